Background: an optimization exercise with open tools, aiming at small area, a short achievable clock period and few clock cycles per item. Do not read the settings as production practice. RTL that was checked went through simulation tests only; none was proved equivalent to the original. The runs stand in the order in which they began. Some may have run side by side, so a run need not build on the results above it, and the first need not be the original design. The series may have gaps, and a smaller design here may also do less where the tests do not look. For runs 2 to 4, 6, 8, 10, 13, 14 and 18, only the layout was checked, not whether the RTL still works. Power is estimated from default activity; no workload was simulated.

==> flow/run.sh <==
#!/bin/bash
# synth_recipe.tcl (not shown) runs the flow's synth.tcl, then flattens the netlist and writes it again
# the make line also repeats each setting of config.mk as NAME=value (left out here)
make -C /OpenROAD-flow-scripts/flow DESIGN_CONFIG=/design/flow/config.mk WORK_HOME=/design/flow/orfs CLKGATE_MAP_FILE= SYNTH_SCRIPT=/design/flow/synth_recipe.tcl finish
==> flow/config.mk <==
export PLATFORM = sky130hd
export DESIGN_NAME = instr_mem_ctrl
export DESIGN_NICKNAME = instr_mem_ctrl
export VERILOG_FILES = /design/flow/design.v
export SDC_FILE = /design/flow/constraint.sdc
export NUM_CORES = 4
export LEC_CHECK = 0
export CAP_MARGIN = 20
export CORE_MARGIN = 2
export CORE_UTILIZATION = 40
export SLEW_MARGIN = 20
==> flow/constraint.sdc <==
create_clock -name core_clock -period 4.0 [get_ports {i_clk}]
set_input_delay 0.8000 -clock core_clock [delete_from_list [all_inputs] [get_ports {i_clk}]]
set_output_delay 0.8000 -clock core_clock [all_outputs]
set_load 0.01 [all_outputs]
==> flow/design.v <==
package instr_mem_pkg;
  typedef enum logic {
    CLEAR = 1'b0,
    RUN   = 1'b1
  } state_t;
  localparam int FAULT_W        = 2;
  localparam int FAULT_MISALIGN = 0;
  localparam int FAULT_RANGE    = 1;
endpackage
module instr_mem_array #(
  parameter int XLEN  = 32,
  parameter int DEPTH = 64,
  localparam int IDX_W = $clog2(DEPTH)
) (
  input  logic             i_clk,
  input  logic             i_we,
  input  logic [IDX_W-1:0] i_waddr,
  input  logic [XLEN-1:0]  i_wdata,
  input  logic             i_re,
  input  logic [IDX_W-1:0] i_raddr,
  output logic [XLEN-1:0]  o_rdata
);
  logic [XLEN-1:0] r_mem [DEPTH];
  logic [XLEN-1:0] r_rdata;
  always_ff @(posedge i_clk) begin
    if (i_we) begin
      r_mem[i_waddr] <= i_wdata;
    end
    if (i_re) begin
      r_rdata <= r_mem[i_raddr];
    end
  end
  assign o_rdata = r_rdata;
endmodule
module instr_mem_ctrl #(
  parameter int XLEN   = 32,
  parameter int DEPTH  = 64,
  parameter int ADDR_W = 32,
  localparam int IDX_W = $clog2(DEPTH)
) (
  input  logic               i_clk,
  input  logic               i_rst,
  input  logic               i_clear,
  output logic               o_busy,
  input  logic               i_req_valid,
  output logic               o_req_ready,
  input  logic [ADDR_W-1:0]  i_req_addr,
  output logic               o_rsp_valid,
  input  logic               i_rsp_ready,
  output logic [XLEN-1:0]    o_rsp_instr,
  output logic [instr_mem_pkg::FAULT_W-1:0] o_rsp_fault,
  input  logic               i_wr_en,
  input  logic [ADDR_W-1:0]  i_wr_addr,
  input  logic [XLEN-1:0]    i_wr_data
);
  localparam logic [ADDR_W-3:0] DEPTH_WORDS = (ADDR_W-2)'(DEPTH);
  localparam logic [IDX_W-1:0]  LAST_IDX    = IDX_W'(DEPTH - 1);
  instr_mem_pkg::state_t               r_state;
  instr_mem_pkg::state_t               w_state_next;
  logic [IDX_W-1:0]     r_clr_cnt;
  logic                 r_rsp_valid;
  logic [instr_mem_pkg::FAULT_W-1:0]   r_rsp_fault;
  logic                 w_req_ready;
  logic                 w_req_fire;
  logic                 w_req_misalign;
  logic                 w_req_range;
  logic                 w_wr_range;
  logic                 w_clear_go;
  logic                 w_unused_wr_lsb;
  logic                 w_we;
  logic [IDX_W-1:0]     w_waddr;
  logic [XLEN-1:0]      w_wdata;
  logic                 w_re;
  logic [IDX_W-1:0]     w_raddr;
  logic [XLEN-1:0]      w_rdata;
  assign w_req_misalign  = |i_req_addr[1:0];
  assign w_req_range     = (i_req_addr[ADDR_W-1:2] >= DEPTH_WORDS);
  assign w_wr_range      = (i_wr_addr[ADDR_W-1:2] >= DEPTH_WORDS);
  assign w_unused_wr_lsb = ^i_wr_addr[1:0];
  assign w_clear_go  = (r_state == instr_mem_pkg::RUN) && i_clear;
  assign w_req_ready = (r_state == instr_mem_pkg::RUN) && !i_clear && (!r_rsp_valid || i_rsp_ready);
  assign w_req_fire  = i_req_valid && w_req_ready;
  always_comb begin
    w_state_next = r_state;
    o_busy       = 1'b0;
    case (r_state)
      instr_mem_pkg::CLEAR: begin
        o_busy = 1'b1;
        if (r_clr_cnt == LAST_IDX) begin
          w_state_next = instr_mem_pkg::RUN;
        end
      end
      instr_mem_pkg::RUN: begin
        if (i_clear) begin
          w_state_next = instr_mem_pkg::CLEAR;
        end
      end
      default: w_state_next = instr_mem_pkg::CLEAR;
    endcase
  end
  always_ff @(posedge i_clk) begin
    if (i_rst) begin
      r_state     <= instr_mem_pkg::CLEAR;
      r_clr_cnt   <= '0;
      r_rsp_valid <= 1'b0;
      r_rsp_fault <= '0;
    end else begin
      r_state <= w_state_next;
      if (r_state == instr_mem_pkg::CLEAR) begin
        r_clr_cnt <= r_clr_cnt + 1'b1;
      end else if (w_clear_go) begin
        r_clr_cnt <= '0;
      end
      if (w_clear_go) begin
        r_rsp_valid <= 1'b0;
      end else if (w_req_fire) begin
        r_rsp_valid                 <= 1'b1;
        r_rsp_fault[instr_mem_pkg::FAULT_MISALIGN] <= w_req_misalign;
        r_rsp_fault[instr_mem_pkg::FAULT_RANGE]    <= w_req_range;
      end else if (i_rsp_ready) begin
        r_rsp_valid <= 1'b0;
      end
    end
  end
  always_comb begin
    w_we    = 1'b0;
    w_waddr = i_wr_addr[IDX_W+1:2];
    w_wdata = i_wr_data;
    if (!i_rst) begin
      if (r_state == instr_mem_pkg::CLEAR) begin
        w_we    = 1'b1;
        w_waddr = r_clr_cnt;
        w_wdata = '0;
      end else if (i_wr_en && !w_wr_range) begin
        w_we = 1'b1;
      end
    end
  end
  assign w_re    = w_req_fire && !w_req_range;
  assign w_raddr = i_req_addr[IDX_W+1:2];
  instr_mem_array #(
    .XLEN  (XLEN),
    .DEPTH (DEPTH)
  ) u_array (
    .i_clk   (i_clk),
    .i_we    (w_we),
    .i_waddr (w_waddr),
    .i_wdata (w_wdata),
    .i_re    (w_re),
    .i_raddr (w_raddr),
    .o_rdata (w_rdata)
  );
  assign o_rsp_instr = (r_rsp_valid && (r_rsp_fault == '0)) ? w_rdata : '0;
  assign o_rsp_valid = r_rsp_valid;
  assign o_rsp_fault = r_rsp_fault;
  assign o_req_ready = w_req_ready;
endmodule
==> results.txt, run 1 <==
Critical path:
- Traced cell by cell, the critical path runs through nor3b_2 > buf_4 > and2_1 > clkdlybuf4s50_1.
- The worst setup path is of the reg -> out kind.
- The worst setup path is captured at an output port.
- The largest delay contributor family on the critical path is buffers and inverters.
- For the worst setup path, the data required time is 3.20 ns.
- The highest cell delay on the worst timing path is 0.60 ns.
- The nature of the critical path startpoint is a flop.
- Of all nets on the critical path, the largest fanout is 32.
- Data arrives at the worst endpoint at 2.74 ns.
- The slowest library cell on the worst path is sky130_fd_sc_hd__clkdlybuf4s50_1.
- The buffer and inverter count on the worst path is 2.

Layout:
- Cells fill 47.3% of the core in the end.
- After filler insertion, the fill cell instance count of the layout stands at 16,200.
- The final cell area excluding filler cells is 94,600 µm².
- At the end of the flow, the number of nets in the layout was 4,122.
- The library cell used most frequently in the layout, excluding fill and tap cells, is sky130_fd_sc_hd__edfxtp_1.
- The fraction of final layout cells with drive strength greater than 1 is 28.6%.
- The post-route non-filler standard cell count is 6,842.
- The area growth from synthesis to layout is 17.3%.
- In the layout the commonest cells are sky130_fd_sc_hd__edfxtp_1, sky130_fd_sc_hd__mux4_2, sky130_fd_sc_hd__mux2i_1.

Clock tree:
- The cell sitting at the root of the clock tree is a sky130_fd_sc_hd__clkbuf_16.
- Clock-pin slew was measured on the worst setup and hold paths at 0.06 ns.
- The post-CTS repair timing setup buffer count is 0.
- The number of hold buffers added after CTS was 0.
- The deepest level of the CTS H-tree is 4.
- The clock latency reported for the late side of the worst-skew pair is 0.85 ns.
- The tree built by TritonCTS fans out to 2,090 sinks.
- Clock tree synthesis inserted a total of 202 buffers.
- After clock tree synthesis, the repair step resized 0 gates.
- The TritonCTS clock tree is done.
- In this run the deepest clock path goes through 3 buffers.

Placed design:
- The number of input and output port buffers inserted is 136.
- The placed instance count is 6,471.
- The area after detailed placement is 88,300 µm².
- The routability congestion estimate is 0.810.
- The HPWL after detailed placement is 119 mm.

Power:
- The leakage component of the power is 0.0301 µW.
- The ratio of total power to cell area is 477 nW/µm².
- Across the VDD grid, the largest voltage drop is 0.472 mV.
- The design draws 45,100 µW.

Floorplan:
- The initial cell density of the core is 40.3%.
- The die covers 205,000 µm².
- The die outline width is 453 µm.
- 139 I/O pins were placed.
- The die span in y is 453 µm.
- The total area inside the core boundary comes to 200,000 µm².
- After floorplanning, the core was divided into 164 placement rows.

Global routing:
- The remaining global-route overflow is 0.
- Global routing used 19.7% of the available tracks.
- The global-route met2 utilization is 32.8%.
- The busiest layer in global routing is met2.
- The number of global-route vias before repair is 39,500.
- In the global route stage, met3 resource usage came out at 2.62%.
- Entering global routing, the biggest net connects 65 pins.
- The met1 track demand over resource in global routing is 27.5%.
- The number of antenna violations at the first check in global routing is 8.
- The first global-routing pass estimated 289 mm of wire.

Timing:
- The transition time at the pin with the least slew margin is 1.12 ns.
- The part of the cycle the worst path needs is 88.6%.
- The worst pin sits at a relative slew slack of 25.6%.
- The final hold slack is 0.550 ns.
- Between clock sinks in the finished design, the worst skew comes to 0.0538 ns.
- The clock period minus final worst setup slack is 3.54 ns.
- The highest achievable clock rate is 282 MHz.
- The number of hold violations in the final report is 0.
- The max-slew violation total from the final report is 0.
- The number of setup violations in the final report is 0.
- Setup repair after global routing left no endpoint under its margin.

Yosys:
- Of all flip-flops after synthesis, the portion carrying an async set or reset was 0%.
- The number of instances in the synthesized netlist is 3,587.
- The synthesized design contains 2,080 enable-type register cells.
- The number of warnings reported in the yosys synthesis log is 2.
- The post-synth net total is 3,690.
- The number of synthesized register bits is 2,090.
- In this run, distinct cell masters in the synthesized netlist total 53.
- Among all flip-flop cells after synthesis, the most frequent one is sky130_fd_sc_hd__edfxtp_1.
- The sequential cell area fraction in the yosys report is 77.6%.
- In this run the mean area of a mapped cell was 22.5 µm².
- The post-synthesis instance area is 80,700 µm².

Outcome:
- The run finished with no timing, DRC or antenna violations.

Drt:
- After detailed routing, the total wire length is 202 mm.
- For this run, design rule violations remaining after detail routing come to 0.
- The number of search-and-repair iterations in the first detailed-routing pass is 5.
- After detailed routing, the number of vias per cell comes to 5.62.
- Dividing the detail-routed wire length by the instance count gives 29.5 µm.
- The total number of vias is 38,500.
- The detailed router finished its first iteration with 4,373 violations.
- The detail route stage leaves a number of antenna-violating nets equal to 0.

Flow run:
- The tool flagged a number of max-cap violations equal to 0.

Worst hold path:
- The tightest min-delay check is of the reg -> reg type.
-- state kept, by name (all words and copies together), names as in the netlist --
signal	flops
u_array.r_mem	2048
u_array.r_rdata	32
r_clr_cnt	6
r_rsp_fault	2
r_rsp_valid	1
r_state	1
-- per-layer routing --
layer  vias up  share of wire [%]
li1      16000                  -
met5         -             0.0064
met4         2                2.1
met2      1251                 50
met1     20900                 42
met3       250                5.7
-- kinds of logic (layout without fill, tap and decap cells) --
| kind of cell | Yosys count | count (layout) | synth area share, % |
|---|---|---|---|
| AO/OA/AOI/OAI | 148 | 148 | 1.21 |
| adder cells (fa/ha/maj) | 1 | 1 | 0.0155 |
| buffers and inverters | 191 | 789 | 1.30 |
| flip-flops | 2090 | 2090 | 77.6 |
| multiplexers | 749 | 749 | 17.4 |
| other | 0 | 1 | 0 |
| AND/OR/NAND/NOR | 408 | 408 | 2.40 |
-- where the power goes --
| part | total, µW | switching, µW | internal, µW |
|---|---|---|---|
| Combinational | 2460 | 1480 | 984 |
| Clock | 18400 | 8160 | 10300 |
| Sequential | 24200 | 22.8 | 24200 |
-- worst reg2reg max path, cell delays in order, from the launching register on --
cell	delay, ns
sky130_fd_sc_hd__dfxtp_1	0.59
sky130_fd_sc_hd__or2_2	0.42
sky130_fd_sc_hd__nand2_1	0.18
sky130_fd_sc_hd__o41ai_1	0.68
sky130_fd_sc_hd__nand2_1	0.34
sky130_fd_sc_hd__buf_4	0.30
sky130_fd_sc_hd__nor2_4	0.12
sky130_fd_sc_hd__buf_12	0.27
-- metrics by stage --
stage,worst slack (ns),setup TNS (ns)
CTS,0.371,0
global placement,-0.0226,-1.65
global route,0.345,0
floorplan,0.264,0
finish,0.457,0
detailed placement,-0.0810,-13.49
-- synth_stat cells (all sizes together), types with 4 or more instances --
master	n	area share, %
edfxtp	2080	77
mux4	523	15
mux2i	210	2.6
buf	132	1.0
nor2	118	0.55
nand2	107	0.50
and2	67	0.52
clkbuf	56	0.26
nor3	49	0.30
o22ai	43	0.33
a21oi	33	0.20
mux2	16	0.22
o21ai	15	0.093
nor4	14	0.11
a211oi	11	0.10
or3	11	0.085
dfxtp	10	0.25
nor2b	10	0.078
a2111oi	8	0.087
a221oi	8	0.087
nand2b	7	0.054
nand3b	7	0.065
nand3	6	0.037
nand4	5	0.039
a211o	4	0.043
o31ai	4	0.037
o41ai	4	0.043
-- area by class of cell --
type / instances / area [µm²] / share of cell area, %
Antenna cell: 1 / 2.50 / 0.00264
Clock buffer: 257 / 5330 / 5.63
Clock inverter: 113 / 1040 / 1.10
Inverter: 3 / 12.5 / 0.0132
Multi-Input combinational cell: 1306 / 17500 / 18.5
Sequential cell: 2090 / 62700 / 66.2
Tap cell: 2656 / 3320 / 3.51
Timing Repair Buffer: 416 / 4730 / 5.00
-- path summary, 6_finish.rpt --
kind | cells past startpoint | slack (ns) | from | endpoint
worst max-delay path | 4 | 0.46 | r_rsp_fault[1]$_SDFFE_PP0P_ | o_rsp_instr[2]
worst min-delay path | 2 | 0.55 | r_rsp_fault[1]$_SDFFE_PP0P_ | r_rsp_fault[1]$_SDFFE_PP0P_
worst max register to register | 7 | 0.66 | r_state$_SDFF_PP0_ | u_array.r_mem[10][15]$_DFFE_PP_
worst min register to register | 2 | 0.55 | r_rsp_fault[1]$_SDFFE_PP0P_ | r_rsp_fault[1]$_SDFFE_PP0P_
Testbench counts, summed over its fixed seeds: cycles 24,008, items 24,000.
==> run 2: changes to the inputs <==
==> flow/design.v (replaced) <==
package instr_mem_pkg;
  typedef enum logic {
    CLEAR = 1'b0,
    RUN   = 1'b1
  } state_t;
  localparam int FAULT_W        = 2;
  localparam int FAULT_MISALIGN = 0;
  localparam int FAULT_RANGE    = 1;
endpackage
module instr_mem_array #(
  parameter int XLEN  = 32,
  parameter int DEPTH = 64,
  localparam int IDX_W = $clog2(DEPTH)
) (
  input  logic             i_clk,
  input  logic [DEPTH-1:0] i_we_row,
  input  logic [XLEN-1:0]  i_wdata,
  input  logic [DEPTH-1:0] i_rsel,
  output logic [XLEN-1:0]  o_rdata
);
  logic [XLEN-1:0] r_mem [DEPTH];
  always_ff @(posedge i_clk) begin
    for (int i = 0; i < DEPTH; i++) begin
      if (i_we_row[i]) begin
        r_mem[i] <= i_wdata;
      end
    end
  end
  always_comb begin
    o_rdata = '0;
    for (int i = 0; i < DEPTH; i++) begin
      o_rdata = o_rdata | (r_mem[i] & {XLEN{i_rsel[i]}});
    end
  end
endmodule
module instr_mem_ctrl #(
  parameter int XLEN   = 32,
  parameter int DEPTH  = 64,
  parameter int ADDR_W = 32,
  localparam int IDX_W = $clog2(DEPTH)
) (
  input  logic               i_clk,
  input  logic               i_rst,
  input  logic               i_clear,
  output logic               o_busy,
  input  logic               i_req_valid,
  output logic               o_req_ready,
  input  logic [ADDR_W-1:0]  i_req_addr,
  output logic               o_rsp_valid,
  input  logic               i_rsp_ready,
  output logic [XLEN-1:0]    o_rsp_instr,
  output logic [instr_mem_pkg::FAULT_W-1:0] o_rsp_fault,
  input  logic               i_wr_en,
  input  logic [ADDR_W-1:0]  i_wr_addr,
  input  logic [XLEN-1:0]    i_wr_data
);
  localparam logic [IDX_W-1:0] LAST_IDX = IDX_W'(DEPTH - 1);
  logic                 r_busy;       
  logic                 r_run;        
  logic                 r_idle;       
  logic [IDX_W-1:0]     r_clr_cnt;
  logic                 r_rsp_valid;
  logic [instr_mem_pkg::FAULT_W-1:0] r_rsp_fault;
  logic [XLEN-1:0]      r_rsp_instr;
  logic                 w_req_ready;
  logic                 w_req_fire;
  logic                 w_req_misalign;
  logic                 w_req_range;
  logic                 w_wr_range;
  logic                 w_clear_go;
  logic                 w_busy_next;
  logic                 w_valid_next;
  logic                 w_unused;
  logic [DEPTH-1:0]     w_we_row;
  logic [DEPTH-1:0]     w_rsel;
  logic [XLEN-1:0]      w_wdata;
  logic [XLEN-1:0]      w_rdata;
  assign w_req_misalign = |i_req_addr[1:0];
  assign w_req_range    = |i_req_addr[ADDR_W-1:IDX_W+2];
  assign w_wr_range     = |i_wr_addr[ADDR_W-1:IDX_W+2];
  assign w_unused       = ^i_wr_addr[1:0];
  assign w_clear_go  = r_run && i_clear;
  assign w_req_ready = r_idle || (r_run && i_rsp_ready);
  assign w_req_fire  = i_req_valid && w_req_ready;
  assign w_busy_next  = r_busy ? (r_clr_cnt != LAST_IDX) : i_clear;
  assign w_valid_next = !w_clear_go && (w_req_fire || (r_rsp_valid && !i_rsp_ready));
  always_ff @(posedge i_clk) begin
    if (i_rst) begin
      r_busy      <= 1'b1;
      r_run       <= 1'b0;
      r_idle      <= 1'b0;
      r_clr_cnt   <= '0;
      r_rsp_valid <= 1'b0;
    end else begin
      r_busy      <= w_busy_next;
      r_run       <= !w_busy_next;
      r_idle      <= !w_busy_next && !w_valid_next;
      r_rsp_valid <= w_valid_next;
      if (r_busy) begin
        r_clr_cnt <= r_clr_cnt + 1'b1;
      end
    end
  end
  always_ff @(posedge i_clk) begin
    if (w_req_fire) begin
      r_rsp_fault <= {w_req_range, w_req_misalign};
      r_rsp_instr <= w_rdata;
    end
  end
  always_comb begin
    for (int i = 0; i < DEPTH; i++) begin
      w_rsel[i]   = (i_req_addr[IDX_W+1:2] == IDX_W'(i)) && !w_req_misalign && !w_req_range;
      w_we_row[i] = !i_rst && (r_busy ? (r_clr_cnt == IDX_W'(i))
                                      : (i_wr_en && !w_wr_range && i_wr_addr[IDX_W+1:2] == IDX_W'(i)));
    end
  end
  assign w_wdata = r_busy ? '0 : i_wr_data;
  instr_mem_array #(
    .XLEN  (XLEN),
    .DEPTH (DEPTH)
  ) u_array (
    .i_clk    (i_clk),
    .i_we_row (w_we_row),
    .i_wdata  (w_wdata),
    .i_rsel   (w_rsel),
    .o_rdata  (w_rdata)
  );
  assign o_busy      = r_busy;
  assign o_req_ready = w_req_ready;
  assign o_rsp_valid = r_rsp_valid;
  assign o_rsp_fault = r_rsp_fault;
  assign o_rsp_instr = r_rsp_instr;
endmodule
--- a/flow/config.mk
+++ b/flow/config.mk
@@ -7,5 +7,7 @@
 export LEC_CHECK = 0
 export CAP_MARGIN = 20
 export CORE_MARGIN = 2
-export CORE_UTILIZATION = 40
+export CORE_UTILIZATION = 60
+export SETUP_SLACK_MARGIN = 2.0
 export SLEW_MARGIN = 20
+export TNS_END_PERCENT = 100
==> run 2 against run 1 <==
Synthesized cell count up 20%. Clock power about the same. Sequential power down 2%. Largest power group unchanged. Routed wire length up 69%. First-iteration DRC count rose to 3.0 times the previous value. Still clean. Sequential share of layout area down 9.4 points. Fmax up 24%. Register-to-register slack better by 0.73 ns.
==> results.txt, run 2 <==
Outcome:
- The flow ran to the end and the layout has no timing, DRC or antenna violations.

Timing:
- The number of setup violations in the final report is 0.
- The max-slew violation total from the final report came to 0.
- The number of hold violations in the final report is 0.
- The highest achievable clock rate is 349 MHz.
- The clock period minus final worst setup slack is 2.86 ns.
- Of the available clock period, the critical path in the final layout requires 71.5%.
- The transition time at the pin with the least slew margin is 1.10 ns.
- Setup repair after global routing could not meet its margin everywhere.
- Headroom to the max-slew limit came out at 26.8%.
- On the final layout, the worst clock skew is 0.0437 ns.
- Once routing completed, OpenROAD measured the worst setup slack at 1.14 ns.

Yosys:
- The sequential cell area fraction in the yosys report is 81.0%.
- The post-synth net total is 4,428.
- The number of warnings reported in the yosys synthesis log is 3.
- The proportion of synthesized flip-flops having asynchronous set or reset is 0%.
- By instance count, the leading cell after synthesis is sky130_fd_sc_hd__edfxtp_1.
- The number of distinct standard cells referenced by the synthesized netlist is 61.
- The per-instance average area after synthesis is 17.9 µm².
- Ranked by total cell area, the synthesized netlist is headed by sky130_fd_sc_hd__edfxtp_1, sky130_fd_sc_hd__a22oi_1, sky130_fd_sc_hd__a22o_1.
- The cell type with the highest aggregate area in the netlist is sky130_fd_sc_hd__edfxtp_1.
- By count the netlist is led by sky130_fd_sc_hd__edfxtp_1, sky130_fd_sc_hd__a22oi_1, sky130_fd_sc_hd__clkbuf_1.
- The synthesized design contains 2,082 enable-type register cells.
- The share of the synthesized area in the top cell type is 80.7%.
- Counting flops and latches in the post-synthesis netlist gives 2,092.
- The most frequently used flop master after synthesis is sky130_fd_sc_hd__edfxtp_1.
- In the synthesized netlist, the number of instances is 4,322.
- The post-synthesis instance area is 77,500 µm².

Placed design:
- The half-perimeter wire length after detailed placement is 140 mm.
- Port buffering added 136 buffers.
- The placed instance count is 6,286.
- Routability-driven placement finished with a final weighted congestion of 0.853.
- The pre-CTS setup slack is -0.315 ns.

Floorplan:
- The die is 363 µm wide.
- The die covers 132,000 µm².
- 139 I/O pins were placed.
- The floorplan step defined a core boundary enclosing 128,000 µm².
- The initial cell density of the core is 60.6%.
- The site row count is 131.
- The die span in y is 363 µm.

Drt:
- The wire length reported by the detailed router is 342 mm.
- The detailed router finished its first iteration with 13,000 violations.
- For this run, design rule violations remaining after detail routing come to 0.
- The mean number of vias per cell is 7.78.
- The count of nets left with antenna violations after detail routing is 0.
- The total number of vias is 58,300.
- Dividing the detail-routed wire length by the instance count gives 45.7 µm.
- The pre-antenna-repair detailed-routing pass consisted of 10 iterations.

Critical path:
- The start-to-end type of the worst setup path is in -> reg.
- STA puts the critical path data arrival time at 3.41 ns.
- The worst register-to-register path ends at u_array.r_mem[40][18]$_DFFE_PP_.
- The worst register-to-register path begins at r_busy$_SDFF_PP1_.
- Across all register-to-register paths, the minimum setup slack is 1.39 ns.
- STA classifies the critical path endpoint as a flop.
- The worst endpoint required time is 4.55 ns.
- Counting cells, the worst reg-to-reg path comes to 15.
- The nature of the critical path startpoint is a primary input.
- The launch point of the critical path is i_req_addr[4].
- The most critical setup path has its endpoint at r_rsp_instr[15]$_DFFE_PP_.
- In this run the worst path has a maximum fanout of 17.

Clock tree:
- The cell sitting at the root of the clock tree is a sky130_fd_sc_hd__clkbuf_16.
- The H-tree was split into 4 levels.
- Hold repair after CTS inserted 0 buffers.
- The tree built by TritonCTS fans out to 2,092 sinks.
- TritonCTS built the clock tree.
- In this run the deepest clock path goes through 3 buffers.
- The clock-pin slew reported for the worst setup and hold paths after clock tree synthesis is 0.07 ns.
- The clock latency reported for the late side of the worst-skew pair is 0.87 ns.
- The total clock buffers created by CTS is 201.

Layout:
- The area added between synthesis and finish is 42.5%.
- At the end of the flow, the number of nets in the layout was 5,775.
- The largest registers in the layout are u_array.r_mem (2048), r_rsp_instr (32), r_clr_cnt (6).
- The filler cell count is 5,029.
- The finished layout holds 7,491 standard cells, fillers aside.
- The fraction of final layout cells with drive strength greater than 1 is 38.1%.
- The commonest non-fill, non-tap cell in the layout is sky130_fd_sc_hd__edfxtp_1.
- In the layout the commonest cells are sky130_fd_sc_hd__edfxtp_1, sky130_fd_sc_hd__a22oi_1, sky130_fd_sc_hd__buf_4.
- The number of flip-flops in the largest register is 2,048.
- The register bank with the most flops is u_array.r_mem.

Power:
- In this run the power density over the cells is 396 nW/µm².
- Across the VDD grid, the largest voltage drop is 0.507 mV.
- The leakage component of the power is 0.0375 µW.

Worst hold path:
- The class of the most critical hold timing path is in -> reg.

Global routing:
- The number of antenna violations at the first check in global routing is 11.
- The number of global-route vias before repair is 52,800.
- The first global-routing pass estimated 427 mm of wire.
- The remaining global-route overflow is 0.
- The overall track demand over capacity in global routing is 47.8%.
- The pin count of the biggest net entering global routing is 65.

Flow run:
- The max-cap check violation count is 0.
-- run 2: kinds of logic (layout without fill, tap and decap cells) --
logic type               after synthesis  after routing  synth area share (%)
buffers and inverters                291           1775                  1.72
AND/OR/NAND/NOR                      618            634                  4.42
multiplexers                          22             22                 0.288
XOR/XNOR                               4              4                0.0452
adder cells (fa/ha/maj)                4              4                0.0646
other                                  0              7                     0
AO/OA/AOI/OAI                       1291           1291                  12.5
flip-flops                          2092           2092                  81.0
-- run 2: stage by stage --
stage | area, µm² | utilization [%] | hold WS [ns] | setup TNS, ns | power [µW]
floorplan | 78800 | - | 0.505 | 0 | 24700
global placement | 86200 | 67.5 | 0.526 | -0.945 | 25100
detailed placement | 86200 | 67.5 | 0.559 | -0.994 | 25100
CTS | 107000 | 83.5 | 0.438 | 0 | 42900
global route | 110000 | 86.3 | 0.488 | 0 | 44300
finish | 110000 | 86.3 | 0.473 | 0 | 43700
-- run 2: repair_timing --
item / CTS / global route
gates cloned: 216 / 28
hold endpoints to repair: 0 / 0
pin swaps: 256 / 185
gates resized for setup: 1174 / 401
setup buffers: 485 / 113
endpoints found under the setup margin: 2392 / 3057
-- run 2: per-layer routing --
| layer | wire length, µm | GRT usage [%] | vias to the layer above |
|---|---|---|---|
| met4 | 30600 | 28.2 | 20 |
| met1 | 105000 | 62.1 | 28600 |
| li1 | - | - | 21100 |
| met5 | 379 | 0 | - |
| met2 | 141000 | 66.9 | 6997 |
| met3 | 65600 | 21.3 | 1605 |
-- run 2: power by group --
part           leakage, µW  internal, µW  switching [µW]
clock network      0.00298          9970            8580
registers           0.0195         23800            30.2
logic               0.0151           537             736
-- run 2: how the worst min path moves through the flow --
stage	start	slack, ns	cells past startpoint	endpoint
2_1_floorplan	r_run$_SDFF_PP0_	0.51	2	r_idle$_SDFF_PP0_
3_3_place_gp	r_run$_SDFF_PP0_	0.53	2	r_idle$_SDFF_PP0_
3_5_place_dp	u_array.r_mem[14][3]$_DFFE_PP_	0.56	2	r_rsp_instr[3]$_DFFE_PP_
4_1_cts	i_rsp_ready	0.44	4	r_idle$_SDFF_PP0_
5_1_grt	i_req_addr[1]	0.49	2	r_rsp_fault[0]$_DFFE_PP_
6_report	i_req_addr[1]	0.47	2	r_rsp_fault[0]$_DFFE_PP_
-- run 2: area by class of cell --
| type | instances | area (µm²) | share of cell area (%) |
|---|---|---|---|
| timing repair inverter | 1 | 7.51 | 0.00680 |
| sequential | 2092 | 62700 | 56.8 |
| tap | 1662 | 2080 | 1.88 |
| multi-input combinational | 1955 | 18100 | 16.4 |
| antenna | 7 | 17.5 | 0.0159 |
| clock inverter | 97 | 791 | 0.716 |
| inverter | 7 | 30.0 | 0.0272 |
| timing repair buffer | 1411 | 21300 | 19.3 |
| clock buffer | 259 | 5330 | 4.83 |
-- run 2: worst max-delay path, stage by stage --
cell	delay (ns)
sky130_fd_sc_hd__buf_8	0.12
sky130_fd_sc_hd__buf_12	0.14
sky130_fd_sc_hd__buf_4	0.14
sky130_fd_sc_hd__buf_4	0.17
sky130_fd_sc_hd__nor2b_4	0.15
sky130_fd_sc_hd__nand2_2	0.14
sky130_fd_sc_hd__buf_4	0.15
sky130_fd_sc_hd__nor4_4	0.05
sky130_fd_sc_hd__buf_12	0.16
sky130_fd_sc_hd__buf_12	0.17
sky130_fd_sc_hd__a22oi_1	0.20
sky130_fd_sc_hd__nand2_1	0.11
sky130_fd_sc_hd__nor3_2	0.55
sky130_fd_sc_hd__nand4_1	0.30
==> run 3: changes to the inputs <==
--- a/flow/config.mk
+++ b/flow/config.mk
@@ -8,6 +8,4 @@
 export CAP_MARGIN = 20
 export CORE_MARGIN = 2
 export CORE_UTILIZATION = 60
-export SETUP_SLACK_MARGIN = 2.0
 export SLEW_MARGIN = 20
-export TNS_END_PERCENT = 100
==> run 3 against run 2 <==
Power down 1.7%. Cell count is 11% lower. Global-route usage is 13 points lower. Sequential share of layout area rose by 12 points. Routed wire length shrank 32%. Die area is the same.
==> results.txt, run 3 <==
Critical path:
- The start-to-end type of the worst setup path is in -> reg.
- The element type at the critical path end is a flop.
- The worst endpoint required time is 4.57 ns.
- Across all register-to-register paths, the minimum setup slack is 1.13 ns.
- The nature of the critical path startpoint is a primary input.
- The slowest stage of the critical path is the sky130_fd_sc_hd__a2111oi_0 cell.
- The cell count of the worst reg-to-reg path is 5.
- Walking the worst path, the cells encountered are clkdlybuf4s50_1 > buf_12 > and4b_2 > buf_4 > a22oi_1 > nand2_1 > a21oi_1 > o22ai_1 > a2111oi_0 > buf_4 > nand4_1.
- Counting stages on the worst path, the most repeated cell is sky130_fd_sc_hd__buf_4.
- In this run the critical register-to-register path is launched from r_busy$_SDFF_PP1_.
- In this run the worst path has a maximum fanout of 25.
- The data arrival time of the worst path is 4.02 ns.
- The largest single stage delay on the critical path is 0.88 ns.
- The terminus of the critical flop-to-flop path is u_array.r_mem[21][3]$_DFFE_PP_.

Power:
- The largest vdd supply drop is 0.499 mV.
- For this design the static power due to leakage is 0.0297 µW.
- The ratio of total power to cell area is 468 nW/µm².
- Summing internal, switching and leakage power gives 42,900 µW.

Yosys:
- By area the synthesized netlist is led by sky130_fd_sc_hd__edfxtp_1, sky130_fd_sc_hd__a22oi_1, sky130_fd_sc_hd__a22o_1.
- After synthesis, the most frequently instantiated cells are sky130_fd_sc_hd__edfxtp_1, sky130_fd_sc_hd__a22oi_1, sky130_fd_sc_hd__clkbuf_1.
- Of all cell types, the one taking the most synthesized area is sky130_fd_sc_hd__edfxtp_1.
- The number of distinct standard cells referenced by the synthesized netlist is 61.
- Among all flip-flop cells after synthesis, the most frequent one is sky130_fd_sc_hd__edfxtp_1.
- The proportion of synthesized flip-flops having asynchronous set or reset is 0%.
- The per-instance average area after synthesis is 17.9 µm².
- In the post-synthesis netlist, the cell with the most instances is sky130_fd_sc_hd__edfxtp_1.
- The number of instances in the synthesized netlist is 4,322.
- In this run, synthesis produced a sequential element count of 2,092.
- The post-synth net total is 4,428.
- The number of warnings reported in the yosys synthesis log is 3.
- The share of the Yosys chip area taken by registers is 81.0%.
- The count of flip-flops with a built-in enable after synthesis is 2,082.
- Summed over its instances, the top area cell type makes up 80.7% of the synthesized netlist area.
- In this run the cell area of the synthesized design comes to 77,500 µm².

Worst hold path:
- The worst-case hold path end point is r_rsp_valid$_SDFF_PP0_.
- The class of the most critical hold timing path is in -> reg.
- The number of stages on the worst hold path is 2.
- The worst hold path begins at i_rst.

Layout:
- The antenna cell count is 0.
- The register cell area after layout is 62,700 µm².
- The largest registers in the layout are u_array.r_mem (2048), r_rsp_instr (32), r_clr_cnt (6).
- The fraction of final layout cells with drive strength greater than 1 is 17.2%.
- The filler cell count is 8,037.
- u_array.r_mem holds more flip-flops than any other register.
- The post-layout utilization of the core is 71.7%.
- The register with the most flip-flops in the layout has 2,048 of them.
- The library cell used most frequently in the layout, excluding fill and tap cells, is sky130_fd_sc_hd__edfxtp_1.
- The finished cells cover 91,600 µm².
- Relative to the synthesized area, the layout overhead comes to 18.3%.
- The total area of multi-input combinational cells is 14,400 µm².
- The library cells used most frequently in the layout, excluding fill and tap cells, are sky130_fd_sc_hd__edfxtp_1, sky130_fd_sc_hd__a22oi_1, sky130_fd_sc_hd__buf_4.
- The net count of the finished layout is 4,911.

Clock tree:
- Clock-pin slew was measured on the worst setup and hold paths at 0.06 ns.
- The clock tree root buffer cell is sky130_fd_sc_hd__clkbuf_16.
- The TritonCTS clock tree is done.
- In this run, post-CTS repair resized a total of 0 instances.
- The worst-case clock buffer depth is 3.
- Once the clock tree was built, the setup fixing pass inserted 0 buffers.
- The number of hold-repair buffers added at the cts stage is 0.
- In this run, CTS created clock tree buffers numbering 201.
- The H-tree generated during clock tree synthesis spans 4 levels.
- The clock latency reported for the late side of the worst-skew pair is 0.84 ns.
- Counting every sink on the clock net gives 2,092.

Timing:
- The largest clock skew in the final design is 0.0375 ns.
- Setup repair after global routing left no endpoint under its margin.
- The part of the cycle the worst path needs is 86.4%.
- The number of hold violations in the final report is 0.
- The headroom to the max-slew limit is 23.7%.
- Setup violations remaining at the end of the flow were counted as 0.
- The max-slew violation total from the final report was 0.
- Timing would allow up to 289 MHz.
- At the pin with the least slew margin, the transition time is 1.14 ns.
- Subtracting the final worst setup slack from the clock period gives 3.46 ns.
- The worst setup margin is 0.542 ns.
- In the final timing run, aggregate negative setup slack is 0 ns.

Placed design:
- The area after detailed placement is 85,300 µm².
- The count of buffers added on input and output ports is 136.
- Prior to clock tree synthesis, the placed netlist has a worst setup slack of -0.396 ns.
- The HPWL after detailed placement is 142 mm.
- The routability congestion estimate is 0.896.

Drt:
- Using the TritonRoute via totals, the vias-per-cell ratio works out to 6.95.
- The wire length reported by the detailed router is 231 mm.
- The detail route stage leaves a number of antenna-violating nets equal to 0.
- The total number of vias is 46,100.
- The residual DRC count is 0.
- The number of search-and-repair iterations in the first detailed-routing pass is 8.
- Dividing the detail-routed wire length by the instance count gives 34.9 µm.
- The first-iteration detailed-routing DRC count is 7,055.

Outcome:
- The run finished with no timing, DRC or antenna violations.

Floorplan:
- The core footprint is 128,000 µm².
- The die outline width is 363 µm.
- The floorplan has 131 rows.
- In this run the vertical extent of the chip is 363 µm.
- The initial utilization of the core area, before any placement, comes to 60.6%.
- The top-level port count is 139.
- The die covers 132,000 µm².

Global routing:
- The number of antenna violations at the first check in global routing is 3.
- The pin count of the biggest net entering global routing is 65.
- The first-pass GRT wire length is 324 mm.
- The number of global-route vias before repair is 44,400.
- Global routing used 35.2% of the available tracks.
- The total overflow left after global routing is 0.

Flow run:
- The max-cap check violation count is 0.
## run 3: cell types whose count changed in the layout (fill, tap and decap cells not counted), moves of 94 or more
| cell | delta |
|---|---|
| sky130_fd_sc_hd__buf_16 | -218 |
| sky130_fd_sc_hd__buf_12 | -196 |
| sky130_fd_sc_hd__a21oi_1 | +94 |
| sky130_fd_sc_hd__buf_6 | -266 |
| sky130_fd_sc_hd__clkdlybuf4s50_1 | +96 |
## run 3: cell type report
| type | instances | area share [%] |
|---|---|---|
| clock buffer | 252 | 5.81 |
| clock inverter | 120 | 1.09 |
| multi-input combinational | 1939 | 15.7 |
| timing repair buffer | 564 | 6.65 |
| tap | 1662 | 2.27 |
| inverter | 7 | 0.0287 |
| sequential | 2092 | 68.4 |
## run 3: worst max-delay path, delay by kind of cell
family,cells,cell delay (ns)
AOI/OAI and AO/OA,4,1.44
buffers and inverters,4,1.17
and+or+nand+nor,3,0.57
## run 3: logic make-up after synthesis
family,Yosys count,share of synthesized area (%)
flops,2092,81.0
compound gates,1291,12.5
simple gates,618,4.42
buf+inv,291,1.72
mux,22,0.288
xor+xnor,4,0.0452
fa+ha+maj,4,0.0646
## run 3: worst max-delay path by stage
stage,start,to,slack [ns],cells after the start
floorplan,i_wr_addr[9],u_array.r_mem[12][0]$_DFFE_PP_,0.11,6
global placement,i_req_addr[4],r_rsp_instr[15]$_DFFE_PP_,-0.33,11
detailed placement,i_req_addr[4],r_rsp_instr[15]$_DFFE_PP_,-0.40,11
CTS,i_req_addr[4],r_rsp_instr[15]$_DFFE_PP_,0.48,11
global route,i_req_addr[4],r_rsp_instr[15]$_DFFE_PP_,0.45,11
finish,i_req_addr[4],r_rsp_instr[15]$_DFFE_PP_,0.54,11
## run 3: power by group
part / total, µW / internal, µW / switching [µW]
registers: 23800 / 23800 / 19.4
clock network: 18300 / 10300 / 7990
logic: 804 / 326 / 477
## run 3: metal layers
layer | up-vias | track usage, % | share of wire (%)
met5 | - | 0 | 0
met1 | 23700 | 50.2 | 38
met4 | 0 | 14.5 | 4.4
met3 | 378 | 6.47 | 11
met2 | 2918 | 54.4 | 46
li1 | 19200 | - | -
## run 3: stage by stage
step | cells | hold slack [ns]
final | 6636 | 0.503
after detailed placement | 6263 | 0.547
after CTS | 6635 | 0.472
after floorplan | 4322 | 0.505
after global routing | 6636 | 0.540
after global placement | 6262 | 0.533
==> run 4: changes to the inputs <==
==> flow/design.v (replaced) <==
package instr_mem_pkg;
  typedef enum logic {
    CLEAR = 1'b0,
    RUN   = 1'b1
  } state_t;
  localparam int FAULT_W        = 2;
  localparam int FAULT_MISALIGN = 0;
  localparam int FAULT_RANGE    = 1;
endpackage
module instr_mem_array #(
  parameter int XLEN  = 32,
  parameter int DEPTH = 64
) (
  input  logic             i_clk,
  input  logic [DEPTH-1:0] i_we_row,
  input  logic [XLEN-1:0]  i_wdata,
  input  logic [DEPTH-1:0] i_rsel,
  output logic [XLEN-1:0]  o_rdata
);
  logic [XLEN-1:0] r_mem [DEPTH];
  always_ff @(posedge i_clk) begin
    for (int i = 0; i < DEPTH; i++) begin
      if (i_we_row[i]) begin
        r_mem[i] <= i_wdata;
      end
    end
  end
  always_comb begin
    o_rdata = '0;
    for (int i = 0; i < DEPTH; i++) begin
      o_rdata = o_rdata | (r_mem[i] & {XLEN{i_rsel[i]}});
    end
  end
endmodule
module instr_mem_ctrl #(
  parameter int XLEN   = 32,
  parameter int DEPTH  = 64,
  parameter int ADDR_W = 32,
  localparam int IDX_W = $clog2(DEPTH)
) (
  input  logic               i_clk,
  input  logic               i_rst,
  input  logic               i_clear,
  output logic               o_busy,
  input  logic               i_req_valid,
  output logic               o_req_ready,
  input  logic [ADDR_W-1:0]  i_req_addr,
  output logic               o_rsp_valid,
  input  logic               i_rsp_ready,
  output logic [XLEN-1:0]    o_rsp_instr,
  output logic [instr_mem_pkg::FAULT_W-1:0] o_rsp_fault,
  input  logic               i_wr_en,
  input  logic [ADDR_W-1:0]  i_wr_addr,
  input  logic [XLEN-1:0]    i_wr_data
);
  localparam int RSP_W = XLEN + instr_mem_pkg::FAULT_W;
  localparam int QN    = 4;    
  logic                 r_busy;
  logic                 r_busy_port;
  logic                 r_ready;
  logic [DEPTH-1:0]     r_we_row;
  logic [XLEN-1:0]      r_wdata;
  logic                 r_sel_valid;
  logic [DEPTH-1:0]     r_rsel;
  logic [instr_mem_pkg::FAULT_W-1:0] r_sel_fault;
  logic                 r_rd_valid;
  logic [RSP_W-1:0]     r_rd;
  logic [QN-1:0]        r_q_valid;
  logic                 r_q0_valid_port;
  logic [RSP_W-1:0]     r_q [QN];
  logic                 w_req_misalign;
  logic                 w_req_range;
  logic                 w_wr_range;
  logic                 w_wr_go;
  logic                 w_clear_go;
  logic                 w_start;
  logic                 w_busy_next;
  logic                 w_req_fire;
  logic                 w_sel_valid_next;
  logic                 w_rd_valid_next;
  logic                 w_shift;
  logic [QN:0]          w_qv;           
  logic [QN-1:0]        w_q_valid_next;
  logic [2:0]           w_taken;        
  logic                 w_unused;
  logic [XLEN-1:0]      w_rdata;
  assign w_req_misalign = |i_req_addr[1:0];
  assign w_req_range    = |i_req_addr[ADDR_W-1:IDX_W+2];
  assign w_wr_range     = |i_wr_addr[ADDR_W-1:IDX_W+2];
  assign w_unused       = ^i_wr_addr[1:0];
  assign w_clear_go  = !r_busy && i_clear;
  assign w_start     = i_rst || w_clear_go;
  assign w_busy_next = w_start || (r_busy && !r_we_row[DEPTH-1]);
  assign w_wr_go     = i_wr_en && !w_wr_range && !r_busy && !i_clear && !i_rst;
  always_ff @(posedge i_clk) begin
    r_busy      <= w_busy_next;
    r_busy_port <= w_busy_next;
    for (int i = 0; i < DEPTH; i++) begin
      r_we_row[i] <= (w_wr_go && (i_wr_addr[IDX_W+1:2] == IDX_W'(i)))
                   || ((i == 0) ? w_start : (r_busy && !i_rst && r_we_row[(i + DEPTH - 1) % DEPTH]));
    end
    r_wdata <= w_busy_next ? '0 : i_wr_data;
  end
  assign w_req_fire       = i_req_valid && r_ready;
  assign w_sel_valid_next = w_req_fire && !w_start;
  assign w_rd_valid_next  = r_sel_valid && !w_start;
  always_ff @(posedge i_clk) begin
    r_sel_valid <= w_sel_valid_next;
    r_sel_fault <= {w_req_range, w_req_misalign};
    for (int i = 0; i < DEPTH; i++) begin
      r_rsel[i] <= (i_req_addr[IDX_W+1:2] == IDX_W'(i)) && !w_req_misalign && !w_req_range;
    end
    r_rd_valid <= w_rd_valid_next;
    r_rd       <= {r_sel_fault, w_rdata};
  end
  instr_mem_array #(
    .XLEN  (XLEN),
    .DEPTH (DEPTH)
  ) u_array (
    .i_clk    (i_clk),
    .i_we_row (r_we_row),
    .i_wdata  (r_wdata),
    .i_rsel   (r_rsel),
    .o_rdata  (w_rdata)
  );
  assign w_shift = !r_q_valid[0] || i_rsp_ready;
  assign w_qv    = {1'b0, r_q_valid};
  always_comb begin
    for (int k = 0; k < QN; k++) begin
      if (w_shift) begin
        w_q_valid_next[k] = w_qv[k+1] || ((k == 0 || w_qv[k]) && r_rd_valid);
      end else begin
        w_q_valid_next[k] = w_qv[k] || ((k != 0 && w_qv[(k + QN - 1) % QN]) && r_rd_valid);
      end
      if (w_start) begin
        w_q_valid_next[k] = 1'b0;
      end
    end
    w_taken = 3'(w_q_valid_next[0]) + 3'(w_q_valid_next[1]) + 3'(w_q_valid_next[2])
            + 3'(w_q_valid_next[3]) + 3'(w_rd_valid_next) + 3'(w_sel_valid_next);
  end
  always_ff @(posedge i_clk) begin
    r_q_valid       <= w_q_valid_next;
    r_q0_valid_port <= w_q_valid_next[0];
    r_ready <= !w_busy_next && (w_taken < 3'(QN));
    for (int k = 0; k < QN; k++) begin
      if (w_shift) begin
        if (k + 1 < QN && w_qv[k+1]) r_q[k] <= r_q[(k + 1) % QN];
        else                         r_q[k] <= r_rd;
      end else if (k != 0 && !w_qv[k]) begin
        r_q[k] <= r_rd;
      end
    end
  end
  assign o_busy      = r_busy_port;
  assign o_req_ready = r_ready;
  assign o_rsp_valid = r_q0_valid_port;
  assign o_rsp_fault = r_q[0][XLEN +: instr_mem_pkg::FAULT_W];
  assign o_rsp_instr = r_q[0][XLEN-1:0];
endmodule
--- a/flow/config.mk
+++ b/flow/config.mk
@@ -8,4 +8,8 @@
 export CAP_MARGIN = 20
 export CORE_MARGIN = 2
 export CORE_UTILIZATION = 60
+export CTS_CLUSTER_DIAMETER = 100
+export CTS_CLUSTER_SIZE = 30
+export SETUP_SLACK_MARGIN = 1.9
 export SLEW_MARGIN = 20
+export TNS_END_PERCENT = 100
==> run 4 against run 3 <==
Global-route usage decreased by 0.99 points. Fmax rose by 29%. Design area rose by 0.54%. Still clean on timing, DRC and antenna. Via count up 0.44%. First-iteration DRC count down 8.1%.
==> results.txt, run 4 <==
Outcome:
- The flow ran to the end and the layout has no timing, DRC or antenna violations.

Clock tree:
- The clock tree root buffer cell is sky130_fd_sc_hd__clkbuf_16.
- The clock latency reported for the late side of the worst-skew pair is 0.76 ns.
- TritonCTS built the clock tree.
- The number of hold-repair buffers added at the cts stage is 0.
- After clock tree synthesis, the clock-pin slew on the worst setup and hold paths is 0.11 ns.
- The total number of clock tree sinks is 2,388.
- The total clock buffers created by CTS is 89.
- The deepest level of the CTS H-tree is 3.
- The clock passes through at most 3 buffers.

Yosys:
- After technology mapping, the gate count stands at 4,417.
- The post-synthesis instance area is 83,600 µm².
- The count of flip-flops with a built-in enable after synthesis is 2,082.
- Summed over its instances, the top area cell type makes up 74.8% of the synthesized netlist area.
- In the synthesized netlist the dominant register cell turns out to be sky130_fd_sc_hd__edfxtp_1.
- Among all cell types in the netlist, the one instantiated most often is sky130_fd_sc_hd__edfxtp_1.
- The per-instance average area after synthesis is 18.9 µm².
- Sorting the synthesized cells by area gives the leading types as sky130_fd_sc_hd__edfxtp_1, sky130_fd_sc_hd__dfxtp_1, sky130_fd_sc_hd__a221oi_1.
- The number of distinct standard cells referenced by the synthesized netlist is 39.
- For this run, the register share of the synthesized area comes to 82.1%.
- The Yosys step of the flow raised 4 warnings.
- The number of synthesized register bits is 2,388.
- Sorting the synthesized cells by how often they occur yields sky130_fd_sc_hd__edfxtp_1, sky130_fd_sc_hd__a221oi_1, sky130_fd_sc_hd__a22o_1.
- For this run, asynchronously set or reset flops after synthesis account for 0%.
- The cell type with the highest aggregate area in the netlist is sky130_fd_sc_hd__edfxtp_1.
- Counting every net in the synthesized netlist gives 4,522.

Layout:
- The final-stage net count is 4,756.
- The library cell used most frequently in the layout, excluding fill and tap cells, is sky130_fd_sc_hd__edfxtp_1.
- In the final layout, the registers with the most flip-flops are u_array.r_mem (2048), r_q (136).
- The register with the most flip-flops in the layout has 2,048 of them.
- The filler cell count is 9,294.
- The area added between synthesis and finish is 10.3%.
- Leaving out fill and tap cells, the most frequent cells in the layout are sky130_fd_sc_hd__edfxtp_1, sky130_fd_sc_hd__a22o_1, sky130_fd_sc_hd__a221oi_1.
- The fraction of final layout cells with drive strength greater than 1 is 15.4%.
- For this run, the share of the core covered by cells in the final layout is 66.9%.
- The register bank with the most flops is u_array.r_mem.

Worst hold path:
- The class of the most critical hold timing path is reg -> reg.

Drt:
- For this run, design rule violations remaining after detail routing come to 0.
- In this run the remaining antenna-violating nets after routing total 0.
- The number of search-and-repair iterations in the first detailed-routing pass is 5.
- The wire length reported by the detailed router is 244 mm.
- The mean number of vias per cell is 7.09.
- The total number of vias is 46,300.
- The first-iteration detailed-routing DRC count is 6,482.
- After detailed routing, the average wire length per cell comes to 37.4 µm.

Critical path:
- For the worst setup path, the data required time is 4.62 ns.
- Along the worst path, the maximum fanout reaches 8.
- The flop-to-flop setup slack is 1.32 ns.
- The nature of the critical path startpoint is a flop.
- The element type at the critical path end is a flop.
- The data arrival time of the worst path is 3.31 ns.
- The start-to-end type of the worst setup path is reg -> reg.

Placed design:
- Routability-driven placement finished with a final weighted congestion of 0.874.
- The number of input and output port buffers inserted is 136.
- The half-perimeter wire length after detailed placement is 135 mm.

Global routing:
- The overall track demand over capacity in global routing is 34.2%.
- The number of antenna violations at the first check in global routing is 38.
- Entering global routing, the biggest net connects 66 pins.
- The number of global-route vias before repair is 43,300.
- The remaining global-route overflow is 0.
- The first-pass GRT wire length is 335 mm.

Timing:
- The highest achievable clock rate is 373 MHz.
- The largest clock skew in the final design is 0.0347 ns.
- The max-slew violation total from the final report is 0.
- The number of setup violations in the final report is 0.
- The sum of negative setup slack is 0 ns.
- The transition time at the pin with the least slew margin is 1.24 ns.
- The number of hold violations in the final report is 0.
- Measured against its own limit, the worst slew margin works out to 17.0%.
- The worst path needs 2.68 ns of the cycle, external delays included.
- The final hold slack is 0.469 ns.
- The worst path uses 67.1% of the clock period.
- Setup repair after global routing could not meet its margin everywhere.

Floorplan:
- The core region is 138,000 µm².
- Pin placement for this block handled 139 I/O pins.
- The floorplan step defined a die boundary enclosing 142,000 µm².
- The site row count is 136.
- In this run the horizontal extent of the chip is 377 µm.
- The die is 377 µm tall.
- For this configuration, the core starts out at a cell density of 60.6%.

Flow run:
- The max-cap check violation count is 0.
==> run 4: cell types whose count changed in the layout (fill, tap and decap cells not counted), sizes merged, moves of 83 or more <==
cell / delta
clkbuf: -89
a221oi: +397
buf: -140
dfxtp: +296
clkinv: -96
o21ai: +97
a21oi: -152
nor2: -83
a22oi: -640
a22o: +389
==> run 4: final cells by class <==
type / instances / area [µm²] / area share, %
antenna: 11 / 27.5 / 0.0299
clock buffer: 162 / 2590 / 2.81
clock inverter: 3 / 33.8 / 0.0367
inverter: 5 / 25.0 / 0.0272
multi-input combinational: 1777 / 14500 / 15.7
sequential: 2388 / 68900 / 74.8
tap: 1794 / 2240 / 2.44
timing repair buffer: 390 / 3860 / 4.19
==> run 4: repair_timing <==
item,4_1_cts,5_1_grt
cloned,3,1
setup buffers,84,10
hold endpoints to repair,0,0
pin swaps,92,70
setup endpoints to repair,139,108
resized for setup,349,66
==> run 4: path summary, 6_finish.rpt <==
check / depth (start not counted) / to / from
max: 5 / r_rd[14]$_DFF_P_ / r_rsel[10]$_DFF_P_
min: 0 / r_rd[33]$_DFF_P_ / r_sel_fault[1]$_DFF_P_
max reg2reg: 5 / r_rd[14]$_DFF_P_ / r_rsel[10]$_DFF_P_
min reg2reg: 0 / r_rd[33]$_DFF_P_ / r_sel_fault[1]$_DFF_P_
==> run 4: per-layer routing <==
metal | track usage, % | vias up | wire length (µm)
met4 | 11.4 | 28 | 8830
met3 | 8.76 | 399 | 28900
met5 | 0 | - | 227
li1 | - | 19000 | -
met2 | 52.1 | 2711 | 111000
met1 | 48.8 | 24100 | 95100
==> run 4: logic make-up (layout without fill, tap and decap cells) <==
family	count (synthesis)	count (layout)	synth area share (%)
flip-flops	2388	2388	82.1
AO/OA/AOI/OAI	1165	1165	11.6
AND/OR/NAND/NOR	506	506	3.15
buffers and inverters	252	560	1.66
multiplexers	103	103	1.34
adder cells (fa/ha/maj)	3	3	0.0629
other	0	11	0
==> run 4: worst max-delay path, stage by stage, from the launching register on <==
cell,delay (ns)
sky130_fd_sc_hd__dfxtp_4,0.39
sky130_fd_sc_hd__buf_4,0.19
sky130_fd_sc_hd__a22o_1,0.22
sky130_fd_sc_hd__a221oi_1,0.25
sky130_fd_sc_hd__nand4_1,0.76
sky130_fd_sc_hd__or4_4,0.74
==> run 4: stage by stage <==
step	setup slack, ns	instances	instance area (µm²)
5_1_grt	1.36	6522	92100
6_report	1.32	6530	92100
3_5_place_dp	0.448	6256	87200
4_1_cts	1.45	6508	91600
2_1_floorplan	0.771	4417	83600
3_3_place_gp	0.453	6254	87100
Power of run 4 is not shown: the default activity estimate is doubtful for this run.
==> run 5: changes to the inputs <==
--- a/flow/design.v
+++ b/flow/design.v
@@ -54,20 +54,21 @@
   input  logic [XLEN-1:0]    i_wr_data
 );
   localparam int RSP_W = XLEN + instr_mem_pkg::FAULT_W;
-  localparam int QN    = 4;    
   logic                 r_busy;
   logic                 r_busy_port;
   logic                 r_ready;
   logic [DEPTH-1:0]     r_we_row;
   logic [XLEN-1:0]      r_wdata;
-  logic                 r_sel_valid;
+  logic                 r_rd_valid;
   logic [DEPTH-1:0]     r_rsel;
-  logic [instr_mem_pkg::FAULT_W-1:0] r_sel_fault;
-  logic                 r_rd_valid;
-  logic [RSP_W-1:0]     r_rd;
-  logic [QN-1:0]        r_q_valid;
+  logic [instr_mem_pkg::FAULT_W-1:0] r_rd_fault;
+  logic                 r_q0_valid;
   logic                 r_q0_valid_port;
-  logic [RSP_W-1:0]     r_q [QN];
+  logic                 r_q1_valid;
+  logic                 r_q2_valid;
+  logic [RSP_W-1:0]     r_q0;
+  logic [RSP_W-1:0]     r_q1;
+  logic [RSP_W-1:0]     r_q2;
   logic                 w_req_misalign;
   logic                 w_req_range;
   logic                 w_wr_range;
@@ -76,14 +77,14 @@
   logic                 w_start;
   logic                 w_busy_next;
   logic                 w_req_fire;
-  logic                 w_sel_valid_next;
   logic                 w_rd_valid_next;
   logic                 w_shift;
-  logic [QN:0]          w_qv;           
-  logic [QN-1:0]        w_q_valid_next;
-  logic [2:0]           w_taken;        
+  logic                 w_q0_valid_next;
+  logic                 w_q1_valid_next;
+  logic                 w_q2_valid_next;
   logic                 w_unused;
   logic [XLEN-1:0]      w_rdata;
+  logic [RSP_W-1:0]     w_rsp;
   assign w_req_misalign = |i_req_addr[1:0];
   assign w_req_range    = |i_req_addr[ADDR_W-1:IDX_W+2];
   assign w_wr_range     = |i_wr_addr[ADDR_W-1:IDX_W+2];
@@ -101,17 +102,14 @@
     end
     r_wdata <= w_busy_next ? '0 : i_wr_data;
   end
-  assign w_req_fire       = i_req_valid && r_ready;
-  assign w_sel_valid_next = w_req_fire && !w_start;
-  assign w_rd_valid_next  = r_sel_valid && !w_start;
+  assign w_req_fire      = i_req_valid && r_ready;
+  assign w_rd_valid_next = w_req_fire && !w_start;
   always_ff @(posedge i_clk) begin
-    r_sel_valid <= w_sel_valid_next;
-    r_sel_fault <= {w_req_range, w_req_misalign};
+    r_rd_valid <= w_rd_valid_next;
+    r_rd_fault <= {w_req_range, w_req_misalign};
     for (int i = 0; i < DEPTH; i++) begin
       r_rsel[i] <= (i_req_addr[IDX_W+1:2] == IDX_W'(i)) && !w_req_misalign && !w_req_range;
     end
-    r_rd_valid <= w_rd_valid_next;
-    r_rd       <= {r_sel_fault, w_rdata};
   end
   instr_mem_array #(
     .XLEN  (XLEN),
@@ -123,38 +121,42 @@
     .i_rsel   (r_rsel),
     .o_rdata  (w_rdata)
   );
-  assign w_shift = !r_q_valid[0] || i_rsp_ready;
-  assign w_qv    = {1'b0, r_q_valid};
+  assign w_rsp = {r_rd_fault, w_rdata};
+  assign w_shift = !r_q0_valid || i_rsp_ready;
   always_comb begin
-    for (int k = 0; k < QN; k++) begin
-      if (w_shift) begin
-        w_q_valid_next[k] = w_qv[k+1] || ((k == 0 || w_qv[k]) && r_rd_valid);
-      end else begin
-        w_q_valid_next[k] = w_qv[k] || ((k != 0 && w_qv[(k + QN - 1) % QN]) && r_rd_valid);
-      end
-      if (w_start) begin
-        w_q_valid_next[k] = 1'b0;
-      end
+    if (w_shift) begin
+      w_q0_valid_next = r_q1_valid || r_rd_valid;
+      w_q1_valid_next = r_q2_valid || (r_q1_valid && r_rd_valid);
+      w_q2_valid_next = r_q2_valid && r_rd_valid;
+    end else begin
+      w_q0_valid_next = 1'b1;
+      w_q1_valid_next = r_q1_valid || r_rd_valid;
+      w_q2_valid_next = r_q2_valid || (r_q1_valid && r_rd_valid);
     end
-    w_taken = 3'(w_q_valid_next[0]) + 3'(w_q_valid_next[1]) + 3'(w_q_valid_next[2])
-            + 3'(w_q_valid_next[3]) + 3'(w_rd_valid_next) + 3'(w_sel_valid_next);
+    if (w_start) begin
+      w_q0_valid_next = 1'b0;
+      w_q1_valid_next = 1'b0;
+      w_q2_valid_next = 1'b0;
+    end
   end
   always_ff @(posedge i_clk) begin
-    r_q_valid       <= w_q_valid_next;
-    r_q0_valid_port <= w_q_valid_next[0];
-    r_ready <= !w_busy_next && (w_taken < 3'(QN));
-    for (int k = 0; k < QN; k++) begin
-      if (w_shift) begin
-        if (k + 1 < QN && w_qv[k+1]) r_q[k] <= r_q[(k + 1) % QN];
-        else                         r_q[k] <= r_rd;
-      end else if (k != 0 && !w_qv[k]) begin
-        r_q[k] <= r_rd;
-      end
+    r_q0_valid      <= w_q0_valid_next;
+    r_q0_valid_port <= w_q0_valid_next;
+    r_q1_valid      <= w_q1_valid_next;
+    r_q2_valid      <= w_q2_valid_next;
+    r_ready <= !w_busy_next && !w_q2_valid_next && !(w_q1_valid_next && w_rd_valid_next);
+    if (w_shift) begin
+      r_q0 <= r_q1_valid ? r_q1 : w_rsp;
+      r_q1 <= r_q2_valid ? r_q2 : w_rsp;
+      r_q2 <= w_rsp;
+    end else begin
+      if (!r_q1_valid) r_q1 <= w_rsp;
+      if (!r_q2_valid) r_q2 <= w_rsp;
     end
   end
   assign o_busy      = r_busy_port;
   assign o_req_ready = r_ready;
   assign o_rsp_valid = r_q0_valid_port;
-  assign o_rsp_fault = r_q[0][XLEN +: instr_mem_pkg::FAULT_W];
-  assign o_rsp_instr = r_q[0][XLEN-1:0];
+  assign o_rsp_fault = r_q0[XLEN +: instr_mem_pkg::FAULT_W];
+  assign o_rsp_instr = r_q0[XLEN-1:0];
 endmodule
==> run 5 against run 4 <==
Still clean. Die area fell by 2.9%. Count of clock-buffer cells in the layout fell by 24. Fmax is 2.1% lower. Design area fell by 0.42%. First-iteration DRC count is 3.6% higher. Clock skew is 0.0049 ns lower. Global-route usage increased by 0.22 points. Synthesized cell count fell by 4.9%. Worst setup slack worse by 0.057 ns. Critical endpoint is now r_q0[18]$_DFFE_PN_.
==> results.txt, run 5 <==
Clock tree:
- The worst-case clock buffer depth is 3.
- The clock tree root buffer cell is sky130_fd_sc_hd__clkbuf_16.
- TritonCTS built the clock tree.
- Clock tree synthesis found a total of 2,318 sinks.
- For the worst-skew pair, the clock arrives at the later sink with an insertion delay of 0.75 ns.
- Clock tree synthesis inserted a total of 87 buffers.
- The deepest level of the CTS H-tree is 3.
- Clock-pin slew was measured on the worst setup and hold paths at 0.12 ns.

Layout:
- The number of flip-flops in the largest register is 2,048.
- The register bank with the most flops is u_array.r_mem.
- The net count of the finished layout is 4,653.
- The library cells used most frequently in the layout, excluding fill and tap cells, are sky130_fd_sc_hd__edfxtp_1, sky130_fd_sc_hd__a22o_1, sky130_fd_sc_hd__a221oi_1.
- The commonest non-fill, non-tap cell in the layout is sky130_fd_sc_hd__edfxtp_1.
- The filler cell count is 8,670.
- From synthesis to final layout, the design area changed by 13.1%.
- In the final layout, the registers with the most flip-flops are u_array.r_mem (2048), r_rsel (64), r_we_row (64).
- The fraction of final layout cells with drive strength greater than 1 is 19.7%.

Critical path:
- Data on the critical path arrives at its endpoint at 3.21 ns.
- The start-to-end type of the worst setup path is reg -> reg.
- The cell count of the worst reg-to-reg path is 8.
- The setup check on the worst reg-to-reg path leaves a slack of 1.26 ns.
- The top fanout value on the critical path is 7.
- In this run the critical register-to-register path is launched from r_rsel[23]$_DFF_P_.
- The nature of the critical path startpoint is a flop.
- The worst endpoint required time is 4.47 ns.
- The worst register-to-register path ends at r_q0[18]$_DFFE_PN_.
- The element type at the critical path end is a flop.

Drt:
- The final layout contains routed wiring with a total length of 240 mm.
- The residual DRC count is 0.
- The count of nets left with antenna violations after detail routing is 0.
- The average detailed-routed wire length per instance is 37.7 µm.
- Before antenna repair, the detailed router went through 6 iterations.
- Using the TritonRoute via totals, the vias-per-cell ratio works out to 7.15.
- The first-iteration detailed-routing DRC count is 6,716.
- The routed layout has 45,600 vias.

Yosys:
- After synthesis, the share of cell area in mux cells is 0.0802%.
- The post-synth net total is 4,304.
- In the synthesized netlist, the cells that appear most often are sky130_fd_sc_hd__edfxtp_1, sky130_fd_sc_hd__a22o_1, sky130_fd_sc_hd__a221oi_1.
- The simple-gate share of the synthesized area is 3.17%.
- Counting flops and latches in the post-synthesis netlist gives 2,318.
- The share of the synthesized area in the top cell type is 77.0%.
- The synthesized design spends more area on one cell type than any other, namely sky130_fd_sc_hd__edfxtp_1.
- The adder-cell area share of the yosys netlist is 0%.
- The post-synthesis instance area is 81,100 µm².
- Counting flops with a built-in enable in the synthesized netlist gives 2,082.
- After synthesis, the share of flip-flops with an asynchronous set or reset is 0%.
- Summing the areas of all compound-gate instances in the mapped netlist gives 12.6% of the synthesized area.
- The most used flip-flop cell after synthesis is sky130_fd_sc_hd__edfxtp_1.
- The sequential cell area fraction in the yosys report is 82.9%.
- The per-instance average area after synthesis is 19.3 µm².
- sky130_fd_sc_hd__edfxtp_1 is the most common cell in the netlist.
- By area, the combinational part of the netlist is dominated by compound AO/OA/AOI/OAI gates.
- In this run, distinct cell masters in the synthesized netlist total 37.
- By area the synthesized netlist is led by sky130_fd_sc_hd__edfxtp_1, sky130_fd_sc_hd__a22o_1, sky130_fd_sc_hd__a221oi_1.
- The number of instances in the synthesized netlist is 4,202.
- Summing the areas of all xor and xnor instances in the mapped netlist gives 0% of the synthesized area.
- The number of warnings reported in the yosys synthesis log is 3.

Floorplan:
- 139 I/O pins were placed.
- The core footprint is 134,000 µm².
- The die span in y is 372 µm.
- The die outline width is 372 µm.
- The site row count is 134.
- The die covers 138,000 µm².
- For this configuration, the core starts out at a cell density of 60.6%.

Timing:
- The number of hold violations in the final report came to 0.
- Setup violations remaining at the end of the flow were counted as 0.
- Summed over all failing endpoints, the final setup total negative slack is 0 ns.
- Setup repair after global routing could not meet its margin everywhere.
- The clock arrives with 0.0297 ns of skew.
- The clock period minus final worst setup slack is 2.74 ns.
- The max-slew violation total from the final report is 0.
- Static timing analysis puts the maximum clock frequency at 365 MHz.
- Of the available clock period, the critical path in the final layout requires 68.5%.
- At the pin with the least slew margin, the transition time is 1.22 ns.
- The worst pin sits at a relative slew slack of 18.7%.

Placed design:
- The half-perimeter wire length after detailed placement is 135 mm.
- The number of input and output port buffers inserted is 136.
- The routability congestion estimate is 0.871.

Global routing:
- The first global-routing pass estimated 327 mm of wire.
- Entering global routing, the biggest net connects 65 pins.
- The number of global-route vias before repair is 42,400.
- The remaining global-route overflow is 0.
- The number of antenna violations at the first check in global routing is 15.
- The overall track demand over capacity in global routing is 34.4%.

Worst hold path:
- The worst hold path terminates at r_we_row[19]$_DFF_P_.
- The startpoint identified for the worst hold timing path is r_we_row[18]$_DFF_P_.
- Counting instances, the worst hold path has a depth of 1.
- The class of the most critical hold timing path is reg -> reg.

Outcome:
- The flow ran to the end and the layout has no timing, DRC or antenna violations.

Flow run:
- The max-cap check violation count is 0.
## run 5: area by class of cell
type / instances / area, µm² / share of cell area [%]
Antenna cell: 1 / 2.50 / 0.00273
Clock buffer: 138 / 2410 / 2.63
Clock inverter: 5 / 65.1 / 0.0709
Inverter: 4 / 18.8 / 0.0205
Multi-Input combinational cell: 1639 / 14500 / 15.8
Sequential cell: 2318 / 67500 / 73.6
Tap cell: 1768 / 2210 / 2.41
Timing Repair Buffer: 501 / 5030 / 5.48
## run 5: cell families after synthesis
logic type | Yosys count
AND/OR/NAND/NOR | 437
multiplexers | 6
AO/OA/AOI/OAI | 1195
flip-flops | 2318
buffers and inverters | 246
## run 5: routing by layer
metal | routed length [µm] | global-route usage [%] | vias to the layer above
met4 | 7050 | 9.97 | 18
met5 | 112 | 0 | -
met3 | 25900 | 7.03 | 328
met2 | 113000 | 54.2 | 2648
met1 | 94000 | 49.4 | 24000
li1 | - | - | 18600
## run 5: how the worst max path moves through the flow
stage	startpoint	end	slack (ns)	cells past startpoint
after floorplan	i_rsp_ready	r_q1[2]$_DFF_P_	1.67	6
after global placement	i_req_addr[27]	r_rsel[56]$_DFF_P_	0.76	6
after detailed placement	i_req_addr[21]	r_rsel[56]$_DFF_P_	0.74	6
after CTS	r_rsel[23]$_DFF_P_	r_q0[16]$_DFFE_PN_	1.37	7
after global routing	r_rsel[11]$_DFF_P_	r_q0[4]$_DFFE_PN_	1.20	7
final	r_rsel[23]$_DFF_P_	r_q0[18]$_DFFE_PN_	1.26	8
## run 5: stage by stage
stage                     util (%)  cells  area [µm²]  worst slack (ns)  hold slack [ns]
after floorplan                  -   4202       81200              1.67            0.458
after global placement        63.8   6061       85300             0.756            0.449
after detailed placement      63.8   6063       85400             0.739            0.452
after CTS                     67.7   6327       90500              1.37            0.478
after global routing          68.6   6373       91800              1.20            0.500
final                         68.6   6374       91800              1.26            0.477
## run 5: critical path: stages, from the launching register on
cell and delay [ns]:
sky130_fd_sc_hd__dfxtp_4 0.43, sky130_fd_sc_hd__buf_12 0.17, sky130_fd_sc_hd__buf_6 0.12, sky130_fd_sc_hd__a22o_1 0.22
sky130_fd_sc_hd__a221oi_2 0.20, sky130_fd_sc_hd__nand4_1 0.61, sky130_fd_sc_hd__nor4_4 0.43, sky130_fd_sc_hd__buf_6 0.19
sky130_fd_sc_hd__a21oi_1 0.07
## run 5: repair_timing
action | in CTS | in global routing
hold buffers | 0 | 0
pin swaps | 107 | 81
endpoints found under the setup margin | 275 | 242
setup buffers | 112 | 41
endpoints found under the hold margin | 0 | 0
cloned | 9 | 4
gates resized for setup | 459 | 160
Testbench counts for the RTL of run 5, summed over its fixed seeds: cycles 24,016, items 24,000.
Power of run 5 is not shown: the default activity estimate is doubtful for this run.
==> run 6: changes to the inputs <==
==> flow/design.v (replaced) <==
package instr_mem_pkg;
  typedef enum logic {
    CLEAR = 1'b0,
    RUN   = 1'b1
  } state_t;
  localparam int FAULT_W        = 2;
  localparam int FAULT_MISALIGN = 0;
  localparam int FAULT_RANGE    = 1;
endpackage
module instr_mem_array #(
  parameter int XLEN  = 32,
  parameter int DEPTH = 64
) (
  input  logic             i_clk,
  input  logic [DEPTH-1:0] i_we_row,
  input  logic [XLEN-1:0]  i_wdata,
  input  logic [DEPTH-1:0] i_rsel,
  output logic [XLEN-1:0]  o_rdata_lo,
  output logic [XLEN-1:0]  o_rdata_hi
);
  logic [XLEN-1:0] r_mem [DEPTH];
  always_ff @(posedge i_clk) begin
    for (int i = 0; i < DEPTH; i++) begin
      if (i_we_row[i]) begin
        r_mem[i] <= i_wdata;
      end
    end
  end
  always_comb begin
    o_rdata_lo = '0;
    o_rdata_hi = '0;
    for (int i = 0; i < DEPTH / 2; i++) begin
      o_rdata_lo = o_rdata_lo | (r_mem[i] & {XLEN{i_rsel[i]}});
      o_rdata_hi = o_rdata_hi | (r_mem[i + DEPTH / 2] & {XLEN{i_rsel[i + DEPTH / 2]}});
    end
  end
endmodule
module instr_mem_ctrl #(
  parameter int XLEN   = 32,
  parameter int DEPTH  = 64,
  parameter int ADDR_W = 32,
  localparam int IDX_W = $clog2(DEPTH)
) (
  input  logic               i_clk,
  input  logic               i_rst,
  input  logic               i_clear,
  output logic               o_busy,
  input  logic               i_req_valid,
  output logic               o_req_ready,
  input  logic [ADDR_W-1:0]  i_req_addr,
  output logic               o_rsp_valid,
  input  logic               i_rsp_ready,
  output logic [XLEN-1:0]    o_rsp_instr,
  output logic [instr_mem_pkg::FAULT_W-1:0] o_rsp_fault,
  input  logic               i_wr_en,
  input  logic [ADDR_W-1:0]  i_wr_addr,
  input  logic [XLEN-1:0]    i_wr_data
);
  localparam int RSP_W = XLEN + instr_mem_pkg::FAULT_W;
  localparam int QN    = 4;    
  logic                 r_busy;
  logic                 r_busy_port;
  logic                 r_ready;
  logic [DEPTH-1:0]     r_we_row;
  logic [XLEN-1:0]      r_wdata;
  logic                 r_sel_valid;
  logic [DEPTH-1:0]     r_rsel;
  logic [instr_mem_pkg::FAULT_W-1:0] r_sel_fault;
  logic                 r_rd_valid;
  logic [instr_mem_pkg::FAULT_W-1:0] r_rd_fault;
  logic [XLEN-1:0]      r_rd_lo;
  logic [XLEN-1:0]      r_rd_hi;
  logic [RSP_W-1:0]     w_rd;
  logic [QN-1:0]        r_q_valid;
  logic                 r_q0_valid_port;
  logic [RSP_W-1:0]     r_q [QN];
  logic                 w_req_misalign;
  logic                 w_req_range;
  logic                 w_wr_range;
  logic                 w_wr_go;
  logic                 w_clear_go;
  logic                 w_start;
  logic                 w_busy_next;
  logic                 w_req_fire;
  logic                 w_sel_valid_next;
  logic                 w_rd_valid_next;
  logic                 w_shift;
  logic [QN:0]          w_qv;           
  logic [QN-1:0]        w_q_valid_next;
  logic [2:0]           w_taken;        
  logic                 w_unused;
  logic [XLEN-1:0]      w_rdata_lo;
  logic [XLEN-1:0]      w_rdata_hi;
  assign w_req_misalign = |i_req_addr[1:0];
  assign w_req_range    = |i_req_addr[ADDR_W-1:IDX_W+2];
  assign w_wr_range     = |i_wr_addr[ADDR_W-1:IDX_W+2];
  assign w_unused       = ^i_wr_addr[1:0];
  assign w_clear_go  = !r_busy && i_clear;
  assign w_start     = i_rst || w_clear_go;
  assign w_busy_next = w_start || (r_busy && !r_we_row[DEPTH-1]);
  assign w_wr_go     = i_wr_en && !w_wr_range && !r_busy && !i_clear && !i_rst;
  always_ff @(posedge i_clk) begin
    r_busy      <= w_busy_next;
    r_busy_port <= w_busy_next;
    for (int i = 0; i < DEPTH; i++) begin
      r_we_row[i] <= (w_wr_go && (i_wr_addr[IDX_W+1:2] == IDX_W'(i)))
                   || ((i == 0) ? w_start : (r_busy && !i_rst && r_we_row[(i + DEPTH - 1) % DEPTH]));
    end
    r_wdata <= w_busy_next ? '0 : i_wr_data;
  end
  assign w_req_fire       = i_req_valid && r_ready;
  assign w_sel_valid_next = w_req_fire && !w_start;
  assign w_rd_valid_next  = r_sel_valid && !w_start;
  always_ff @(posedge i_clk) begin
    r_sel_valid <= w_sel_valid_next;
    r_sel_fault <= {w_req_range, w_req_misalign};
    for (int i = 0; i < DEPTH; i++) begin
      r_rsel[i] <= (i_req_addr[IDX_W+1:2] == IDX_W'(i)) && !w_req_misalign && !w_req_range;
    end
    r_rd_valid <= w_rd_valid_next;
    r_rd_fault <= r_sel_fault;
    r_rd_lo    <= w_rdata_lo;
    r_rd_hi    <= w_rdata_hi;
  end
  instr_mem_array #(
    .XLEN  (XLEN),
    .DEPTH (DEPTH)
  ) u_array (
    .i_clk    (i_clk),
    .i_we_row (r_we_row),
    .i_wdata  (r_wdata),
    .i_rsel   (r_rsel),
    .o_rdata_lo (w_rdata_lo),
    .o_rdata_hi (w_rdata_hi)
  );
  assign w_rd = {r_rd_fault, r_rd_lo | r_rd_hi};
  assign w_shift = !r_q_valid[0] || i_rsp_ready;
  assign w_qv    = {1'b0, r_q_valid};
  always_comb begin
    for (int k = 0; k < QN; k++) begin
      if (w_shift) begin
        w_q_valid_next[k] = w_qv[k+1] || ((k == 0 || w_qv[k]) && r_rd_valid);
      end else begin
        w_q_valid_next[k] = w_qv[k] || ((k != 0 && w_qv[(k + QN - 1) % QN]) && r_rd_valid);
      end
      if (w_start) begin
        w_q_valid_next[k] = 1'b0;
      end
    end
    w_taken = 3'(w_q_valid_next[0]) + 3'(w_q_valid_next[1]) + 3'(w_q_valid_next[2])
            + 3'(w_q_valid_next[3]) + 3'(w_rd_valid_next) + 3'(w_sel_valid_next);
  end
  always_ff @(posedge i_clk) begin
    r_q_valid       <= w_q_valid_next;
    r_q0_valid_port <= w_q_valid_next[0];
    r_ready <= !w_busy_next && (w_taken < 3'(QN));
    for (int k = 0; k < QN; k++) begin
      if (w_shift) begin
        if (k + 1 < QN && w_qv[k+1]) r_q[k] <= r_q[(k + 1) % QN];
        else                         r_q[k] <= w_rd;
      end else if (k != 0 && !w_qv[k]) begin
        r_q[k] <= w_rd;
      end
    end
  end
  assign o_busy      = r_busy_port;
  assign o_req_ready = r_ready;
  assign o_rsp_valid = r_q0_valid_port;
  assign o_rsp_fault = r_q[0][XLEN +: instr_mem_pkg::FAULT_W];
  assign o_rsp_instr = r_q[0][XLEN-1:0];
endmodule
==> run 6 against run 5 <==
Area after synthesis grew 3.5%. Design area down 0.65%. Core utilization decreased by 3.1 points. Worst hold slack worse by 0.13 ns. Via count rose by 8.3%. Global-route usage increased by 4.0 points. Fmax rose by 13%. Register-to-register slack improved by 0.31 ns. Routed wire length grew 15%. Count of clock-buffer cells in the layout grew 25. Critical path type unchanged. Critical endpoint is now r_ready$_DFF_P_.
==> results.txt, run 6 <==
Clock tree:
- TritonCTS built the clock tree.
- The clock-pin slew reported for the worst setup and hold paths after clock tree synthesis is 0.11 ns.
- The clock latency reported for the late side of the worst-skew pair is 0.75 ns.
- The clock tree root buffer cell is sky130_fd_sc_hd__clkbuf_16.
- The total number of clock tree sinks is 2,420.
- After clock tree synthesis, the flow added hold-fix buffers numbering 0.
- CTS built an H-tree with a depth of 3.
- The worst-case clock buffer depth is 3.
- Buffers inserted during clock tree synthesis total 90.

Yosys:
- The cell area that synthesis handed to floorplanning was 84,000 µm².
- The sequential cell area fraction in the yosys report is 82.5%.
- After technology mapping, the gate count stands at 4,646.
- Synthesis produced a netlist with a net count of 4,751.
- The cell type with the highest aggregate area in the netlist is sky130_fd_sc_hd__edfxtp_1.
- In the synthesized netlist the dominant register cell turns out to be sky130_fd_sc_hd__edfxtp_1.
- The number of synthesized register bits is 2,420.
- The per-instance average area after synthesis is 18.1 µm².
- The commonest cells after synthesis are sky130_fd_sc_hd__edfxtp_1, sky130_fd_sc_hd__a22oi_1, sky130_fd_sc_hd__dfxtp_1.
- The proportion of synthesized flip-flops having asynchronous set or reset is 0%.
- The count of flip-flops with a built-in enable after synthesis is 2,082.
- Yosys instantiated no cell more often than sky130_fd_sc_hd__edfxtp_1.
- Sorting the synthesized cells by area gives the leading types as sky130_fd_sc_hd__edfxtp_1, sky130_fd_sc_hd__a22oi_1, sky130_fd_sc_hd__dfxtp_1.
- The number of warnings reported in the yosys synthesis log is 4.
- The share of the synthesized area in the top cell type is 74.5%.
- The number of distinct standard cells referenced by the synthesized netlist is 43.

Drt:
- The wire length reported by the detailed router is 277 mm.
- The average detailed-routed wire length per instance is 40.9 µm.
- After detailed routing, the number of remaining DRC violations is 0.
- The total number of vias is 49,400.
- The mean number of vias per cell is 7.30.
- The first-iteration detailed-routing DRC count is 9,864.
- For this run, the detailed router's first-pass iteration total came to 7.
- The count of nets left with antenna violations after detail routing is 0.

Critical path:
- The number of cells on the worst reg-to-reg path is 9.
- For flop-to-flop paths, the worst setup slack is 1.57 ns.
- At the worst endpoint, the required time is 4.66 ns.
- The endpoint identified for the worst register-to-register timing path is r_ready$_DFF_P_.
- The nature of the critical path startpoint is a flop.
- The worst register-to-register path begins at r_q_valid[0]$_DFF_P_.
- The element type at the critical path end is a flop.
- The worst setup path is of the reg -> reg kind.
- The data arrival time of the worst path is 3.09 ns.
- Along the worst path, the maximum fanout reaches 3.

Layout:
- The register with the most flip-flops in the layout has 2,048 of them.
- Cells fill 65.5% of the core in the end.
- The number of antenna diodes in the final layout is 0.
- The total area of multi-input combinational cells is 13,800 µm².
- The fraction of final layout cells with drive strength greater than 1 is 12.8%.
- After filler insertion, the fill cell instance count of the layout stands at 9,653.
- The net count of the finished layout is 4,910.
- In the layout the commonest cells are sky130_fd_sc_hd__edfxtp_1, sky130_fd_sc_hd__a22oi_1, sky130_fd_sc_hd__nand4_1.
- The area added between synthesis and finish is 8.57%.
- The commonest non-fill, non-tap cell in the layout is sky130_fd_sc_hd__edfxtp_1.
- In the final layout, the registers with the most flip-flops are u_array.r_mem (2048), r_q (136).
- The register cell area after layout is 69,700 µm².
- The register with the most flip-flops in the final layout is u_array.r_mem.

Placed design:
- Detailed placement ended at an HPWL of 150 mm.
- Buffers placed on the I/O ports in this run total 136.
- The routability congestion estimate is 0.837.

Timing:
- The clock arrives with 0.0241 ns of skew.
- At the pin with the least slew margin, the transition time is 1.25 ns.
- Measured against its own limit, the worst slew margin works out to 16.4%.
- Setup repair after global routing could not meet its margin everywhere.
- For this run, the top clock speed supported by timing is 411 MHz.
- The number of hold violations in the final report is 0.
- Setup violations remaining at the end of the flow were counted as 0.
- Counting I/O delays and the setup requirement, the final critical path takes 2.43 ns.
- The max-slew violation total from the final report is 0.
- After routing, the total negative slack on setup checks comes to 0 ns.
- The part of the cycle the worst path needs is 60.8%.

Floorplan:
- The full die area is 143,000 µm².
- Row generation in the floorplan step produced 137 rows.
- The region available for standard cell placement spans 139,000 µm².
- From left edge to right edge, the die measures 378 µm.
- Once the floorplan was initialized, standard cells occupied 60.3% of the core.
- The top-level port count is 139.
- The floorplan step set the die height to 378 µm.

Flow run:
- The max-cap check violation count is 0.

Global routing:
- The number of global-route vias before repair is 45,300.
- Global routing consumed, over all layers together, 38.5% of the routing resources.
- The first global-routing pass estimated 370 mm of wire.
- The remaining global-route overflow is 0.
- Entering global routing, the biggest net connects 99 pins.
- The number of antenna violations at the first check in global routing came to 6.

Outcome:
- The run finished with no timing, DRC or antenna violations.

Worst hold path:
- The number of stages on the worst hold path is 0.
- The class of the most critical hold timing path is reg -> reg.
- The worst-case hold path end point is r_rd_fault[1]$_DFF_P_.
- The worst hold path startpoint is r_sel_fault[1]$_DFF_P_.
run 6: cell types whose count changed after synthesis, sizes merged, moves of 35 or more:
cell,previous run,this run
o21ai,3,118
a22o,575,12
nand2b,3,38
mux2,4,66
nor2,142,77
a21oi,68,2
dfxtp,236,338
nand2,16,107
clkbuf,188,242
a221oi,544,0
buf,54,9
nand4,130,261
a22oi,0,1024
or4,0,71
run 6: worst max-delay path by stage:
stage | startpoint | endpoint | slack, ns | cells past startpoint
after floorplan | i_rsp_ready | r_ready$_DFF_P_ | 1.18 | 9
after global placement | i_rst | r_ready$_DFF_P_ | 0.55 | 7
after detailed placement | i_rst | r_ready$_DFF_P_ | 0.55 | 7
after CTS | r_q_valid[0]$_DFF_P_ | r_ready$_DFF_P_ | 1.55 | 9
after global routing | r_q_valid[0]$_DFF_P_ | r_ready$_DFF_P_ | 1.50 | 9
final | r_q_valid[0]$_DFF_P_ | r_ready$_DFF_P_ | 1.57 | 9
run 6: through the flow:
stage | cells | hold WS (ns) | cell area (µm²) | setup WS [ns]
CTS | 6751 | 0.338 | 91000 | 1.55
detailed placement | 6571 | 0.321 | 88300 | 0.545
floorplan | 4646 | 0.310 | 84100 | 1.18
global route | 6759 | 0.351 | 91200 | 1.50
global placement | 6567 | 0.312 | 88200 | 0.548
finish | 6759 | 0.348 | 91200 | 1.57
run 6: logic make-up (layout without fill, tap and decap cells):
kind of cell / after synthesis / in the layout / synth area share (%)
AND/OR/NAND/NOR: 665 / 665 / 4.51
flip-flops: 2420 / 2420 / 82.5
AO/OA/AOI/OAI: 1201 / 1201 / 10.4
multiplexers: 100 / 100 / 1.29
buffers and inverters: 257 / 494 / 1.18
adder cells (fa/ha/maj): 3 / 3 / 0.0626
run 6: what timing repair did:
item,4_1_cts,5_1_grt
endpoints found under the hold margin,0,0
gates resized for setup,191,14
setup buffers,10,8
pin swaps,9,2
setup endpoints to repair,179,92
gates cloned,0,0
run 6: area by class of cell:
type	count	share of cell area, %
Timing Repair Buffer	318	2.94
Clock buffer	163	2.79
Inverter	6	0.0343
Clock inverter	7	0.0865
Tap cell	1876	2.57
Multi-Input combinational cell	1969	15.2
Sequential cell	2420	76.4
run 6: critical path: stages (launching register included):
cell                       delay, ns
sky130_fd_sc_hd__dfxtp_2        0.36
sky130_fd_sc_hd__nor2b_4        0.19
sky130_fd_sc_hd__clkinv_2       0.09
sky130_fd_sc_hd__and2_4         0.16
sky130_fd_sc_hd__a211oi_2       0.24
sky130_fd_sc_hd__nor3_2         0.08
sky130_fd_sc_hd__fa_1           0.46
sky130_fd_sc_hd__fa_2           0.37
sky130_fd_sc_hd__ha_4           0.22
sky130_fd_sc_hd__a311oi_2       0.18
run 6: metal layers:
layer / global-route usage [%] / vias up / routed length [µm]
li1: - / 19400 / -
met1: 57.5 / 25400 / 103000
met2: 56.7 / 4101 / 121000
met3: 9.20 / 459 / 42200
met4: 12.0 / 6 / 10200
met5: 0 / - / 31
Power of run 6 is not shown: the default activity estimate is doubtful for this run.
==> run 7: changes to the inputs <==
==> flow/design.v (replaced) <==
package instr_mem_pkg;
  typedef enum logic {
    CLEAR = 1'b0,
    RUN   = 1'b1
  } state_t;
  localparam int FAULT_W        = 2;
  localparam int FAULT_MISALIGN = 0;
  localparam int FAULT_RANGE    = 1;
endpackage
module instr_mem_array #(
  parameter int XLEN  = 32,
  parameter int DEPTH = 64
) (
  input  logic             i_clk,
  input  logic [DEPTH-1:0] i_we_row,
  input  logic [XLEN-1:0]  i_wdata,
  input  logic [DEPTH-1:0] i_rsel,
  output logic [XLEN-1:0]  o_rdata_lo,
  output logic [XLEN-1:0]  o_rdata_hi
);
  logic [XLEN-1:0] r_mem [DEPTH];
  always_ff @(posedge i_clk) begin
    for (int i = 0; i < DEPTH; i++) begin
      if (i_we_row[i]) begin
        r_mem[i] <= i_wdata;
      end
    end
  end
  always_comb begin
    o_rdata_lo = '0;
    o_rdata_hi = '0;
    for (int i = 0; i < DEPTH / 2; i++) begin
      o_rdata_lo = o_rdata_lo | (r_mem[i] & {XLEN{i_rsel[i]}});
      o_rdata_hi = o_rdata_hi | (r_mem[i + DEPTH / 2] & {XLEN{i_rsel[i + DEPTH / 2]}});
    end
  end
endmodule
module instr_mem_ctrl #(
  parameter int XLEN   = 32,
  parameter int DEPTH  = 64,
  parameter int ADDR_W = 32,
  localparam int IDX_W = $clog2(DEPTH)
) (
  input  logic               i_clk,
  input  logic               i_rst,
  input  logic               i_clear,
  output logic               o_busy,
  input  logic               i_req_valid,
  output logic               o_req_ready,
  input  logic [ADDR_W-1:0]  i_req_addr,
  output logic               o_rsp_valid,
  input  logic               i_rsp_ready,
  output logic [XLEN-1:0]    o_rsp_instr,
  output logic [instr_mem_pkg::FAULT_W-1:0] o_rsp_fault,
  input  logic               i_wr_en,
  input  logic [ADDR_W-1:0]  i_wr_addr,
  input  logic [XLEN-1:0]    i_wr_data
);
  localparam int RSP_W = XLEN + instr_mem_pkg::FAULT_W;
  localparam int FN    = 3;            
  localparam int CAP   = FN + 1;       
  logic                 r_busy;
  logic                 r_busy_port;
  logic                 r_ready;
  logic [2:0]           r_inflight;    
  logic                 r_we;
  logic [IDX_W-1:0]     r_widx;
  logic [XLEN-1:0]      r_wdata;
  logic [DEPTH-1:0]     w_we_row;
  logic                 r_sel_valid;
  logic [DEPTH-1:0]     r_rsel;
  logic [instr_mem_pkg::FAULT_W-1:0] r_sel_fault;
  logic                 r_rd_valid;
  logic [instr_mem_pkg::FAULT_W-1:0] r_rd_fault;
  logic [XLEN-1:0]      r_rd_lo;
  logic [XLEN-1:0]      r_rd_hi;
  logic                 r_out_valid;
  logic                 r_out_valid_port;
  logic [RSP_W-1:0]     r_out;
  logic [RSP_W-1:0]     r_fifo [FN];
  logic [1:0]           r_head;
  logic [1:0]           r_tail;
  logic                 r_fifo_any;
  logic [1:0]           r_fifo_cnt;
  logic                 w_req_misalign;
  logic                 w_req_range;
  logic                 w_wr_range;
  logic                 w_wr_go;
  logic                 w_clear_go;
  logic                 w_start;
  logic                 w_busy_next;
  logic                 w_req_fire;
  logic                 w_rsp_fire;
  logic                 w_shift;
  logic                 w_pop;
  logic                 w_push;
  logic [1:0]           w_fifo_cnt_next;
  logic [2:0]           w_inflight_next;
  logic                 w_unused;
  logic [XLEN-1:0]      w_rdata_lo;
  logic [XLEN-1:0]      w_rdata_hi;
  logic [RSP_W-1:0]     w_rd;
  assign w_req_misalign = |i_req_addr[1:0];
  assign w_req_range    = |i_req_addr[ADDR_W-1:IDX_W+2];
  assign w_wr_range     = |i_wr_addr[ADDR_W-1:IDX_W+2];
  assign w_unused       = ^i_wr_addr[1:0];
  assign w_clear_go  = !r_busy && i_clear;
  assign w_start     = i_rst || w_clear_go;
  assign w_busy_next = w_start || (r_busy && (r_widx != IDX_W'(DEPTH - 1)));
  assign w_wr_go     = i_wr_en && !w_wr_range && !r_busy && !i_clear && !i_rst;
  always_ff @(posedge i_clk) begin
    r_busy      <= w_busy_next;
    r_busy_port <= w_busy_next;
    r_we        <= w_busy_next || w_wr_go;
    if (w_start) begin
      r_widx <= '0;
    end else if (r_busy) begin
      r_widx <= r_widx + 1'b1;
    end else begin
      r_widx <= i_wr_addr[IDX_W+1:2];
    end
    r_wdata <= w_busy_next ? '0 : i_wr_data;
  end
  always_comb begin
    for (int i = 0; i < DEPTH; i++) begin
      w_we_row[i] = r_we && (r_widx == IDX_W'(i));
    end
  end
  assign w_req_fire = i_req_valid && r_ready;
  assign w_rsp_fire = r_out_valid && i_rsp_ready;
  always_ff @(posedge i_clk) begin
    r_sel_valid <= w_req_fire && !w_start;
    r_sel_fault <= {w_req_range, w_req_misalign};
    for (int i = 0; i < DEPTH; i++) begin
      r_rsel[i] <= (i_req_addr[IDX_W+1:2] == IDX_W'(i)) && !w_req_misalign && !w_req_range;
    end
    r_rd_valid <= r_sel_valid && !w_start;
    r_rd_fault <= r_sel_fault;
    r_rd_lo    <= w_rdata_lo;
    r_rd_hi    <= w_rdata_hi;
  end
  instr_mem_array #(
    .XLEN  (XLEN),
    .DEPTH (DEPTH)
  ) u_array (
    .i_clk      (i_clk),
    .i_we_row   (w_we_row),
    .i_wdata    (r_wdata),
    .i_rsel     (r_rsel),
    .o_rdata_lo (w_rdata_lo),
    .o_rdata_hi (w_rdata_hi)
  );
  assign w_rd = {r_rd_fault, r_rd_lo | r_rd_hi};
  assign w_shift = !r_out_valid || i_rsp_ready;
  assign w_pop   = w_shift && r_fifo_any;
  assign w_push  = r_rd_valid && (!w_shift || r_fifo_any);
  assign w_fifo_cnt_next = r_fifo_cnt + 2'(w_push) - 2'(w_pop);
  assign w_inflight_next = r_inflight + 3'(w_req_fire) - 3'(w_rsp_fire);
  always_ff @(posedge i_clk) begin
    if (w_start) begin
      r_out_valid      <= 1'b0;
      r_out_valid_port <= 1'b0;
      r_head           <= '0;
      r_tail           <= '0;
      r_fifo_cnt       <= '0;
      r_fifo_any       <= 1'b0;
      r_inflight       <= '0;
      r_ready          <= 1'b0;
    end else begin
      if (w_shift) begin
        r_out_valid      <= r_fifo_any || r_rd_valid;
        r_out_valid_port <= r_fifo_any || r_rd_valid;
      end
      if (w_pop)  r_head <= (r_head == 2'(FN - 1)) ? '0 : r_head + 1'b1;
      if (w_push) r_tail <= (r_tail == 2'(FN - 1)) ? '0 : r_tail + 1'b1;
      r_fifo_cnt <= w_fifo_cnt_next;
      r_fifo_any <= (w_fifo_cnt_next != '0);
      r_inflight <= w_inflight_next;
      r_ready    <= !w_busy_next && (w_inflight_next < 3'(CAP));
    end
  end
  always_ff @(posedge i_clk) begin
    if (w_shift) begin
      r_out <= r_fifo_any ? r_fifo[r_head] : w_rd;
    end
    for (int k = 0; k < FN; k++) begin
      if (r_rd_valid && r_tail == 2'(k)) begin
        r_fifo[k] <= w_rd;
      end
    end
  end
  assign o_busy      = r_busy_port;
  assign o_req_ready = r_ready;
  assign o_rsp_valid = r_out_valid_port;
  assign o_rsp_fault = r_out[XLEN +: instr_mem_pkg::FAULT_W];
  assign o_rsp_instr = r_out[XLEN-1:0];
endmodule
==> run 7 against run 6 <==
Worst setup slack improved by 0.30 ns. Critical path type unchanged. Via count fell by 2.8%. Cell count fell by 2.9%. Register-to-register slack improved by 0.30 ns. Sequential cell count fell by 50. Global-route usage fell by 0.67 points. Count of clock-buffer cells in the layout rose by 1. Routed wire length fell by 2.5%.
==> results.txt, run 7 <==
Outcome:
- The run finished with no timing, DRC or antenna violations.

Timing:
- The max-slew violation total from the final report is 0.
- The highest achievable clock rate is 469 MHz.
- The worst path in the final design needs a cycle of 2.13 ns, including I/O delays and setup.
- Setup repair after global routing could not meet its margin everywhere.
- In the final timing run, aggregate negative setup slack is 0 ns.
- The headroom to the max-slew limit is 22.2%.
- The part of the cycle the worst path needs is 53.3%.
- The largest clock skew in the final design is 0.0366 ns.
- The number of hold violations in the final report is 0.
- For the pin with the worst max-slew slack, the measured transition is 1.17 ns.
- Setup violations remaining at the end of the flow were counted as 0.

Global routing:
- For met1 alone, demand over resource in global routing was 55.2%.
- The remaining global-route overflow is 0.
- The number of antenna violations at the first check in global routing is 11.
- Entering global routing, the biggest net connects 70 pins.
- In this run the most used layer during global routing was met2.
- For this run, the total global-route usage over all layers was measured as 37.8%.
- The number of global-route vias before repair is 44,300.
- The met3 routing resource usage after global routing is 10.2%.
- Global routing used 56.1% of the available met2 tracks.
- The first global-routing pass estimated 361 mm of wire.

Yosys:
- The number of instances in the synthesized netlist is 4,469.
- The sequential cell area fraction in the yosys report is 83.7%.
- Sorting the synthesized cells by how often they occur yields sky130_fd_sc_hd__edfxtp_1, sky130_fd_sc_hd__a22oi_1, sky130_fd_sc_hd__nand4_1.
- The average instance in the mapped netlist occupies 18.5 µm².
- Of all cell types, the one taking the most synthesized area is sky130_fd_sc_hd__edfxtp_1.
- The synthesized design contains 2,370 register bits.
- After synthesis, the cell types taking the most area are sky130_fd_sc_hd__edfxtp_1, sky130_fd_sc_hd__a22oi_1, sky130_fd_sc_hd__dfxtp_1.
- The top cell type by area accounts for 79.2% of the synthesized area.
- The most frequently used flop master after synthesis is sky130_fd_sc_hd__edfxtp_1.
- The post-synthesis instance area is 82,800 µm².
- The number of warnings reported in the yosys synthesis log is 4.
- Among all cell types in the netlist, the one instantiated most often is sky130_fd_sc_hd__edfxtp_1.
- The synthesized netlist contains 44 unique library cells.
- Of all flip-flops after synthesis, the portion carrying an async set or reset was 0%.
- Yosys mapped a number of flops with a built-in enable equal to 2,184.
- Synthesis produced a netlist with a net count of 4,584.

Layout:
- The net count of the finished layout is 4,802.
- In the final layout, the share of cells above drive strength 1 is 13.0%.
- Relative to the synthesized area, the layout overhead comes to 10.5%.
- The total area of multi-input combinational cells is 13,200 µm².
- The commonest non-fill, non-tap cell in the layout is sky130_fd_sc_hd__edfxtp_1.
- In the layout the commonest cells are sky130_fd_sc_hd__edfxtp_1, sky130_fd_sc_hd__a22oi_1, sky130_fd_sc_hd__nand4_1.
- The register bank with the most flops is u_array.r_mem.
- The number of flip-flops in the largest register is 2,048.
- After filler insertion, the fill cell instance count of the layout stands at 9,227.
- Cells fill 66.6% of the core in the end.
- In the final layout, the registers with the most flip-flops are u_array.r_mem (2048), r_fifo (102), r_rsel (64).
- The final cell area excluding filler cells is 91,500 µm².
- Across the whole layout, storage elements account for 69,500 µm².

Worst hold path:
- The class of the most critical hold timing path is reg -> reg.
- Counting instances, the worst hold path has a depth of 0.
- The worst-case hold path end point is r_rd_fault[1]$_DFF_P_.
- The startpoint identified for the worst hold timing path is r_sel_fault[1]$_DFF_P_.

Critical path:
- The worst setup path is captured at a flop.
- The data arrival time of the worst path is 2.72 ns.
- The flop-to-flop setup slack is 1.87 ns.
- Counting cells, the worst reg-to-reg path comes to 4.
- In this run the critical register-to-register path is captured at r_rd_lo[8]$_DFF_P_.
- The start of the worst register-to-register path is r_rsel[1]$_DFF_P_.
- The critical path is of the reg -> reg type.
- The worst setup path is launched from a flop.
- The worst endpoint required time is 4.58 ns.
- Along the worst path, the maximum fanout reaches 18.

Floorplan:
- In this run the core area contains 136 standard-cell rows.
- The die covers 141,000 µm².
- The core footprint is 137,000 µm².
- The die span in y is 376 µm.
- The top-level port count is 139.
- The die outline width is 376 µm.
- The initial cell density of the core is 60.3%.

Drt:
- For this run, the detailed router's first-pass iteration total came to 6.
- The detail route stage leaves a number of antenna-violating nets equal to 0.
- The total number of vias is 48,000.
- The first-iteration detailed-routing DRC count is 8,982.
- The final layout contains routed wiring with a total length of 270 mm.
- In the routed layout, each cell is associated on average with a via count of 7.31.
- The residual DRC count is 0.
- After detailed routing, the average wire length per cell comes to 41.1 µm.

Clock tree:
- The clock drives 2,370 sinks.
- The number of hold-repair buffers added at the cts stage is 0.
- TritonCTS built the clock tree.
- The clock tree synthesis step divided the H-tree into 3 levels.
- The clock-pin slew reported for the worst setup and hold paths after clock tree synthesis is 0.11 ns.
- The tree is rooted in a sky130_fd_sc_hd__clkbuf_16.
- Buffers inserted during clock tree synthesis total 89.
- At the later pin of the worst-skew pair, clock insertion delay measures 0.74 ns.
- The clock passes through at most 3 buffers.

Placed design:
- The routability congestion estimate is 0.818.
- Once placement finished, the instance area stood at 87,600 µm².
- Summed over all nets, the half-perimeter wirelength after detailed placement is 139 mm.
- Port buffering added 136 buffers.

Flow run:
- The max-cap check violation count is 0.
run 7: changes by cell type in the layout (fill, tap and decap cells not counted), moves of 32 or more:
| cell | change |
|---|---|
| sky130_fd_sc_hd__dfxtp_1 | -88 |
| sky130_fd_sc_hd__nand2_1 | -54 |
| sky130_fd_sc_hd__nor2_4 | +63 |
| sky130_fd_sc_hd__and3_1 | +34 |
| sky130_fd_sc_hd__nor3_1 | +55 |
| sky130_fd_sc_hd__a22oi_1 | +34 |
| sky130_fd_sc_hd__a21oi_1 | +40 |
| sky130_fd_sc_hd__buf_12 | +48 |
| sky130_fd_sc_hd__mux2i_1 | -32 |
| sky130_fd_sc_hd__o21ai_0 | -42 |
| sky130_fd_sc_hd__mux2_2 | -64 |
| sky130_fd_sc_hd__edfxtp_1 | +102 |
| sky130_fd_sc_hd__nand2b_1 | -38 |
| sky130_fd_sc_hd__dfxtp_2 | -42 |
run 7: cell type report:
class                   instances  share of cell area (%)
clock inverters                 3                  0.0615
well taps                    1794                    2.45
clock buffers                 164                    2.89
repair buffers                371                    4.11
multi-input cells            1844                    14.4
inverters                      11                  0.0492
flip-flops and latches       2370                    76.0
diodes                          8                  0.0219
run 7: worst max-delay path: stages, from the launching register on:
cell	delay, ns
sky130_fd_sc_hd__dfxtp_2	0.54
sky130_fd_sc_hd__buf_4	0.36
sky130_fd_sc_hd__a22oi_1	0.22
sky130_fd_sc_hd__nand4_1	0.15
sky130_fd_sc_hd__or4_1	0.67
run 7: stage by stage:
step           hold slack, ns  setup slack [ns]  std cells
2_1_floorplan           0.310              1.18       4469
3_3_place_gp            0.346             0.903       6327
3_5_place_dp            0.341             0.867       6329
4_1_cts                 0.363              1.81       6551
5_1_grt                 0.354              1.81       6561
6_report                0.350              1.87       6565
run 7: logic make-up (layout without fill, tap and decap cells):
family,count (synthesis),count (layout),synth area share (%)
other,0,8,0
flip-flops,2370,2370,83.7
buffers and inverters,255,549,1.22
AND/OR/NAND/NOR,679,679,4.66
XOR/XNOR,8,8,0.0846
adder cells (fa/ha/maj),13,13,0.205
AO/OA/AOI/OAI,1140,1140,10.1
multiplexers,4,4,0.0514
run 7: worst max path at each step:
| stage | from | endpoint | slack [ns] | cells after the start |
|---|---|---|---|---|
| final | r_rsel[1]$_DFF_P_ | r_rd_lo[8]$_DFF_P_ | 1.87 | 4 |
| after global routing | r_out[27]$_DFFE_PN_ | o_rsp_instr[27] | 1.81 | 1 |
| after CTS | r_out[27]$_DFFE_PN_ | o_rsp_instr[27] | 1.81 | 1 |
| after detailed placement | i_rsp_ready | r_fifo_any$_SDFF_PP0_ | 0.87 | 10 |
| after global placement | i_rsp_ready | r_fifo_any$_SDFF_PP0_ | 0.90 | 10 |
| after floorplan | i_rsp_ready | r_fifo_any$_SDFF_PP0_ | 1.18 | 11 |
run 7: repair_timing:
item,CTS,global route
setup buffers,55,6
pin swaps,25,8
setup endpoints to repair,2028,1456
gates resized for setup,280,46
run 7: layer usage:
metal	share of wire [%]	vias to the layer above	wire length [µm]
met1	38	25000	102000
met2	45	3579	120000
li1	-	19000	-
met4	3.7	18	9940
met3	14	458	36800
met5	0.055	-	149
Testbench counts for the RTL of run 7, summed over its fixed seeds: cycles 24,024, items 24,000.
Power of run 7 is not shown: the default activity estimate is doubtful for this run.
==> run 8: changes to the inputs <==
==> flow/design.v (replaced) <==
package instr_mem_pkg;
  typedef enum logic {
    CLEAR = 1'b0,
    RUN   = 1'b1
  } state_t;
  localparam int FAULT_W        = 2;
  localparam int FAULT_MISALIGN = 0;
  localparam int FAULT_RANGE    = 1;
endpackage
module instr_mem_array #(
  parameter int XLEN  = 32,
  parameter int DEPTH = 64
) (
  input  logic             i_clk,
  input  logic [DEPTH-1:0] i_we_row,
  input  logic [XLEN-1:0]  i_wdata,
  input  logic [DEPTH-1:0] i_rsel,
  output logic [4*XLEN-1:0] o_rdata      
);
  logic [XLEN-1:0] r_mem [DEPTH];
  always_ff @(posedge i_clk) begin
    for (int i = 0; i < DEPTH; i++) begin
      if (i_we_row[i]) begin
        r_mem[i] <= i_wdata;
      end
    end
  end
  always_comb begin
    for (int g = 0; g < 4; g++) begin
      o_rdata[g*XLEN +: XLEN] = '0;
      for (int i = 0; i < DEPTH / 4; i++) begin
        o_rdata[g*XLEN +: XLEN] = o_rdata[g*XLEN +: XLEN]
                                | (r_mem[g * DEPTH / 4 + i] & {XLEN{i_rsel[g * DEPTH / 4 + i]}});
      end
    end
  end
endmodule
module instr_mem_ctrl #(
  parameter int XLEN   = 32,
  parameter int DEPTH  = 64,
  parameter int ADDR_W = 32,
  localparam int IDX_W = $clog2(DEPTH)
) (
  input  logic               i_clk,
  input  logic               i_rst,
  input  logic               i_clear,
  output logic               o_busy,
  input  logic               i_req_valid,
  output logic               o_req_ready,
  input  logic [ADDR_W-1:0]  i_req_addr,
  output logic               o_rsp_valid,
  input  logic               i_rsp_ready,
  output logic [XLEN-1:0]    o_rsp_instr,
  output logic [instr_mem_pkg::FAULT_W-1:0] o_rsp_fault,
  input  logic               i_wr_en,
  input  logic [ADDR_W-1:0]  i_wr_addr,
  input  logic [XLEN-1:0]    i_wr_data
);
  localparam int RSP_W = XLEN + instr_mem_pkg::FAULT_W;
  localparam int FN    = 4;            
  localparam int CAP   = FN;           
  logic                 r_busy;
  logic                 r_busy_port;
  logic                 r_ready;
  logic [2:0]           r_inflight;    
  logic [DEPTH-1:0]     r_we_row;
  logic [XLEN-1:0]      r_wdata;
  logic                 r_sel_valid;
  logic [DEPTH-1:0]     r_rsel;
  logic [instr_mem_pkg::FAULT_W-1:0] r_sel_fault;
  logic                 r_rd_valid;
  logic [instr_mem_pkg::FAULT_W-1:0] r_rd_fault;
  logic [4*XLEN-1:0]    r_rd;           
  logic                 r_out_valid;
  logic                 r_out_valid_port;
  logic [RSP_W-1:0]     r_out;
  logic [RSP_W-1:0]     r_fifo [FN];
  logic [1:0]           r_head;
  logic [1:0]           r_tail;
  logic [2:0]           r_fifo_cnt;
  logic                 w_req_misalign;
  logic                 w_req_range;
  logic                 w_wr_range;
  logic                 w_wr_go;
  logic                 w_clear_go;
  logic                 w_start;
  logic                 w_busy_next;
  logic                 w_req_fire;
  logic                 w_rsp_fire;
  logic [1:0]           w_head_next;
  logic [2:0]           w_fifo_left;    
  logic [2:0]           w_fifo_cnt_next;
  logic [2:0]           w_inflight_next;
  logic                 w_unused;
  logic [4*XLEN-1:0]    w_rdata;
  logic [RSP_W-1:0]     w_rd;
  assign w_req_misalign = |i_req_addr[1:0];
  assign w_req_range    = |i_req_addr[ADDR_W-1:IDX_W+2];
  assign w_wr_range     = |i_wr_addr[ADDR_W-1:IDX_W+2];
  assign w_unused       = ^i_wr_addr[1:0];
  assign w_clear_go  = !r_busy && i_clear;
  assign w_start     = i_rst || w_clear_go;
  assign w_busy_next = w_start || (r_busy && !r_we_row[DEPTH-1]);
  assign w_wr_go     = i_wr_en && !w_wr_range && !r_busy && !i_clear && !i_rst;
  always_ff @(posedge i_clk) begin
    r_busy      <= w_busy_next;
    r_busy_port <= w_busy_next;
    for (int i = 0; i < DEPTH; i++) begin
      r_we_row[i] <= (w_wr_go && (i_wr_addr[IDX_W+1:2] == IDX_W'(i)))
                   || ((i == 0) ? w_start : (r_busy && !i_rst && r_we_row[(i + DEPTH - 1) % DEPTH]));
    end
    r_wdata <= w_busy_next ? '0 : i_wr_data;
  end
  assign w_req_fire = i_req_valid && r_ready;
  assign w_rsp_fire = r_out_valid && i_rsp_ready;
  always_ff @(posedge i_clk) begin
    r_sel_valid <= w_req_fire && !w_start;
    r_sel_fault <= {w_req_range, w_req_misalign};
    for (int i = 0; i < DEPTH; i++) begin
      r_rsel[i] <= (i_req_addr[IDX_W+1:2] == IDX_W'(i)) && !w_req_misalign && !w_req_range;
    end
    r_rd_valid <= r_sel_valid && !w_start;
    r_rd_fault <= r_sel_fault;
    r_rd       <= w_rdata;
  end
  instr_mem_array #(
    .XLEN  (XLEN),
    .DEPTH (DEPTH)
  ) u_array (
    .i_clk      (i_clk),
    .i_we_row   (r_we_row),
    .i_wdata    (r_wdata),
    .i_rsel     (r_rsel),
    .o_rdata    (w_rdata)
  );
  assign w_rd = {r_rd_fault, r_rd[0 +: XLEN] | r_rd[XLEN +: XLEN] | r_rd[2*XLEN +: XLEN] | r_rd[3*XLEN +: XLEN]};
  assign w_head_next     = r_head + 2'(w_rsp_fire);
  assign w_fifo_left     = r_fifo_cnt - 3'(w_rsp_fire);
  assign w_fifo_cnt_next = w_fifo_left + 3'(r_rd_valid);
  assign w_inflight_next = r_inflight + 3'(w_req_fire) - 3'(w_rsp_fire);
  always_ff @(posedge i_clk) begin
    if (w_start) begin
      r_out_valid      <= 1'b0;
      r_out_valid_port <= 1'b0;
      r_head           <= '0;
      r_tail           <= '0;
      r_fifo_cnt       <= '0;
      r_inflight       <= '0;
      r_ready          <= 1'b0;
    end else begin
      r_out_valid      <= (w_fifo_cnt_next != '0);
      r_out_valid_port <= (w_fifo_cnt_next != '0);
      r_head           <= w_head_next;
      if (r_rd_valid) r_tail <= r_tail + 1'b1;
      r_fifo_cnt       <= w_fifo_cnt_next;
      r_inflight       <= w_inflight_next;
      r_ready          <= !w_busy_next && (w_inflight_next < 3'(CAP));
    end
  end
  always_ff @(posedge i_clk) begin
    r_out <= (w_fifo_left == '0) ? w_rd : r_fifo[w_head_next];
    for (int k = 0; k < FN; k++) begin
      if (r_rd_valid && r_tail == 2'(k)) begin
        r_fifo[k] <= w_rd;
      end
    end
  end
  assign o_busy      = r_busy_port;
  assign o_req_ready = r_ready;
  assign o_rsp_valid = r_out_valid_port;
  assign o_rsp_fault = r_out[XLEN +: instr_mem_pkg::FAULT_W];
  assign o_rsp_instr = r_out[XLEN-1:0];
endmodule
--- a/flow/config.mk
+++ b/flow/config.mk
@@ -7,9 +7,9 @@
 export LEC_CHECK = 0
 export CAP_MARGIN = 20
 export CORE_MARGIN = 2
-export CORE_UTILIZATION = 60
+export CORE_UTILIZATION = 70
 export CTS_CLUSTER_DIAMETER = 100
 export CTS_CLUSTER_SIZE = 30
-export SETUP_SLACK_MARGIN = 1.9
+export SETUP_SLACK_MARGIN = 2.2
 export SLEW_MARGIN = 20
 export TNS_END_PERCENT = 100
==> run 8 against run 7 <==
Die area is 10% lower. First-iteration DRC count is 3.0% lower. Non-clock buffer count up 18. Global-route usage rose by 1.0 points. Sequential cell count grew 155. Routed wire length decreased by 7.8%. Critical path type is now in -> reg. Largest cell class unchanged.
==> results.txt, run 8 <==
Outcome:
- The flow ran to the end and the layout has no timing, DRC or antenna violations.

Placed design:
- The wire-length estimate of the detail-placed layout is 134 mm.
- At the end of routability-driven placement, the weighted congestion stood at 0.863.
- The number of input and output port buffers inserted is 136.

Timing:
- Setup violations remaining at the end of the flow were counted as 0.
- Across all hold checks on the routed design, the worst slack comes to 0.367 ns.
- Between clock sinks in the finished design, the worst skew comes to 0.0400 ns.
- Timing would allow up to 479 MHz.
- Setup repair after global routing could not meet its margin everywhere.
- The part of the cycle the worst path needs is 52.2%.
- The clock period minus final worst setup slack is 2.09 ns.
- The transition time at the pin with the least slew margin is 1.04 ns.
- The headroom to the max-slew limit is 30.5%.
- The number of hold violations in the final report came to 0.
- The max-slew violation total from the final report is 0.
- The sum of negative setup slack is 0 ns.

Clock tree:
- No sink is reached through more buffers than the 3 on the longest clock path.
- The TritonCTS clock tree is done.
- In this run, post-CTS hold repair placed 0 buffers.
- CTS placed an instance of sky130_fd_sc_hd__clkbuf_16 at the clock tree root.
- The deepest level of the CTS H-tree is 3.
- The total clock buffers created by CTS is 94.
- The clock net in this run drives a total of 2,525 sinks.
- The clock latency reported for the late side of the worst-skew pair is 0.76 ns.
- After clock tree synthesis, the clock-pin slew on the worst setup and hold paths is 0.11 ns.

Drt:
- The first-iteration detailed-routing DRC count is 8,717.
- The mean number of vias per cell is 7.60.
- The total number of vias is 48,200.
- The number of search-and-repair iterations in the first detailed-routing pass is 6.
- For this run, design rule violations remaining after detail routing come to 0.
- The count of nets left with antenna violations once routing finished came out at 0.
- After detailed routing, the average wire length per cell comes to 39.2 µm.
- The final layout contains routed wiring with a total length of 248 mm.

Yosys:
- The most used flip-flop cell after synthesis is sky130_fd_sc_hd__edfxtp_1.
- The cell type with the highest aggregate area in the netlist is sky130_fd_sc_hd__edfxtp_1.
- The most frequently used cell type in the post-synthesis netlist is sky130_fd_sc_hd__edfxtp_1.
- During synthesis, Yosys emitted a total of 4 warnings.
- The per-instance average area after synthesis is 19.8 µm².
- After synthesis, the cell types taking the most area are sky130_fd_sc_hd__edfxtp_1, sky130_fd_sc_hd__dfxtp_1, sky130_fd_sc_hd__a22o_1.
- The post-synthesis instance area is 86,400 µm².
- The number of synthesized register bits is 2,525.
- After synthesis, the most frequently instantiated cells are sky130_fd_sc_hd__edfxtp_1, sky130_fd_sc_hd__a22o_1, sky130_fd_sc_hd__a221oi_1.
- Yosys mapped the design onto 41 distinct sky130hd cell types.
- Counting flops with a built-in enable in the synthesized netlist gives 2,184.
- Synthesis handed over a netlist of 4,355 instances.
- When the netlist entered floorplanning its net count stood at 4,469.
- After synthesis, flip-flops and latches occupy 83.8% of the total area.
- After synthesis, the share of flip-flops with an asynchronous set or reset is 0%.
- In this run the biggest area consumer among cell types represents 75.9% of the synthesized area.

Global routing:
- The remaining global-route overflow is 0.
- Across every metal layer, demand over resource in global routing totals 38.8%.
- The number of antenna violations at the first check in global routing is 32.
- The number of global-route vias before repair is 43,900.
- The first global-routing pass estimated 336 mm of wire.
- Entering global routing, the biggest net connects 65 pins.

Critical path:
- The nature of the critical path startpoint is a primary input.
- STA puts the critical path data required time at 4.65 ns.
- The top fanout value on the critical path is 2.
- STA classifies the critical path endpoint as a flop.
- The data arrival time of the worst path is 2.73 ns.
- The worst setup path is of the in -> reg kind.

Power:
- The design draws 42,000 µW.
- Power spread over the standard cell area amounts to 440 nW/µm².
- For this design the static power due to leakage is 0.0330 µW.
- The largest vdd supply drop is 0.538 mV.

Floorplan:
- In this run the core area contains 128 standard-cell rows.
- Measured along the x axis, the die boundary spans 355 µm.
- The core footprint is 122,000 µm².
- The die span in y is 355 µm.
- The floorplan step defined a die boundary enclosing 126,000 µm².
- The initial utilization of the core area, before any placement, comes to 70.7%.
- The top-level port count is 139.

Layout:
- The post-route netlist has 16.2% of its cells at a drive strength greater than 1.
- The library cell used most frequently in the layout, excluding fill and tap cells, is sky130_fd_sc_hd__edfxtp_1.
- The number of flip-flops in the largest register is 2,048.
- The library cells used most frequently in the layout, excluding fill and tap cells, are sky130_fd_sc_hd__edfxtp_1, sky130_fd_sc_hd__a22o_1, sky130_fd_sc_hd__a221oi_1.
- In the final layout, the registers with the most flip-flops are u_array.r_mem (2048), r_fifo (136), r_rd (128).
- The register bank with the most flops is u_array.r_mem.
- The net count of the finished layout is 4,731.
- The area added between synthesis and finish is 10.5%.

Worst hold path:
- The min-delay analysis places its worst path in the category reg -> reg.

Flow run:
- The max-cap check violation count is 0.
==> run 8: final cells by class <==
cell class / count / area [µm²]
clock inverter: 5 / 65.1
inverter: 11 / 41.3
tap: 1625 / 2030
antenna: 20 / 50.0
fill: 6423 / 26800
sequential: 2525 / 72700
multi-input combinational: 1596 / 13800
timing repair buffer: 389 / 4030
clock buffer: 172 / 2710
==> run 8: per-layer routing <==
layer	wire length, µm	GRT usage (%)
met3	36700	8.59
met1	88100	57.9
met5	171	0
met4	9450	12.4
met2	114000	58.6
==> run 8: per-stage QoR <==
| step | cell area, µm² | util, % | setup WS, ns | std cells |
|---|---|---|---|---|
| floorplan | 86700 | - | 1.49 | 4355 |
| global placement | 90500 | 74.0 | 0.365 | 6053 |
| detailed placement | 90500 | 74.0 | 0.380 | 6053 |
| CTS | 94500 | 77.3 | 1.90 | 6291 |
| global route | 95400 | 78.1 | 1.86 | 6324 |
| finish | 95400 | 78.1 | 1.91 | 6343 |
==> run 8: logic make-up after synthesis <==
logic type      share of synthesized area [%]
mux                                      1.35
xor+xnor                               0.0608
flops                                    83.8
simple gates                             2.61
fa+ha+maj                               0.182
buf+inv                                  1.09
compound gates                           10.9
==> run 8: final timing paths <==
kind	from	end	slack, ns	cells after the start
max	i_req_valid	r_ready$_SDFF_PP0_	1.91	10
min	r_sel_fault[0]$_DFF_P_	r_rd_fault[0]$_DFF_P_	0.37	0
max reg2reg	r_out_valid_port$_SDFF_PP0_	r_out[13]$_DFF_P_	1.93	9
min reg2reg	r_sel_fault[0]$_DFF_P_	r_rd_fault[0]$_DFF_P_	0.37	0
==> run 8: repair_timing <==
action | 4_1_cts | 5_1_grt
resized for setup | 382 | 139
endpoints found under the setup margin | 370 | 243
cloned | 9 | 9
pin swaps | 36 | 44
setup buffers | 52 | 23
==> run 8: worst max-delay path: stages <==
cell and delay, ns:
sky130_fd_sc_hd__clkdlybuf4s50_1 0.48, sky130_fd_sc_hd__nand2_2 0.08, sky130_fd_sc_hd__ha_4 0.24, sky130_fd_sc_hd__inv_1 0.06
sky130_fd_sc_hd__ha_2 0.16, sky130_fd_sc_hd__inv_1 0.05, sky130_fd_sc_hd__fa_2 0.38, sky130_fd_sc_hd__xor2_2 0.18
sky130_fd_sc_hd__xnor2_2 0.16, sky130_fd_sc_hd__and2_1 0.15
==> run 8: where the power goes <==
part | leakage [µW] | internal [µW] | switching (µW) | total, µW
Sequential | 0.0253 | 28200 | 43.3 | 28300
Clock | 0.00131 | 4690 | 7450 | 12100
Combinational | 0.00641 | 953 | 644 | 1600
==> run 9: changes to the inputs <==
==> flow/design.v: back to that of run 7 <==
--- a/flow/config.mk
+++ b/flow/config.mk
@@ -10,6 +10,6 @@
 export CORE_UTILIZATION = 70
 export CTS_CLUSTER_DIAMETER = 100
 export CTS_CLUSTER_SIZE = 30
-export SETUP_SLACK_MARGIN = 2.2
+export SETUP_SLACK_MARGIN = 2.1
 export SLEW_MARGIN = 20
 export TNS_END_PERCENT = 100
==> run 9 against run 8 <==
Still clean. Routed wire length is 8.8% higher. Worst setup slack worse by 0.016 ns. Clock skew is 0.0084 ns lower. Sequential share of layout area is 1.3 points lower. Critical path depth is 8 lower. Core utilization is 0.79 points higher. First-iteration DRC count is 26% higher. Synthesized cell count is 2.6% higher. Critical endpoint is now o_rsp_valid.
==> results.txt, run 9 <==
Critical path:
- STA classifies the critical path endpoint as an output port.
- The critical path contains buffers and inverters numbering 2 combined.
- The cell repeated most along the worst path is sky130_fd_sc_hd__buf_6.
- The terminus of the critical flop-to-flop path is r_ready$_SDFF_PP0_.
- The critical path ends at o_rsp_valid.
- The worst endpoint required time is 3.20 ns.
- The data arrival time of the worst path is 1.30 ns.
- The launch point of the critical path is r_out_valid_port$_SDFFE_PP0N_.
- In this run the worst path has a maximum fanout of 3.
- The critical path crosses 2 cells after its start point.
- The start of the worst register-to-register path is r_out_valid_port$_SDFFE_PP0N_.
- STA classifies the critical path startpoint as a flop.
- The slowest library cell on the worst path is sky130_fd_sc_hd__dfxtp_2.
- The flop-to-flop setup slack is 1.95 ns.
- The cell count of the worst reg-to-reg path is 10.
- Traced cell by cell, the critical path runs through buf_6 > buf_6.
- The highest cell delay on the worst timing path is 0.36 ns.
- The start-to-end type of the worst setup path is reg -> out.
- On the critical path the largest part of the delay comes from flip-flops.

Placed design:
- At the end of routability-driven placement, the weighted congestion stood at 0.844.
- The number of input and output port buffers inserted is 136.
- The HPWL after detailed placement is 131 mm.

Drt:
- The count of nets left with antenna violations after detail routing is 0.
- The average detailed-routed wire length per instance is 42.4 µm.
- In this run, the number of DRC markers left after iteration 0 of detailed routing was 11,000.
- The routed layout has 49,900 vias.
- Wires add up to 270 mm.
- The mean number of vias per cell is 7.83.
- The residual DRC count is 0.
- The first detailed-routing pass took 9 iterations.

Timing:
- The max-slew violation total from the final report came to 0.
- The largest clock skew in the final design is 0.0317 ns.
- Final hold analysis gives a worst-case slack of 0.349 ns.
- The number of setup violations in the final report is 0.
- The number of hold violations in the final report is 0.
- The sum of negative setup slack is 0 ns.
- Dividing the final minimum period by the clock period gives 52.6%.
- The smallest clock period supported by the final layout is computed as 2.10 ns.
- The headroom to the max-slew limit is 21.6%.
- Setup repair after global routing could not meet its margin everywhere.
- The transition time at the pin with the least slew margin is 1.18 ns.
- The highest achievable clock rate is 475 MHz.

Yosys:
- The most frequently used cell type in the post-synthesis netlist is sky130_fd_sc_hd__edfxtp_1.
- During synthesis, Yosys emitted a total of 4 warnings.
- The cell type with the highest aggregate area in the netlist is sky130_fd_sc_hd__edfxtp_1.
- The sequential cell area fraction in the yosys report is 83.7%.
- The netlist uses 44 different library cells.
- The top cell type by area accounts for 79.2% of the synthesized area.
- The post-synth net total is 4,584.
- The number of synthesized register bits is 2,370.
- Synthesis produced 4,469 cells.
- By area the synthesized netlist is led by sky130_fd_sc_hd__edfxtp_1, sky130_fd_sc_hd__a22oi_1, sky130_fd_sc_hd__dfxtp_1.
- The post-synthesis instance area is 82,800 µm².
- The proportion of synthesized flip-flops having asynchronous set or reset is 0%.
- After synthesis, the most frequently instantiated cells are sky130_fd_sc_hd__edfxtp_1, sky130_fd_sc_hd__a22oi_1, sky130_fd_sc_hd__nand4_1.
- Dividing the synthesized area by the synthesized cell count gives 18.5 µm².
- The count of flip-flops with a built-in enable after synthesis is 2,184.
- The most frequently used flop master after synthesis is sky130_fd_sc_hd__edfxtp_1.

Clock tree:
- The number of hold-repair buffers added at the cts stage is 0.
- The later pin in the worst-skew pair is clocked with a latency of 0.73 ns.
- The H-tree was split into 3 levels.
- The worst-case clock buffer depth is 3.
- The TritonCTS clock tree is done.
- Clock-pin slew was measured on the worst setup and hold paths at 0.11 ns.
- In this run, CTS created clock tree buffers numbering 88.
- The clock drives 2,370 sinks.
- The clock tree root buffer cell is sky130_fd_sc_hd__clkbuf_16.

Outcome:
- The flow ran to the end and the layout has no timing, DRC or antenna violations.

Layout:
- The final-stage net count is 4,878.
- The library cells used most frequently in the layout, excluding fill and tap cells, are sky130_fd_sc_hd__edfxtp_1, sky130_fd_sc_hd__a22oi_1, sky130_fd_sc_hd__nand4_1.
- The library cell used most frequently in the layout, excluding fill and tap cells, is sky130_fd_sc_hd__edfxtp_1.
- u_array.r_mem holds more flip-flops than any other register.
- The register with the most flip-flops in the layout has 2,048 of them.
- The layout has 6,088 filler cells.
- The fraction of final layout cells with drive strength greater than 1 is 15.0%.
- From synthesis to final layout, the design area changed by 12.2%.
- The largest registers in the layout are u_array.r_mem (2048), r_fifo (102), r_rsel (64).

Global routing:
- The first global-routing pass estimated 356 mm of wire.
- Entering global routing, the biggest net connects 66 pins.
- The remaining global-route overflow is 0.
- The number of global-route vias before repair came to 45,800.
- Global routing used 43.4% of the available tracks.
- The number of antenna violations at the first check in global routing is 6.

Floorplan:
- In this run the core area contains 126 standard-cell rows.
- The die is 348 µm wide.
- The full die area is 121,000 µm².
- The die span in y is 348 µm.
- The top-level port count is 139.
- Once the floorplan was initialized, standard cells occupied 70.3% of the core.
- The total area inside the core boundary comes to 118,000 µm².

Worst hold path:
- The class of the most critical hold timing path is reg -> reg.

Flow run:
- The max-cap check violation count is 0.
==> run 9: logic make-up after synthesis <==
family                   Yosys count  share of synthesized area, %
buffers and inverters            255                          1.22
adder cells (fa/ha/maj)           13                         0.205
AND/OR/NAND/NOR                  679                          4.66
multiplexers                       4                        0.0514
AO/OA/AOI/OAI                   1140                          10.1
flip-flops                      2370                          83.7
XOR/XNOR                           8                        0.0846
==> run 9: area by class of cell <==
cell class / count / area (µm²) / share of cell area [%]
multi-input cells: 1846 / 13400 / 14.4
diodes: 3 / 7.51 / 0.00808
repair buffers: 446 / 5420 / 5.83
flip-flops and latches: 2370 / 69600 / 74.9
well taps: 1536 / 1920 / 2.07
clock buffers: 160 / 2490 / 2.68
inverters: 11 / 47.5 / 0.0512
==> run 9: metal layers <==
| metal | vias to the layer above | track usage (%) | share of wire (%) |
|---|---|---|---|
| met5 | - | 0 | 0.084 |
| met4 | 10 | 16.5 | 4.7 |
| met3 | 727 | 15.2 | 19 |
| met2 | 5263 | 63.9 | 44 |
| met1 | 24700 | 61.0 | 32 |
| li1 | 19100 | - | - |
==> run 9: timing repair <==
item / CTS / global route
setup buffers: 89 / 42
pin swaps: 29 / 22
setup endpoints to repair: 2188 / 1824
cloned: 4 / 22
resized for setup: 423 / 118
==> run 9: worst min path at each step <==
stage                           start                     to  slack [ns]  depth (start not counted)
2_1_floorplan  r_sel_fault[0]$_DFF_P_  r_rd_fault[0]$_DFF_P_        0.31                          0
3_3_place_gp   r_sel_fault[1]$_DFF_P_  r_rd_fault[1]$_DFF_P_        0.31                          0
3_5_place_dp   r_sel_fault[1]$_DFF_P_  r_rd_fault[1]$_DFF_P_        0.33                          0
4_1_cts        r_sel_fault[1]$_DFF_P_  r_rd_fault[1]$_DFF_P_        0.35                          0
5_1_grt        r_sel_fault[1]$_DFF_P_  r_rd_fault[1]$_DFF_P_        0.35                          0
6_report       r_sel_fault[1]$_DFF_P_  r_rd_fault[1]$_DFF_P_        0.35                          0
==> run 9: worst reg2reg max path, delay by kind of cell (launching register included) <==
| family | cells | cell delay [ns] |
|---|---|---|
| flops | 1 | 0.38 |
| xor+xnor | 2 | 0.35 |
| simple gates | 2 | 0.41 |
| fa+ha+maj | 3 | 0.68 |
| buf+inv | 3 | 0.18 |
==> run 9: metrics by stage <==
stage	instances	util, %	worst slack [ns]	area (µm²)
CTS	6305	77.7	1.81	91500
finish	6372	78.9	1.90	92900
global route	6369	78.9	1.87	92900
global placement	6051	73.9	0.678	87000
floorplan	4469	-	1.18	83400
detailed placement	6052	73.9	0.737	87100
Testbench counts for the RTL of run 9, summed over its fixed seeds: cycles 24,024, items 24,000.
Power of run 9 is not shown: the default activity estimate is doubtful for this run.
==> run 10: changes to the inputs <==
==> flow/design.v (replaced) <==
package instr_mem_pkg;
  typedef enum logic {
    CLEAR = 1'b0,
    RUN   = 1'b1
  } state_t;
  localparam int FAULT_W        = 2;
  localparam int FAULT_MISALIGN = 0;
  localparam int FAULT_RANGE    = 1;
endpackage
module instr_mem_array #(
  parameter int XLEN   = 32,
  parameter int DEPTH  = 64,
  parameter int GROUPS = 2
) (
  input  logic                   i_clk,
  input  logic [DEPTH-1:0]       i_we_row,
  input  logic [XLEN-1:0]        i_wdata,
  input  logic [DEPTH-1:0]       i_rsel,
  output logic [GROUPS*XLEN-1:0] o_rdata    
);
  localparam int ROWS = DEPTH / GROUPS;
  logic [XLEN-1:0] r_mem [DEPTH];
  always_ff @(posedge i_clk) begin
    for (int i = 0; i < DEPTH; i++) begin
      if (i_we_row[i]) begin
        r_mem[i] <= i_wdata;
      end
    end
  end
  always_comb begin
    for (int g = 0; g < GROUPS; g++) begin
      o_rdata[g*XLEN +: XLEN] = '0;
      for (int i = 0; i < ROWS; i++) begin
        o_rdata[g*XLEN +: XLEN] = o_rdata[g*XLEN +: XLEN]
                                | (r_mem[g*ROWS + i] & {XLEN{i_rsel[g*ROWS + i]}});
      end
    end
  end
endmodule
module instr_mem_ctrl #(
  parameter int XLEN   = 32,
  parameter int DEPTH  = 64,
  parameter int ADDR_W = 32,
  localparam int IDX_W = $clog2(DEPTH)
) (
  input  logic               i_clk,
  input  logic               i_rst,
  input  logic               i_clear,
  output logic               o_busy,
  input  logic               i_req_valid,
  output logic               o_req_ready,
  input  logic [ADDR_W-1:0]  i_req_addr,
  output logic               o_rsp_valid,
  input  logic               i_rsp_ready,
  output logic [XLEN-1:0]    o_rsp_instr,
  output logic [instr_mem_pkg::FAULT_W-1:0] o_rsp_fault,
  input  logic               i_wr_en,
  input  logic [ADDR_W-1:0]  i_wr_addr,
  input  logic [XLEN-1:0]    i_wr_data
);
  localparam int RSP_W  = XLEN + instr_mem_pkg::FAULT_W;
  localparam int FN     = 4;           
  localparam int GROUPS = 2;           
  logic                 r_busy;
  logic                 r_run;
  logic                 r_ready;       
  logic                 r_stall;       
  logic [FN-1:0]        r_inflight;    
  logic [DEPTH-1:0]     r_we_row;
  logic [XLEN-1:0]      r_wdata;
  logic                 r_sel_valid;
  logic [DEPTH-1:0]     r_rsel;
  logic [instr_mem_pkg::FAULT_W-1:0] r_sel_fault;
  logic                 r_rd_valid;
  logic [instr_mem_pkg::FAULT_W-1:0] r_rd_fault;
  logic [GROUPS*XLEN-1:0] r_rd;
  logic                 r_out_valid;
  logic                 r_out_empty;
  logic [RSP_W-1:0]     r_out;
  logic [RSP_W-1:0]     r_fifo [FN];
  logic [1:0]           r_head;
  logic [1:0]           r_tail;
  logic [FN-1:1]        r_fifo_cnt;    
  logic [FN-1:0]        w_fifo_cnt;
  logic                 w_req_misalign;
  logic                 w_req_range;
  logic                 w_wr_range;
  logic                 w_wr_go;
  logic                 w_clear_go;
  logic                 w_start;
  logic                 w_busy_next;
  logic                 w_req_fire;
  logic                 w_rsp_fire;
  logic [1:0]           w_head_next;
  logic [FN-1:0]        w_fifo_left;   
  logic [FN-1:0]        w_fifo_cnt_next;
  logic [FN-1:0]        w_inflight_next;
  logic                 w_unused;
  logic [GROUPS*XLEN-1:0] w_rdata;
  logic [XLEN-1:0]      w_rd_word;
  logic [RSP_W-1:0]     w_rd;
  assign w_req_misalign = |i_req_addr[1:0];
  assign w_req_range    = |i_req_addr[ADDR_W-1:IDX_W+2];
  assign w_wr_range     = |i_wr_addr[ADDR_W-1:IDX_W+2];
  assign w_unused       = ^i_wr_addr[1:0];
  assign w_clear_go  = r_run && i_clear;
  assign w_start     = i_rst || w_clear_go;
  assign w_busy_next = w_start || (!r_run && !r_we_row[DEPTH-1]);
  assign w_wr_go     = i_wr_en && !w_wr_range && r_run && !i_clear && !i_rst;
  always_ff @(posedge i_clk) begin
    r_busy <= w_busy_next;
    r_run  <= !w_busy_next;
    for (int i = 0; i < DEPTH; i++) begin
      r_we_row[i] <= (w_wr_go && (i_wr_addr[IDX_W+1:2] == IDX_W'(i)))
                   || ((i == 0) ? w_start : (!r_run && !i_rst && r_we_row[(i + DEPTH - 1) % DEPTH]));
    end
    r_wdata <= w_busy_next ? '0 : i_wr_data;
  end
  assign w_req_fire = i_req_valid && !r_stall;
  assign w_rsp_fire = !r_out_empty && i_rsp_ready;
  always_ff @(posedge i_clk) begin
    r_sel_valid <= w_req_fire && !w_start;
    r_sel_fault <= {w_req_range, w_req_misalign};
    for (int i = 0; i < DEPTH; i++) begin
      r_rsel[i] <= (i_req_addr[IDX_W+1:2] == IDX_W'(i)) && !w_req_misalign && !w_req_range;
    end
    r_rd_valid <= r_sel_valid && !w_start;
    r_rd_fault <= r_sel_fault;
    r_rd       <= w_rdata;
  end
  instr_mem_array #(
    .XLEN   (XLEN),
    .DEPTH  (DEPTH),
    .GROUPS (GROUPS)
  ) u_array (
    .i_clk    (i_clk),
    .i_we_row (r_we_row),
    .i_wdata  (r_wdata),
    .i_rsel   (r_rsel),
    .o_rdata  (w_rdata)
  );
  always_comb begin
    w_rd_word = '0;
    for (int g = 0; g < GROUPS; g++) begin
      w_rd_word = w_rd_word | r_rd[g*XLEN +: XLEN];
    end
  end
  assign w_rd = {r_rd_fault, w_rd_word};
  assign w_fifo_cnt      = {r_fifo_cnt, !r_out_empty};
  assign w_head_next     = r_head + 2'(w_rsp_fire);
  assign w_fifo_left     = w_rsp_fire ? (w_fifo_cnt >> 1) : w_fifo_cnt;
  assign w_fifo_cnt_next = r_rd_valid ? {w_fifo_left[FN-2:0], 1'b1} : w_fifo_left;
  always_comb begin
    w_inflight_next = r_inflight;
    if (w_req_fire && !w_rsp_fire) w_inflight_next = {r_inflight[FN-2:0], 1'b1};
    if (!w_req_fire && w_rsp_fire) w_inflight_next = r_inflight >> 1;
  end
  always_ff @(posedge i_clk) begin
    if (w_start) begin
      r_out_valid <= 1'b0;
      r_out_empty <= 1'b1;
      r_head      <= '0;
      r_tail      <= '0;
      r_fifo_cnt  <= '0;
      r_inflight  <= '0;
      r_ready     <= 1'b0;
      r_stall     <= 1'b1;
    end else begin
      r_out_valid <= w_fifo_cnt_next[0];
      r_out_empty <= !w_fifo_cnt_next[0];
      r_head      <= w_head_next;
      if (r_rd_valid) r_tail <= r_tail + 1'b1;
      r_fifo_cnt  <= w_fifo_cnt_next[FN-1:1];
      r_inflight  <= w_inflight_next;
      r_ready     <= !w_busy_next && !w_inflight_next[FN-1];
      r_stall     <= w_busy_next || w_inflight_next[FN-1];
    end
  end
  always_ff @(posedge i_clk) begin
    r_out <= w_fifo_left[0] ? r_fifo[w_head_next] : w_rd;
    for (int k = 0; k < FN; k++) begin
      if (r_rd_valid && r_tail == 2'(k)) begin
        r_fifo[k] <= w_rd;
      end
    end
  end
  assign o_busy      = r_busy;
  assign o_req_ready = r_ready;
  assign o_rsp_valid = r_out_valid;
  assign o_rsp_fault = r_out[XLEN +: instr_mem_pkg::FAULT_W];
  assign o_rsp_instr = r_out[XLEN-1:0];
endmodule
==> run 10 against run 9 <==
Still clean. Register-to-register slack worse by 0.05 ns. Non-clock buffer count down 108. Worst hold slack worse by 0.0047 ns. Via count decreased by 0.32%. Critical path type is now in -> reg. Critical endpoint is now r_out[11]$_DFF_P_.
==> results.txt, run 10 <==
Outcome:
- The flow ran to the end and the layout has no timing, DRC or antenna violations.

Yosys:
- The post-synth net total is 4,542.
- The top cell type by area accounts for 77.0% of the synthesized area.
- The proportion of synthesized flip-flops having asynchronous set or reset is 0%.
- The sequential cell area fraction in the yosys report is 83.6%.
- Yosys attributes the largest share of cell area to sky130_fd_sc_hd__edfxtp_1, sky130_fd_sc_hd__a22oi_1, sky130_fd_sc_hd__dfxtp_1.
- Counting flops with a built-in enable in the synthesized netlist gives 2,184.
- The most common cell in the synthesized netlist is sky130_fd_sc_hd__edfxtp_1.
- The biggest area contributor in the post-synthesis netlist is sky130_fd_sc_hd__edfxtp_1.
- The commonest cells after synthesis are sky130_fd_sc_hd__edfxtp_1, sky130_fd_sc_hd__a22oi_1, sky130_fd_sc_hd__dfxtp_1.
- The per-instance average area after synthesis is 19.2 µm².
- Summing every instance area after synthesis gives 85,100 µm².
- The number of warnings reported in the yosys synthesis log is 4.
- The netlist uses 39 different library cells.
- The synthesized design contains 2,465 register bits.
- The number of instances in the synthesized netlist is 4,433.
- Among all flip-flop cells after synthesis, the most frequent one is sky130_fd_sc_hd__edfxtp_1.

Layout:
- The largest registers in the layout are u_array.r_mem (2048), r_fifo (136).
- Relative to the synthesized area, the layout overhead comes to 9.35%.
- The final layout contains 4,752 nets.
- For this run, the number of standard cells in the final layout without fillers is 6,334.
- Cells with a size suffix above 1 make up 14.3% of the layout.
- Leaving out fill and tap cells, the most frequent cell in the layout is sky130_fd_sc_hd__edfxtp_1.
- In the layout the commonest cells are sky130_fd_sc_hd__edfxtp_1, sky130_fd_sc_hd__a22oi_1, sky130_fd_sc_hd__nand4_1.
- The register bank with the most flops is u_array.r_mem.
- The register with the most flip-flops in the layout has 2,048 of them.

Placed design:
- The placed instance count is 6,093.
- The routability congestion estimate is 0.861.
- Port buffering added 136 buffers.
- The half-perimeter wire length after detailed placement is 140 mm.

Clock tree:
- In this run, CTS created clock tree buffers numbering 92.
- The number of hold buffers added after CTS was 0.
- In this run the clock root is driven by a sky130_fd_sc_hd__clkbuf_16.
- At the later pin of the worst-skew pair, clock insertion delay measures 0.76 ns.
- TritonCTS built the clock tree.
- Counting along the longest clock path gives a buffer depth of 3.
- The clock tree synthesis step divided the H-tree into 3 levels.
- The clock-pin slew reported for the worst setup and hold paths after clock tree synthesis is 0.11 ns.
- The total number of clock tree sinks is 2,465.

Global routing:
- The remaining global-route overflow is 0.
- The first global-routing pass estimated 363 mm of wire.
- The number of global-route vias before repair was 46,300.
- The number of antenna violations at the first check in global routing is 6.
- Entering global routing, the biggest net connects 65 pins.
- The overall track demand over capacity in global routing is 42.9%.

Critical path:
- The worst setup path is captured at a flop.
- For the worst flop-to-flop path, the logic depth is 9.
- The largest delay contributor family on the critical path is multiplexers.
- On the critical path, the stage with the largest delay is an instance of sky130_fd_sc_hd__mux4_2.
- The endpoint identified for the worst register-to-register timing path is r_out[11]$_DFF_P_.
- In this run the critical register-to-register path is launched from r_out_empty$_SDFF_PP1_.
- The buffer and inverter count on the worst path is 5.
- The cell repeated most along the worst path is sky130_fd_sc_hd__buf_12.
- The flop-to-flop setup slack is 1.90 ns.
- The start-to-end type of the worst setup path is in -> reg.
- The data arrival time of the worst path is 2.73 ns.
- STA puts the critical path data required time at 4.62 ns.
- The highest cell delay on the worst timing path is 0.51 ns.
- In this run the worst path has a maximum fanout of 6.
- The worst setup path is launched from a primary input.
- The signal on the critical path passes through dlygate4sd2_1 > nand2b_4 > inv_6 > ha_4 > xnor2_4 > buf_12 > buf_6 > buf_12 > mux4_2 > mux2_4.

Timing:
- Derived from the worst setup path, the maximum achievable clock frequency is 475 MHz.
- Setup repair after global routing could not meet its margin everywhere.
- After routing, the total negative slack on setup checks comes to 0 ns.
- The max-slew violation total from the final report is 0.
- The transition time at the pin with the least slew margin is 1.27 ns.
- The headroom to the max-slew limit is 15.3%.
- Setup violations remaining at the end of the flow were counted as 0.
- The clock period minus final worst setup slack is 2.11 ns.
- The number of hold violations in the final report is 0.
- The final hold slack is 0.345 ns.
- The part of the cycle the worst path needs is 52.7%.
- The clock arrives with 0.0375 ns of skew.

Worst hold path:
- In this run the worst hold path is classified as reg -> reg.
- The number of stages on the worst hold path is 0.
- The worst-case hold path end point is r_rd_fault[0]$_DFF_P_.
- The worst hold path startpoint is r_sel_fault[0]$_DFF_P_.

Floorplan:
- In this run the core area contains 127 standard-cell rows.
- The floorplan step defined a core boundary enclosing 120,000 µm².
- Measured along the y axis, the die boundary spans 353 µm.
- The full die area is 124,000 µm².
- The initial cell density of the core is 70.8%.
- The die outline width is 353 µm.
- The top-level port count is 139.

Flow run:
- The max-cap check violation count is 0.

Drt:
- After the first detailed-routing iteration, the DRC count stood at 10,800.
- The first detailed-routing pass ran for 8 iterations.
- The average detailed-routed wire length per instance is 42.5 µm.
- The count of nets left with antenna violations after detail routing is 0.
- The mean number of vias per cell is 7.85.
- For this run, design rule violations remaining after detail routing come to 0.
- The total number of vias is 49,700.
- The routed design has 269 mm of wire.
## run 10: cell count changes in the layout (fill, tap and decap cells not counted), moves of 34 or more
cell                      change
sky130_fd_sc_hd__a22o_1      +54
sky130_fd_sc_hd__nor2_1      +41
sky130_fd_sc_hd__and3_1      -34
sky130_fd_sc_hd__nor2_4      -63
sky130_fd_sc_hd__mux4_2      +34
sky130_fd_sc_hd__nor3_1      -49
sky130_fd_sc_hd__buf_12      -63
sky130_fd_sc_hd__dfxtp_2     +74
## run 10: stage by stage
stage | worst slack [ns] | area, µm² | utilization [%]
after floorplan | 1.52 | 85200 | -
after global placement | 0.538 | 89000 | 74.0
after detailed placement | 0.527 | 89000 | 74.0
after CTS | 1.87 | 92600 | 77.0
after global routing | 1.84 | 93100 | 77.4
final | 1.89 | 93100 | 77.4
## run 10: how the worst max path moves through the flow
stage               slack, ns  depth (start not counted)                   start                 to
finish                   1.89                         10             i_rsp_ready  r_out[11]$_DFF_P_
global route             1.84                          9  r_out_empty$_SDFF_PP1_  r_out[11]$_DFF_P_
CTS                      1.87                          9  r_out_empty$_SDFF_PP1_   r_out[7]$_DFF_P_
detailed placement       0.53                          8             i_rsp_ready   r_out[6]$_DFF_P_
global placement         0.54                          8             i_rsp_ready   r_out[6]$_DFF_P_
floorplan                1.52                          7             i_rsp_ready  r_out[25]$_DFF_P_
## run 10: worst reg2reg max path: stages, from the launching register on
cell,delay (ns)
sky130_fd_sc_hd__dfxtp_2,0.34
sky130_fd_sc_hd__nand2b_4,0.14
sky130_fd_sc_hd__inv_6,0.04
sky130_fd_sc_hd__ha_4,0.16
sky130_fd_sc_hd__xnor2_4,0.15
sky130_fd_sc_hd__buf_12,0.16
sky130_fd_sc_hd__buf_6,0.11
sky130_fd_sc_hd__buf_12,0.12
sky130_fd_sc_hd__mux4_2,0.51
sky130_fd_sc_hd__mux2_4,0.27
## run 10: per-layer routing
metal  part of all wire, %  GRT usage, %  vias to the layer above  wire, µm
met2                    44          62.1                     5172    118000
met5                  0.11          1.51                        -       287
met3                    19          14.7                      743     49800
met4                   5.0          18.4                        6     13600
met1                    33          60.5                    24900     87600
li1                      -             -                    18900         -
## run 10: cells by family after synthesis
logic type      share of synthesized area, %
flops                                   83.6
compound gates                          9.80
simple gates                            3.93
buf+inv                                 1.08
mux                                     1.41
fa+ha+maj                              0.103
xor+xnor                              0.0309
## run 10: cell type report
cell class	instances	area [µm²]
well taps	1612	2020
repair buffers	338	3450
flip-flops and latches	2465	71600
inverters	9	38.8
clock inverters	7	82.6
multi-input cells	1737	13300
clock buffers	165	2600
fillers	6580	27200
diodes	1	2.50
## run 10: what timing repair did
item	4_1_cts	5_1_grt
endpoints found under the setup margin	332	242
gates resized for setup	313	54
pin swaps	10	7
setup buffers	48	15
gates cloned	2	3
Power of run 10 is not shown: the default activity estimate is doubtful for this run.
==> run 11: changes to the inputs <==
--- a/flow/design.v
+++ b/flow/design.v
@@ -99,6 +99,8 @@
   logic [GROUPS*XLEN-1:0] w_rdata;
   logic [XLEN-1:0]      w_rd_word;
   logic [RSP_W-1:0]     w_rd;
+  logic [RSP_W-1:0]     w_out_keep;    
+  logic [RSP_W-1:0]     w_out_next;    
   assign w_req_misalign = |i_req_addr[1:0];
   assign w_req_range    = |i_req_addr[ADDR_W-1:IDX_W+2];
   assign w_wr_range     = |i_wr_addr[ADDR_W-1:IDX_W+2];
@@ -176,8 +178,10 @@
       r_stall     <= w_busy_next || w_inflight_next[FN-1];
     end
   end
+  assign w_out_keep = w_fifo_cnt[0] ? r_fifo[r_head] : w_rd;
+  assign w_out_next = w_fifo_cnt[1] ? r_fifo[r_head + 2'd1] : w_rd;
   always_ff @(posedge i_clk) begin
-    r_out <= w_fifo_left[0] ? r_fifo[w_head_next] : w_rd;
+    r_out <= i_rsp_ready ? w_out_next : w_out_keep;
     for (int k = 0; k < FN; k++) begin
       if (r_rd_valid && r_tail == 2'(k)) begin
         r_fifo[k] <= w_rd;
--- a/flow/config.mk
+++ b/flow/config.mk
@@ -10,6 +10,6 @@
 export CORE_UTILIZATION = 70
 export CTS_CLUSTER_DIAMETER = 100
 export CTS_CLUSTER_SIZE = 30
-export SETUP_SLACK_MARGIN = 2.1
+export SETUP_SLACK_MARGIN = 2.0
 export SLEW_MARGIN = 20
 export TNS_END_PERCENT = 100
==> run 11 against run 10 <==
Design area is 0.55% higher. Worst setup slack better by 0.061 ns. Critical endpoint is now r_rd[25]$_DFF_P_. Cell count is 1.9% higher. Core utilization is 1.4 points lower. Highest routed layer unchanged.
==> results.txt, run 11 <==
Flow run:
- The max-cap check violation count is 0.

Global routing:
- The global-route met2 utilization is 61.1%.
- The met3 routing resource usage after global routing is 12.9%.
- Global routing consumed, over all layers together, 41.7% of the routing resources.
- The number of antenna violations at the first check in global routing is 5.
- Entering global routing, the biggest net connects 71 pins.
- The busiest layer in global routing is met2.
- The total overflow left after global routing is 0.
- The first global-routing pass estimated 359 mm of wire.
- The met1 track demand over resource in global routing is 59.9%.
- The number of global-route vias before repair was 46,600.

Timing:
- The headroom to the max-slew limit is 13.0%.
- The highest achievable clock rate is 489 MHz.
- Counting I/O delays and the setup requirement, the final critical path takes 2.05 ns.
- The max-slew violation total from the final report was 0.
- The number of setup violations in the final report is 0.
- The part of the cycle the worst path needs is 51.1%.
- The number of hold violations in the final report was 0.
- Setup repair after global routing could not meet its margin everywhere.
- Summed over all failing endpoints, the final setup total negative slack is 0 ns.
- Clock skew on the completed layout was measured at 0.0415 ns.
- At the pin with the least slew margin, the transition time is 1.30 ns.

Clock tree:
- Clock-pin slew was measured on the worst setup and hold paths at 0.11 ns.
- The total number of clock tree sinks is 2,465.
- The clock latency reported for the late side of the worst-skew pair is 0.76 ns.
- The clock tree synthesis step divided the H-tree into 3 levels.
- The longest clock path from root to sink contains 3 buffers.
- The tree is rooted in a sky130_fd_sc_hd__clkbuf_16.
- The TritonCTS clock tree is done.
- Buffers inserted during clock tree synthesis total 92.

Yosys:
- The cell type with the highest aggregate area in the netlist is sky130_fd_sc_hd__edfxtp_1.
- Sequential cells were found to cover 82.2% of the synthesized design area.
- Among all cell types in the netlist, the one instantiated most often is sky130_fd_sc_hd__edfxtp_1.
- The synthesized netlist occupies a cell area of 86,600 µm².
- Dividing the synthesized area by the synthesized cell count gives 18.8 µm².
- The number of instances in the synthesized netlist is 4,597.
- Sorting the synthesized cells by area gives the leading types as sky130_fd_sc_hd__edfxtp_1, sky130_fd_sc_hd__a22oi_1, sky130_fd_sc_hd__dfxtp_1.
- The number of distinct standard cells referenced by the synthesized netlist is 41.
- Of the post-synthesis cell area, the dominant cell type holds 75.7%.
- Yosys printed 4 warnings.
- Synthesis produced a netlist with a net count of 4,706.
- Counting flops with an async set or reset pin after synthesis yields a share of 0%.
- Sorting the synthesized cells by how often they occur yields sky130_fd_sc_hd__edfxtp_1, sky130_fd_sc_hd__a22oi_1, sky130_fd_sc_hd__dfxtp_1.
- The count of flip-flops with a built-in enable after synthesis is 2,184.
- The most used flip-flop cell after synthesis is sky130_fd_sc_hd__edfxtp_1.
- The number of synthesized register bits is 2,465.

Drt:
- In this run the remaining antenna-violating nets after routing total 0.
- For this block, the initial DRC count from the detailed router was 10,800.
- For this run, design rule violations remaining after detail routing come to 0.
- The number of search-and-repair iterations in the first detailed-routing pass is 9.
- The wire length reported by the detailed router is 266 mm.
- After detailed routing, the number of vias per cell comes to 7.79.
- After detailed routing, the average wire length per cell comes to 41.1 µm.
- The total number of vias is 50,200.

Layout:
- In the final layout, the registers with the most flip-flops are u_array.r_mem (2048), r_fifo (136).
- The post-route netlist has 12.9% of its cells at a drive strength greater than 1.
- Leaving out fill and tap cells, the most frequent cells in the layout are sky130_fd_sc_hd__edfxtp_1, sky130_fd_sc_hd__a22oi_1, sky130_fd_sc_hd__nand4_1.
- The register bank with the most flops is u_array.r_mem.
- The number of flip-flops in the largest register is 2,048.
- For this run, the post-layout net count is 4,843.
- From synthesis to final layout, the design area changed by 8.11%.
- Leaving out fill and tap cells, the most frequent cell in the layout is sky130_fd_sc_hd__edfxtp_1.
- The filler cells instantiated in the layout total 6,956.

Critical path:
- The startpoint identified for the worst register-to-register timing path is r_rsel[11]$_DFF_P_.
- The slowest stage of the critical path belongs to the cell sky130_fd_sc_hd__dfxtp_2.
- The data arrival time of the worst path is 2.65 ns.
- The top fanout value on the critical path is 18.
- The critical path goes through buf_4 > a22oi_1 > nand4_1 > or4_1.
- For flop-to-flop paths, the worst setup slack is 1.95 ns.
- The critical path is of the reg -> reg type.
- The worst setup path is captured at a flop.
- The nature of the critical path startpoint is a flop.
- The terminus of the critical flop-to-flop path is r_rd[25]$_DFF_P_.
- The largest single stage delay on the critical path is 0.57 ns.
- The worst endpoint required time is 4.60 ns.
- The cell count of the worst reg-to-reg path is 4.

Worst hold path:
- Along the worst hold path, the cell count comes to 0.
- The class of the most critical hold timing path is reg -> reg.
- The worst-case hold path end point is r_rd_fault[0]$_DFF_P_.
- The worst hold path startpoint is r_sel_fault[0]$_DFF_P_.

Floorplan:
- After floorplanning, the core was divided into 129 placement rows.
- 139 I/O pins were placed.
- The full die area is 127,000 µm².
- The die is 356 µm wide.
- Once the floorplan was initialized, standard cells occupied 70.3% of the core.
- The die span in y is 356 µm.
- The total area inside the core boundary comes to 123,000 µm².

Placed design:
- The routability congestion estimate is 0.834.
- The number of input and output port buffers inserted is 136.
- The HPWL after detailed placement is 140 mm.

Outcome:
- The flow ran to the end and the layout has no timing, DRC or antenna violations.
## run 11: area by class of cell
class,instances,area (µm²),area share [%]
multi-input cells,1873,14500,15.5
flip-flops and latches,2465,71600,76.5
well taps,1637,2050,2.19
repair buffers,292,2690,2.88
diodes,2,5.00,0.00535
clock buffers,169,2660,2.84
inverters,10,37.5,0.0401
clock inverters,5,80.1,0.0856
## run 11: what timing repair did
item                                    in CTS  in global routing
pin swaps                                    6                  2
endpoints found under the setup margin     225                117
resized for setup                          230                 32
hold buffers                                 0                  0
setup buffers                               13                  8
## run 11: cell families (layout without fill, tap and decap cells)
family,after synthesis,in the layout,share of synthesized area (%)
compound gates,1172,1172,10.1
xor+xnor,3,3,0.0304
fa+ha+maj,7,7,0.101
buf+inv,259,476,1.17
flops,2465,2465,82.2
mux,106,106,2.21
other cells,0,2,0
simple gates,585,585,4.10
## run 11: how the worst max path moves through the flow
stage	endpoint	startpoint	cells past startpoint
6_report	r_rd[25]$_DFF_P_	r_rsel[11]$_DFF_P_	4
3_3_place_gp	r_we_row[47]$_DFF_P_	i_rst	5
4_1_cts	o_rsp_instr[21]	r_out[21]$_DFF_P_	1
3_5_place_dp	r_we_row[40]$_DFF_P_	i_rst	5
5_1_grt	o_rsp_instr[21]	r_out[21]$_DFF_P_	1
2_1_floorplan	r_we_row[1]$_DFF_P_	i_wr_addr[29]	5
## run 11: critical path: cells and delay by family (launching register included)
kind                   cells  cell delay [ns]
AOI/OAI and AO/OA          1             0.22
buffers and inverters      1             0.38
DFF                        1             0.57
and+or+nand+nor            2             0.73
## run 11: layer usage
layer | vias to the layer above | share of wire, %
met5 | - | 0.026
li1 | 19400 | -
met1 | 25100 | 33
met2 | 5004 | 44
met4 | 8 | 4.8
met3 | 692 | 18
## run 11: metrics by stage
stage                     area [µm²]  worst slack, ns  hold WS (ns)  util (%)  instances
after floorplan                86600             1.70         0.310         -       4597
after CTS                      93300             1.78         0.339      75.8       6441
final                          93600             1.95         0.339      76.0       6453
after detailed placement       90300            0.943         0.312      73.3       6254
after global placement         90300            0.994         0.313      73.3       6254
after global routing           93600             1.93         0.355      76.0       6451
Testbench counts for the RTL of run 11, summed over its fixed seeds: cycles 24,024, items 24,000.
Power of run 11 is not shown: the default activity estimate is doubtful for this run.
==> run 12: changes to the inputs <==
--- a/flow/config.mk
+++ b/flow/config.mk
@@ -10,6 +10,6 @@
 export CORE_UTILIZATION = 70
 export CTS_CLUSTER_DIAMETER = 100
 export CTS_CLUSTER_SIZE = 30
-export SETUP_SLACK_MARGIN = 2.0
+export SETUP_SLACK_MARGIN = 2.1
 export SLEW_MARGIN = 20
 export TNS_END_PERCENT = 100
==> run 12 against run 11 <==
Still clean on timing, DRC and antenna. Global-route usage is 1.0 points higher. Clock skew grew 0.0099 ns. Via count grew 1.5%. Core utilization rose by 0.52 points. Sequential share of layout area shrank 0.49 points. First-iteration DRC count grew 2.3%. Worst hold slack barely moved. Register-to-register slack gained 0.07 ns. Die area unchanged.
==> results.txt, run 12 <==
Outcome:
- The flow ran to the end and the layout has no timing, DRC or antenna violations.

Clock tree:
- Buffers inserted to repair hold after CTS numbered 0.
- The clock reaches the later pin of the worst-skew pair after 0.76 ns.
- The deepest level of the CTS H-tree is 3.
- TritonCTS built the clock tree.
- Clock tree synthesis inserted a total of 92 buffers.
- The clock tree root buffer cell is sky130_fd_sc_hd__clkbuf_16.
- The total number of clock tree sinks is 2,465.
- The clock-pin slew reported for the worst setup and hold paths after clock tree synthesis is 0.11 ns.
- No sink is reached through more buffers than the 3 on the longest clock path.

Layout:
- The library cell used most frequently in the layout, excluding fill and tap cells, is sky130_fd_sc_hd__edfxtp_1.
- Relative to the synthesized area, the layout overhead comes to 8.85%.
- For this run, the post-layout net count is 4,882.
- The post-route netlist has 13.8% of its cells at a drive strength greater than 1.
- The register with the most flip-flops in the layout has 2,048 of them.
- In the final layout, flip-flops and latches occupy 71,600 µm².
- The largest registers in the layout are u_array.r_mem (2048), r_fifo (136).
- The total area of multi-input combinational cells is 14,500 µm².
- The finished cells cover 94,200 µm².
- The library cells used most frequently in the layout, excluding fill and tap cells, are sky130_fd_sc_hd__edfxtp_1, sky130_fd_sc_hd__a22oi_1, sky130_fd_sc_hd__nand4_1.
- Counting the fill cells in the layout gives 6,816.
- u_array.r_mem holds more flip-flops than any other register.
- The post-layout utilization of the core is 76.5%.

Yosys:
- The most frequently used flop master after synthesis is sky130_fd_sc_hd__edfxtp_1.
- The netlist uses 41 different library cells.
- After synthesis, the most frequently instantiated cells are sky130_fd_sc_hd__edfxtp_1, sky130_fd_sc_hd__a22oi_1, sky130_fd_sc_hd__dfxtp_1.
- In the synthesized netlist the async set-or-reset flop fraction comes to 0%.
- The cell type with the highest aggregate area in the netlist is sky130_fd_sc_hd__edfxtp_1.
- After synthesis the cells add up to 86,600 µm².
- The number of warnings reported in the yosys synthesis log is 4.
- The per-instance average area after synthesis is 18.8 µm².
- The post-synth net total is 4,706.
- Of the synthesized area, sequential elements account for 82.2%.
- The number of instances in the synthesized netlist is 4,597.
- The most frequently used cell type in the post-synthesis netlist is sky130_fd_sc_hd__edfxtp_1.
- Yosys mapped a number of flops with a built-in enable equal to 2,184.
- The number of synthesized register bits is 2,465.
- Yosys attributes the largest share of cell area to sky130_fd_sc_hd__edfxtp_1, sky130_fd_sc_hd__a22oi_1, sky130_fd_sc_hd__dfxtp_1.
- The share of synthesized area in the top cell type comes to 75.7%.

Floorplan:
- The die is 356 µm tall.
- The full die area is 127,000 µm².
- The initial cell density of the core is 70.3%.
- The top-level port count is 139.
- The core footprint is 123,000 µm².
- The site row count is 129.
- The die outline width is 356 µm.

Critical path:
- The worst endpoint required time is 3.20 ns.
- The number of buffers and inverters on the critical path is 1.
- The cell count of the worst reg-to-reg path is 1.
- The highest cell delay on the worst timing path is 0.38 ns.
- The top fanout value on the critical path is 1.
- The launch point of the critical path is r_ready$_SDFF_PP0_.
- The slowest library cell on the worst path is sky130_fd_sc_hd__dfxtp_2.
- The critical path in this run is classified as reg -> out.
- In this run the number of cells on the critical path is 1.
- Walking the worst path, the cells encountered are buf_6.
- In this run the critical register-to-register path is captured at u_array.r_mem[5][0]$_DFFE_PP_.
- The data arrival time of the worst path is 1.21 ns.
- The nature of the critical path startpoint is a flop.
- The critical path endpoint is o_req_ready.
- The flop-to-flop setup slack is 2.02 ns.
- The worst setup path is captured at an output port.
- The start of the worst register-to-register path is r_we_row[5]$_DFF_P_.
- The cell family contributing the most delay on the critical path is flip-flops.

Drt:
- The wire length reported by the detailed router is 271 mm.
- For this run, the detailed router's first-pass iteration total came to 8.
- The first-iteration detailed-routing DRC count is 11,100.
- In this run the remaining antenna-violating nets after routing total 0.
- Dividing the detail-routed via count by the number of cells gives 7.84.
- The routed layout has 51,000 vias.
- For this run, design rule violations remaining after detail routing come to 0.
- The average detailed-routed wire length per instance is 41.7 µm.

Timing:
- Hold timing on the final database bottoms out at a slack of 0.339 ns.
- The sum of negative setup slack is 0 ns.
- The highest achievable clock rate is 497 MHz.
- Setup repair after global routing could not meet its margin everywhere.
- The headroom to the max-slew limit is 15.3%.
- For the finished layout, the period the worst path requires is 2.01 ns.
- The max-slew violation total from the final report is 0.
- The part of the cycle the worst path needs is 50.3%.
- Setup violations remaining at the end of the flow were counted as 0.
- Across the routed clock network, the largest skew measured is 0.0514 ns.
- The number of hold violations in the final report came to 0.
- For the pin with the worst max-slew slack, the measured transition is 1.27 ns.

Global routing:
- The number of global-route vias before repair is 47,500.
- The number of antenna violations at the first check in global routing is 9.
- Global routing used 42.7% of the available tracks across all layers.
- The pin count of the biggest net entering global routing is 71.
- The first-pass GRT wire length is 366 mm.
- Summed over all layers, the global routing overflow is 0.

Worst hold path:
- The worst hold path startpoint is r_sel_fault[0]$_DFF_P_.
- The path class of the tightest hold or removal check is reg -> reg.

Flow run:
- The max-cap check violation count is 0.

Placed design:
- After detailed placement, the total cell area comes to 90,300 µm².
- The routability congestion estimate is 0.828.
- The number of input and output port buffers inserted is 136.
- The half-perimeter wire length after detailed placement is 142 mm.
## run 12: cell count changes in the layout (fill, tap and decap cells not counted), moves of 8 or more
| cell | before | now |
|---|---|---|
| sky130_fd_sc_hd__buf_4 | 123 | 134 |
| sky130_fd_sc_hd__buf_6 | 45 | 56 |
| sky130_fd_sc_hd__dfxtp_2 | 119 | 108 |
| sky130_fd_sc_hd__dfxtp_4 | 67 | 77 |
| sky130_fd_sc_hd__diode_2 | 2 | 11 |
| sky130_fd_sc_hd__buf_8 | 1 | 9 |
## run 12: logic make-up after synthesis
family	Yosys count	share of synthesized area [%]
compound gates	1172	10.1
xor+xnor	3	0.0304
fa+ha+maj	7	0.101
buf+inv	259	1.17
flops	2465	82.2
mux	106	2.21
simple gates	585	4.10
## run 12: metal layers
| layer | routed length [µm] | GRT usage [%] | part of all wire [%] | up-vias |
|---|---|---|---|---|
| met5 | 344 | 1.28 | 0.13 | - |
| met2 | 120000 | 62.7 | 44 | 5092 |
| met4 | 13400 | 17.2 | 4.9 | 16 |
| met3 | 48200 | 13.5 | 18 | 722 |
| li1 | - | - | - | 19500 |
| met1 | 89400 | 60.6 | 33 | 25600 |
## run 12: stage by stage
step | worst slack [ns] | cells
2_1_floorplan | 1.70 | 4597
3_3_place_gp | 1.02 | 6255
3_5_place_dp | 0.993 | 6255
4_1_cts | 1.79 | 6461
5_1_grt | 1.96 | 6495
6_report | 1.99 | 6501
## run 12: worst min path at each step
stage	end	slack [ns]	cells past startpoint
6_report	r_rd_fault[0]$_DFF_P_	0.34	0
5_1_grt	r_rd_fault[0]$_DFF_P_	0.36	0
4_1_cts	r_rd_fault[0]$_DFF_P_	0.34	0
3_5_place_dp	r_rd_fault[0]$_DFF_P_	0.31	0
3_3_place_gp	r_rd_fault[0]$_DFF_P_	0.31	0
2_1_floorplan	r_rd_fault[0]$_DFF_P_	0.31	0
## run 12: layout make-up
| class | instances | share of cell area (%) |
|---|---|---|
| antenna | 11 | 0.0292 |
| clock buffer | 168 | 2.79 |
| multi-input combinational | 1873 | 15.4 |
| timing repair buffer | 331 | 3.46 |
| tap | 1637 | 2.17 |
| inverter | 10 | 0.0398 |
| clock inverter | 6 | 0.0863 |
| sequential | 2465 | 76.0 |
## run 12: timing repair
action,4_1_cts,5_1_grt
hold endpoints to repair,0,0
setup buffers,31,28
resized for setup,259,63
setup endpoints to repair,292,300
cloned,1,1
pin swaps,9,6
Power of run 12 is not shown: the default activity estimate is doubtful for this run.
==> run 13: changes to the inputs <==
--- a/flow/design.v
+++ b/flow/design.v
@@ -19,6 +19,10 @@
   output logic [GROUPS*XLEN-1:0] o_rdata    
 );
   localparam int ROWS = DEPTH / GROUPS;
+  localparam int N3   = ROWS / 3;                
+  localparam int N2   = (ROWS % 3) / 2;          
+  localparam int N1   = ROWS % 3 % 2;            
+  localparam int NT   = N3 + N2 + N1;
   logic [XLEN-1:0] r_mem [DEPTH];
   always_ff @(posedge i_clk) begin
     for (int i = 0; i < DEPTH; i++) begin
@@ -27,15 +31,43 @@
       end
     end
   end
-  always_comb begin
-    for (int g = 0; g < GROUPS; g++) begin
-      o_rdata[g*XLEN +: XLEN] = '0;
-      for (int i = 0; i < ROWS; i++) begin
-        o_rdata[g*XLEN +: XLEN] = o_rdata[g*XLEN +: XLEN]
-                                | (r_mem[g*ROWS + i] & {XLEN{i_rsel[g*ROWS + i]}});
-      end
-    end
-  end
+  for (genvar g = 0; g < GROUPS; g++) begin : g_grp
+    for (genvar b = 0; b < XLEN; b++) begin : g_bit
+      logic [NT-1:0] w_term_n;     
+      for (genvar t = 0; t < N3; t++) begin : g_t3
+        instr_mem_aoi3 u_aoi (
+          .i_sel  (i_rsel[g*ROWS + 3*t +: 3]),
+          .i_data ({r_mem[g*ROWS + 3*t + 2][b], r_mem[g*ROWS + 3*t + 1][b], r_mem[g*ROWS + 3*t][b]}),
+          .o_y_n  (w_term_n[t])
+        );
+      end
+      for (genvar t = 0; t < N2; t++) begin : g_t2
+        instr_mem_aoi2 u_aoi (
+          .i_sel  (i_rsel[g*ROWS + 3*N3 + 2*t +: 2]),
+          .i_data ({r_mem[g*ROWS + 3*N3 + 2*t + 1][b], r_mem[g*ROWS + 3*N3 + 2*t][b]}),
+          .o_y_n  (w_term_n[N3 + t])
+        );
+      end
+      for (genvar t = 0; t < N1; t++) begin : g_t1
+        assign w_term_n[N3 + N2 + t] = !(i_rsel[g*ROWS + ROWS - 1] && r_mem[g*ROWS + ROWS - 1][b]);
+      end
+      assign o_rdata[g*XLEN + b] = !(&w_term_n);
+    end
+  end
+endmodule
+module instr_mem_aoi3 (
+  input  logic [2:0] i_sel,
+  input  logic [2:0] i_data,
+  output logic       o_y_n
+);
+  assign o_y_n = !(|(i_sel & i_data));
+endmodule
+module instr_mem_aoi2 (
+  input  logic [1:0] i_sel,
+  input  logic [1:0] i_data,
+  output logic       o_y_n
+);
+  assign o_y_n = !(|(i_sel & i_data));
 endmodule
 module instr_mem_ctrl #(
   parameter int XLEN   = 32,
--- a/flow/config.mk
+++ b/flow/config.mk
@@ -12,4 +12,6 @@
 export CTS_CLUSTER_SIZE = 30
 export SETUP_SLACK_MARGIN = 2.1
 export SLEW_MARGIN = 20
+export SYNTH_HIERARCHICAL = 1
+export SYNTH_MINIMUM_KEEP_SIZE = 0
 export TNS_END_PERCENT = 100
==> run 13 against run 12 <==
Still clean on timing, DRC and antenna. Worst hold slack improved by 0.022 ns. Synthesized cell count fell by 12%. Global-route usage fell by 7.2 points. Area after synthesis fell by 2.0%. Cell count decreased by 6.2%. Non-clock buffer count increased by 3. Clock skew shrank 0.011 ns.
==> results.txt, run 13 <==
Clock tree:
- The deepest level of the CTS H-tree is 3.
- For the worst-skew pair, the clock arrives at the later sink with an insertion delay of 0.75 ns.
- CTS saw 2,465 sinks.
- The total clock buffers created by CTS is 92.
- The number of hold-repair buffers added at the cts stage is 0.
- The worst-case clock buffer depth is 3.
- The clock tree root buffer cell is sky130_fd_sc_hd__clkbuf_16.
- TritonCTS built the clock tree.
- The clock-pin slew reported for the worst setup and hold paths after clock tree synthesis is 0.12 ns.

Timing:
- The highest achievable clock rate is 447 MHz.
- For the pin with the worst max-slew slack, the measured transition is 1.21 ns.
- The worst pin sits at a relative slew slack of 19.3%.
- The number of hold violations in the final report is 0.
- The max-slew violation total from the final report came to 0.
- For the final database, setup skew stands at 0.0400 ns.
- Setup violations remaining at the end of the flow were counted as 0.
- Dividing the final minimum period by the clock period gives 55.9%.
- Setup repair after global routing could not meet its margin everywhere.
- The smallest clock period supported by the final layout is computed as 2.24 ns.
- The sum of negative setup slack is 0 ns.

Global routing:
- The first-pass GRT wire length is 311 mm.
- The busiest layer in global routing is met2.
- The overall track demand over capacity in global routing is 35.5%.
- The number of antenna violations at the first check in global routing is 22.
- The remaining global-route overflow is 0.
- The number of global-route vias before repair is 43,500.
- The met3 routing resource usage after global routing is 6.45%.
- The pin count of the biggest net entering global routing is 70.
- In the global route stage, met1 resource usage came out at 49.2%.
- For this run, global-route usage on met2 was measured as 56.3%.

Floorplan:
- The top-level port count is 139.
- The full die area is 124,000 µm².
- The floorplan step set the die width to 352 µm.
- After floorplanning, the core was sized to cover 120,000 µm².
- The initialized floorplan defines 127 standard-cell rows.
- The die span in y is 352 µm.
- The initial cell density of the core is 70.6%.

Layout:
- The library cells used most frequently in the layout, excluding fill and tap cells, are sky130_fd_sc_hd__edfxtp_1, sky130_fd_sc_hd__a222oi_1, sky130_fd_sc_hd__dfxtp_1.
- The register bank with the most flops is u_array.r_mem.
- Relative to the synthesized area, the layout overhead comes to 10.3%.
- Fill cells in the final layout number 6,472.
- Summing all multi-input logic gate instances after layout gives 13,600 µm².
- Of the cells placed in the final design, the portion with a size suffix greater than 1 is 15.6%.
- The register cell area after layout is 71,400 µm².
- The register with the most flip-flops in the layout has 2,048 of them.
- Leaving out fill and tap cells, the most frequent cell in the layout is sky130_fd_sc_hd__edfxtp_1.
- The final layout contains 4,503 nets.
- The largest registers in the layout are u_array.r_mem (2048), r_fifo (136).

Yosys:
- The sequential cell area fraction in the yosys report is 83.9%.
- In the synthesized netlist the dominant register cell turns out to be sky130_fd_sc_hd__edfxtp_1.
- The commonest cells after synthesis are sky130_fd_sc_hd__edfxtp_1, sky130_fd_sc_hd__a222oi_1, sky130_fd_sc_hd__dfxtp_1.
- The share of the synthesized area in the top cell type is 77.3%.
- Ranked by total cell area, the synthesized netlist is headed by sky130_fd_sc_hd__edfxtp_1, sky130_fd_sc_hd__a222oi_1, sky130_fd_sc_hd__dfxtp_1.
- The synthesized netlist occupies a cell area of 84,800 µm².
- The number of instances in the synthesized netlist is 4,023.
- A synthesized cell averages 21.1 µm².
- The number of warnings reported in the yosys synthesis log is 10.
- The most frequently used cell type in the post-synthesis netlist is sky130_fd_sc_hd__edfxtp_1.
- The number of synthesized register bits is 2,465.
- The post-synth net total is 4,132.
- The count of flip-flops with a built-in enable after synthesis is 2,184.
- The number of different library cells used by synthesis comes to 46.
- After synthesis, the share of flip-flops with an asynchronous set or reset is 0%.
- The cell type with the highest aggregate area in the netlist is sky130_fd_sc_hd__edfxtp_1.

Critical path:
- For the worst setup path, the data required time is 4.61 ns.
- Of all nets on the critical path, the largest fanout is 6.
- The data arrival time of the worst path is 2.85 ns.
- STA classifies the critical path startpoint as a flop.
- Among all stages on the critical path, the largest delay is contributed by sky130_fd_sc_hd__or3_4.
- The largest single stage delay on the critical path is 0.50 ns.
- The start-to-end type of the worst setup path is reg -> reg.
- The cell repeated most along the worst path is sky130_fd_sc_hd__buf_4.
- Traced cell by cell, the critical path runs through buf_4 > buf_12 > buf_4 > a222oi_1 > nand4_1 > or3_4.
- STA classifies the critical path endpoint as a flop.

Drt:
- The pre-antenna-repair detailed-routing pass consisted of 19 iterations.
- The average detailed-routed wire length per instance is 36.9 µm.
- The first-iteration detailed-routing DRC count is 10,300.
- The wire length reported by the detailed router is 225 mm.
- The count of nets left with antenna violations after detail routing is 0.
- The detailed router placed 46,300 vias in this run.
- The mean number of vias per cell is 7.60.
- The residual DRC count is 0.

Worst hold path:
- In this run the worst hold path is classified as reg -> reg.

Placed design:
- The number of input and output port buffers inserted is 136.
- Routability-driven placement finished with a final weighted congestion of 0.863.
- The wire-length estimate of the detail-placed layout is 121 mm.

Flow run:
- The max-cap check violation count is 0.

Outcome:
- The flow ran to the end and the layout has no timing, DRC or antenna violations.
[run 13: cell count changes in the layout (fill, tap and decap cells not counted), moves of 17 or more]
cell                              change
sky130_fd_sc_hd__a222oi_1           +640
sky130_fd_sc_hd__a22oi_1           -1019
sky130_fd_sc_hd__a22oi_2             +57
sky130_fd_sc_hd__buf_12              +28
sky130_fd_sc_hd__buf_4               -18
sky130_fd_sc_hd__clkdlybuf4s50_1     -20
sky130_fd_sc_hd__dfxtp_1             +44
sky130_fd_sc_hd__dfxtp_4             -57
sky130_fd_sc_hd__dlymetal6s2s_1      +17
sky130_fd_sc_hd__nand3_1             +64
sky130_fd_sc_hd__nand4_1            -128
sky130_fd_sc_hd__or3_1               +46
sky130_fd_sc_hd__or3_4               +18
sky130_fd_sc_hd__or4_1               -54
[run 13: cells by family (layout without fill, tap and decap cells)]
group	after synthesis	count (layout)	share of synthesized area, %
AOI/OAI and AO/OA	853	853	9.79
adders and majority gates	7	7	0.103
buffers and inverters	69	520	0.357
xor gates and xnor gates	3	3	0.0310
DFF	2465	2465	83.9
other	0	10	0
and+or+nand+nor	521	521	3.53
muxes	105	105	2.24
[run 13: metal layers]
layer  up-vias  share of wire (%)
met3       433                 12
met2      3624                 48
met4         8                5.2
li1      18700                  -
met1     23500                 35
met5         -              0.027
[run 13: final cells by class]
cell class                 count  share of cell area (%)
sequential                  2465                    76.3
inverter                      12                  0.0481
timing repair buffer         334                    4.05
multi-input combinational   1489                    14.5
clock inverter                 7                  0.0909
tap                         1612                    2.16
antenna                       10                  0.0267
clock buffer                 167                    2.81
[run 13: metrics by stage]
step | cells | worst slack [ns] | hold slack, ns | area (µm²) | util [%]
floorplan | 4023 | 1.70 | 0.310 | 84900 | -
global placement | 5837 | 0.794 | 0.316 | 89100 | 74.1
detailed placement | 5837 | 0.678 | 0.312 | 89100 | 74.1
CTS | 6052 | 1.96 | 0.338 | 92900 | 77.3
global route | 6087 | 1.81 | 0.364 | 93600 | 77.9
finish | 6096 | 1.76 | 0.361 | 93600 | 77.9
[run 13: path summary, 6_finish.rpt]
kind | start | end | slack [ns] | depth (start not counted)
worst max register to register | r_rsel[9]$_DFF_P_ | r_rd[10]$_DFF_P_ | 1.76 | 6
worst max-delay path | r_rsel[9]$_DFF_P_ | r_rd[10]$_DFF_P_ | 1.76 | 6
worst min register to register | r_sel_fault[0]$_DFF_P_ | r_rd_fault[0]$_DFF_P_ | 0.36 | 0
worst min-delay path | r_sel_fault[0]$_DFF_P_ | r_rd_fault[0]$_DFF_P_ | 0.36 | 0
[run 13: per-module statistics from Yosys (local to each module, per instance), a selection]
module	area, µm²	cells inside	times used	flops+latches
instr_mem_aoi3	10.0	1	640	0
instr_mem_aoi2	12.5	1	64	0
instr_mem_ctrl	14600	1015	1	417
[run 13: critical path: cells and delay by family, from the launching register on]
kind	cells	cell delay [ns]
simple gates	2	0.88
flops	1	0.39
compound gates	1	0.40
buf+inv	3	0.42
[run 13: what timing repair did]
item | 4_1_cts | 5_1_grt
gates resized for setup | 319 | 78
setup endpoints to repair | 308 | 242
setup buffers | 28 | 28
gates cloned | 13 | 5
pin swaps | 160 | 110
Power of run 13 is not shown: the default activity estimate is doubtful for this run.
==> run 14: changes to the inputs <==
--- a/flow/design.v
+++ b/flow/design.v
@@ -19,10 +19,6 @@
   output logic [GROUPS*XLEN-1:0] o_rdata    
 );
   localparam int ROWS = DEPTH / GROUPS;
-  localparam int N3   = ROWS / 3;                
-  localparam int N2   = (ROWS % 3) / 2;          
-  localparam int N1   = ROWS % 3 % 2;            
-  localparam int NT   = N3 + N2 + N1;
   logic [XLEN-1:0] r_mem [DEPTH];
   always_ff @(posedge i_clk) begin
     for (int i = 0; i < DEPTH; i++) begin
@@ -31,43 +27,15 @@
       end
     end
   end
-  for (genvar g = 0; g < GROUPS; g++) begin : g_grp
-    for (genvar b = 0; b < XLEN; b++) begin : g_bit
-      logic [NT-1:0] w_term_n;     
-      for (genvar t = 0; t < N3; t++) begin : g_t3
-        instr_mem_aoi3 u_aoi (
-          .i_sel  (i_rsel[g*ROWS + 3*t +: 3]),
-          .i_data ({r_mem[g*ROWS + 3*t + 2][b], r_mem[g*ROWS + 3*t + 1][b], r_mem[g*ROWS + 3*t][b]}),
-          .o_y_n  (w_term_n[t])
-        );
+  always_comb begin
+    for (int g = 0; g < GROUPS; g++) begin
+      o_rdata[g*XLEN +: XLEN] = '0;
+      for (int i = 0; i < ROWS; i++) begin
+        o_rdata[g*XLEN +: XLEN] = o_rdata[g*XLEN +: XLEN]
+                                | (r_mem[g*ROWS + i] & {XLEN{i_rsel[g*ROWS + i]}});
       end
-      for (genvar t = 0; t < N2; t++) begin : g_t2
-        instr_mem_aoi2 u_aoi (
-          .i_sel  (i_rsel[g*ROWS + 3*N3 + 2*t +: 2]),
-          .i_data ({r_mem[g*ROWS + 3*N3 + 2*t + 1][b], r_mem[g*ROWS + 3*N3 + 2*t][b]}),
-          .o_y_n  (w_term_n[N3 + t])
-        );
-      end
-      for (genvar t = 0; t < N1; t++) begin : g_t1
-        assign w_term_n[N3 + N2 + t] = !(i_rsel[g*ROWS + ROWS - 1] && r_mem[g*ROWS + ROWS - 1][b]);
-      end
-      assign o_rdata[g*XLEN + b] = !(&w_term_n);
-    end
-  end
-endmodule
-module instr_mem_aoi3 (
-  input  logic [2:0] i_sel,
-  input  logic [2:0] i_data,
-  output logic       o_y_n
-);
-  assign o_y_n = !(|(i_sel & i_data));
-endmodule
-module instr_mem_aoi2 (
-  input  logic [1:0] i_sel,
-  input  logic [1:0] i_data,
-  output logic       o_y_n
-);
-  assign o_y_n = !(|(i_sel & i_data));
+    end
+  end
 endmodule
 module instr_mem_ctrl #(
   parameter int XLEN   = 32,
@@ -98,8 +66,10 @@
   logic                 r_ready;       
   logic                 r_stall;       
   logic [FN-1:0]        r_inflight;    
-  logic [DEPTH-1:0]     r_we_row;
+  logic                 r_we;
+  logic [IDX_W-1:0]     r_widx;
   logic [XLEN-1:0]      r_wdata;
+  logic [DEPTH-1:0]     w_we_row;
   logic                 r_sel_valid;
   logic [DEPTH-1:0]     r_rsel;
   logic [instr_mem_pkg::FAULT_W-1:0] r_sel_fault;
@@ -110,7 +80,7 @@
   logic                 r_out_empty;
   logic [RSP_W-1:0]     r_out;
   logic [RSP_W-1:0]     r_fifo [FN];
-  logic [1:0]           r_head;
+  logic [FN-1:0]        r_head;        
   logic [1:0]           r_tail;
   logic [FN-1:1]        r_fifo_cnt;    
   logic [FN-1:0]        w_fifo_cnt;
@@ -123,7 +93,7 @@
   logic                 w_busy_next;
   logic                 w_req_fire;
   logic                 w_rsp_fire;
-  logic [1:0]           w_head_next;
+  logic [FN-1:0]        w_head_next;
   logic [FN-1:0]        w_fifo_left;   
   logic [FN-1:0]        w_fifo_cnt_next;
   logic [FN-1:0]        w_inflight_next;
@@ -131,24 +101,34 @@
   logic [GROUPS*XLEN-1:0] w_rdata;
   logic [XLEN-1:0]      w_rd_word;
   logic [RSP_W-1:0]     w_rd;
-  logic [RSP_W-1:0]     w_out_keep;    
-  logic [RSP_W-1:0]     w_out_next;    
+  logic [FN-1:0]        w_out_sel;     
+  logic                 w_out_fifo;    
+  logic [RSP_W-1:0]     w_out_entry;
   assign w_req_misalign = |i_req_addr[1:0];
   assign w_req_range    = |i_req_addr[ADDR_W-1:IDX_W+2];
   assign w_wr_range     = |i_wr_addr[ADDR_W-1:IDX_W+2];
   assign w_unused       = ^i_wr_addr[1:0];
   assign w_clear_go  = r_run && i_clear;
   assign w_start     = i_rst || w_clear_go;
-  assign w_busy_next = w_start || (!r_run && !r_we_row[DEPTH-1]);
+  assign w_busy_next = w_start || (!r_run && (r_widx != IDX_W'(DEPTH - 1)));
   assign w_wr_go     = i_wr_en && !w_wr_range && r_run && !i_clear && !i_rst;
   always_ff @(posedge i_clk) begin
     r_busy <= w_busy_next;
     r_run  <= !w_busy_next;
+    r_we   <= w_busy_next || w_wr_go;
+    if (w_start) begin
+      r_widx <= '0;
+    end else if (!r_run) begin
+      r_widx <= r_widx + 1'b1;
+    end else begin
+      r_widx <= i_wr_addr[IDX_W+1:2];
+    end
+    r_wdata <= w_busy_next ? '0 : i_wr_data;
+  end
+  always_comb begin
     for (int i = 0; i < DEPTH; i++) begin
-      r_we_row[i] <= (w_wr_go && (i_wr_addr[IDX_W+1:2] == IDX_W'(i)))
-                   || ((i == 0) ? w_start : (!r_run && !i_rst && r_we_row[(i + DEPTH - 1) % DEPTH]));
-    end
-    r_wdata <= w_busy_next ? '0 : i_wr_data;
+      w_we_row[i] = r_we && (r_widx == IDX_W'(i));
+    end
   end
   assign w_req_fire = i_req_valid && !r_stall;
   assign w_rsp_fire = !r_out_empty && i_rsp_ready;
@@ -168,7 +148,7 @@
     .GROUPS (GROUPS)
   ) u_array (
     .i_clk    (i_clk),
-    .i_we_row (r_we_row),
+    .i_we_row (w_we_row),
     .i_wdata  (r_wdata),
     .i_rsel   (r_rsel),
     .o_rdata  (w_rdata)
@@ -181,7 +161,7 @@
   end
   assign w_rd = {r_rd_fault, w_rd_word};
   assign w_fifo_cnt      = {r_fifo_cnt, !r_out_empty};
-  assign w_head_next     = r_head + 2'(w_rsp_fire);
+  assign w_head_next     = w_rsp_fire ? {r_head[FN-2:0], r_head[FN-1]} : r_head;
   assign w_fifo_left     = w_rsp_fire ? (w_fifo_cnt >> 1) : w_fifo_cnt;
   assign w_fifo_cnt_next = r_rd_valid ? {w_fifo_left[FN-2:0], 1'b1} : w_fifo_left;
   always_comb begin
@@ -193,7 +173,7 @@
     if (w_start) begin
       r_out_valid <= 1'b0;
       r_out_empty <= 1'b1;
-      r_head      <= '0;
+      r_head      <= FN'(1);
       r_tail      <= '0;
       r_fifo_cnt  <= '0;
       r_inflight  <= '0;
@@ -210,10 +190,16 @@
       r_stall     <= w_busy_next || w_inflight_next[FN-1];
     end
   end
-  assign w_out_keep = w_fifo_cnt[0] ? r_fifo[r_head] : w_rd;
-  assign w_out_next = w_fifo_cnt[1] ? r_fifo[r_head + 2'd1] : w_rd;
-  always_ff @(posedge i_clk) begin
-    r_out <= i_rsp_ready ? w_out_next : w_out_keep;
+  assign w_out_sel  = i_rsp_ready ? {r_head[FN-2:0], r_head[FN-1]} : r_head;
+  assign w_out_fifo = i_rsp_ready ? w_fifo_cnt[1] : w_fifo_cnt[0];
+  always_comb begin
+    w_out_entry = '0;
+    for (int k = 0; k < FN; k++) begin
+      w_out_entry = w_out_entry | (r_fifo[k] & {RSP_W{w_out_sel[k]}});
+    end
+  end
+  always_ff @(posedge i_clk) begin
+    r_out <= w_out_fifo ? w_out_entry : w_rd;
     for (int k = 0; k < FN; k++) begin
       if (r_rd_valid && r_tail == 2'(k)) begin
         r_fifo[k] <= w_rd;
--- a/flow/config.mk
+++ b/flow/config.mk
@@ -12,6 +12,4 @@
 export CTS_CLUSTER_SIZE = 30
 export SETUP_SLACK_MARGIN = 2.1
 export SLEW_MARGIN = 20
-export SYNTH_HIERARCHICAL = 1
-export SYNTH_MINIMUM_KEEP_SIZE = 0
 export TNS_END_PERCENT = 100
==> run 14 against run 13 <==
Non-clock buffer count is 119 higher. Global-route usage increased by 8.5 points. Critical endpoint is now u_array.r_mem[20][27]$_DFFE_PP_. Die area shrank 1.3%. Sequential share of layout area is 1.6 points lower. First-iteration DRC count up 8.3%. Worst setup slack better by 0.18 ns. Area after synthesis down 1.3%. Routed wire length grew 21%. Core utilization increased by 1.6 points. Register-to-register slack better by 0.18 ns. Synthesized cell count increased by 12%. Worst hold slack got worse by 0.018 ns.
==> results.txt, run 14 <==
Global routing:
- The number of antenna violations at the first check in global routing is 7.
- Across every metal layer, demand over resource in global routing totals 44.0%.
- The first-pass GRT wire length is 362 mm.
- The number of global-route vias before repair is 46,400.
- The remaining global-route overflow is 0.
- The pin count of the biggest net entering global routing is 65.

Timing:
- The max-slew violation total from the final report was 0.
- Setup repair after global routing could not meet its margin everywhere.
- Adding up every negative setup slack in the final design gives 0 ns.
- Static timing analysis puts the maximum clock frequency at 487 MHz.
- The number of setup violations in the final report is 0.
- The worst path needs 2.05 ns of the cycle, external delays included.
- The largest clock skew in the final design is 0.0299 ns.
- The worst pin sits at a relative slew slack of 20.3%.
- In the finished design, the share of the clock period the worst path needs comes to 51.3%.
- The transition time at the pin with the least slew margin is 1.19 ns.
- The number of hold violations in the final report came to 0.

Floorplan:
- The top-level port count is 139.
- The initial cell density of the core is 70.7%.
- The die covers 122,000 µm².
- After floorplanning, the core was divided into 126 placement rows.
- After floorplanning, the core was sized to cover 118,000 µm².
- Measured along the y axis, the die boundary spans 350 µm.
- The die outline width is 350 µm.

Clock tree:
- The total number of clock tree sinks is 2,410.
- Clock-pin slew was measured on the worst setup and hold paths at 0.12 ns.
- The number of hold-repair buffers added at the cts stage is 0.
- The TritonCTS clock tree is done.
- The clock reaches the later pin of the worst-skew pair after 0.75 ns.
- The H-tree was split into 3 levels.
- The worst-case clock buffer depth is 3.
- The cell sitting at the root of the clock tree is a sky130_fd_sc_hd__clkbuf_16.
- Buffers inserted during clock tree synthesis total 90.

Yosys:
- By count the netlist is led by sky130_fd_sc_hd__edfxtp_1, sky130_fd_sc_hd__a22oi_1, sky130_fd_sc_hd__nand4_1.
- Of the synthesized area, sequential elements account for 83.8%.
- The number of warnings reported in the yosys synthesis log is 4.
- Summed over its instances, the top area cell type makes up 78.4% of the synthesized netlist area.
- In the post-synthesis netlist, the biggest area contributors are sky130_fd_sc_hd__edfxtp_1, sky130_fd_sc_hd__a22oi_1, sky130_fd_sc_hd__dfxtp_1.
- By instance count, the leading cell after synthesis is sky130_fd_sc_hd__edfxtp_1.
- The most used flip-flop cell after synthesis is sky130_fd_sc_hd__edfxtp_1.
- Synthesis inferred 2,410 register bits.
- The per-instance average area after synthesis is 18.6 µm².
- Synthesis handed over a netlist of 4,497 instances.
- The post-synthesis instance area is 83,700 µm².
- When the netlist entered floorplanning its net count stood at 4,609.
- After synthesis, the share of flip-flops with an asynchronous set or reset is 0%.
- The biggest area contributor in the post-synthesis netlist is sky130_fd_sc_hd__edfxtp_1.
- Counting distinct cell types in the post-synthesis netlist gives 42.
- Counting flops with a built-in enable in the synthesized netlist gives 2,184.

Drt:
- The average detailed-routed wire length per instance is 42.1 µm.
- In this run the remaining antenna-violating nets after routing total 0.
- The mean number of vias per cell is 7.76.
- The residual DRC count is 0.
- In this run, the number of DRC markers left after iteration 0 of detailed routing was 11,200.
- The first detailed-routing pass took 7 iterations.
- The total number of vias is 50,400.
- The wire length reported by the detailed router is 273 mm.

Layout:
- The register with the most flip-flops in the layout has 2,048 of them.
- After filler insertion, the fill cell instance count of the layout stands at 6,041.
- The register cell area after layout is 70,400 µm².
- Relative to the synthesized area, the layout overhead comes to 12.5%.
- Ranked by flip-flop count, first place goes to u_array.r_mem.
- The library cell used most frequently in the layout, excluding fill and tap cells, is sky130_fd_sc_hd__edfxtp_1.
- In the layout the commonest cells are sky130_fd_sc_hd__edfxtp_1, sky130_fd_sc_hd__a22oi_1, sky130_fd_sc_hd__nand4_1.
- The largest registers in the layout are u_array.r_mem (2048), r_fifo (136).
- The final layout contains 4,925 nets.
- The fraction of final layout cells with drive strength greater than 1 is 15.5%.
- Summing all multi-input logic gate instances after layout gives 13,400 µm².

Critical path:
- The worst endpoint required time is 4.42 ns.
- The cell count of the worst reg-to-reg path is 8.
- In this run the worst setup path begins at r_widx[0]$_SDFF_PP0_.
- The critical path endpoint is u_array.r_mem[20][27]$_DFFE_PP_.
- The start of the worst register-to-register path is r_widx[0]$_SDFF_PP0_.
- The worst setup path is of the reg -> reg kind.
- The highest cell delay on the worst timing path is 0.39 ns.
- The top fanout value on the critical path is 16.
- The flop-to-flop setup slack is 1.95 ns.
- The most numerous cell type found on the critical path is sky130_fd_sc_hd__buf_4.
- Traced cell by cell, the critical path runs through inv_4 > ha_4 > buf_4 > buf_4 > nand3b_1 > buf_4 > nor2_4 > buf_12.
- The slowest library cell on the worst path is sky130_fd_sc_hd__dfxtp_4.
- The nature of the critical path startpoint is a flop.
- The endpoint identified for the worst register-to-register timing path is u_array.r_mem[20][27]$_DFFE_PP_.
- The worst setup path is captured at a flop.
- At the worst endpoint, the arrival time is 2.48 ns.

Placed design:
- During placement, the flow inserted port buffers numbering 136.
- The routability congestion estimate is 0.845.
- Detailed placement ended at an HPWL of 135 mm.

Outcome:
- The flow ran to the end and the layout has no timing, DRC or antenna violations.

Flow run:
- The max-cap check violation count is 0.

Worst hold path:
- The class of the most critical hold timing path is reg -> reg.
-- run 14: cell types whose count changed in the layout (fill, tap and decap cells not counted), moves of 54 or more --
cell	delta
sky130_fd_sc_hd__a22oi_1	+1054
sky130_fd_sc_hd__a222oi_1	-640
sky130_fd_sc_hd__nand4_1	+127
sky130_fd_sc_hd__mux4_2	-68
sky130_fd_sc_hd__nor2_4	+61
sky130_fd_sc_hd__nand3_1	-59
sky130_fd_sc_hd__a22oi_2	-58
sky130_fd_sc_hd__a22o_1	-54
-- run 14: cell type report --
type	instances	area share [%]
multi-input combinational	1846	14.3
inverter	12	0.0558
tap	1600	2.13
clock inverter	3	0.0359
clock buffer	162	2.79
timing repair buffer	453	5.92
antenna	5	0.0133
sequential	2410	74.8
-- run 14: critical path, delay by kind of cell, from the launching register on --
| kind | cells | cell delay (ns) |
|---|---|---|
| buffers and inverters | 5 | 0.79 |
| AND/OR/NAND/NOR | 2 | 0.40 |
| flip-flops | 1 | 0.39 |
| adder cells (fa/ha/maj) | 1 | 0.12 |
-- run 14: worst min path at each step --
| stage | start | end | slack [ns] | cells past startpoint |
|---|---|---|---|---|
| floorplan | r_sel_fault[0]$_DFF_P_ | r_rd_fault[0]$_DFF_P_ | 0.31 | 0 |
| global placement | r_sel_fault[1]$_DFF_P_ | r_rd_fault[1]$_DFF_P_ | 0.31 | 0 |
| detailed placement | r_sel_fault[1]$_DFF_P_ | r_rd_fault[1]$_DFF_P_ | 0.32 | 0 |
| CTS | r_sel_fault[1]$_DFF_P_ | r_rd_fault[1]$_DFF_P_ | 0.34 | 0 |
| global route | r_sel_fault[1]$_DFF_P_ | r_rd_fault[1]$_DFF_P_ | 0.35 | 0 |
| finish | r_sel_fault[1]$_DFF_P_ | r_rd_fault[1]$_DFF_P_ | 0.34 | 0 |
-- run 14: stage by stage --
stage	instance area, µm²	worst slack (ns)	hold WS [ns]	std cells	util (%)
6_report	94200	1.95	0.342	6491	79.5
5_1_grt	94200	1.96	0.353	6486	79.5
4_1_cts	93000	1.94	0.344	6438	78.5
3_5_place_dp	88100	0.855	0.317	6163	74.4
3_3_place_gp	88100	0.882	0.313	6162	74.4
2_1_floorplan	84300	1.80	0.310	4497	-
-- run 14: what timing repair did --
item                                    in CTS  in global routing
cloned                                       9                 16
resized for setup                          430                110
endpoints found under the setup margin    2211               1623
setup buffers                              101                 31
pin swaps                                   30                 12
-- run 14: logic make-up (layout without fill, tap and decap cells) --
logic type               Yosys count  in the layout  share of synthesized area, %
adder cells (fa/ha/maj)           10             10                         0.150
AO/OA/AOI/OAI                   1151           1153                          10.2
flip-flops                      2410           2410                          83.8
multiplexers                      11             11                         0.139
buffers and inverters            246            630                          1.16
other                              0              5                             0
XOR/XNOR                           5              5                        0.0523
AND/OR/NAND/NOR                  664            667                          4.51
-- run 14: layer usage --
layer  vias to the layer above  GRT usage (%)  part of all wire [%]
met4                         8           20.4                   5.8
met1                     25000           61.7                    33
met2                      5242           63.5                    43
li1                      19300              -                     -
met3                       821           14.9                    18
met5                         -              0                 0.030
Power of run 14 is not shown: the default activity estimate is doubtful for this run.
==> run 15: changes to the inputs <==
--- a/flow/design.v
+++ b/flow/design.v
@@ -66,10 +66,8 @@
   logic                 r_ready;       
   logic                 r_stall;       
   logic [FN-1:0]        r_inflight;    
-  logic                 r_we;
-  logic [IDX_W-1:0]     r_widx;
+  logic [DEPTH-1:0]     r_we_row;
   logic [XLEN-1:0]      r_wdata;
-  logic [DEPTH-1:0]     w_we_row;
   logic                 r_sel_valid;
   logic [DEPTH-1:0]     r_rsel;
   logic [instr_mem_pkg::FAULT_W-1:0] r_sel_fault;
@@ -110,25 +108,16 @@
   assign w_unused       = ^i_wr_addr[1:0];
   assign w_clear_go  = r_run && i_clear;
   assign w_start     = i_rst || w_clear_go;
-  assign w_busy_next = w_start || (!r_run && (r_widx != IDX_W'(DEPTH - 1)));
+  assign w_busy_next = w_start || (!r_run && !r_we_row[DEPTH-1]);
   assign w_wr_go     = i_wr_en && !w_wr_range && r_run && !i_clear && !i_rst;
   always_ff @(posedge i_clk) begin
     r_busy <= w_busy_next;
     r_run  <= !w_busy_next;
-    r_we   <= w_busy_next || w_wr_go;
-    if (w_start) begin
-      r_widx <= '0;
-    end else if (!r_run) begin
-      r_widx <= r_widx + 1'b1;
-    end else begin
-      r_widx <= i_wr_addr[IDX_W+1:2];
+    for (int i = 0; i < DEPTH; i++) begin
+      r_we_row[i] <= (w_wr_go && (i_wr_addr[IDX_W+1:2] == IDX_W'(i)))
+                   || ((i == 0) ? w_start : (!r_run && !i_rst && r_we_row[(i + DEPTH - 1) % DEPTH]));
     end
     r_wdata <= w_busy_next ? '0 : i_wr_data;
-  end
-  always_comb begin
-    for (int i = 0; i < DEPTH; i++) begin
-      w_we_row[i] = r_we && (r_widx == IDX_W'(i));
-    end
   end
   assign w_req_fire = i_req_valid && !r_stall;
   assign w_rsp_fire = !r_out_empty && i_rsp_ready;
@@ -148,7 +137,7 @@
     .GROUPS (GROUPS)
   ) u_array (
     .i_clk    (i_clk),
-    .i_we_row (w_we_row),
+    .i_we_row (r_we_row),
     .i_wdata  (r_wdata),
     .i_rsel   (r_rsel),
     .o_rdata  (w_rdata)
==> run 15 against run 14 <==
Count of clock-buffer cells in the layout grew 5. Still clean. Cell count shrank 1.0%. Critical path depth shrank 7. Non-clock buffer count shrank 109.
==> results.txt, run 15 <==
Yosys:
- The count of flip-flops with a built-in enable after synthesis is 2,184.
- The post-synth net total is 4,638.
- Synthesis handed over a netlist of 4,530 instances.
- The most frequently used cell type in the post-synthesis netlist is sky130_fd_sc_hd__edfxtp_1.
- Summing every instance area after synthesis gives 85,000 µm².
- After synthesis, the cell types taking the most area are sky130_fd_sc_hd__edfxtp_1, sky130_fd_sc_hd__a22oi_1, sky130_fd_sc_hd__dfxtp_1.
- Synthesis inferred 2,467 register bits.
- Counting instances in the post-synthesis netlist gives the leading cell types as sky130_fd_sc_hd__edfxtp_1, sky130_fd_sc_hd__a22oi_1, sky130_fd_sc_hd__dfxtp_1.
- The number of warnings reported in the yosys synthesis log is 4.
- The most frequently used flop master after synthesis is sky130_fd_sc_hd__edfxtp_1.
- Counting distinct cell types in the post-synthesis netlist gives 45.
- In the synthesized netlist the async set-or-reset flop fraction comes to 0%.
- The share of the synthesized area in the top cell type is 77.2%.
- The cell type with the highest aggregate area in the netlist is sky130_fd_sc_hd__edfxtp_1.
- The sequential cell area fraction in the yosys report is 83.9%.
- The per-instance average area after synthesis is 18.8 µm².

Critical path:
- The largest delay contributor family on the critical path is flip-flops.
- The slowest library cell on the worst path is sky130_fd_sc_hd__dfxtp_2.
- The number of buffers and inverters on the critical path is 1.
- Of all nets on the critical path, the largest fanout is 1.
- STA puts the critical path data arrival time at 1.21 ns.
- At the worst endpoint, the required time is 3.20 ns.
- The worst setup path is launched from a flop.
- For this run, the slowest stage of the critical path takes 0.37 ns.
- The start-to-end type of the worst setup path is reg -> out.
- The worst setup path is captured at an output port.
- The critical path goes through buf_6.

Drt:
- The first-iteration detailed-routing DRC count is 11,200.
- Dividing the detail-routed wire length by the instance count gives 42.1 µm.
- In the routed design, unresolved DRC markers number 0.
- The count of nets left with antenna violations after detail routing is 0.
- The number of search-and-repair iterations in the first detailed-routing pass is 6.
- The final layout contains routed wiring with a total length of 271 mm.
- Dividing the detail-routed via count by the number of cells gives 7.81.
- The total number of vias is 50,200.

Timing:
- The worst pin sits at a relative slew slack of 17.9%.
- The sum of negative setup slack is 0 ns.
- The number of hold violations in the final report came to 0.
- The max-slew violation total from the final report was 0.
- The clock period minus final worst setup slack is 2.01 ns.
- At the pin with the least slew margin, the transition time is 1.23 ns.
- Setup violations remaining at the end of the flow were counted as 0.
- The final critical path takes up 50.2% of the cycle.
- The largest clock skew in the final design is 0.0488 ns.
- Setup repair after global routing could not meet its margin everywhere.
- The highest achievable clock rate is 498 MHz.

Placed design:
- Detailed placement finished with a half-perimeter wire length of 139 mm.
- Buffers placed on the I/O ports in this run total 136.
- The routability congestion estimate is 0.831.
- The placed instance count is 6,175.

Clock tree:
- The total number of clock tree sinks is 2,467.
- The deepest level of the CTS H-tree is 3.
- Hold repair after CTS inserted 0 buffers.
- TritonCTS created 92 clock buffers.
- The clock passes through at most 3 buffers.
- The clock latency reported for the late side of the worst-skew pair is 0.75 ns.
- The tree is rooted in a sky130_fd_sc_hd__clkbuf_16.
- After clock tree synthesis, the clock-pin slew on the worst setup and hold paths is 0.11 ns.
- The TritonCTS clock tree is done.

Global routing:
- The number of antenna violations at the first check in global routing is 18.
- Entering global routing, the biggest net connects 65 pins.
- The overall track demand over capacity in global routing is 43.1%.
- The total overflow left after global routing is 0.
- The number of global-route vias before repair is 46,900.
- The first global-routing pass estimated 364 mm of wire.

Layout:
- The register with the most flip-flops in the layout has 2,048 of them.
- The post-route non-filler standard cell count is 6,426.
- The register bank with the most flops is u_array.r_mem.
- In the final layout, the registers with the most flip-flops are u_array.r_mem (2048), r_fifo (136).
- The fraction of final layout cells with drive strength greater than 1 is 13.0%.
- The library cells used most frequently in the layout, excluding fill and tap cells, are sky130_fd_sc_hd__edfxtp_1, sky130_fd_sc_hd__a22oi_1, sky130_fd_sc_hd__nand4_1.
- The final-stage net count is 4,844.
- Leaving out fill and tap cells, the most frequent cell in the layout is sky130_fd_sc_hd__edfxtp_1.
- The area added between synthesis and finish is 9.28%.

Floorplan:
- For this configuration, the core starts out at a cell density of 70.7%.
- The core region is 120,000 µm².
- The die covers 124,000 µm².
- The top-level port count is 139.
- The die outline width is 352 µm.
- The die span in y is 352 µm.
- After floorplanning, the core was divided into 127 placement rows.

Flow run:
- The max-cap check violation count is 0.

Outcome:
- The flow ran to the end and the layout has no timing, DRC or antenna violations.

Worst hold path:
- The path class of the tightest hold or removal check is reg -> reg.
## run 15: cell types whose count changed after synthesis, sizes merged, moves of 6 or more
cell | before | now
a22o | 0 | 63
buf | 21 | 9
clkbuf | 213 | 224
dfxtp | 226 | 283
nand2b | 2 | 8
nand3 | 16 | 8
nor2 | 187 | 121
nor3 | 1 | 8
## run 15: kinds of logic (layout without fill, tap and decap cells)
group                    count (synthesis)  count (layout)  share of synthesized area [%]
other                                    0               3                              0
adder cells (fa/ha/maj)                  6               6                         0.0884
buffers and inverters                  243             523                           1.11
AND/OR/NAND/NOR                        595             595                           4.12
XOR/XNOR                                 2               2                         0.0206
AO/OA/AOI/OAI                         1210            1211                           10.7
flip-flops                            2467            2467                           83.9
multiplexers                             7               7                         0.0884
## run 15: worst paths after layout
path / start / endpoint / slack [ns] / depth (start not counted)
max reg2reg: r_we_row[60]$_DFF_P_ / u_array.r_mem[60][0]$_DFFE_PP_ / 2.04 / 1
max: r_busy$_DFF_P_ / o_busy / 1.99 / 1
min: r_sel_fault[0]$_DFF_P_ / r_rd_fault[0]$_DFF_P_ / 0.35 / 0
min reg2reg: r_sel_fault[0]$_DFF_P_ / r_rd_fault[0]$_DFF_P_ / 0.35 / 0
## run 15: final cells by class
cell class	count	area, µm²
antenna	3	7.51
timing repair buffer	344	3430
clock buffer	167	2650
sequential	2467	71700
fill	6704	27300
multi-input combinational	1821	13000
tap	1612	2020
inverter	10	42.5
clock inverter	2	38.8
## run 15: what timing repair did
action	in CTS	in global routing
setup endpoints to repair	306	279
cloned	3	0
gates resized for setup	294	59
setup buffers	34	40
pin swaps	14	9
## run 15: metrics by stage
stage	instance area (µm²)	hold slack, ns	setup WS (ns)	util, %
2_1_floorplan	85100	0.310	1.70	-
3_3_place_gp	88700	0.344	0.939	73.8
3_5_place_dp	88700	0.331	0.884	73.9
4_1_cts	92200	0.353	1.78	76.7
5_1_grt	92800	0.359	1.97	77.3
6_report	92800	0.347	1.99	77.3
## run 15: per-layer routing
layer	part of all wire [%]	up-vias	routed length (µm)	global-route usage, %
met5	0.030	-	80	0
met4	6.3	14	17000	21.9
met3	18	985	47600	13.0
met2	44	5036	120000	64.3
met1	32	24900	86300	58.8
li1	-	19200	-	-
Testbench counts for the RTL of run 15, summed over its fixed seeds: cycles 24,024, items 24,000.
Power of run 15 is not shown: the default activity estimate is doubtful for this run.
==> run 16: changes to the inputs <==
--- a/flow/config.mk
+++ b/flow/config.mk
@@ -7,7 +7,7 @@
 export LEC_CHECK = 0
 export CAP_MARGIN = 20
 export CORE_MARGIN = 2
-export CORE_UTILIZATION = 70
+export CORE_UTILIZATION = 78
 export CTS_CLUSTER_DIAMETER = 100
 export CTS_CLUSTER_SIZE = 30
 export SETUP_SLACK_MARGIN = 2.1
==> run 16 against run 15 <==
Area after synthesis stayed put. Worst hold slack worse by 0.0088 ns. Critical path depth stayed put. Largest cell class unchanged.
==> results.txt, run 16 <==
Outcome:
- The run finished with no timing, DRC or antenna violations.

Critical path:
- For this design, the slowest cell found on the critical path is sky130_fd_sc_hd__dfxtp_2.
- The start of the worst register-to-register path is r_we_row[46]$_DFF_P_.
- The worst register-to-register path has a depth of 1.
- The data arrival time of the worst path is 1.21 ns.
- The nature of the critical path startpoint is a flop.
- In this run the critical register-to-register path is captured at u_array.r_mem[46][16]$_DFFE_PP_.
- In this run the register-to-register setup slack is 2.03 ns.
- Broken down by cell family, the worst path's largest delay share belongs to flip-flops.
- The setup path with the least slack is of type reg -> out.
- The top fanout value on the critical path is 1.
- Together, buffers and inverters on the worst path number 1.
- The largest single stage delay on the critical path is 0.35 ns.
- The worst setup path is captured at an output port.
- The worst endpoint required time is 3.20 ns.
- Traced cell by cell, the critical path runs through buf_6.

Clock tree:
- Clock-pin slew was measured on the worst setup and hold paths at 0.12 ns.
- The worst-case clock buffer depth is 3.
- The clock latency reported for the late side of the worst-skew pair is 0.74 ns.
- The number of hold buffers added after CTS was 0.
- TritonCTS built the clock tree.
- The total clock buffers created by CTS is 92.
- The total number of clock tree sinks is 2,467.
- The H-tree was split into 3 levels.
- CTS placed an instance of sky130_fd_sc_hd__clkbuf_16 at the clock tree root.

Layout:
- The area added between synthesis and finish is 8.75%.
- The commonest non-fill, non-tap cell in the layout is sky130_fd_sc_hd__edfxtp_1.
- In the layout the commonest cells are sky130_fd_sc_hd__edfxtp_1, sky130_fd_sc_hd__a22oi_1, sky130_fd_sc_hd__nand4_1.
- Ranked by flip-flop count, first place goes to u_array.r_mem.
- Counting the fill cells in the layout gives 4,709.
- The number of flip-flops in the largest register is 2,048.
- The post-layout utilization of the core is 85.2%.
- The final layout contains 4,822 nets.
- Of the cells placed in the final design, the portion with a size suffix greater than 1 is 12.5%.
- The largest registers in the layout are u_array.r_mem (2048), r_fifo (136).

Floorplan:
- The die outline width is 334 µm.
- The core footprint is 108,000 µm².
- The die covers 112,000 µm².
- The floorplan has 121 rows.
- The floorplan step set the die height to 334 µm.
- The initial cell density of the core is 78.4%.
- 139 I/O pins were placed.

Yosys:
- The largest total area in the synthesized netlist belongs to sky130_fd_sc_hd__edfxtp_1.
- The post-synthesis instance area is 85,000 µm².
- The synthesized design contains 2,184 enable-type register cells.
- The cell count after synthesis came out at 4,530.
- The share of the synthesized area in the top cell type is 77.2%.
- By area the synthesized netlist is led by sky130_fd_sc_hd__edfxtp_1, sky130_fd_sc_hd__a22oi_1, sky130_fd_sc_hd__dfxtp_1.
- The most used flip-flop cell after synthesis is sky130_fd_sc_hd__edfxtp_1.
- The per-instance average area after synthesis is 18.8 µm².
- Synthesis produced a netlist with a net count of 4,638.
- Sorting the synthesized cells by how often they occur yields sky130_fd_sc_hd__edfxtp_1, sky130_fd_sc_hd__a22oi_1, sky130_fd_sc_hd__dfxtp_1.
- After synthesis the netlist holds a flip-flop and latch count of 2,467.
- The proportion of synthesized flip-flops having asynchronous set or reset is 0%.
- The number of warnings reported in the yosys synthesis log is 4.
- Among all cell types in the netlist, the one instantiated most often is sky130_fd_sc_hd__edfxtp_1.
- The netlist uses 45 different library cells.
- The sequential cell area fraction in the yosys report is 83.9%.

Worst hold path:
- The worst hold path begins at r_sel_fault[1]$_DFF_P_.
- For hold timing, the worst endpoint is r_rd_fault[1]$_DFF_P_.
- The number of stages on the worst hold path is 0.
- The min-delay analysis places its worst path in the category reg -> reg.

Placed design:
- Port buffering added 136 buffers.
- The half-perimeter wire length after detailed placement is 135 mm.
- The congestion estimate from routability-driven global placement came to 0.844.
- Timing analysis after detailed placement gives a worst setup slack of 0.807 ns.

Timing:
- Setup repair after global routing could not meet its margin everywhere.
- The clock period could shrink to 2.01 ns.
- The max-slew violation total from the final report is 0.
- The headroom to the max-slew limit is 11.4%.
- Setup violations remaining at the end of the flow were counted as 0.
- The part of the cycle the worst path needs is 50.3%.
- At the pin with the least slew margin, the transition time is 1.33 ns.
- Timing would allow up to 497 MHz.
- The number of hold violations in the final report came to 0.
- The clock arrives with 0.0287 ns of skew.
- The tightest hold path in the finished design has a slack of 0.339 ns.
- After layout, the worst setup slack is 1.99 ns.
- The sum of negative setup slack is 0 ns.

Drt:
- After the first detailed-routing iteration, the DRC count stood at 12,200.
- The mean number of vias per cell is 8.22.
- In this run the remaining antenna-violating nets after routing total 0.
- After detailed routing, the average wire length per cell comes to 42.8 µm.
- The total number of vias is 51,000.
- For this run, the detailed router's first-pass iteration total came to 10.
- The residual DRC count is 0.
- After detailed routing, the total wire length is 266 mm.

Global routing:
- The number of global-route vias before repair is 47,700.
- The first-pass GRT wire length is 357 mm.
- Entering global routing, the biggest net connects 65 pins.
- Across every metal layer, demand over resource in global routing totals 47.3%.
- After global routing the overflow that remains totals 0.
- The number of antenna violations at the first check in global routing is 13.

Flow run:
- The max-cap check violation count is 0.
## run 16: cell counts after synthesis
Identical to the previous run, type by type.
## run 16: how the worst max path moves through the flow
stage	startpoint	end	slack, ns	depth (start not counted)
floorplan	i_wr_addr[29]	r_we_row[1]$_DFF_P_	1.70	5
global placement	i_rsp_ready	r_out[18]$_DFF_P_	0.88	5
detailed placement	i_rsp_ready	r_out[7]$_DFF_P_	0.81	5
CTS	r_out[22]$_DFF_P_	o_rsp_instr[22]	1.80	1
global route	r_busy$_DFF_P_	o_busy	1.98	1
finish	r_busy$_DFF_P_	o_busy	1.99	1
## run 16: logic make-up (layout without fill, tap and decap cells)
| group | count (synthesis) | in the layout | share of synthesized area, % |
|---|---|---|---|
| simple gates | 595 | 595 | 4.12 |
| other cells | 0 | 5 | 0 |
| compound gates | 1210 | 1212 | 10.7 |
| mux | 7 | 7 | 0.0884 |
| flops | 2467 | 2467 | 83.9 |
| fa+ha+maj | 6 | 6 | 0.0884 |
| xor+xnor | 2 | 2 | 0.0206 |
| buf+inv | 243 | 501 | 1.11 |
## run 16: area by class of cell
type	count	area (µm²)	share of cell area, %
Sequential cell	2467	71600	77.5
Inverter	10	42.5	0.0460
Multi-Input combinational cell	1822	13000	14.0
Timing Repair Buffer	321	3240	3.51
Clock buffer	169	2700	2.92
Antenna cell	5	12.5	0.0135
Tap cell	1414	1770	1.91
Clock inverter	1	30.0	0.0325
## run 16: repair_timing
| action | in CTS | in global routing |
|---|---|---|
| setup buffers | 28 | 28 |
| setup endpoints to repair | 290 | 183 |
| pin swaps | 13 | 5 |
| cloned | 2 | 3 |
| resized for setup | 263 | 64 |
| hold endpoints to repair | 0 | 0 |
## run 16: metal layers
| layer | global-route usage, % | part of all wire (%) | wire, µm |
|---|---|---|---|
| met1 | 63.8 | 30 | 78600 |
| met2 | 69.1 | 44 | 117000 |
| met3 | 18.4 | 20 | 53500 |
| met4 | 23.2 | 6.1 | 16100 |
| met5 | 0 | 0.056 | 149 |
## run 16: through the flow
step	area, µm²	cells
detailed placement	88400	5970
CTS	91700	6170
finish	92400	6209
floorplan	85100	4530
global route	92400	6207
global placement	88400	5969
Power of run 16 is not shown: the default activity estimate is doubtful for this run.
==> run 17: changes to the inputs <==
--- a/flow/config.mk
+++ b/flow/config.mk
@@ -7,9 +7,9 @@
 export LEC_CHECK = 0
 export CAP_MARGIN = 20
 export CORE_MARGIN = 2
-export CORE_UTILIZATION = 78
+export CORE_UTILIZATION = 70
 export CTS_CLUSTER_DIAMETER = 100
 export CTS_CLUSTER_SIZE = 30
 export SETUP_SLACK_MARGIN = 2.1
 export SLEW_MARGIN = 20
-export TNS_END_PERCENT = 100
+export TNS_END_PERCENT = 30
==> run 17 against run 16 <==
Highest routed layer unchanged. Count of clock-buffer cells in the layout increased by 2. Clock skew increased by 0.0018 ns. Fmax decreased by 2.9%. Global-route usage decreased by 5.2 points. Sequential cell count unchanged. Critical path depth increased by 3. Register-to-register slack got worse by 0.10 ns. First-iteration DRC count decreased by 12%. Via count decreased by 3.1%. Worst hold slack improved by 0.0021 ns. Core utilization decreased by 8.3 points. Routed wire length decreased by 0.47%.
==> results.txt, run 17 <==
Clock tree:
- The total number of clock tree sinks is 2,467.
- The clock passes through at most 3 buffers.
- The clock-pin slew reported for the worst setup and hold paths after clock tree synthesis is 0.11 ns.
- The total clock buffers created by CTS is 92.
- The H-tree was split into 3 levels.
- The clock tree root buffer cell is sky130_fd_sc_hd__clkbuf_16.
- The clock latency reported for the late side of the worst-skew pair is 0.74 ns.
- The TritonCTS clock tree is done.

Yosys:
- The cell type with the highest aggregate area in the netlist is sky130_fd_sc_hd__edfxtp_1.
- The adder-cell area share of the yosys netlist is 0.0884%.
- Summing the areas of all compound-gate instances in the mapped netlist gives 10.7% of the synthesized area.
- The most used flip-flop cell after synthesis is sky130_fd_sc_hd__edfxtp_1.
- The post-synthesis instance area is 85,000 µm².
- Yosys mapped the design onto 45 distinct sky130hd cell types.
- The largest family of logic cells by synthesized area is compound AO/OA/AOI/OAI gates.
- In the synthesized netlist, the cells that appear most often are sky130_fd_sc_hd__edfxtp_1, sky130_fd_sc_hd__a22oi_1, sky130_fd_sc_hd__dfxtp_1.
- The simple-gate share of the synthesized area is 4.12%.
- The share of the Yosys chip area taken by registers is 83.9%.
- Yosys attributes the largest share of cell area to sky130_fd_sc_hd__edfxtp_1, sky130_fd_sc_hd__a22oi_1, sky130_fd_sc_hd__dfxtp_1.
- Yosys printed 4 warnings.
- The number of synthesized register bits is 2,467.
- Measured against the total synthesized area, the mux share comes to 0.0884%.
- The post-synth net total is 4,638.
- Synthesis produced 4,530 cells.
- Among all cell types in the netlist, the one instantiated most often is sky130_fd_sc_hd__edfxtp_1.
- Counting flops with a built-in enable in the synthesized netlist gives 2,184.
- Averaged over all synthesized cells, the footprint is 18.8 µm².
- The share of the synthesized area in the top cell type is 77.2%.
- The proportion of synthesized flip-flops having asynchronous set or reset is 0%.
- The area share of xor/xnor cells in the synthesized design is 0.0206%.

Layout:
- The number of flip-flops in the largest register is 2,048.
- The library cells used most frequently in the layout, excluding fill and tap cells, are sky130_fd_sc_hd__edfxtp_1, sky130_fd_sc_hd__a22oi_1, sky130_fd_sc_hd__nand4_1.
- More flip-flops sit in one register than any other, and that register is u_array.r_mem.
- The layout has 6,713 filler cells.
- In the final layout, the share of cells above drive strength 1 is 12.1%.
- For this run, the post-layout net count is 4,805.
- The register cell area after layout is 71,700 µm².
- The library cell used most frequently in the layout, excluding fill and tap cells, is sky130_fd_sc_hd__edfxtp_1.
- The largest registers in the layout are u_array.r_mem (2048), r_fifo (136).
- The multi-input combinational cells in the finished layout cover a total of 12,900 µm².
- From synthesis to final layout, the design area changed by 8.74%.

Critical path:
- STA classifies the critical path startpoint as a flop.
- The worst endpoint required time is 4.56 ns.
- The top fanout value on the critical path is 12.
- The cell count of the worst reg-to-reg path is 4.
- The data arrival time of the worst path is 2.63 ns.
- The element type at the critical path end is a flop.
- The start-to-end type of the worst setup path is reg -> reg.

Timing:
- Setup repair after global routing could not meet its margin everywhere.
- Static timing analysis puts the maximum clock frequency at 483 MHz.
- The final critical path takes up 51.8% of the cycle.
- The clock period minus final worst setup slack is 2.07 ns.
- The number of setup violations in the final report is 0.
- The headroom to the max-slew limit is 12.3%.
- The max-slew violation total from the final report is 0.
- In the final timing run, aggregate negative setup slack is 0 ns.
- The number of hold violations in the final report is 0.
- Between clock sinks in the finished design, the worst skew comes to 0.0305 ns.
- At the pin with the least slew margin, the transition time is 1.31 ns.

Drt:
- Summing over every cut layer, the via total after detailed routing is 49,500.
- The first-iteration detailed-routing DRC count is 10,700.
- After detailed routing, the total wire length is 264 mm.
- Dividing the detail-routed via count by the number of cells gives 7.74.
- The number of search-and-repair iterations in the first detailed-routing pass is 9.
- In the routed design, unresolved DRC markers number 0.
- After detailed routing, the average wire length per cell comes to 41.4 µm.
- The count of nets left with antenna violations after detail routing is 0.

Placed design:
- The half-perimeter wire length after detailed placement is 138 mm.
- The routability congestion estimate is 0.850.
- During placement, the flow inserted port buffers numbering 136.

Worst hold path:
- Counting instances, the worst hold path has a depth of 0.
- The class of the most critical hold timing path is reg -> reg.

Global routing:
- Global routing finished with a remaining overflow of 0.
- For met1 alone, demand over resource in global routing was 59.9%.
- The overall track demand over capacity in global routing is 42.1%.
- For this run, global-route usage on met2 was measured as 62.0%.
- The first-pass GRT wire length is 358 mm.
- The met3 routing resource usage after global routing is 12.9%.
- The number of global-route vias before repair is 45,900.
- The pin count of the biggest net entering global routing is 65.
- The busiest layer in global routing is met2.
- The number of antenna violations at the first check in global routing is 10.

Floorplan:
- The die covers 124,000 µm².
- The die span in y is 352 µm.
- The die outline width is 352 µm.
- The core footprint is 120,000 µm².
- The top-level port count is 139.
- The site row count is 127.
- The initial cell density of the core is 70.7%.

Flow run:
- Max-cap violations in this run came to 0.

Outcome:
- The run finished with no timing, DRC or antenna violations.
## run 17: changes by cell type in the layout (fill, tap and decap cells not counted), sizes merged
cell / previous run / this run
dlygate4sd2: 4 / 0
buf: 220 / 205
dlymetal6s2s: 1 / 5
o21ai: 6 / 5
clkbuf: 171 / 172
## run 17: final timing paths
check | startpoint | slack [ns] | endpoint
setup reg to reg | r_rsel[44]$_DFF_P_ | 1.93 | r_rd[42]$_DFF_P_
hold / removal | r_sel_fault[0]$_DFF_P_ | 0.34 | r_rd_fault[0]$_DFF_P_
setup / recovery | r_rsel[44]$_DFF_P_ | 1.93 | r_rd[42]$_DFF_P_
hold reg to reg | r_sel_fault[0]$_DFF_P_ | 0.34 | r_rd_fault[0]$_DFF_P_
## run 17: timing repair
item / 4_1_cts / 5_1_grt
setup buffers: 14 / 17
hold buffers: 0 / 0
endpoints found under the setup margin: 222 / 281
cloned: 1 / 1
pin swaps: 4 / 3
gates resized for setup: 235 / 74
## run 17: critical path, cell delays in order (launching register included)
cell	delay (ns)
sky130_fd_sc_hd__dfxtp_2	0.47
sky130_fd_sc_hd__buf_4	0.31
sky130_fd_sc_hd__a22oi_1	0.28
sky130_fd_sc_hd__nand4_1	0.12
sky130_fd_sc_hd__or4_1	0.71
## run 17: layout make-up
class / count / share of cell area (%)
diodes: 5 / 0.0135
clock buffers: 171 / 2.93
clock inverters: 1 / 0.0325
inverters: 10 / 0.0460
multi-input cells: 1821 / 14.0
flip-flops and latches: 2467 / 77.6
well taps: 1612 / 2.18
repair buffers: 305 / 3.27
## run 17: per-layer routing
| metal | share of wire [%] | wire [µm] |
|---|---|---|
| met1 | 33 | 87900 |
| met2 | 44 | 117000 |
| met3 | 18 | 46400 |
| met4 | 5.1 | 13500 |
| met5 | 0.025 | 65 |
## run 17: stage by stage
step	utilization, %	hold WS, ns	area (µm²)	cells	worst slack, ns
final	76.9	0.341	92400	6392	1.93
after global routing	76.9	0.348	92400	6387	1.96
after CTS	76.4	0.341	91800	6368	1.94
after detailed placement	73.9	0.319	88700	6181	0.886
after global placement	73.9	0.313	88700	6181	0.902
after floorplan	-	0.310	85000	4530	1.70
## run 17: cell families (layout without fill, tap and decap cells)
group	after synthesis	count (layout)
AOI/OAI and AO/OA	1210	1211
xor gates and xnor gates	2	2
adders and majority gates	6	6
buffers and inverters	243	487
DFF	2467	2467
muxes	7	7
other	0	5
and+or+nand+nor	595	595
Power of run 17 is not shown: the default activity estimate is doubtful for this run.
==> run 18: changes to the inputs <==
--- a/flow/design.v
+++ b/flow/design.v
@@ -59,18 +59,15 @@
   input  logic [XLEN-1:0]    i_wr_data
 );
   localparam int RSP_W  = XLEN + instr_mem_pkg::FAULT_W;
-  localparam int FN     = 4;           
+  localparam int FN     = 3;           
   localparam int GROUPS = 2;           
+  localparam logic [IDX_W-1:0] LAST_IDX = IDX_W'(DEPTH - 1);
   logic                 r_busy;
   logic                 r_run;
+  logic [IDX_W-1:0]     r_clr_cnt;     
   logic                 r_ready;       
   logic                 r_stall;       
   logic [FN-1:0]        r_inflight;    
-  logic [DEPTH-1:0]     r_we_row;
-  logic [XLEN-1:0]      r_wdata;
-  logic                 r_sel_valid;
-  logic [DEPTH-1:0]     r_rsel;
-  logic [instr_mem_pkg::FAULT_W-1:0] r_sel_fault;
   logic                 r_rd_valid;
   logic [instr_mem_pkg::FAULT_W-1:0] r_rd_fault;
   logic [GROUPS*XLEN-1:0] r_rd;
@@ -79,7 +76,7 @@
   logic [RSP_W-1:0]     r_out;
   logic [RSP_W-1:0]     r_fifo [FN];
   logic [FN-1:0]        r_head;        
-  logic [1:0]           r_tail;
+  logic [FN-1:0]        r_tail;        
   logic [FN-1:1]        r_fifo_cnt;    
   logic [FN-1:0]        w_fifo_cnt;
   logic                 w_req_misalign;
@@ -96,6 +93,9 @@
   logic [FN-1:0]        w_fifo_cnt_next;
   logic [FN-1:0]        w_inflight_next;
   logic                 w_unused;
+  logic [DEPTH-1:0]     w_we_row;
+  logic [XLEN-1:0]      w_wdata;
+  logic [DEPTH-1:0]     w_rsel;
   logic [GROUPS*XLEN-1:0] w_rdata;
   logic [XLEN-1:0]      w_rd_word;
   logic [RSP_W-1:0]     w_rd;
@@ -108,47 +108,50 @@
   assign w_unused       = ^i_wr_addr[1:0];
   assign w_clear_go  = r_run && i_clear;
   assign w_start     = i_rst || w_clear_go;
-  assign w_busy_next = w_start || (!r_run && !r_we_row[DEPTH-1]);
-  assign w_wr_go     = i_wr_en && !w_wr_range && r_run && !i_clear && !i_rst;
+  assign w_busy_next = w_start || (!r_run && (r_clr_cnt != LAST_IDX));
+  assign w_wr_go     = i_wr_en && !w_wr_range && r_run && !i_rst;
   always_ff @(posedge i_clk) begin
     r_busy <= w_busy_next;
     r_run  <= !w_busy_next;
+    if (i_rst) begin
+      r_clr_cnt <= '0;
+    end else if (!r_run) begin
+      r_clr_cnt <= r_clr_cnt + 1'b1;
+    end
+  end
+  always_comb begin
     for (int i = 0; i < DEPTH; i++) begin
-      r_we_row[i] <= (w_wr_go && (i_wr_addr[IDX_W+1:2] == IDX_W'(i)))
-                   || ((i == 0) ? w_start : (!r_run && !i_rst && r_we_row[(i + DEPTH - 1) % DEPTH]));
-    end
-    r_wdata <= w_busy_next ? '0 : i_wr_data;
-  end
-  assign w_req_fire = i_req_valid && !r_stall;
-  assign w_rsp_fire = !r_out_empty && i_rsp_ready;
-  always_ff @(posedge i_clk) begin
-    r_sel_valid <= w_req_fire && !w_start;
-    r_sel_fault <= {w_req_range, w_req_misalign};
-    for (int i = 0; i < DEPTH; i++) begin
-      r_rsel[i] <= (i_req_addr[IDX_W+1:2] == IDX_W'(i)) && !w_req_misalign && !w_req_range;
-    end
-    r_rd_valid <= r_sel_valid && !w_start;
-    r_rd_fault <= r_sel_fault;
-    r_rd       <= w_rdata;
-  end
+      w_we_row[i] = !r_run ? (!i_rst && r_clr_cnt == IDX_W'(i))
+                           : (w_wr_go && i_wr_addr[IDX_W+1:2] == IDX_W'(i));
+      w_rsel[i]   = (i_req_addr[IDX_W+1:2] == IDX_W'(i));
+    end
+  end
+  assign w_wdata = r_run ? i_wr_data : '0;
   instr_mem_array #(
     .XLEN   (XLEN),
     .DEPTH  (DEPTH),
     .GROUPS (GROUPS)
   ) u_array (
     .i_clk    (i_clk),
-    .i_we_row (r_we_row),
-    .i_wdata  (r_wdata),
-    .i_rsel   (r_rsel),
+    .i_we_row (w_we_row),
+    .i_wdata  (w_wdata),
+    .i_rsel   (w_rsel),
     .o_rdata  (w_rdata)
   );
+  assign w_req_fire = i_req_valid && !r_stall;
+  assign w_rsp_fire = !r_out_empty && i_rsp_ready;
+  always_ff @(posedge i_clk) begin
+    r_rd_valid <= w_req_fire && !w_start;
+    r_rd_fault <= {w_req_range, w_req_misalign};
+    r_rd       <= w_rdata;
+  end
   always_comb begin
     w_rd_word = '0;
     for (int g = 0; g < GROUPS; g++) begin
       w_rd_word = w_rd_word | r_rd[g*XLEN +: XLEN];
     end
   end
-  assign w_rd = {r_rd_fault, w_rd_word};
+  assign w_rd = {r_rd_fault, (r_rd_fault == '0) ? w_rd_word : '0};
   assign w_fifo_cnt      = {r_fifo_cnt, !r_out_empty};
   assign w_head_next     = w_rsp_fire ? {r_head[FN-2:0], r_head[FN-1]} : r_head;
   assign w_fifo_left     = w_rsp_fire ? (w_fifo_cnt >> 1) : w_fifo_cnt;
@@ -163,7 +166,7 @@
       r_out_valid <= 1'b0;
       r_out_empty <= 1'b1;
       r_head      <= FN'(1);
-      r_tail      <= '0;
+      r_tail      <= FN'(1);
       r_fifo_cnt  <= '0;
       r_inflight  <= '0;
       r_ready     <= 1'b0;
@@ -172,7 +175,7 @@
       r_out_valid <= w_fifo_cnt_next[0];
       r_out_empty <= !w_fifo_cnt_next[0];
       r_head      <= w_head_next;
-      if (r_rd_valid) r_tail <= r_tail + 1'b1;
+      if (r_rd_valid) r_tail <= {r_tail[FN-2:0], r_tail[FN-1]};
       r_fifo_cnt  <= w_fifo_cnt_next[FN-1:1];
       r_inflight  <= w_inflight_next;
       r_ready     <= !w_busy_next && !w_inflight_next[FN-1];
@@ -190,7 +193,7 @@
   always_ff @(posedge i_clk) begin
     r_out <= w_out_fifo ? w_out_entry : w_rd;
     for (int k = 0; k < FN; k++) begin
-      if (r_rd_valid && r_tail == 2'(k)) begin
+      if (r_rd_valid && r_tail[k]) begin
         r_fifo[k] <= w_rd;
       end
     end
--- a/flow/config.mk
+++ b/flow/config.mk
@@ -12,4 +12,6 @@
 export CTS_CLUSTER_SIZE = 30
 export SETUP_SLACK_MARGIN = 2.1
 export SLEW_MARGIN = 20
-export TNS_END_PERCENT = 30
+export SYNTH_HIERARCHICAL = 1
+export SYNTH_MINIMUM_KEEP_SIZE = 0
+export TNS_END_PERCENT = 100
==> run 18 against run 17 <==
The run now fails in global routing. Area after synthesis fell by 4.9%. Synthesized cell count fell by 4.5%.
==> results.txt, run 18 <==
Yosys:
- Yosys printed 10 warnings.
- The share of the synthesized area in the top cell type is 79.9%.
- The most frequently used cell type in the post-synthesis netlist is sky130_fd_sc_hd__edfxtp_1.
- The share of the Yosys chip area taken by registers is 82.9%.
- Synthesis produced a netlist with a net count of 4,436.
- The synthesized netlist occupies a cell area of 80,800 µm².
- The most frequently used flop master after synthesis is sky130_fd_sc_hd__edfxtp_1.
- The number of distinct standard cells referenced by the synthesized netlist is 49.
- A synthesized cell averages 18.7 µm².
- The number of synthesized register bits is 2,274.
- The cell count after synthesis came out at 4,328.
- The count of flip-flops with a built-in enable after synthesis is 2,150.
- The proportion of synthesized flip-flops having asynchronous set or reset is 0%.
- The cell type with the highest aggregate area in the netlist is sky130_fd_sc_hd__edfxtp_1.
- By area the synthesized netlist is led by sky130_fd_sc_hd__edfxtp_1, sky130_fd_sc_hd__a22oi_1, sky130_fd_sc_hd__dfxtp_1.
- Sorting the synthesized cells by how often they occur yields sky130_fd_sc_hd__edfxtp_1, sky130_fd_sc_hd__a22oi_1, sky130_fd_sc_hd__nand4_1.

Floorplan:
- The die is 344 µm wide.
- The die span in y is 344 µm.
- The floorplan has 124 rows.
- The top-level port count is 139.
- The initial cell density of the core is 70.6%.

Timing:
- Once global-route timing repair stopped, the endpoint with the least setup slack was u_array.r_mem[18][24]$_DFFE_PP_/DE.
- After the last repair the worst path ends at a sequential cell input.

Clock tree:
- Clock tree synthesis selected as its root buffer the cell sky130_fd_sc_hd__clkbuf_16.
- The total clock buffers created by CTS is 85.
- After clock tree synthesis, the flow added hold-fix buffers numbering 0.
- The longest clock path from root to sink contains 3 buffers.
- CTS built an H-tree with a depth of 3.
- The tree built by TritonCTS fans out to 2,274 sinks.

Placed design:
- Prior to clock tree synthesis, the placed netlist has a worst setup slack of -0.0462 ns.
- Buffers placed on the I/O ports in this run total 136.
- The wire-length estimate of the detail-placed layout is 133 mm.
- The routability congestion estimate is 0.896.

Global routing:
- The remaining global-route overflow is 178.
- In the global route stage, overall resource usage came out at 78.6%.
- The pin count of the biggest net entering global routing is 65.

Outcome:
- The run stopped with a tool error.
- The tool reported: "[ERROR GRT-0232] Routing congestion too high. Check the congestion heatmap in the GUI".
- It got as far as global routing and failed there.
run 18: cell types whose count changed after synthesis, sizes merged, moves of 63 or more:
cell	change
a22o	-63
clkbuf	-98
o22ai	+64
dfxtp	-159
buf	+103
a22oi	-68
run 18: logic make-up after synthesis:
logic type / Yosys count / share of synthesized area [%]
buffers and inverters: 247 / 1.54
xor gates and xnor gates: 4 / 0.0433
adders and majority gates: 6 / 0.0929
muxes: 10 / 0.135
AOI/OAI and AO/OA: 1205 / 11.1
and+or+nand+nor: 582 / 4.19
DFF: 2274 / 82.9
run 18: timing repair:
action / in CTS
endpoints found under the setup margin: 3520
pin swaps: 367
gates resized for setup: 1061
gates cloned: 234
setup buffers: 495
hold endpoints to repair: 0
run 18: layer usage:
metal	overflow	track usage [%]
met4	85	73.3
met3	0	67.6
met5	0	38.4
met2	92	92.7
met1	1	79.6
run 18: worst min path at each step:
stage | endpoint | slack, ns | cells past startpoint
after CTS | r_tail[0]$_SDFFE_PP1P_ | 0.49 | 1
after floorplan | r_tail[0]$_SDFFE_PP1P_ | 0.43 | 1
after global placement | r_tail[0]$_SDFFE_PP1P_ | 0.44 | 1
after detailed placement | r_tail[0]$_SDFFE_PP1P_ | 0.47 | 1
run 18: through the flow:
stage	hold slack, ns	std cells	area [µm²]	utilization (%)	TNS (ns)
detailed placement	0.469	6012	88800	77.6	-0.0462
CTS	0.495	6897	105000	91.8	0
global placement	0.440	6011	88800	77.5	0
floorplan	0.431	4328	83800	-	0
run 18: power by group through the flow:
stage	Combinational (µW)	Sequential, µW	Clock [µW]
3_5_place_dp	938	26500	0
4_1_cts	1390	26000	11000
2_1_floorplan	462	26400	0
3_3_place_gp	917	26500	0
==> run 19: changes to the inputs <==
==> flow/design.v: back to that of run 15 <==
--- a/flow/config.mk
+++ b/flow/config.mk
@@ -7,11 +7,9 @@
 export LEC_CHECK = 0
 export CAP_MARGIN = 20
 export CORE_MARGIN = 2
-export CORE_UTILIZATION = 70
+export CORE_UTILIZATION = 65
 export CTS_CLUSTER_DIAMETER = 100
 export CTS_CLUSTER_SIZE = 30
 export SETUP_SLACK_MARGIN = 2.1
 export SLEW_MARGIN = 20
-export SYNTH_HIERARCHICAL = 1
-export SYNTH_MINIMUM_KEEP_SIZE = 0
 export TNS_END_PERCENT = 100
==> run 19 against run 18 <==
The run now finishes clean. Synthesized cell count increased by 4.7%. Area after synthesis increased by 5.1%.
==> results.txt, run 19 <==
Timing:
- The clock arrives with 0.0278 ns of skew.
- For the final routed database, the setup TNS stands at 0 ns.
- Setup repair after global routing could not meet its margin everywhere.
- The number of hold violations in the final report is 0.
- The max-slew violation total from the final report is 0.
- Based on the critical path, the design can be clocked at up to 494 MHz.
- After layout, the worst setup slack is 1.97 ns.
- Setup violations remaining at the end of the flow were counted as 0.
- The part of the cycle the worst path needs is 50.7%.
- The transition time at the pin with the least slew margin is 1.26 ns.
- Counting I/O delays and the setup requirement, the final critical path takes 2.03 ns.
- The worst pin sits at a relative slew slack of 16.0%.

Global routing:
- The remaining global-route overflow is 0.
- Entering global routing, the biggest net connects 69 pins.
- In the global route stage, overall resource usage came out at 40.6%.
- The number of global-route vias before repair was 45,100.
- The first-pass GRT wire length is 364 mm.
- The number of antenna violations at the first check in global routing is 15.

Yosys:
- The most frequently used flop master after synthesis is sky130_fd_sc_hd__edfxtp_1.
- Among all cell types in the netlist, the one instantiated most often is sky130_fd_sc_hd__edfxtp_1.
- Counting flops with a built-in enable in the synthesized netlist gives 2,184.
- By area the synthesized netlist is led by sky130_fd_sc_hd__edfxtp_1, sky130_fd_sc_hd__a22oi_1, sky130_fd_sc_hd__dfxtp_1.
- Of all cell types, the one taking the most synthesized area is sky130_fd_sc_hd__edfxtp_1.
- In this run the biggest area consumer among cell types represents 77.2% of the synthesized area.
- The post-synth net total is 4,638.
- In the synthesized netlist, the cells that appear most often are sky130_fd_sc_hd__edfxtp_1, sky130_fd_sc_hd__a22oi_1, sky130_fd_sc_hd__dfxtp_1.
- The number of distinct standard cells referenced by the synthesized netlist is 45.
- The post-synthesis instance area is 85,000 µm².
- Sequential elements use 83.9% of the synthesized area.
- Synthesis produced a netlist whose cell count is 4,530.
- The proportion of synthesized flip-flops having asynchronous set or reset is 0%.
- The per-instance average area after synthesis is 18.8 µm².
- The number of warnings reported in the yosys synthesis log is 4.
- The number of synthesized register bits is 2,467.

Drt:
- The count of nets left with antenna violations after detail routing is 0.
- After detailed routing, the average wire length per cell comes to 41.3 µm.
- The number of search-and-repair iterations in the first detailed-routing pass is 6.
- The mean number of vias per cell is 7.52.
- The total number of vias is 49,300.
- The first-iteration detailed-routing DRC count is 9,407.
- For this run, design rule violations remaining after detail routing come to 0.
- After detailed routing, the total wire length is 271 mm.

Critical path:
- Together, buffers and inverters on the worst path number 1.
- The slowest stage of the critical path belongs to the cell sky130_fd_sc_hd__dfxtp_2.
- STA puts the critical path data required time at 3.20 ns.
- The top fanout value on the critical path is 1.
- The worst setup path is launched from a flop.
- In this run the number of cells on the critical path is 1.
- In this run the worst setup path begins at r_out[8]$_DFF_P_.
- The cell count of the worst reg-to-reg path is 1.
- The signal on the critical path passes through buf_6.
- The flop-to-flop setup slack is 2.03 ns.
- The data arrival time of the worst path is 1.23 ns.
- The largest delay contributor family on the critical path is flip-flops.
- The start-to-end type of the worst setup path is reg -> out.
- In this run the worst setup path terminates at o_rsp_instr[8].
- The terminus of the critical flop-to-flop path is u_array.r_mem[61][24]$_DFFE_PP_.
- The start of the worst register-to-register path is r_we_row[61]$_DFF_P_.
- The largest single stage delay on the critical path is 0.38 ns.
- The worst setup path is captured at an output port.

Placed design:
- Input and output buffers added on the ports amount to 136.
- Timing analysis after detailed placement gives a worst setup slack of 0.893 ns.
- The placed instance count is 6,313.
- The congestion estimate from routability-driven global placement came to 0.828.
- The half-perimeter wire length after detailed placement is 143 mm.

Clock tree:
- The worst-case clock buffer depth is 3.
- The total number of clock tree sinks is 2,467.
- The H-tree was split into 3 levels.
- Buffers inserted during clock tree synthesis total 92.
- The clock latency reported for the late side of the worst-skew pair is 0.76 ns.
- TritonCTS built the clock tree.
- The root buffer cell chosen for the clock tree is sky130_fd_sc_hd__clkbuf_16.
- The clock-pin slew reported for the worst setup and hold paths after clock tree synthesis is 0.11 ns.

Floorplan:
- The initial cell density of the core is 65.5%.
- The top-level port count is 139.
- The core footprint is 130,000 µm².
- The die is 366 µm tall.
- Row generation in the floorplan step produced 132 rows.
- The die outline width is 366 µm.
- The die covers 134,000 µm².

Layout:
- The final-stage net count is 4,833.
- The post-route non-filler standard cell count is 6,546.
- The commonest non-fill, non-tap cell in the layout is sky130_fd_sc_hd__edfxtp_1.
- The number of flip-flops in the largest register is 2,048.
- Leaving out fill and tap cells, the most frequent cells in the layout are sky130_fd_sc_hd__edfxtp_1, sky130_fd_sc_hd__a22oi_1, sky130_fd_sc_hd__nand4_1.
- Cells with a size suffix above 1 make up 12.8% of the layout.
- From synthesis to final layout, the design area changed by 9.48%.
- The register cell area after layout is 71,700 µm².
- The register bank with the most flops is u_array.r_mem.
- Summing all multi-input logic gate instances after layout gives 13,000 µm².
- The filler cell count is 8,029.
- In the final layout, the registers with the most flip-flops are u_array.r_mem (2048), r_fifo (136).

Flow run:
- The max-cap check violation count is 0.

Outcome:
- The run finished with no timing, DRC or antenna violations.

Worst hold path:
- The worst hold path belongs to the class reg -> reg.
## run 19: stage by stage
step | utilization [%] | hold slack (ns) | cell area [µm²]
floorplan | - | 0.310 | 85100
global placement | 68.6 | 0.312 | 88900
detailed placement | 68.6 | 0.321 | 88900
CTS | 71.4 | 0.347 | 92500
global route | 71.7 | 0.354 | 93000
finish | 71.7 | 0.346 | 93000
## run 19: area by class of cell
class,count,area share (%)
Clock inverter,2,0.0417
Timing Repair Buffer,334,3.72
Multi-Input combinational cell,1820,13.9
Clock buffer,166,2.84
Tap cell,1742,2.34
Sequential cell,2467,77.1
Antenna cell,5,0.0135
Inverter,10,0.0457
## run 19: per-layer routing
| metal | vias to the layer above | wire, µm | track usage [%] |
|---|---|---|---|
| met4 | 16 | 11000 | 14.6 |
| met1 | 25300 | 97200 | 59.5 |
| met2 | 4218 | 120000 | 59.5 |
| met3 | 523 | 42600 | 11.0 |
| li1 | 19200 | - | - |
| met5 | - | 158 | 0 |
## run 19: worst min path at each step
stage	from	endpoint	slack (ns)	depth (start not counted)
after floorplan	r_sel_fault[0]$_DFF_P_	r_rd_fault[0]$_DFF_P_	0.31	0
after global placement	r_sel_fault[1]$_DFF_P_	r_rd_fault[1]$_DFF_P_	0.31	0
after detailed placement	r_sel_fault[1]$_DFF_P_	r_rd_fault[1]$_DFF_P_	0.32	0
after CTS	r_sel_fault[1]$_DFF_P_	r_rd_fault[1]$_DFF_P_	0.35	0
after global routing	r_sel_fault[1]$_DFF_P_	r_rd_fault[1]$_DFF_P_	0.35	0
final	r_sel_fault[1]$_DFF_P_	r_rd_fault[1]$_DFF_P_	0.35	0
## run 19: repair_timing
item | 4_1_cts | 5_1_grt
pin swaps | 9 | 4
gates cloned | 1 | 0
setup buffers | 39 | 19
hold buffers | 0 | 0
resized for setup | 290 | 67
setup endpoints to repair | 302 | 296
## run 19: kinds of logic (layout without fill, tap and decap cells)
family	after synthesis	count (layout)	share of synthesized area [%]
adders and majority gates	6	6	0.0884
DFF	2467	2467	83.9
and+or+nand+nor	595	595	4.12
other	0	5	0
buffers and inverters	243	512	1.11
muxes	7	7	0.0884
AOI/OAI and AO/OA	1210	1210	10.7
xor gates and xnor gates	2	2	0.0206
Testbench counts for the RTL of run 19, summed over its fixed seeds: cycles 24,024, items 24,000.
Power of run 19 is not shown: the default activity estimate is doubtful for this run.
==> run 20: changes to the inputs <==
--- a/flow/config.mk
+++ b/flow/config.mk
@@ -7,9 +7,9 @@
 export LEC_CHECK = 0
 export CAP_MARGIN = 20
 export CORE_MARGIN = 2
-export CORE_UTILIZATION = 65
+export CORE_UTILIZATION = 70
 export CTS_CLUSTER_DIAMETER = 100
 export CTS_CLUSTER_SIZE = 30
-export SETUP_SLACK_MARGIN = 2.1
+export SETUP_SLACK_MARGIN = 2.15
 export SLEW_MARGIN = 20
 export TNS_END_PERCENT = 100
==> run 20 against run 19 <==
First-iteration DRC count is 21% higher. Register-to-register slack better by 0.02 ns. Area after synthesis stayed put. Count of clock-buffer cells in the layout is 3 higher. Routed wire length is 0.61% lower. Sequential share of layout area hardly changed.
==> results.txt, run 20 <==
Layout:
- In the final layout, the registers with the most flip-flops are u_array.r_mem (2048), r_fifo (136).
- Of the cells placed in the final design, the portion with a size suffix greater than 1 is 12.8%.
- In the final design database the tool counted 4,835 nets.
- For this run, the share of the core covered by cells in the final layout is 77.4%.
- The number of flip-flops in the largest register is 2,048.
- Leaving out fill and tap cells, the most frequent cell in the layout is sky130_fd_sc_hd__edfxtp_1.
- Ranked by flip-flop count, first place goes to u_array.r_mem.
- The area growth from synthesis to layout is 9.47%.
- The library cells used most frequently in the layout, excluding fill and tap cells, are sky130_fd_sc_hd__edfxtp_1, sky130_fd_sc_hd__a22oi_1, sky130_fd_sc_hd__nand4_1.

Yosys:
- The most frequently used cell type in the post-synthesis netlist is sky130_fd_sc_hd__edfxtp_1.
- The area share of xor/xnor cells in the synthesized design is 0.0206%.
- The number of distinct standard cells referenced by the synthesized netlist is 45.
- Summing the sequential cell areas from Yosys gives 83.9% of the chip area.
- The share of synthesized area in the top cell type comes to 77.2%.
- The post-synth net total is 4,638.
- The synthesized design contains 2,184 enable-type register cells.
- After synthesis, the share of flip-flops with an asynchronous set or reset is 0%.
- The per-instance average area after synthesis is 18.8 µm².
- Counting flops and latches in the post-synthesis netlist gives 2,467.
- By count the netlist is led by sky130_fd_sc_hd__edfxtp_1, sky130_fd_sc_hd__a22oi_1, sky130_fd_sc_hd__dfxtp_1.
- Ranked by total cell area, the synthesized netlist is headed by sky130_fd_sc_hd__edfxtp_1, sky130_fd_sc_hd__a22oi_1, sky130_fd_sc_hd__dfxtp_1.
- The most frequently used flop master after synthesis is sky130_fd_sc_hd__edfxtp_1.
- For this run, the number of Yosys warnings is 4.
- The adder-cell area share of the yosys netlist is 0.0884%.
- The simple-gate share of the synthesized area is 4.12%.
- By area, the combinational part of the netlist is dominated by compound AO/OA/AOI/OAI gates.
- In the synthesized netlist, mux cells make up 0.0884% of the area.
- The number of instances in the synthesized netlist is 4,530.
- The cell type with the highest aggregate area in the netlist is sky130_fd_sc_hd__edfxtp_1.
- The compound-cell area share of the yosys netlist is 10.7%.
- The post-synthesis instance area is 85,000 µm².

Clock tree:
- The worst-case clock buffer depth is 3.
- The deepest level of the CTS H-tree is 3.
- In this run, post-CTS hold repair placed 0 buffers.
- TritonCTS built the clock tree.
- The total clock buffers created by CTS is 92.
- Clock-pin slew was measured on the worst setup and hold paths at 0.11 ns.
- The total number of clock tree sinks is 2,467.
- The clock tree root buffer cell is sky130_fd_sc_hd__clkbuf_16.
- The clock reaches the later pin of the worst-skew pair after 0.74 ns.

Critical path:
- The highest cell delay on the worst timing path is 0.34 ns.
- The buffer and inverter count on the worst path is 1.
- On the critical path, the stage with the largest delay is an instance of sky130_fd_sc_hd__dfxtp_2.
- STA puts the critical path data required time at 3.20 ns.
- In this run the worst path has a maximum fanout of 1.
- The data arrival time of the worst path is 1.19 ns.
- STA classifies the critical path startpoint as a flop.
- The largest delay contributor family on the critical path is flip-flops.
- The critical path goes through buf_6.
- The start-to-end type of the worst setup path is reg -> out.
- The element type at the critical path end is an output port.

Worst hold path:
- In this run the worst hold path is classified as reg -> reg.

Timing:
- The number of hold violations in the final report came to 0.
- The part of the cycle the worst path needs is 49.8%.
- For this run, the top clock speed supported by timing is 502 MHz.
- The largest clock skew in the final design is 0.0297 ns.
- Adding up every negative setup slack in the final design gives 0 ns.
- The clock period minus final worst setup slack is 1.99 ns.
- Setup repair after global routing could not meet its margin everywhere.
- The max-slew violation total from the final report is 0.
- Setup violations remaining at the end of the flow were counted as 0.
- The headroom to the max-slew limit is 17.4%.
- At the pin with the least slew margin, the transition time is 1.24 ns.

Placed design:
- At the end of routability-driven placement, the weighted congestion stood at 0.849.
- Detailed placement ended at an HPWL of 141 mm.
- Input and output buffers added on the ports amount to 136.

Drt:
- The mean number of vias per cell is 7.86.
- The routed layout has 50,500 vias.
- The final layout contains routed wiring with a total length of 269 mm.
- After the first detailed-routing iteration, the DRC count stood at 11,400.
- After detailed routing, the average wire length per cell comes to 41.9 µm.
- The count of nets left with antenna violations after detail routing is 0.
- The first TritonRoute pass finished after 8 iterations.
- The residual DRC count is 0.

Global routing:
- The number of global-route vias before repair came to 46,500.
- The first-pass GRT wire length is 362 mm.
- The number of antenna violations at the first check in global routing is 9.
- The pin count of the biggest net entering global routing is 69.
- Global routing used 42.7% of the available tracks.
- The remaining global-route overflow is 0.

Floorplan:
- For this design the top-level I/O count stands at 139.
- Row generation in the floorplan step produced 127 rows.
- In this run the horizontal extent of the chip is 352 µm.
- The full die area is 124,000 µm².
- The die span in y is 352 µm.
- The core region is 120,000 µm².
- For this configuration, the core starts out at a cell density of 70.7%.

Outcome:
- The flow ran to the end and the layout has no timing, DRC or antenna violations.

Flow run:
- The tool flagged a number of max-cap violations equal to 0.
==> run 20: metal layers <==
layer	vias up	part of all wire (%)	global-route usage, %
li1	19300	-	-
met1	25300	33	60.4
met2	5209	44	61.8
met3	754	19	15.2
met4	10	5.0	17.5
met5	-	0.027	0
==> run 20: cell type report <==
class	count	area (µm²)
clock inverters	1	30.0
multi-input cells	1820	13000
fillers	6623	27100
flip-flops and latches	2467	71700
inverters	10	50.0
diodes	11	27.5
well taps	1612	2020
clock buffers	169	2700
repair buffers	336	3500
==> run 20: cells by family after synthesis <==
family | count (synthesis)
fa+ha+maj | 6
buf+inv | 243
flops | 2467
simple gates | 595
xor+xnor | 2
compound gates | 1210
mux | 7
==> run 20: path summary, 6_finish.rpt <==
kind,slack [ns],to,cells past startpoint,from
worst min register to register,0.34,r_rd_fault[0]$_DFF_P_,0,r_sel_fault[0]$_DFF_P_
worst max-delay path,2.01,o_busy,1,r_busy$_DFF_P_
worst min-delay path,0.34,r_rd_fault[0]$_DFF_P_,0,r_sel_fault[0]$_DFF_P_
worst max register to register,2.05,u_array.r_mem[62][18]$_DFFE_PP_,1,r_we_row[62]$_DFF_P_
==> run 20: through the flow <==
step / hold WS (ns) / instances / instance area [µm²] / setup WS, ns
5_1_grt: 0.355 / 6415 / 93000 / 1.96
4_1_cts: 0.344 / 6393 / 92400 / 1.96
3_3_place_gp: 0.312 / 6174 / 88700 / 0.845
6_report: 0.342 / 6426 / 93000 / 2.01
3_5_place_dp: 0.318 / 6176 / 88700 / 0.777
2_1_floorplan: 0.310 / 4530 / 85100 / 1.70
==> run 20: repair_timing <==
action	4_1_cts	5_1_grt
resized for setup	312	69
endpoints found under the setup margin	447	367
endpoints found under the hold margin	0	0
pin swaps	12	6
setup buffers	44	21
cloned	3	0
Power of run 20 is not shown: the default activity estimate is doubtful for this run.
==> run 21: changes to the inputs <==
--- a/flow/config.mk
+++ b/flow/config.mk
@@ -10,6 +10,7 @@
 export CORE_UTILIZATION = 70
 export CTS_CLUSTER_DIAMETER = 100
 export CTS_CLUSTER_SIZE = 30
+export GPL_TIMING_DRIVEN = 0
 export SETUP_SLACK_MARGIN = 2.15
 export SLEW_MARGIN = 20
 export TNS_END_PERCENT = 100
==> run 21 against run 20 <==
Die area is the same. Area after synthesis is the same. Routed wire length grew 8.5%. Core utilization grew 3.9 points. First-iteration DRC count is 9.7% higher. Synthesized cell count unchanged. Worst hold slack got worse by 0.0033 ns. Cell count rose by 3.7%. Critical path depth up 3. Fmax decreased by 21%. Sequential share of layout area down 3.6 points. Critical path type is now reg -> reg.
==> results.txt, run 21 <==
Critical path:
- For the worst setup path, the data required time is 4.59 ns.
- The critical path starts at r_rsel[36]$_DFF_P_.
- Walking the worst path, the cells encountered are clkbuf_16 > a22oi_2 > nand4_1 > or4_4.
- At the worst endpoint, the arrival time is 3.09 ns.
- The top fanout value on the critical path is 10.
- The start-to-end type of the worst setup path is reg -> reg.
- The setup check on the worst reg-to-reg path leaves a slack of 1.49 ns.
- Following the worst setup path forward leads to its endpoint at r_rd[44]$_DFF_P_.
- The highest cell delay on the worst timing path is 0.82 ns.
- The nature of the critical path startpoint is a flop.
- The element type at the critical path end is a flop.
- The number of cells on the worst reg-to-reg path is 4.
- The slowest library cell on the worst path is sky130_fd_sc_hd__or4_4.
- The worst register-to-register path begins at r_rsel[36]$_DFF_P_.
- In this run the critical register-to-register path is captured at r_rd[44]$_DFF_P_.

Floorplan:
- From bottom edge to top edge, the die measures 352 µm.
- The core footprint is 120,000 µm².
- The die outline width is 352 µm.
- The site row count is 127.
- The initial cell density of the core is 70.7%.
- Pin placement for this block handled 139 I/O pins.
- The full die area is 124,000 µm².

Yosys:
- Summing the areas of all and, or, nand and nor instances in the mapped netlist gives 4.12% of the synthesized area.
- The number of nets in the synthesized netlist is 4,638.
- After synthesis, the cell types taking the most area are sky130_fd_sc_hd__edfxtp_1, sky130_fd_sc_hd__a22oi_1, sky130_fd_sc_hd__dfxtp_1.
- In the post-synthesis netlist, the cell with the most instances is sky130_fd_sc_hd__edfxtp_1.
- The number of warnings reported in the yosys synthesis log is 4.
- Averaged over all synthesized cells, the footprint is 18.8 µm².
- The count of flip-flops with a built-in enable after synthesis is 2,184.
- The post-synthesis instance area is 85,000 µm².
- The cell type with the highest aggregate area in the netlist is sky130_fd_sc_hd__edfxtp_1.
- The compound-cell area share of the yosys netlist is 10.7%.
- The synthesized netlist devotes 0.0206% of its cell area to XOR and XNOR gates.
- The synthesized netlist devotes 0.0884% of its cell area to adder and majority cells.
- The number of distinct standard cells referenced by the synthesized netlist is 45.
- The proportion of synthesized flip-flops having asynchronous set or reset is 0%.
- The commonest cells after synthesis are sky130_fd_sc_hd__edfxtp_1, sky130_fd_sc_hd__a22oi_1, sky130_fd_sc_hd__dfxtp_1.
- Among all flip-flop cells after synthesis, the most frequent one is sky130_fd_sc_hd__edfxtp_1.
- The largest family of logic cells by synthesized area is compound AO/OA/AOI/OAI gates.
- In the synthesized netlist, the number of instances is 4,530.
- The sequential cell area fraction in the yosys report is 83.9%.
- The mux cell area share after synthesis is 0.0884%.
- The number of synthesized register bits is 2,467.
- The share of the synthesized area in the top cell type is 77.2%.

Layout:
- The area growth from synthesis to layout is 15.0%.
- More flip-flops sit in one register than any other, and that register is u_array.r_mem.
- The register with the most flip-flops in the layout has 2,048 of them.
- At the end of the flow, the number of nets in the layout was 5,080.
- The library cell used most frequently in the layout, excluding fill and tap cells, is sky130_fd_sc_hd__edfxtp_1.
- The largest registers in the layout are u_array.r_mem (2048), r_fifo (136).
- Leaving out fill and tap cells, the most frequent cells in the layout are sky130_fd_sc_hd__edfxtp_1, sky130_fd_sc_hd__a22oi_1, sky130_fd_sc_hd__nand4_1.
- The fraction of final layout cells with drive strength greater than 1 is 20.3%.

Clock tree:
- The total clock buffers created by CTS is 92.
- The clock passes through at most 3 buffers.
- The clock-pin slew reported for the worst setup and hold paths after clock tree synthesis is 0.11 ns.
- The TritonCTS clock tree is done.
- Clock tree synthesis found a total of 2,467 sinks.
- For the worst-skew pair, the clock arrives at the later sink with an insertion delay of 0.76 ns.
- The clock tree root buffer cell is sky130_fd_sc_hd__clkbuf_16.
- The number of hold-repair buffers added at the cts stage is 0.
- CTS built an H-tree with a depth of 3.

Worst hold path:
- The class of the most critical hold timing path is reg -> reg.

Drt:
- The final layout contains routed wiring with a total length of 292 mm.
- Summing over every cut layer, the via total after detailed routing is 52,500.
- For this run, design rule violations remaining after detail routing come to 0.
- After detailed routing, the average wire length per cell comes to 43.8 µm.
- Dividing the detail-routed via count by the number of cells gives 7.88.
- The first routing iteration left 12,400 violations.
- The number of search-and-repair iterations in the first detailed-routing pass is 14.
- In this run the remaining antenna-violating nets after routing total 0.

Timing:
- Across the routed clock network, the largest skew measured is 0.0367 ns.
- For the pin with the worst max-slew slack, the measured transition is 0.965 ns.
- The sum of negative setup slack is 0 ns.
- The number of hold violations in the final report was 0.
- Setup repair after global routing could not meet its margin everywhere.
- Dividing the final minimum period by the clock period gives 62.7%.
- The max-slew violation total from the final report is 0.
- The highest achievable clock rate is 399 MHz.
- The clock period minus final worst setup slack is 2.51 ns.
- Setup violations remaining at the end of the flow were counted as 0.
- The headroom to the max-slew limit is 35.4%.

Global routing:
- The first-pass GRT wire length is 386 mm.
- The number of global-route vias before repair is 47,900.
- Entering global routing, the biggest net connects 65 pins.
- Global routing used 46.2% of the available tracks across all layers.
- The number of antenna violations at the first check in global routing is 31.
- The remaining global-route overflow is 0.

Placed design:
- The count of buffers added on input and output ports is 135.
- Routability-driven placement finished with a final weighted congestion of 0.942.
- The half-perimeter wire length after detailed placement is 172 mm.

Outcome:
- The run finished with no timing, DRC or antenna violations.

Flow run:
- The tool flagged a number of max-cap violations equal to 0.
## run 21: worst min path at each step
stage | endpoint | startpoint | cells after the start
after floorplan | r_rd_fault[0]$_DFF_P_ | r_sel_fault[0]$_DFF_P_ | 0
after global placement | r_rd_fault[1]$_DFF_P_ | r_sel_fault[1]$_DFF_P_ | 0
after detailed placement | r_rd_fault[0]$_DFF_P_ | r_sel_fault[0]$_DFF_P_ | 0
after CTS | r_rd_fault[0]$_DFF_P_ | r_sel_fault[0]$_DFF_P_ | 0
after global routing | r_rd_fault[0]$_DFF_P_ | r_sel_fault[0]$_DFF_P_ | 0
final | r_rd_fault[0]$_DFF_P_ | r_sel_fault[0]$_DFF_P_ | 0
## run 21: metal layers
layer  track usage (%)  share of wire (%)  routed length [µm]  up-vias
met2              64.0                 41              121000     5973
li1                  -                  -                   -    19700
met1              61.1                 31               90800    25700
met3              24.0                 21               61000     1112
met5             0.154               0.15                 445        -
met4              21.8                6.4               18800       40
## run 21: logic make-up after synthesis
kind of cell / count (synthesis)
AO/OA/AOI/OAI: 1210
XOR/XNOR: 2
flip-flops: 2467
multiplexers: 7
AND/OR/NAND/NOR: 595
adder cells (fa/ha/maj): 6
buffers and inverters: 243
## run 21: area by class of cell
cell class | count | area (µm²)
sequential | 2467 | 71800
fill | 5822 | 22500
multi-input combinational | 1820 | 13900
timing repair buffer | 348 | 4070
buffer | 233 | 3110
clock buffer | 162 | 2670
tap | 1612 | 2020
inverter | 10 | 50.0
antenna | 13 | 32.5
clock inverter | 1 | 30.0
## run 21: timing repair
item | in CTS | in global routing
pin swaps | 134 | 157
setup buffers | 101 | 51
resized for setup | 1008 | 225
endpoints found under the setup margin | 410 | 227
gates cloned | 5 | 7
## run 21: per-stage QoR
stage	setup slack, ns	util [%]	cell area [µm²]	hold WS, ns	instances
after global placement	-0.402	73.6	88500	0.318	6277
after CTS	1.64	80.2	96400	0.339	6595
after detailed placement	0.861	74.9	90000	0.314	6326
after floorplan	1.70	-	85100	0.310	4530
final	1.49	81.3	97700	0.339	6666
after global routing	1.59	81.3	97600	0.350	6660
## run 21: worst max-delay path, delay by kind of cell, from the launching register on
family,cells,cell delay [ns]
AO/OA/AOI/OAI,1,0.17
flip-flops,1,0.39
AND/OR/NAND/NOR,2,1.59
buffers and inverters,1,0.18
Power of run 21 is not shown: the default activity estimate is doubtful for this run.
==> run 22: changes to the inputs <==
==> flow/config.mk (replaced) <==
export PLATFORM = sky130hd
export DESIGN_NAME = instr_mem_ctrl
export DESIGN_NICKNAME = instr_mem_ctrl
export VERILOG_FILES = /design/flow/design.v
export SDC_FILE = /design/flow/constraint.sdc
export NUM_CORES = 4
export LEC_CHECK = 0
export CAP_MARGIN = 0
export CORE_MARGIN = 2
export CORE_UTILIZATION = 70
export CTS_CLUSTER_DIAMETER = 100
export CTS_CLUSTER_SIZE = 30
export SETUP_SLACK_MARGIN = 2.15
export SLEW_MARGIN = 0
export TNS_END_PERCENT = 100
==> run 22 against run 21 <==
Critical path depth decreased by 3. Design area decreased by 4.9%. Non-clock buffer count decreased by 247. Global-route usage decreased by 3.4 points. Routed wire length decreased by 7.9%. Sequential cell count unchanged. Register-to-register slack improved by 0.56 ns. Cell count decreased by 3.7%. Fmax increased by 26%. Worst hold slack improved by 0.016 ns. Count of clock-buffer cells in the layout increased by 7. Area after synthesis unchanged.
==> results.txt, run 22 <==
Timing:
- The worst setup margin is 2.01 ns.
- The number of setup violations in the final report is 0.
- The number of hold violations in the final report is 0.
- For the final database, setup skew stands at 0.0398 ns.
- The clock period minus final worst setup slack is 1.99 ns.
- The max-slew violation total from the final report is 0.
- The highest achievable clock rate is 502 MHz.
- In this run the tightest slew margin relative to its limit is 13.1%.
- For the pin with the worst max-slew slack, the measured transition is 1.30 ns.
- The part of the cycle the worst path needs is 49.8%.
- Adding up every negative setup slack in the final design gives 0 ns.
- Setup repair after global routing could not meet its margin everywhere.

Layout:
- The filler cell count is 6,678.
- The fraction of final layout cells with drive strength greater than 1 is 12.8%.
- u_array.r_mem holds more flip-flops than any other register.
- The library cell used most frequently in the layout, excluding fill and tap cells, is sky130_fd_sc_hd__edfxtp_1.
- The number of flip-flops in the largest register is 2,048.
- The final-stage net count is 4,833.
- The library cells used most frequently in the layout, excluding fill and tap cells, are sky130_fd_sc_hd__edfxtp_1, sky130_fd_sc_hd__a22oi_1, sky130_fd_sc_hd__nand4_1.
- Summing all multi-input logic gate instances after layout gives 13,000 µm².
- The area added between synthesis and finish is 9.29%.
- In the final layout, the registers with the most flip-flops are u_array.r_mem (2048), r_fifo (136).
- In the final layout, flip-flops and latches occupy 71,600 µm².

Worst hold path:
- The path class of the tightest hold or removal check is reg -> reg.

Yosys:
- The most frequently used cell type in the post-synthesis netlist is sky130_fd_sc_hd__edfxtp_1.
- The number of nets handed over by synthesis was 4,638.
- The largest total area in the synthesized netlist belongs to sky130_fd_sc_hd__edfxtp_1.
- The portion of synthesized area spent on multiplexers is 0.0884%.
- The simple-gate share of the synthesized area is 4.12%.
- The synthesized netlist contains 45 unique library cells.
- The post-synthesis instance area is 85,000 µm².
- Yosys attributes the largest share of cell area to sky130_fd_sc_hd__edfxtp_1, sky130_fd_sc_hd__a22oi_1, sky130_fd_sc_hd__dfxtp_1.
- The count of flip-flops with a built-in enable after synthesis is 2,184.
- After synthesis, the largest family of logic cells by area is compound AO/OA/AOI/OAI gates.
- The synthesized netlist devotes 0.0206% of its cell area to XOR and XNOR gates.
- The compound-cell area share of the yosys netlist is 10.7%.
- The per-instance average area after synthesis is 18.8 µm².
- In the synthesized netlist the async set-or-reset flop fraction comes to 0%.
- The number of instances in the synthesized netlist is 4,530.
- The share of the synthesized area in the top cell type is 77.2%.
- The number of warnings reported in the yosys synthesis log is 4.
- The share of the Yosys chip area taken by registers is 83.9%.
- The synthesized design contains 2,467 register bits.
- The adder-cell area share of the yosys netlist is 0.0884%.
- The most used flip-flop cell after synthesis is sky130_fd_sc_hd__edfxtp_1.
- By count the netlist is led by sky130_fd_sc_hd__edfxtp_1, sky130_fd_sc_hd__a22oi_1, sky130_fd_sc_hd__dfxtp_1.

Global routing:
- The number of antenna violations at the first check in global routing is 12.
- The number of global-route vias before repair is 46,500.
- The first global-routing pass estimated 362 mm of wire.
- Across every metal layer, demand over resource in global routing totals 42.8%.
- The pin count of the biggest net entering global routing is 69.
- After global routing the overflow that remains totals 0.

Critical path:
- The element type at the critical path end is an output port.
- Grouping stages by cell kind, the critical path spends the most delay in flip-flops.
- The most critical setup path has its startpoint at r_busy$_DFF_P_.
- Walking the worst path, the cells encountered are buf_6.
- In this run the number of cells on the critical path is 1.
- The startpoint identified for the worst register-to-register timing path is r_we_row[59]$_DFF_P_.
- The terminus of the critical flop-to-flop path is u_array.r_mem[59][11]$_DFFE_PP_.
- For the worst setup path, the data required time is 3.20 ns.
- The slowest library cell on the worst path is sky130_fd_sc_hd__dfxtp_2.
- Following the worst setup path forward leads to its endpoint at o_busy.
- The buffer and inverter count on the worst path is 1.
- The worst setup path is launched from a flop.
- The start-to-end type of the worst setup path is reg -> out.
- In this run the worst path has a maximum fanout of 1.
- The number of cells on the worst reg-to-reg path is 1.
- Setup slack on the worst reg-to-reg path comes out at 2.05 ns.
- STA puts the critical path data arrival time at 1.19 ns.
- The highest cell delay on the worst timing path is 0.34 ns.

Clock tree:
- Buffers inserted to repair hold after CTS numbered 0.
- The cell sitting at the root of the clock tree is a sky130_fd_sc_hd__clkbuf_16.
- The total clock buffers created by CTS is 92.
- TritonCTS built the clock tree.
- The clock latency reported for the late side of the worst-skew pair is 0.75 ns.
- The clock passes through at most 3 buffers.
- After clock tree synthesis, the clock-pin slew on the worst setup and hold paths is 0.11 ns.
- The H-tree was split into 3 levels.
- The total number of clock tree sinks is 2,467.

Placed design:
- The routability congestion estimate is 0.849.
- The pre-CTS setup slack is 0.799 ns.
- In this run the tool buffered the top-level ports with 136 buffer cells.
- After legalization and detailed placement, the total HPWL measured 140 mm.

Floorplan:
- The top-level port count is 139.
- The site row count is 127.
- The core footprint is 120,000 µm².
- The floorplan step set the die width to 352 µm.
- The die covers 124,000 µm².
- Measured along the y axis, the die boundary spans 352 µm.
- The initial utilization of the core area, before any placement, comes to 70.7%.

Drt:
- Wires add up to 269 mm.
- The count of nets left with antenna violations once routing finished came out at 0.
- After detailed routing, the average wire length per cell comes to 41.9 µm.
- The mean number of vias per cell is 7.80.
- For this run, the detailed router's first-pass iteration total came to 8.
- For this run, design rule violations remaining after detail routing come to 0.
- The total number of vias is 50,100.
- The first routing iteration left 10,900 violations.

Flow run:
- The max-cap check violation count is 0.

Outcome:
- The flow ran to the end and the layout has no timing, DRC or antenna violations.
-- run 22: cell count changes in the layout (fill, tap and decap cells not counted), moves of 26 or more --
cell	previous run	this run
sky130_fd_sc_hd__a22oi_1	956	1086
sky130_fd_sc_hd__or4_4	56	12
sky130_fd_sc_hd__clkdlybuf4s50_1	53	86
sky130_fd_sc_hd__buf_12	43	15
sky130_fd_sc_hd__or4_1	11	55
sky130_fd_sc_hd__dfxtp_4	131	60
sky130_fd_sc_hd__a22oi_2	136	6
sky130_fd_sc_hd__clkbuf_4	44	0
sky130_fd_sc_hd__clkbuf_16	152	95
sky130_fd_sc_hd__dfxtp_2	38	129
sky130_fd_sc_hd__buf_2	35	9
sky130_fd_sc_hd__clkbuf_8	68	0
-- run 22: what timing repair did --
action	4_1_cts	5_1_grt
setup buffers	42	25
setup endpoints to repair	419	410
gates cloned	2	0
pin swaps	11	11
gates resized for setup	316	85
-- run 22: worst min-delay path by stage --
| stage | from | end | depth (start not counted) |
|---|---|---|---|
| after global routing | r_sel_fault[0]$_DFF_P_ | r_rd_fault[0]$_DFF_P_ | 0 |
| after global placement | r_sel_fault[0]$_DFF_P_ | r_rd_fault[0]$_DFF_P_ | 0 |
| after CTS | r_sel_fault[0]$_DFF_P_ | r_rd_fault[0]$_DFF_P_ | 0 |
| after detailed placement | r_sel_fault[0]$_DFF_P_ | r_rd_fault[0]$_DFF_P_ | 0 |
| final | r_sel_fault[0]$_DFF_P_ | r_rd_fault[0]$_DFF_P_ | 0 |
| after floorplan | r_sel_fault[0]$_DFF_P_ | r_rd_fault[0]$_DFF_P_ | 0 |
-- run 22: layer usage --
layer / vias up / global-route usage (%) / share of wire, %
met3: 724 / 14.4 / 19
li1: 19200 / - / -
met2: 5113 / 62.0 / 43
met5: - / 0 / 0.020
met4: 8 / 18.1 / 5.3
met1: 25000 / 60.7 / 33
-- run 22: layout make-up --
type | instances | area share (%)
Antenna cell | 5 | 0.0135
Multi-Input combinational cell | 1820 | 14.0
Timing Repair Buffer | 334 | 3.71
Inverter | 10 | 0.0539
Clock buffer | 169 | 2.86
Tap cell | 1612 | 2.17
Sequential cell | 2467 | 77.1
Clock inverter | 2 | 0.0418
-- run 22: per-stage QoR --
stage	instance area [µm²]	hold slack [ns]	utilization (%)	std cells
4_1_cts	92400	0.355	76.9	6389
3_5_place_dp	88700	0.330	73.8	6174
6_report	92900	0.355	77.3	6419
2_1_floorplan	85100	0.310	-	4530
3_3_place_gp	88700	0.312	73.8	6174
5_1_grt	92800	0.359	77.3	6414
-- run 22: cells by family after synthesis --
logic type,count (synthesis)
fa+ha+maj,6
mux,7
buf+inv,243
xor+xnor,2
compound gates,1210
flops,2467
simple gates,595
Power of run 22 is not shown: the default activity estimate is doubtful for this run.

what the ideal ports hide:
The flow's constraints put no driver on any port. The routed layouts listed below were extracted and timed again, unchanged, in two steps. Step 1 sets driving cells, clkbuf_16 on the clock port and buf_2 on the other inputs (assumed; they add their load-dependent delay and slew). Step 2 also shifts input and output timing later by t, the mid clock arrival at the registers, as if the neighbouring blocks saw the same clock. a / b / c = ideal ports / drivers / drivers and shift; a / b = the first two.
| run | shift t [ns] | setup WS [ns] | worst setup path at the end | clock arrival spread, ns | worst data-port slew with drivers (ns) |
|---|---|---|---|---|---|
| run 1 | 0.918 | 0.457 / 0.363 / -0.133 | input to register | 0.064 / 0.064 | 0.09 |
| run 2 | 0.941 | 1.138 / 1.173 / 0.232 | input to register | 0.053 / 0.053 | 0.06 |
| run 3 | 0.896 | 0.542 / 0.595 / -0.301 | input to register | 0.038 / 0.038 | 0.11 |
| run 4 | 0.833 | 1.317 / 1.317 / 0.856 | input to register | 0.037 / 0.037 | 0.16 |
| run 5 | 0.823 | 1.261 / 1.261 / 0.883 | input to register | 0.030 / 0.030 | 0.18 |
| run 6 | 0.824 | 1.567 / 1.567 / 0.867 | input to register | 0.028 / 0.027 | 0.14 |
| run 7 | 0.813 | 1.866 / 1.792 / 1.230 | input to register | 0.056 / 0.056 | 0.09 |
| run 8 | 0.825 | 1.912 / 1.851 / 1.140 | input to register | 0.041 / 0.041 | 0.18 |
| run 9 | 0.806 | 1.896 / 1.812 / 1.309 | input to register | 0.038 / 0.038 | 0.12 |
| run 10 | 0.826 | 1.893 / 1.896 / 1.128 | input to register | 0.047 / 0.047 | 0.08 |
| run 11 | 0.809 | 1.955 / 1.900 / 1.273 | input to register | 0.042 / 0.043 | 0.16 |
| run 12 | 0.812 | 1.988 / 1.911 / 1.417 | input to register | 0.053 / 0.053 | 0.13 |
| run 13 | 0.805 | 1.762 / 1.762 / 1.300 | input to register | 0.040 / 0.040 | 0.22 |
| run 14 | 0.824 | 1.946 / 1.870 / 1.353 | input to register | 0.033 / 0.033 | 0.08 |
| run 15 | 0.806 | 1.991 / 1.909 / 1.338 | input to register | 0.050 / 0.051 | 0.24 |
| run 16 | 0.811 | 1.989 / 1.906 / 1.293 | input to register | 0.041 / 0.041 | 0.16 |
| run 17 | 0.808 | 1.929 / 1.907 / 1.366 | input to register | 0.042 / 0.042 | 0.13 |
| run 19 | 0.830 | 1.974 / 1.887 / 1.383 | input to register | 0.035 / 0.036 | 0.27 |
| run 20 | 0.815 | 2.009 / 1.923 / 1.376 | input to register | 0.039 / 0.039 | 0.08 |
| run 21 | 0.820 | 1.494 / 1.494 / 1.356 | input to register | 0.044 / 0.045 | 0.19 |
| run 22 | 0.815 | 2.008 / 1.921 / 1.439 | input to register | 0.044 / 0.044 | 0.09 |
With both steps, setup timing fails in run 1 and run 3, where it was met with ideal ports. The setup slack of run 2, which loses most, moves by +0.035 ns with the drivers and by -0.906 ns with both steps.
